What follows belongs to an exercise in optimizing a design on an open flow for small area; a production flow would make more cautious choices. The RTL was checked by simulation tests, not by an equivalence proof against the original design. Runs are listed by start time; runs that overlapped did not see each other's results, and the first one shown may already differ from the original design. Not every run is shown, and edits may drop behaviour that the tests do not exercise. The clock port is modelled as an ideal driver; clocking choices that lean on that would not hold on a real chip.

<file path="design/flow/design.v">
package side_ch_pkg;
	localparam int REG_DATA_W = 32;
	localparam int REG_ADDR_W = 4;
	localparam logic [REG_ADDR_W-1:0] REG_TRIG_SEL     = 4'd0;
	localparam logic [REG_ADDR_W-1:0] REG_RSSI_TH      = 4'd1;
	localparam logic [REG_ADDR_W-1:0] REG_CAP_LEN      = 4'd2;
	localparam logic [REG_ADDR_W-1:0] REG_EVENT_SEL    = 4'd3;
	localparam logic [REG_ADDR_W-1:0] REG_ADDR2_TARGET = 4'd4;
	localparam logic [REG_ADDR_W-1:0] REG_ARM          = 4'd5;
	localparam logic [REG_ADDR_W-1:0] REG_CNT_BASE     = 4'd8;
	localparam logic [REG_ADDR_W-1:0] REG_DROP_CNT     = 4'd14;
	localparam int NUM_EVENTS = 6;
	localparam int COUNTER_W  = 16;
	localparam int RSSI_W     = 11;
	localparam int ADDR2_W    = 48;
	localparam int IQ_W      = 16;
	localparam int CAP_LEN_W = 8;
	localparam int TRIG_W    = 2;
	localparam logic [TRIG_W-1:0] TRIG_FREE_RUN = 2'd0;
	localparam logic [TRIG_W-1:0] TRIG_RSSI     = 2'd1;
	localparam logic [TRIG_W-1:0] TRIG_FCS_OK   = 2'd2;
	localparam int CAP_STATE_W = 2;
	localparam logic [CAP_STATE_W-1:0] CAP_IDLE  = 2'd0;
	localparam logic [CAP_STATE_W-1:0] CAP_ARMED = 2'd1;
	localparam logic [CAP_STATE_W-1:0] CAP_RUN   = 2'd2;
	localparam int FIFO_DEPTH = 16;
	localparam int FIFO_AW    = 4;
	localparam int STREAM_W   = 64;
	typedef logic [2*IQ_W-1:0] iq_sample_t;
	typedef logic [NUM_EVENTS-1:0][COUNTER_W-1:0] counter_arr_t;
endpackage
`timescale 1ns/1ps
import side_ch_pkg::*;
module side_ch_reg_bank
(
	input  logic                     clk,
	input  logic                     arst_n,
	input  logic                     reg_wr,
	input  logic                     reg_rd,
	input  logic [REG_ADDR_W-1:0]    reg_addr,
	input  logic [REG_DATA_W-1:0]    reg_wdata,
	input  logic [NUM_EVENTS-1:0][COUNTER_W-1:0] counters,
	input  logic [REG_DATA_W-1:0]    drop_cnt,
	output logic [REG_DATA_W-1:0]    reg_rdata,
	output logic                     reg_rvalid,
	output logic [TRIG_W-1:0]        cfg_trig_sel,
	output logic signed [RSSI_W-1:0] cfg_rssi_th,
	output logic [CAP_LEN_W-1:0]     cfg_cap_len,
	output logic [NUM_EVENTS-1:0]    cfg_event_sel,
	output logic [REG_DATA_W-1:0]    cfg_addr2_target,
	output logic                     cfg_arm,
	output logic [NUM_EVENTS-1:0]    cfg_counter_clr
);
	logic [NUM_EVENTS-1:0] clr_next;
	logic [REG_DATA_W-1:0] rd_next;
	always_comb
	begin
		for (int i = 0; i < NUM_EVENTS; i++)
		begin
			clr_next[i] = reg_wr && (reg_addr == REG_ADDR_W'(REG_CNT_BASE + i));
		end
	end
	always_ff @(posedge clk or negedge arst_n)
	begin
		if (!arst_n)
		begin
			cfg_trig_sel     <= '0;
			cfg_rssi_th      <= '0;
			cfg_cap_len      <= '0;
			cfg_event_sel    <= '0;
			cfg_addr2_target <= '0;
			cfg_arm          <= 1'b0;
			cfg_counter_clr  <= '0;
		end
		else
		begin
			cfg_arm         <= reg_wr && (reg_addr == REG_ARM);
			cfg_counter_clr <= clr_next;
			if (reg_wr)
			begin
				case (reg_addr)
					REG_TRIG_SEL:     cfg_trig_sel     <= reg_wdata[TRIG_W-1:0];
					REG_RSSI_TH:      cfg_rssi_th      <= $signed(reg_wdata[RSSI_W-1:0]);
					REG_CAP_LEN:      cfg_cap_len      <= reg_wdata[CAP_LEN_W-1:0];
					REG_EVENT_SEL:    cfg_event_sel    <= reg_wdata[NUM_EVENTS-1:0];
					REG_ADDR2_TARGET: cfg_addr2_target <= reg_wdata;
					default:          ;
				endcase
			end
		end
	end
	always_comb
	begin
		rd_next = '0;
		case (reg_addr)
			REG_TRIG_SEL:     rd_next = REG_DATA_W'(cfg_trig_sel);
			REG_RSSI_TH:      rd_next = {{(REG_DATA_W-RSSI_W){1'b0}}, cfg_rssi_th};
			REG_CAP_LEN:      rd_next = REG_DATA_W'(cfg_cap_len);
			REG_EVENT_SEL:    rd_next = REG_DATA_W'(cfg_event_sel);
			REG_ADDR2_TARGET: rd_next = cfg_addr2_target;
			REG_DROP_CNT:     rd_next = drop_cnt;
			default:          rd_next = '0;
		endcase
		for (int i = 0; i < NUM_EVENTS; i++)
		begin
			if (reg_addr == REG_ADDR_W'(REG_CNT_BASE + i))
				rd_next = REG_DATA_W'(counters[i]);
		end
	end
	always_ff @(posedge clk or negedge arst_n)
	begin
		if (!arst_n)
		begin
			reg_rvalid <= 1'b0;
			reg_rdata  <= '0;
		end
		else
		begin
			reg_rvalid <= reg_rd;
			if (reg_rd)
				reg_rdata <= rd_next;
		end
	end
endmodule
`timescale 1ns/1ps
import side_ch_pkg::*;
module side_ch_event_counters
(
	input  logic                     clk,
	input  logic                     arst_n,
	input  logic                     short_preamble_detected,
	input  logic                     long_preamble_detected,
	input  logic                     pkt_header_valid_strobe,
	input  logic                     pkt_header_valid,
	input  logic                     fcs_in_strobe,
	input  logic                     fcs_ok,
	input  logic                     phy_tx_start,
	input  logic                     phy_tx_done,
	input  logic                     tx_pkt_need_ack,
	input  logic                     pkt_for_me,
	input  logic [ADDR2_W-1:0]       addr2,
	input  logic signed [RSSI_W-1:0] rssi_half_db,
	output logic [NUM_EVENTS-1:0][COUNTER_W-1:0] counters,
	input  logic [NUM_EVENTS-1:0]    cfg_event_sel,
	input  logic [REG_DATA_W-1:0]    cfg_addr2_target,
	input  logic signed [RSSI_W-1:0] cfg_rssi_th,
	input  logic [NUM_EVENTS-1:0]    cfg_counter_clr
);
	logic                  fcs_good;
	logic                  addr2_match;
	logic                  rssi_above;
	logic                  rssi_above_d;
	logic                  rssi_cross;
	logic [NUM_EVENTS-1:0] ev;
	assign fcs_good    = fcs_in_strobe && fcs_ok;
	assign addr2_match = (addr2[REG_DATA_W-1:0] == cfg_addr2_target);
	assign rssi_above  = (rssi_half_db > cfg_rssi_th);
	assign rssi_cross  = rssi_above && !rssi_above_d;
	always_comb
	begin
		ev[0] = cfg_event_sel[0] ? long_preamble_detected : short_preamble_detected;
		ev[1] = pkt_header_valid_strobe &&
			(cfg_event_sel[1] ? !pkt_header_valid : pkt_header_valid);
		ev[2] = fcs_in_strobe && (cfg_event_sel[2] ? !fcs_ok : fcs_ok);
		ev[3] = cfg_event_sel[3] ? phy_tx_done : phy_tx_start;
		ev[4] = fcs_good && (cfg_event_sel[4] ? pkt_for_me : addr2_match);
		ev[5] = cfg_event_sel[5] ? (phy_tx_start && tx_pkt_need_ack) : rssi_cross;
	end
	always_ff @(posedge clk or negedge arst_n)
	begin
		if (!arst_n)
			rssi_above_d <= 1'b0;
		else
			rssi_above_d <= rssi_above;
	end
	always_ff @(posedge clk or negedge arst_n)
	begin
		if (!arst_n)
		begin
			counters <= '0;
		end
		else
		begin
			for (int i = 0; i < NUM_EVENTS; i++)
			begin
				if (cfg_counter_clr[i])
					counters[i] <= '0;
				else if (ev[i])
					counters[i] <= counters[i] + COUNTER_W'(1);
			end
		end
	end
endmodule
`timescale 1ns/1ps
import side_ch_pkg::*;
module side_ch_iq_capture
(
	input  logic                     clk,
	input  logic                     arst_n,
	input  logic [2*IQ_W-1:0]        sample0_in,
	input  logic [2*IQ_W-1:0]        sample1_in,
	input  logic                     sample_in_strobe,
	input  logic signed [RSSI_W-1:0] rssi_half_db,
	input  logic                     fcs_in_strobe,
	input  logic                     fcs_ok,
	output logic [STREAM_W-1:0]      cap_word,
	output logic                     cap_valid,
	output logic                     cap_last,
	input  logic [TRIG_W-1:0]        cfg_trig_sel,
	input  logic signed [RSSI_W-1:0] cfg_rssi_th,
	input  logic [CAP_LEN_W-1:0]     cfg_cap_len,
	input  logic                     cfg_arm
);
	logic [CAP_STATE_W-1:0] state;
	logic [CAP_LEN_W-1:0]   remaining;
	logic                   fcs_seen;
	logic                   trig_hit;
	logic                   take;
	logic [2*IQ_W-1:0]      s0_sw;
	logic [2*IQ_W-1:0]      s1_sw;
	assign s0_sw = {sample0_in[IQ_W-1:0], sample0_in[2*IQ_W-1:IQ_W]};
	assign s1_sw = {sample1_in[IQ_W-1:0], sample1_in[2*IQ_W-1:IQ_W]};
	always_comb
	begin
		case (cfg_trig_sel)
			TRIG_RSSI:   trig_hit = sample_in_strobe && (rssi_half_db > cfg_rssi_th);
			TRIG_FCS_OK: trig_hit = sample_in_strobe && fcs_seen;
			default:     trig_hit = sample_in_strobe;
		endcase
	end
	assign take = ((state == CAP_ARMED) && trig_hit) || ((state == CAP_RUN) && sample_in_strobe);
	always_ff @(posedge clk or negedge arst_n)
	begin
		if (!arst_n)
		begin
			state     <= CAP_IDLE;
			remaining <= '0;
			fcs_seen  <= 1'b0;
			cap_valid <= 1'b0;
			cap_last  <= 1'b0;
		end
		else
		begin
			cap_valid <= take;
			cap_last  <= take && (remaining == CAP_LEN_W'(1));
			case (state)
				CAP_IDLE:
				begin
					if (cfg_arm && (cfg_cap_len != '0))
					begin
						state     <= CAP_ARMED;
						remaining <= cfg_cap_len;
						fcs_seen  <= 1'b0;
					end
				end
				CAP_ARMED:
				begin
					if (fcs_in_strobe && fcs_ok)
						fcs_seen <= 1'b1;
				end
				CAP_RUN:  ;
				default:  state <= CAP_IDLE;
			endcase
			if (take)
			begin
				remaining <= remaining - CAP_LEN_W'(1);
				state     <= (remaining == CAP_LEN_W'(1)) ? CAP_IDLE : CAP_RUN;
			end
		end
	end
	always_ff @(posedge clk)
	begin
		if (take)
			cap_word <= {s1_sw, s0_sw};
	end
endmodule
`timescale 1ns/1ps
import side_ch_pkg::*;
module side_ch_stream_fifo
(
	input  logic                  clk,
	input  logic                  arst_n,
	input  logic [STREAM_W-1:0]   cap_word,
	input  logic                  cap_valid,
	input  logic                  cap_last,
	input  logic                  m_axis_tready,
	output logic                  m_axis_tvalid,
	output logic [STREAM_W-1:0]   m_axis_tdata,
	output logic                  m_axis_tlast,
	output logic [REG_DATA_W-1:0] drop_cnt
);
	logic [STREAM_W:0]  mem [0:FIFO_DEPTH-1];
	logic [FIFO_AW-1:0] wr_ptr;
	logic [FIFO_AW-1:0] rd_ptr;
	logic [FIFO_AW:0]   count;
	logic               full;
	logic               push;
	logic               pop;
	assign full = (count == (FIFO_AW+1)'(FIFO_DEPTH));
	assign push = cap_valid && !full;
	assign pop  = m_axis_tvalid && m_axis_tready;
	assign m_axis_tvalid = (count != '0);
	assign m_axis_tdata  = mem[rd_ptr][STREAM_W-1:0];
	assign m_axis_tlast  = m_axis_tvalid && mem[rd_ptr][STREAM_W];
	always_ff @(posedge clk)
	begin
		if (push)
			mem[wr_ptr] <= {cap_last, cap_word};
	end
	always_ff @(posedge clk or negedge arst_n)
	begin
		if (!arst_n)
		begin
			wr_ptr   <= '0;
			rd_ptr   <= '0;
			count    <= '0;
			drop_cnt <= '0;
		end
		else
		begin
			if (push)
				wr_ptr <= wr_ptr + FIFO_AW'(1);
			if (pop)
				rd_ptr <= rd_ptr + FIFO_AW'(1);
			case ({push, pop})
				2'b10:   count <= count + (FIFO_AW+1)'(1);
				2'b01:   count <= count - (FIFO_AW+1)'(1);
				default: count <= count;
			endcase
			if (cap_valid && full)
				drop_cnt <= drop_cnt + REG_DATA_W'(1);
		end
	end
endmodule
`timescale 1ns/1ps
import side_ch_pkg::*;
module side_ch
(
	input  logic                     clk,
	input  logic                     arst_n,
	input  logic                     reg_wr,
	input  logic                     reg_rd,
	input  logic [REG_ADDR_W-1:0]    reg_addr,
	input  logic [REG_DATA_W-1:0]    reg_wdata,
	output logic [REG_DATA_W-1:0]    reg_rdata,
	output logic                     reg_rvalid,
	input  logic                     short_preamble_detected,
	input  logic                     long_preamble_detected,
	input  logic                     pkt_header_valid_strobe,
	input  logic                     pkt_header_valid,
	input  logic                     fcs_in_strobe,
	input  logic                     fcs_ok,
	input  logic                     phy_tx_start,
	input  logic                     phy_tx_done,
	input  logic                     tx_pkt_need_ack,
	input  logic                     pkt_for_me,
	input  logic [ADDR2_W-1:0]       addr2,
	input  logic signed [RSSI_W-1:0] rssi_half_db,
	input  logic [2*IQ_W-1:0]        sample0_in,
	input  logic [2*IQ_W-1:0]        sample1_in,
	input  logic                     sample_in_strobe,
	output logic                     m_axis_tvalid,
	output logic [STREAM_W-1:0]      m_axis_tdata,
	output logic                     m_axis_tlast,
	input  logic                     m_axis_tready
);
	logic [NUM_EVENTS-1:0][COUNTER_W-1:0] counters;
	logic [REG_DATA_W-1:0] drop_cnt;
	logic [STREAM_W-1:0]   cap_word;
	logic                  cap_valid;
	logic                  cap_last;
	logic [TRIG_W-1:0]        cfg_trig_sel;
	logic signed [RSSI_W-1:0] cfg_rssi_th;
	logic [CAP_LEN_W-1:0]     cfg_cap_len;
	logic [NUM_EVENTS-1:0]    cfg_event_sel;
	logic [REG_DATA_W-1:0]    cfg_addr2_target;
	logic                     cfg_arm;
	logic [NUM_EVENTS-1:0]    cfg_counter_clr;
	side_ch_reg_bank i_reg_bank (
		.clk        (clk),
		.arst_n     (arst_n),
		.reg_wr     (reg_wr),
		.reg_rd     (reg_rd),
		.reg_addr   (reg_addr),
		.reg_wdata  (reg_wdata),
		.counters   (counters),
		.drop_cnt   (drop_cnt),
		.reg_rdata  (reg_rdata),
		.reg_rvalid (reg_rvalid),
		.cfg_trig_sel     (cfg_trig_sel),
		.cfg_rssi_th      (cfg_rssi_th),
		.cfg_cap_len      (cfg_cap_len),
		.cfg_event_sel    (cfg_event_sel),
		.cfg_addr2_target (cfg_addr2_target),
		.cfg_arm          (cfg_arm),
		.cfg_counter_clr  (cfg_counter_clr)
	);
	side_ch_event_counters i_event_counters (
		.clk                     (clk),
		.arst_n                  (arst_n),
		.short_preamble_detected (short_preamble_detected),
		.long_preamble_detected  (long_preamble_detected),
		.pkt_header_valid_strobe (pkt_header_valid_strobe),
		.pkt_header_valid        (pkt_header_valid),
		.fcs_in_strobe           (fcs_in_strobe),
		.fcs_ok                  (fcs_ok),
		.phy_tx_start            (phy_tx_start),
		.phy_tx_done             (phy_tx_done),
		.tx_pkt_need_ack         (tx_pkt_need_ack),
		.pkt_for_me              (pkt_for_me),
		.addr2                   (addr2),
		.rssi_half_db            (rssi_half_db),
		.counters                (counters),
		.cfg_event_sel           (cfg_event_sel),
		.cfg_addr2_target        (cfg_addr2_target),
		.cfg_rssi_th             (cfg_rssi_th),
		.cfg_counter_clr         (cfg_counter_clr)
	);
	side_ch_iq_capture i_iq_capture (
		.clk              (clk),
		.arst_n           (arst_n),
		.sample0_in       (sample0_in),
		.sample1_in       (sample1_in),
		.sample_in_strobe (sample_in_strobe),
		.rssi_half_db     (rssi_half_db),
		.fcs_in_strobe    (fcs_in_strobe),
		.fcs_ok           (fcs_ok),
		.cap_word         (cap_word),
		.cap_valid        (cap_valid),
		.cap_last         (cap_last),
		.cfg_trig_sel     (cfg_trig_sel),
		.cfg_rssi_th      (cfg_rssi_th),
		.cfg_cap_len      (cfg_cap_len),
		.cfg_arm          (cfg_arm)
	);
	side_ch_stream_fifo i_stream_fifo (
		.clk           (clk),
		.arst_n        (arst_n),
		.cap_word      (cap_word),
		.cap_valid     (cap_valid),
		.cap_last      (cap_last),
		.m_axis_tready (m_axis_tready),
		.m_axis_tvalid (m_axis_tvalid),
		.m_axis_tdata  (m_axis_tdata),
		.m_axis_tlast  (m_axis_tlast),
		.drop_cnt      (drop_cnt)
	);
endmodule
</file>
<file path="design/flow/run.sh">
#!/bin/bash
# synth_recipe.tcl (not shown) runs the flow's synth.tcl, then flattens the netlist and writes it again
# the make line also repeats each setting of config.mk as NAME=value (left out here)
make -C /OpenROAD-flow-scripts/flow DESIGN_CONFIG=/design/flow/config.mk WORK_HOME=/design/flow/orfs CLKGATE_MAP_FILE= SYNTH_SCRIPT=/design/flow/synth_recipe.tcl finish
</file>
<file path="design/flow/config.mk">
export PLATFORM = sky130hd
export DESIGN_NAME = side_ch
export DESIGN_NICKNAME = side_ch
export VERILOG_FILES = /design/flow/design.v
export SDC_FILE = /design/flow/constraint.sdc
export NUM_CORES = 4
export LEC_CHECK = 0
export CAP_MARGIN = 20
export CORE_MARGIN = 2
export CORE_UTILIZATION = 40
export SLEW_MARGIN = 20
</file>
<file path="design/flow/constraint.sdc">
create_clock -name core_clock -period 6.0 [get_ports {clk}]
set_input_delay 1.2000 -clock core_clock [delete_from_list [all_inputs] [get_ports {clk}]]
set_output_delay 1.2000 -clock core_clock [all_outputs]
set_load 0.01 [all_outputs]
</file>
==> results.yml, run 1 <==
outcome:
  outcome: "no timing/DRC/antenna violations"
floorplanning:
  die_area_um2: 139000
  rows: 135
  start_util_pct: 40.3
  ios: 274
  dieWidth_um: 373
  core_um2: 135000
  die_height_um: 373
critical_path:
  path_buf_inv: 2
  cp_data_required_time_ps: 4800
  cp-end-kind: "primary output"
  path_cells: "buf_4, mux4_2, mux4_2, clkdlybuf4s50_1"
  max_stage_delay_ps: 1030
  path_common_cell: "mux4_2"
  start_kind: "flip-flop"
  cpMaxStageDelayCell: "dfrtp_4"
  arrival_ps: 3870
  crit_fanout: 40
  worstSetupPathType: "flip-flop to primary output"
  critPathTopFamily: "multiplexers"
cells_and_area:
  fin_util_pct: 47.5
  antenna_cells: 0
  final_nets: 3456
  drive_above_1_share_pct: 21.1
  finalInstanceArea_um2: 64300
  syn_to_final_growth_pct: 18.0
route:
  drtIter0Drc: 2558
  wl_um: 131000
  wl_per_cell_um: 25.5
  vias: 28387
  antenna_left: 0
  drc: 0
  dr.pass1.iters: 5
  via_per_inst: 5.52
grt:
  grt_pass1_vias: 28983
  grt_usage_pct: 19.0
  antenna_found_initial: 11
  grt_remaining_overflow: 0
  grt_pass1_wl_um: 194000
  use_met3_pct: 3.88
  met2_usage_pct: 30.9
  grt_max_degree: 119
  busiest_layer: "met2"
  grt_use_met1_pct: 25.5
synthesis:
  netlist_instances: 2917
  avgSynthCellArea_um2: 18.7
  syn-num-nets: 3127
  synth_top_area_cell: "edfxtp_1"
  ys.warnings.count: 4
  synth_top_area_share_pct: 60.9
  synth_flop_cell: "edfxtp_1"
  synth_cell_types: 69
  synth-async-reset-ratio_pct: 18.7
  ys_ff_latch: 1358
  synth_edf_count: 1104
  netlist_top_cells_area: "edfxtp_1 61%, mux4_2 13%, dfrtp_1 12%"
  syn_area_um2: 54500
  ys_seq_area_share_pct: 72.5
sta:
  clock.fmax_ghz: 0.197
  rsz0062_at_grt: "no"
  fin_crit_sh_pct: 84.4
  finalSetupViolCount: 0
  hold_ws_ps: 457
  skew_ps: 29.6
  period_needed_ps: 5070
  finalSetupTns_ps: 0
  slew_headroom_pct: 29.0
  finalHoldViolations: 0
  tightest_slew_ps: 1060
  maxSlewViolCount: 0
placed_design:
  dpl_cell_area_um2: 59600
  place_congestion: 0.835
  port_buffers: 257
  dp_hpwl_um: 76500
worst_hold_path:
  hp-class: "input pin to asynchronous set/reset pin"
clock_network:
  ctsHoldBuffers: 0
  insertion_delay_ps: 780
  cts.clk_slew.worst_paths_ps: 60
  cts_buffer_depth: 3
  numCtsBuffers: 146
  cts_tree: "built"
  post-cts-setup-buffer-count: 0
  h-tree-depth: 4
  post_cts_resized: 0
  clock-sinks: 1358
  cts-root-buf: "clkbuf_16"
job:
  drv_cap: 0
synthesized netlist by cell type (all sizes together) (12+ instances only):
cell type     n
a211oi       12
a21oi        53
a22oi        31
a31oi        17
and3         18
buf          57
clkbuf       88
dfrtp       254
edfxtp     1104
ha           34
inv          72
mux2         75
mux2i        12
mux4        325
nand2        99
nand3        76
nand4        63
nor2        139
nor2b        13
nor3         18
o21ai        60
o22ai        23
o31ai        12
or3          25
or4          15
xnor2        81
xor2         45
sequential cells by signal, summed over array words and instances (netlist names), 4 cells and up:
| name | cells |
|---|---|
| i_stream_fifo.count | 5 |
| i_iq_capture.cap_word | 64 |
| i_reg_bank.cfg_counter_clr | 6 |
| i_stream_fifo.mem | 1040 |
| i_reg_bank.cfg_addr2_target | 32 |
| i_iq_capture.remaining | 8 |
| i_stream_fifo.drop_cnt | 32 |
| i_stream_fifo.rd_ptr | 4 |
| i_reg_bank.reg_rdata | 32 |
| i_reg_bank.cfg_rssi_th | 11 |
| i_reg_bank.cfg_event_sel | 6 |
| i_reg_bank.cfg_cap_len | 8 |
| i_event_counters.counters | 96 |
| i_stream_fifo.wr_ptr | 4 |
per-stage QoR:
step	cells	setup WS, ps
6_report	5139	933
3_5_place_dp	4879	984
4_1_cts	5139	786
2_1_floorplan	2917	1630
3_3_place_gp	4878	1040
5_1_grt	5139	730
logic make-up after synthesis:
logic type / count (synthesis) / synth area share, %
XOR/XNOR: 126 / 2.03
flip-flops: 1358 / 72.5
AND/OR/NAND/NOR: 517 / 4.84
buffers and inverters: 218 / 1.61
multiplexers: 412 / 15.2
AO/OA/AOI/OAI: 251 / 2.95
adder cells (fa/ha/maj): 35 / 0.818
worst register-to-register path: stages, from the launching register on:
cell and delay (ps):
dfrtp_1 340, inv_1 80, ha_1 320, nand2_1 60, o21ai_0 570, a221o_1 400, a21oi_2 80, buf_4 210
inv_4 740, buf_4 510
per-layer routing:
| layer | vias up | part of all wire [%] |
|---|---|---|
| met1 | 14943 | 42 |
| met2 | 837 | 49 |
| li1 | 12404 | - |
| met4 | 6 | 2.9 |
| met3 | 197 | 6.1 |
| met5 | - | 0.024 |
path summary, 6_finish.rpt:
check,from,to,slack [ps],cells after the start
max reg2reg,i_reg_bank.cfg_rssi_th[6]$_DFFE_PN0P_,i_iq_capture.cap_word[1]$_DFFE_PP_,2310,9
max in group asynchronous,arst_n,i_stream_fifo.rd_ptr[0]$_DFFE_PN0P_,4330,2
min in group core_clock,i_stream_fifo.drop_cnt[31]$_DFFE_PN0P_,i_stream_fifo.drop_cnt[31]$_DFFE_PN0P_,500,1
min reg2reg,i_stream_fifo.drop_cnt[31]$_DFFE_PN0P_,i_stream_fifo.drop_cnt[31]$_DFFE_PN0P_,500,1
max,i_stream_fifo.rd_ptr[0]$_DFFE_PN0P_,m_axis_tdata[16],930,4
min,arst_n,i_event_counters.counters[79]$_DFFE_PN0P_,460,1
area by class of cell:
type | instances | area [µm²]
well taps | 1781 | 2230
repair buffers | 327 | 3330
flip-flops and latches | 1358 | 39500
multi-input cells | 1341 | 14200
clock buffers | 181 | 3880
inverters | 72 | 273
clock inverters | 79 | 815
fillers | 11301 | 71000
placed cells by master (no fill, tap or decap), types with 7 or more instances in the layout:
master           instances
mux2_2                  72
buf_4                   52
a211oi_1                12
inv_1                   71
o31ai_1                 12
edfxtp_1              1104
nand2_1                 98
clkinv_2                21
o22ai_1                 23
bufinv_16               10
nor2_4                  12
nand3_1                 76
a31oi_1                 17
clkinv_1                27
clkbuf_16              147
clkbuf_1                27
a21oi_1                 51
xnor2_1                 81
or3_1                   25
and2_1                   8
clkdlybuf4s50_1        255
nor4_1                   7
inv_6                    7
o21ai_0                 60
nand4_1                 63
nand2b_1                 9
a22oi_1                 31
nor3_1                  13
dfrtp_1                250
buf_12                  17
or4_1                   15
and3_1                  18
mux4_2                 325
clkbuf_8                 7
nor2_1                 127
ha_1                    34
nor2b_1                 13
xor2_1                  45
mux2i_1                 12
Power of run 1 is not shown: the default activity estimate is doubtful for this run.
==> inputs of run 2 (changes only) <==
--- a/design/flow/design.v
+++ b/design/flow/design.v
@@ -53,4 +53,6 @@
 );
-	logic [NUM_EVENTS-1:0] clr_next;
+	logic                  wr_q;
+	logic [REG_ADDR_W-1:0] addr_q;
 	logic [REG_DATA_W-1:0] rd_next;
+	assign cfg_arm = wr_q && (addr_q == REG_ARM);
 	always_comb
@@ -59,5 +61,9 @@
 		begin
-			clr_next[i] = reg_wr && (reg_addr == REG_ADDR_W'(REG_CNT_BASE + i));
+			cfg_counter_clr[i] = wr_q && (addr_q == REG_ADDR_W'(REG_CNT_BASE + i));
 		end
 	end
+	always_ff @(posedge clk)
+	begin
+		addr_q <= reg_addr;
+	end
 	always_ff @(posedge clk or negedge arst_n)
@@ -71,4 +77,3 @@
 			cfg_addr2_target <= '0;
-			cfg_arm          <= 1'b0;
-			cfg_counter_clr  <= '0;
+			wr_q             <= 1'b0;
 		end
@@ -76,4 +81,3 @@
 		begin
-			cfg_arm         <= reg_wr && (reg_addr == REG_ARM);
-			cfg_counter_clr <= clr_next;
+			wr_q <= reg_wr;
 			if (reg_wr)
@@ -109,2 +113,6 @@
 	end
+	always_ff @(posedge clk)
+	begin
+		reg_rdata <= rd_next;
+	end
 	always_ff @(posedge clk or negedge arst_n)
@@ -112,12 +120,5 @@
 		if (!arst_n)
-		begin
 			reg_rvalid <= 1'b0;
-			reg_rdata  <= '0;
-		end
 		else
-		begin
 			reg_rvalid <= reg_rd;
-			if (reg_rd)
-				reg_rdata <= rd_next;
-		end
 	end
@@ -141,3 +142,3 @@
 	input  logic [ADDR2_W-1:0]       addr2,
-	input  logic signed [RSSI_W-1:0] rssi_half_db,
+	input  logic                     rssi_above,
 	output logic [NUM_EVENTS-1:0][COUNTER_W-1:0] counters,
@@ -145,3 +146,2 @@
 	input  logic [REG_DATA_W-1:0]    cfg_addr2_target,
-	input  logic signed [RSSI_W-1:0] cfg_rssi_th,
 	input  logic [NUM_EVENTS-1:0]    cfg_counter_clr
@@ -150,3 +150,2 @@
 	logic                  addr2_match;
-	logic                  rssi_above;
 	logic                  rssi_above_d;
@@ -156,3 +155,2 @@
 	assign addr2_match = (addr2[REG_DATA_W-1:0] == cfg_addr2_target);
-	assign rssi_above  = (rssi_half_db > cfg_rssi_th);
 	assign rssi_cross  = rssi_above && !rssi_above_d;
@@ -202,10 +200,9 @@
 	input  logic                     sample_in_strobe,
-	input  logic signed [RSSI_W-1:0] rssi_half_db,
+	input  logic                     rssi_above,
 	input  logic                     fcs_in_strobe,
 	input  logic                     fcs_ok,
-	output logic [STREAM_W-1:0]      cap_word,
-	output logic                     cap_valid,
-	output logic                     cap_last,
+	output logic [STREAM_W-1:0]      take_word,
+	output logic                     take,
+	output logic                     take_last,
 	input  logic [TRIG_W-1:0]        cfg_trig_sel,
-	input  logic signed [RSSI_W-1:0] cfg_rssi_th,
 	input  logic [CAP_LEN_W-1:0]     cfg_cap_len,
@@ -217,7 +214,5 @@
 	logic                   trig_hit;
-	logic                   take;
-	logic [2*IQ_W-1:0]      s0_sw;
-	logic [2*IQ_W-1:0]      s1_sw;
-	assign s0_sw = {sample0_in[IQ_W-1:0], sample0_in[2*IQ_W-1:IQ_W]};
-	assign s1_sw = {sample1_in[IQ_W-1:0], sample1_in[2*IQ_W-1:IQ_W]};
+	logic                   last_word;
+	assign take_word = {sample1_in[IQ_W-1:0], sample1_in[2*IQ_W-1:IQ_W],
+	                    sample0_in[IQ_W-1:0], sample0_in[2*IQ_W-1:IQ_W]};
 	always_comb
@@ -225,8 +220,10 @@
 		case (cfg_trig_sel)
-			TRIG_RSSI:   trig_hit = sample_in_strobe && (rssi_half_db > cfg_rssi_th);
-			TRIG_FCS_OK: trig_hit = sample_in_strobe && fcs_seen;
-			default:     trig_hit = sample_in_strobe;
+			TRIG_RSSI:   trig_hit = rssi_above;
+			TRIG_FCS_OK: trig_hit = fcs_seen;
+			default:     trig_hit = 1'b1;
 		endcase
 	end
-	assign take = ((state == CAP_ARMED) && trig_hit) || ((state == CAP_RUN) && sample_in_strobe);
+	assign take      = sample_in_strobe && ((state == CAP_RUN) || ((state == CAP_ARMED) && trig_hit));
+	assign last_word = (remaining == CAP_LEN_W'(1));
+	assign take_last = take && last_word;
 	always_ff @(posedge clk or negedge arst_n)
@@ -238,4 +235,2 @@
 			fcs_seen  <= 1'b0;
-			cap_valid <= 1'b0;
-			cap_last  <= 1'b0;
 		end
@@ -243,4 +238,2 @@
 		begin
-			cap_valid <= take;
-			cap_last  <= take && (remaining == CAP_LEN_W'(1));
 			case (state)
@@ -266,3 +259,3 @@
 				remaining <= remaining - CAP_LEN_W'(1);
-				state     <= (remaining == CAP_LEN_W'(1)) ? CAP_IDLE : CAP_RUN;
+				state     <= last_word ? CAP_IDLE : CAP_RUN;
 			end
@@ -270,7 +263,2 @@
 	end
-	always_ff @(posedge clk)
-	begin
-		if (take)
-			cap_word <= {s1_sw, s0_sw};
-	end
 endmodule
@@ -282,5 +270,5 @@
 	input  logic                  arst_n,
-	input  logic [STREAM_W-1:0]   cap_word,
-	input  logic                  cap_valid,
-	input  logic                  cap_last,
+	input  logic [STREAM_W-1:0]   take_word,
+	input  logic                  take,
+	input  logic                  take_last,
 	input  logic                  m_axis_tready,
@@ -291,20 +279,39 @@
 );
-	logic [STREAM_W:0]  mem [0:FIFO_DEPTH-1];
-	logic [FIFO_AW-1:0] wr_ptr;
-	logic [FIFO_AW-1:0] rd_ptr;
-	logic [FIFO_AW:0]   count;
-	logic               full;
-	logic               push;
-	logic               pop;
-	assign full = (count == (FIFO_AW+1)'(FIFO_DEPTH));
-	assign push = cap_valid && !full;
+	logic [STREAM_W:0]       mem [0:FIFO_DEPTH-1];
+	logic [FIFO_AW-1:0]      wr_ptr;
+	logic [FIFO_AW-1:0]      rd_ptr;
+	logic [FIFO_AW:0]        count;
+	logic                    offered;
+	logic                    full;
+	logic                    push;
+	logic                    pop;
+	logic [FIFO_AW:0]        count_nx;
+	logic [FIFO_AW-1:0]      wr_ptr_nx;
+	logic                    wr_en;
+	logic [FIFO_DEPTH-1:0]   rd_sel;
+	logic [STREAM_W:0]       rd_word;
+	assign full = count[FIFO_AW];
+	assign push = offered && !full;
 	assign pop  = m_axis_tvalid && m_axis_tready;
-	assign m_axis_tvalid = (count != '0);
-	assign m_axis_tdata  = mem[rd_ptr][STREAM_W-1:0];
-	assign m_axis_tlast  = m_axis_tvalid && mem[rd_ptr][STREAM_W];
+	assign count_nx  = count + (FIFO_AW+1)'(push) - (FIFO_AW+1)'(pop);
+	assign wr_ptr_nx = wr_ptr + FIFO_AW'(push);
+	assign wr_en = take && !count_nx[FIFO_AW];
 	always_ff @(posedge clk)
 	begin
-		if (push)
-			mem[wr_ptr] <= {cap_last, cap_word};
+		for (int i = 0; i < FIFO_DEPTH; i++)
+			if (wr_en && (wr_ptr_nx == FIFO_AW'(i)))
+				mem[i] <= {take_last, take_word};
 	end
+	always_comb
+	begin
+		rd_word = '0;
+		for (int i = 0; i < FIFO_DEPTH; i++)
+		begin
+			rd_sel[i] = (rd_ptr == FIFO_AW'(i));
+			rd_word   = rd_word | ({(STREAM_W+1){rd_sel[i]}} & mem[i]);
+		end
+	end
+	assign m_axis_tvalid = (count != '0);
+	assign m_axis_tdata  = rd_word[STREAM_W-1:0];
+	assign m_axis_tlast  = rd_word[STREAM_W];
 	always_ff @(posedge clk or negedge arst_n)
@@ -313,2 +320,3 @@
 		begin
+			offered  <= 1'b0;
 			wr_ptr   <= '0;
@@ -320,12 +328,8 @@
 		begin
-			if (push)
-				wr_ptr <= wr_ptr + FIFO_AW'(1);
+			offered <= take;
+			wr_ptr  <= wr_ptr_nx;
+			count   <= count_nx;
 			if (pop)
 				rd_ptr <= rd_ptr + FIFO_AW'(1);
-			case ({push, pop})
-				2'b10:   count <= count + (FIFO_AW+1)'(1);
-				2'b01:   count <= count - (FIFO_AW+1)'(1);
-				default: count <= count;
-			endcase
-			if (cap_valid && full)
+			if (offered && full)
 				drop_cnt <= drop_cnt + REG_DATA_W'(1);
@@ -368,5 +372,6 @@
 	logic [REG_DATA_W-1:0] drop_cnt;
-	logic [STREAM_W-1:0]   cap_word;
-	logic                  cap_valid;
-	logic                  cap_last;
+	logic [STREAM_W-1:0]   take_word;
+	logic                  take;
+	logic                  take_last;
+	logic                  rssi_above;
 	logic [TRIG_W-1:0]        cfg_trig_sel;
@@ -378,2 +383,3 @@
 	logic [NUM_EVENTS-1:0]    cfg_counter_clr;
+	assign rssi_above = (rssi_half_db > cfg_rssi_th);
 	side_ch_reg_bank i_reg_bank (
@@ -411,3 +417,3 @@
 		.addr2                   (addr2),
-		.rssi_half_db            (rssi_half_db),
+		.rssi_above              (rssi_above),
 		.counters                (counters),
@@ -415,3 +421,2 @@
 		.cfg_addr2_target        (cfg_addr2_target),
-		.cfg_rssi_th             (cfg_rssi_th),
 		.cfg_counter_clr         (cfg_counter_clr)
@@ -424,10 +429,9 @@
 		.sample_in_strobe (sample_in_strobe),
-		.rssi_half_db     (rssi_half_db),
+		.rssi_above       (rssi_above),
 		.fcs_in_strobe    (fcs_in_strobe),
 		.fcs_ok           (fcs_ok),
-		.cap_word         (cap_word),
-		.cap_valid        (cap_valid),
-		.cap_last         (cap_last),
+		.take_word        (take_word),
+		.take             (take),
+		.take_last        (take_last),
 		.cfg_trig_sel     (cfg_trig_sel),
-		.cfg_rssi_th      (cfg_rssi_th),
 		.cfg_cap_len      (cfg_cap_len),
@@ -438,5 +442,5 @@
 		.arst_n        (arst_n),
-		.cap_word      (cap_word),
-		.cap_valid     (cap_valid),
-		.cap_last      (cap_last),
+		.take_word     (take_word),
+		.take          (take),
+		.take_last     (take_last),
 		.m_axis_tready (m_axis_tready),
==> run 2 against run 1 <==
First-iteration DRC count increased by 40%. Count of clock-buffer cells in the layout decreased by 2. Worst hold slack got worse by 58 ps. Global-route usage increased by 2.9 points. Cell area decreased by 6.6%. Final cell count increased by 3.9%. Die area decreased by 7.2%. Area after synthesis decreased by 7.3%. Routed wire length increased by 8.9%. Sequential share of layout area increased by 0.74 points. Non-clock buffer count increased by 29. Core utilization increased by 0.34 points. Critical path type unchanged. Largest cell class unchanged.
==> results.yml, run 2 <==
synthesis:
  synth_cell_types: 67
  netlist_instances: 3254
  avgSynthCellArea_um2: 15.5
  syn-num-nets: 3468
  syn_area_um2: 50500
  synth_edf_count: 1040
  synth_top_area_share_pct: 61.8
  yosys-top-cells-count: "1040 x edfxtp_1, 215 x a22oi_1, 215 x dfrtp_1, 177 x nand2_1, 174 x nor2_1"
  synth_top_area_cell: "edfxtp_1"
  netlist_top_cells_area: "edfxtp_1 62%, dfrtp_1 11%, a22oi_1 3.2%"
  synth_most_common_cell: "edfxtp_1"
  synth_flop_cell: "edfxtp_1"
  synth-async-reset-ratio_pct: 16.7
  ys.warnings.count: 5
  ys_seq_area_share_pct: 73.9
  ys_ff_latch: 1291
critical_path:
  cpMaxStageDelayCell: "and2_2"
  max_stage_delay_ps: 940
  timing.rr.start: "i_stream_fifo.count[2]$_DFF_PN0_"
  path_cells: "inv_1, ha_1, nor2b_2, and2_2, a221oi_1, and3_1, o211ai_1, clkdlybuf4s50_1"
  crit_fanout: 29
  cp_data_required_time_ps: 4800
  critPathCapture: "m_axis_tdata[38]"
  worstSetupPathType: "flip-flop to primary output"
  crit_start: "i_stream_fifo.rd_ptr[0]$_DFFE_PN0P_"
  cp.depth: 8
  r2r_cells: 17
  path_buf_inv: 2
  start_kind: "flip-flop"
  rr_endpoint: "i_stream_fifo.mem[5][22]$_DFFE_PP_"
  arrival_ps: 4520
  critPathTopFamily: "simple AND/OR/NAND/NOR gates"
  reg2reg_slack_ps: 1740
  cp-end-kind: "primary output"
sta:
  clock.fmax_ghz: 0.175
  finalSetupTns_ps: 0
  period_needed_ps: 5720
  rsz0062_at_grt: "no"
  tightest_slew_ps: 1100
  finalHoldViolations: 0
  slew_headroom_pct: 26.8
  skew_ps: 36.0
  maxSlewViolCount: 0
  finalSetupViolCount: 0
  setup_ws_ps: 280
  fin_crit_sh_pct: 95.3
route:
  wl_per_cell_um: 26.7
  antenna_left: 0
  drc: 0
  drtIter0Drc: 3575
  vias: 30983
  wl_um: 143000
  dr.pass1.iters: 8
  via_per_inst: 5.80
cells_and_area:
  regArea_um2: 37300
  largest_reg_flops: 1040
  drive_above_1_share_pct: 11.8
  final_nets: 3795
  syn_to_final_growth_pct: 18.8
  final_common_cell: "edfxtp_1"
  fin_util_pct: 47.8
  reg_top3: "i_stream_fifo.mem x1040, i_event_counters.counters x96"
  multi_input_area_um2: 12600
  fill_cells: 10787
  top_register: "i_stream_fifo.mem"
  layout_common_cells: "1040 x edfxtp_1, 256 x clkdlybuf4s50_1, 215 x a22oi_1"
placed_design:
  dp_hpwl_um: 84200
  place_congestion: 0.881
  dp_slack_ps: 822
  port_buffers: 257
clock_network:
  numCtsBuffers: 138
  clock-sinks: 1291
  ctsHoldBuffers: 0
  post_cts_resized: 0
  h-tree-depth: 4
  cts_buffer_depth: 3
  insertion_delay_ps: 770
  post-cts-setup-buffer-count: 0
  cts_tree: "built"
  cts-root-buf: "clkbuf_16"
  cts.clk_slew.worst_paths_ps: 60
grt:
  grt_max_degree: 95
  grt_pass1_vias: 30154
  grt_pass1_wl_um: 208000
  grt_usage_pct: 21.8
  antenna_found_initial: 11
  grt_remaining_overflow: 0
floorplanning:
  core_um2: 125000
  dieWidth_um: 359
  ios: 274
  rows: 130
  die_area_um2: 129000
  start_util_pct: 40.3
  die_height_um: 359
worst_hold_path:
  hp-class: "input pin to asynchronous set/reset pin"
job:
  drv_cap: 0
outcome:
  outcome: "no timing/DRC/antenna violations"
==> run 2: per-stage QoR <==
step,hold slack (ps),instances,area [µm²]
after floorplan,446,3254,50500
final,399,5340,60000
after CTS,434,5338,60000
after global placement,468,5089,55700
after global routing,458,5339,60000
after detailed placement,475,5091,55700
==> run 2: layout make-up <==
type,instances,area share [%]
Timing Repair Buffer,356,6.03
Antenna cell,2,0.00834
Sequential cell,1291,62.2
Inverter,40,0.250
Tap cell,1650,3.44
Clock buffer,179,6.23
Clock inverter,68,0.861
Multi-Input combinational cell,1754,20.9
==> run 2: worst min path at each step <==
stage	start	endpoint	slack, ps	cells after the start
global route	arst_n	i_event_counters.counters[69]$_DFFE_PN0P_	460	1
global placement	i_stream_fifo.drop_cnt[31]$_DFFE_PN0P_	i_stream_fifo.drop_cnt[31]$_DFFE_PN0P_	470	1
finish	arst_n	i_event_counters.counters[67]$_DFFE_PN0P_	400	1
CTS	arst_n	i_event_counters.counters[67]$_DFFE_PN0P_	430	1
detailed placement	i_stream_fifo.drop_cnt[31]$_DFFE_PN0P_	i_stream_fifo.drop_cnt[31]$_DFFE_PN0P_	470	1
floorplan	i_stream_fifo.drop_cnt[31]$_DFFE_PN0P_	i_stream_fifo.drop_cnt[31]$_DFFE_PN0P_	450	1
==> run 2: kinds of logic after synthesis <==
family / after synthesis / synth area share [%]
mux: 149 / 3.38
buf+inv: 209 / 1.62
flops: 1291 / 73.9
simple gates: 702 / 6.76
xor+xnor: 157 / 2.72
compound gates: 707 / 10.6
fa+ha+maj: 39 / 0.981
==> run 2: layer usage <==
metal | vias up | part of all wire [%] | global-route usage, %
met2 | 1300 | 47 | 35.2
met1 | 15911 | 43 | 30.4
met5 | - | 0.046 | 0
met4 | 12 | 2.1 | 5.44
met3 | 198 | 7.8 | 4.09
li1 | 13562 | - | -
Power of run 2 is not shown: the default activity estimate is doubtful for this run.
==> inputs of run 3 (changes only) <==
--- a/design/flow/design.v
+++ b/design/flow/design.v
@@ -289,2 +289,3 @@
 	logic [FIFO_AW-1:0]      wr_ptr_nx;
+	logic                    full_nx;
 	logic                    wr_en;
@@ -297,3 +298,4 @@
 	assign wr_ptr_nx = wr_ptr + FIFO_AW'(push);
-	assign wr_en = take && !count_nx[FIFO_AW];
+	assign full_nx = !pop && (full || (offered && (count == (FIFO_AW+1)'(FIFO_DEPTH-1))));
+	assign wr_en   = take && !full_nx;
 	always_ff @(posedge clk)
==> design/flow/flow/run.sh (new file) <==
#!/bin/bash
# Standard ORFS layout (standard.sh, standard synthesis unchanged) with two changes:
# port buffers use the smallest buffer cell, and clock tree synthesis uses clkbuf_16 sink
# clusters of up to 25 flip-flops within 100 um, without dummy loads.
set -euo pipefail
bash standard.sh finish \
  "BUFFER_PORTS_ARGS=-buffer_cell sky130_fd_sc_hd__buf_1" \
  "CTS_ARGS=-sink_clustering_enable -repair_clock_nets -dont_use_dummy_load -buf_list sky130_fd_sc_hd__clkbuf_16 -sink_clustering_size 25 -sink_clustering_max_diameter 100" \
  > make_finish.log 2>&1
==> design/flow/standard.sh (new file) <==
#!/bin/bash
# synth_recipe.tcl (not shown) runs the flow's synth.tcl, then flattens the netlist and writes it again
# the make line also repeats each setting of config.mk as NAME=value (left out here)
make -C /OpenROAD-flow-scripts/flow DESIGN_CONFIG=/design/flow/config.mk WORK_HOME=/design/flow/orfs CLKGATE_MAP_FILE= SYNTH_SCRIPT=/design/flow/synth_recipe.tcl "${@:-finish}"
removed: design/flow/run.sh
==> run 3 against run 2 <==
Die area about the same. Count of clock-buffer cells in the layout decreased by 120. First-iteration DRC count decreased by 1.1%. Clock skew increased by 67 ps.
==> results.yml, run 3 <==
cells_and_area:
  drive_above_1_share_pct: 8.85
  regArea_um2: 37300
  fill_cells: 11246
  reg_top3: "i_stream_fifo.mem x1040, i_event_counters.counters x96"
  multi_input_area_um2: 12600
  layout_common_cells: "1040 x edfxtp_1, 256 x buf_1, 230 x a22oi_1"
  largest_reg_flops: 1040
  final_common_cell: "edfxtp_1"
  syn_to_final_growth_pct: 9.89
  top_register: "i_stream_fifo.mem"
  final_nets: 3718
critical_path:
  critPathTopFamily: "simple AND/OR/NAND/NOR gates"
  arrival_ps: 4350
  cp_data_required_time_ps: 4800
  r2r_cells: 11
  worstSetupPathType: "flip-flop to primary output"
  cpMaxStageDelayCell: "and2_2"
  path_cells: "nor2_2, buf_4, and2_2, buf_4, a221oi_1, nand4_1, buf_1"
  max_stage_delay_ps: 900
  crit_fanout: 36
  reg2reg_slack_ps: 2130
  cp-end-kind: "primary output"
  crit_start: "i_stream_fifo.rd_ptr[3]$_DFFE_PN0P_"
  path_buf_inv: 3
  rr_endpoint: "i_stream_fifo.mem[10][45]$_DFFE_PP_"
  path_common_cell: "buf_4"
  cp.depth: 7
  critPathCapture: "m_axis_tdata[30]"
  timing.rr.start: "i_reg_bank.cfg_rssi_th[9]$_DFFE_PN0P_"
  start_kind: "flip-flop"
floorplanning:
  ios: 274
  rows: 130
  core_um2: 126000
  dieWidth_um: 359
  die_area_um2: 129000
  die_height_um: 359
  start_util_pct: 40.3
placed_design:
  port_buffers: 257
  place_congestion: 0.862
  dp_hpwl_um: 83900
  dp_slack_ps: 1200
sta:
  finalHoldViolations: 0
  clock.fmax_ghz: 0.180
  hold_ws_ps: 478
  finalSetupTns_ps: 0
  period_needed_ps: 5550
  skew_ps: 103
  setup_ws_ps: 448
  rsz0062_at_grt: "no"
  fin_crit_sh_pct: 92.5
  maxSlewViolCount: 0
  finalSetupViolCount: 0
  slew_headroom_pct: 29.2
  tightest_slew_ps: 1060
job:
  drv_cap: 0
route:
  wl_um: 142000
  wl_per_cell_um: 27.5
  dr.pass1.iters: 6
  via_per_inst: 5.93
  antenna_left: 0
  drtIter0Drc: 3537
  vias: 30544
  drc: 0
clock_network:
  post_cts_resized: 0
  insertion_delay_ps: 710
  h-tree-depth: 2
  cts_tree: "built"
  cts_buffer_depth: 3
  cts-root-buf: "clkbuf_16"
  post-cts-setup-buffer-count: 0
  clock-sinks: 1291
  cts.clk_slew.worst_paths_ps: 100
  numCtsBuffers: 59
  ctsHoldBuffers: 0
outcome:
  outcome: "no timing/DRC/antenna violations"
synthesis:
  netlist_top_cells_area: "edfxtp_1 62%, dfrtp_1 11%, a22oi_1 3.4%"
  synth_top_area_cell: "edfxtp_1"
  avgSynthCellArea_um2: 15.5
  syn_area_um2: 50500
  synth_flop_cell: "edfxtp_1"
  synth_cell_types: 72
  synth_edf_count: 1040
  synth_most_common_cell: "edfxtp_1"
  synth-async-reset-ratio_pct: 16.7
  netlist_instances: 3266
  yosys-top-cells-count: "1040 x edfxtp_1, 230 x a22oi_1, 215 x dfrtp_1, 190 x nand2_1, 181 x nor2_1"
  ys.warnings.count: 5
  synth_top_area_share_pct: 61.8
  ys_ff_latch: 1291
  syn-num-nets: 3481
  ys_seq_area_share_pct: 73.9
worst_hold_path:
  hp-class: "flip-flop to flip-flop"
  hp-start: "i_stream_fifo.drop_cnt[31]$_DFFE_PN0P_"
grt:
  grt_max_degree: 156
  grt_remaining_overflow: 0
  grt_pass1_wl_um: 205000
  grt_usage_pct: 21.4
  antenna_found_initial: 16
  grt_pass1_vias: 29399
## run 3: cell count changes in the layout (fill, tap and decap cells not counted), sizes merged, moves of 27 or more
cell,change
clkbuf,-119
nor3,-28
clkdlybuf4s50,-256
clkinv,-53
buf,+246
a22o,-27
## run 3: worst min-delay path by stage
stage,end,slack [ps],cells after the start
final,i_stream_fifo.drop_cnt[31]$_DFFE_PN0P_,480,1
after global routing,i_stream_fifo.drop_cnt[31]$_DFFE_PN0P_,490,1
after CTS,i_stream_fifo.drop_cnt[31]$_DFFE_PN0P_,480,1
after detailed placement,i_stream_fifo.drop_cnt[31]$_DFFE_PN0P_,470,1
after global placement,i_stream_fifo.drop_cnt[31]$_DFFE_PN0P_,470,1
after floorplan,i_stream_fifo.drop_cnt[31]$_DFFE_PN0P_,440,1
## run 3: logic make-up after synthesis
kind of cell             synth area share (%)
AO/OA/AOI/OAI                            10.7
flip-flops                               73.9
AND/OR/NAND/NOR                          6.75
multiplexers                             3.25
buffers and inverters                    1.68
adder cells (fa/ha/maj)                  1.00
XOR/XNOR                                 2.72
## run 3: layout make-up
type	instances	share of cell area (%)
Sequential cell	1291	67.2
Clock buffer	59	2.66
Antenna cell	3	0.0135
Multi-Input combinational cell	1761	22.7
Timing Repair Buffer	347	3.43
Tap cell	1650	3.72
Inverter	43	0.291
## run 3: metrics by stage
stage          utilization, %  cell area, µm²  cells
2_1_floorplan               -           50500   3266
3_3_place_gp             43.1           54100   5092
3_5_place_dp             43.1           54100   5092
4_1_cts                  44.2           55500   5151
5_1_grt                  44.2           55500   5153
6_report                 44.2           55500   5154
## run 3: routing by layer
layer / vias to the layer above / global-route usage [%] / part of all wire (%)
met2: 1321 / 34.9 / 47
met3: 181 / 3.51 / 8.5
met5: - / 0 / 0.086
met4: 18 / 5.09 / 2.2
li1: 13275 / - / -
met1: 15749 / 30.0 / 42
Power of run 3 is not shown: the default activity estimate is doubtful for this run.
==> inputs of run 4 (changes only) <==
--- a/design/flow/design.v
+++ b/design/flow/design.v
@@ -173,2 +173,15 @@
 	end
+	logic [NUM_EVENTS-1:0][COUNTER_W-1:0] cnt_inc;
+	for (genvar i = 0; i < NUM_EVENTS; i++)
+	begin : g_inc
+		logic [COUNTER_W:0]   carry;
+		logic [COUNTER_W-1:0] cnt;
+		assign cnt      = counters[i];
+		assign carry[0] = ev[i];
+		for (genvar b = 0; b < COUNTER_W; b++)
+		begin : g_bit
+			assign cnt_inc[i][b] = cnt[b] ^ carry[b];
+			assign carry[b+1]    = cnt[b] & carry[b];
+		end
+	end
 	always_ff @(posedge clk or negedge arst_n)
@@ -185,4 +198,4 @@
 					counters[i] <= '0;
-				else if (ev[i])
-					counters[i] <= counters[i] + COUNTER_W'(1);
+				else
+					counters[i] <= cnt_inc[i];
 			end
@@ -232,5 +245,3 @@
 		begin
-			state     <= CAP_IDLE;
-			remaining <= '0;
-			fcs_seen  <= 1'b0;
+			state <= CAP_IDLE;
 		end
@@ -238,2 +249,13 @@
 		begin
+			if (take)
+				state <= last_word ? CAP_IDLE : CAP_RUN;
+			else if ((state == CAP_IDLE) && cfg_arm && (cfg_cap_len != '0))
+				state <= CAP_ARMED;
+			else if (state == CAP_STATE_W'(3))
+				state <= CAP_IDLE;
+		end
+	end
+	always_ff @(posedge clk)
+	begin
+		begin
 			case (state)
@@ -243,3 +265,2 @@
 					begin
-						state     <= CAP_ARMED;
 						remaining <= cfg_cap_len;
@@ -253,10 +274,6 @@
 				end
-				CAP_RUN:  ;
-				default:  state <= CAP_IDLE;
+				default:  ;
 			endcase
 			if (take)
-			begin
 				remaining <= remaining - CAP_LEN_W'(1);
-				state     <= last_word ? CAP_IDLE : CAP_RUN;
-			end
 		end
@@ -281,3 +298,3 @@
 	logic [FIFO_AW-1:0]      wr_ptr;
-	logic [FIFO_AW-1:0]      rd_ptr;
+	logic [FIFO_DEPTH-1:0]   rd_oh;
 	logic [FIFO_AW:0]        count;
@@ -291,3 +308,2 @@
 	logic                    wr_en;
-	logic [FIFO_DEPTH-1:0]   rd_sel;
 	logic [STREAM_W:0]       rd_word;
@@ -300,2 +316,13 @@
 	assign wr_en   = take && !full_nx;
+	logic [REG_DATA_W:0]   drop_carry;
+	logic [REG_DATA_W-1:0] drop_inc;
+	always_comb
+	begin
+		drop_carry[0] = offered && full;
+		for (int b = 0; b < REG_DATA_W; b++)
+		begin
+			drop_inc[b]     = drop_cnt[b] ^ drop_carry[b];
+			drop_carry[b+1] = drop_cnt[b] & drop_carry[b];
+		end
+	end
 	always_ff @(posedge clk)
@@ -311,4 +338,3 @@
 		begin
-			rd_sel[i] = (rd_ptr == FIFO_AW'(i));
-			rd_word   = rd_word | ({(STREAM_W+1){rd_sel[i]}} & mem[i]);
+			rd_word = rd_word | ({(STREAM_W+1){rd_oh[i]}} & mem[i]);
 		end
@@ -324,3 +350,3 @@
 			wr_ptr   <= '0;
-			rd_ptr   <= '0;
+			rd_oh    <= FIFO_DEPTH'(1);
 			count    <= '0;
@@ -334,5 +360,4 @@
 			if (pop)
-				rd_ptr <= rd_ptr + FIFO_AW'(1);
-			if (offered && full)
-				drop_cnt <= drop_cnt + REG_DATA_W'(1);
+				rd_oh <= {rd_oh[FIFO_DEPTH-2:0], rd_oh[FIFO_DEPTH-1]};
+			drop_cnt <= drop_inc;
 		end
==> run 4 against run 3 <==
Final cell count decreased by 9.9%. Global-route usage fell by 0.34 points. Via count decreased by 9.3%. Critical path depth is 26 higher. Core utilization increased by 0.10 points. Worst hold slack gained 15 ps. Highest routed layer unchanged.
==> results.yml, run 4 <==
sta:
  maxSlewViolCount: 0
  finalSetupViolCount: 0
  period_needed_ps: 5800
  finalSetupTns_ps: 0
  finalHoldViolations: 0
  slew_headroom_pct: 26.1
  fin_crit_sh_pct: 96.7
  hold_ws_ps: 493
  setup_ws_ps: 196
  tightest_slew_ps: 1110
  skew_ps: 81.4
  clock.fmax_ghz: 0.172
job:
  drv_cap: 0
floorplanning:
  start_util_pct: 40.4
  core_um2: 122000
  die_height_um: 355
  rows: 128
  die_area_um2: 126000
  dieWidth_um: 355
  ios: 274
route:
  drtIter0Drc: 3153
  vias: 27709
  dr.pass1.iters: 5
  via_per_inst: 5.97
  wl_um: 135000
  antenna_left: 0
  drc: 0
  wl_per_cell_um: 29.0
synthesis:
  netlist_instances: 2777
  netlist_top_cells_area: "edfxtp_1 64%, dfrtp_1 11%, a22o_1 5.0%"
  synth_cell_types: 64
  ys_seq_area_share_pct: 76.5
  ys.warnings.count: 5
  synth_top_area_share_pct: 63.9
  synth_top_area_cell: "edfxtp_1"
  synth-async-reset-ratio_pct: 16.7
  synth_edf_count: 1049
  ys_ff_latch: 1303
  synth_most_common_cell: "edfxtp_1"
  syn-num-nets: 3098
  yosys-top-cells-count: "1049 x edfxtp_1, 284 x a22o_1, 260 x a221oi_1, 217 x dfrtp_1, 145 x ha_1"
  avgSynthCellArea_um2: 17.7
  syn_area_um2: 49300
  synth_flop_cell: "edfxtp_1"
grt:
  grt_pass1_wl_um: 194000
  antenna_found_initial: 19
  grt_pass1_vias: 27321
  grt_remaining_overflow: 0
  grt_max_degree: 105
  grt_usage_pct: 21.1
cells_and_area:
  fin_util_pct: 44.3
  reg_top3: "i_stream_fifo.mem x1040, i_event_counters.counters x96"
  fill_cells: 10675
  drive_above_1_share_pct: 9.53
  syn_to_final_growth_pct: 9.84
  largest_reg_flops: 1040
  final_nets: 3336
  layout_common_cells: "1049 x edfxtp_1, 284 x a22o_1, 260 x a221oi_1"
  top_register: "i_stream_fifo.mem"
  final_common_cell: "edfxtp_1"
critical_path:
  arrival_ps: 6370
  cp-end-kind: "flip-flop"
  r2r_cells: 33
  rr_endpoint: "i_stream_fifo.drop_cnt[31]$_DFF_PN0_"
  timing.rr.start: "i_stream_fifo.count[4]$_DFF_PN0_"
  worstSetupPathType: "flip-flop to flip-flop"
  cp_data_required_time_ps: 6560
  path_common_cell: "ha_2"
  cpMaxStageDelayCell: "dfrtp_1"
  reg2reg_slack_ps: 200
  start_kind: "flip-flop"
  max_stage_delay_ps: 380
  crit_fanout: 2
clock_network:
  numCtsBuffers: 58
  insertion_delay_ps: 730
  cts-root-buf: "clkbuf_16"
  cts.clk_slew.worst_paths_ps: 100
  h-tree-depth: 2
  ctsHoldBuffers: 0
  cts_tree: "built"
  cts_buffer_depth: 3
  clock-sinks: 1303
worst_hold_path:
  min_to: "i_reg_bank.reg_rdata[14]$_DFF_P_"
  hp-class: "flip-flop to flip-flop"
  hp-start: "i_event_counters.counters[94]$_DFF_PN0_"
  whs_path_depth: 2
placed_design:
  port_buffers: 257
  dp_slack_ps: -522
  dp_hpwl_um: 72400
  place_congestion: 0.847
outcome:
  outcome: "no timing/DRC/antenna violations"
run 4: cell types whose count changed in the layout (fill, tap and decap cells not counted), sizes merged, moves of 45 or more:
| cell | before | now |
|---|---|---|
| xor2 | 69 | 8 |
| nor2b | 17 | 74 |
| mux2i | 54 | 6 |
| nand2 | 190 | 35 |
| nor2 | 182 | 31 |
| o21ai | 96 | 25 |
| a222oi | 51 | 2 |
| a221oi | 87 | 260 |
| ha | 39 | 145 |
| a22o | 105 | 284 |
| a22oi | 230 | 25 |
| nand3 | 91 | 16 |
| and3 | 46 | 1 |
run 4: layout make-up:
| class | instances | area [µm²] | area share, % |
|---|---|---|---|
| inverters | 38 | 143 | 0.264 |
| diodes | 5 | 12.5 | 0.0231 |
| repair buffers | 327 | 1570 | 2.90 |
| clock buffers | 58 | 1450 | 2.68 |
| multi-input cells | 1287 | 11200 | 20.6 |
| flip-flops and latches | 1303 | 37700 | 69.7 |
| well taps | 1625 | 2030 | 3.76 |
run 4: timing repair:
item	in CTS	in global routing
endpoints found under the setup margin	4	2
pin swaps	1	0
setup buffers	0	1
resized for setup	26	13
run 4: per-stage QoR:
stage | cell area, µm² | instances
3_3_place_gp | 52400 | 4577
6_report | 54100 | 4643
4_1_cts | 54000 | 4636
5_1_grt | 54100 | 4642
2_1_floorplan | 49300 | 2777
3_5_place_dp | 52500 | 4578
run 4: worst max-delay path by stage:
stage               slack, ps                        startpoint                                   end
global route               -9   i_stream_fifo.offered$_DFF_PN0_  i_stream_fifo.drop_cnt[31]$_DFF_PN0_
finish                    200  i_stream_fifo.count[4]$_DFF_PN0_  i_stream_fifo.drop_cnt[31]$_DFF_PN0_
CTS                         2  i_stream_fifo.count[4]$_DFF_PN0_  i_stream_fifo.drop_cnt[31]$_DFF_PN0_
floorplan               -1380                   rssi_half_db[8]     i_stream_fifo.mem[5][0]$_DFFE_PP_
detailed placement       -520   i_stream_fifo.offered$_DFF_PN0_  i_stream_fifo.drop_cnt[31]$_DFF_PN0_
global placement         -420   i_stream_fifo.offered$_DFF_PN0_  i_stream_fifo.drop_cnt[31]$_DFF_PN0_
run 4: logic make-up (layout without fill, tap and decap cells):
| kind of cell | count (synthesis) | after routing | share of synthesized area (%) |
|---|---|---|---|
| buffers and inverters | 187 | 423 | 1.48 |
| AO/OA/AOI/OAI | 671 | 671 | 11.5 |
| other | 0 | 5 | 0 |
| multiplexers | 92 | 92 | 2.11 |
| flip-flops | 1303 | 1303 | 76.5 |
| XOR/XNOR | 53 | 53 | 0.942 |
| adder cells (fa/ha/maj) | 146 | 146 | 3.72 |
| AND/OR/NAND/NOR | 325 | 325 | 3.73 |
run 4: worst max-delay path: cells and delay by family, from the launching register on:
kind | cells | cell delay, ps
xor+xnor | 1 | 130
flops | 1 | 380
simple gates | 1 | 160
fa+ha+maj | 31 | 5000
run 4: metal layers:
layer	vias to the layer above	track usage, %	wire length, µm
met2	957	34.1	63800
li1	11801	-	-
met4	22	4.32	2600
met1	14760	30.1	58300
met3	169	3.46	9890
met5	-	0	138
Power of run 4 is not shown: the default activity estimate is doubtful for this run.
==> inputs of run 5 (changes only) <==
--- a/design/flow/design.v
+++ b/design/flow/design.v
@@ -95,19 +95,15 @@
 	end
+	logic [15:0] rd_sel;
 	always_comb
 	begin
-		rd_next = '0;
-		case (reg_addr)
-			REG_TRIG_SEL:     rd_next = REG_DATA_W'(cfg_trig_sel);
-			REG_RSSI_TH:      rd_next = {{(REG_DATA_W-RSSI_W){1'b0}}, cfg_rssi_th};
-			REG_CAP_LEN:      rd_next = REG_DATA_W'(cfg_cap_len);
-			REG_EVENT_SEL:    rd_next = REG_DATA_W'(cfg_event_sel);
-			REG_ADDR2_TARGET: rd_next = cfg_addr2_target;
-			REG_DROP_CNT:     rd_next = drop_cnt;
-			default:          rd_next = '0;
-		endcase
+		for (int a = 0; a < 16; a++)
+			rd_sel[a] = (reg_addr == REG_ADDR_W'(a));
+		rd_next = ({REG_DATA_W{rd_sel[REG_TRIG_SEL]}}     & REG_DATA_W'(cfg_trig_sel))
+		        | ({REG_DATA_W{rd_sel[REG_RSSI_TH]}}      & {{(REG_DATA_W-RSSI_W){1'b0}}, cfg_rssi_th})
+		        | ({REG_DATA_W{rd_sel[REG_CAP_LEN]}}      & REG_DATA_W'(cfg_cap_len))
+		        | ({REG_DATA_W{rd_sel[REG_EVENT_SEL]}}    & REG_DATA_W'(cfg_event_sel))
+		        | ({REG_DATA_W{rd_sel[REG_ADDR2_TARGET]}} & cfg_addr2_target)
+		        | ({REG_DATA_W{rd_sel[REG_DROP_CNT]}}     & drop_cnt);
 		for (int i = 0; i < NUM_EVENTS; i++)
-		begin
-			if (reg_addr == REG_ADDR_W'(REG_CNT_BASE + i))
-				rd_next = REG_DATA_W'(counters[i]);
-		end
+			rd_next = rd_next | ({REG_DATA_W{rd_sel[REG_CNT_BASE + i]}} & REG_DATA_W'(counters[i]));
 	end
@@ -316,11 +312,16 @@
 	assign wr_en   = take && !full_nx;
-	logic [REG_DATA_W:0]   drop_carry;
+	logic                  drop_ev;
 	logic [REG_DATA_W-1:0] drop_inc;
-	always_comb
-	begin
-		drop_carry[0] = offered && full;
-		for (int b = 0; b < REG_DATA_W; b++)
-		begin
-			drop_inc[b]     = drop_cnt[b] ^ drop_carry[b];
-			drop_carry[b+1] = drop_cnt[b] & drop_carry[b];
+	assign drop_ev = offered && full;
+	for (genvar k = 0; k < REG_DATA_W/8; k++)
+	begin : g_drop_byte
+		logic [8:0] c;
+		if (k == 0)
+			assign c[0] = drop_ev;
+		else
+			assign c[0] = drop_ev && (&drop_cnt[8*k-1:0]);
+		for (genvar b = 0; b < 8; b++)
+		begin : g_bit
+			assign drop_inc[8*k+b] = drop_cnt[8*k+b] ^ c[b];
+			assign c[b+1]          = drop_cnt[8*k+b] & c[b];
 		end
==> design/flow/flow/run.sh (replaced) <==
#!/bin/bash
# Standard ORFS layout (standard.sh, standard synthesis unchanged) with two changes:
# port buffers use the smallest buffer cell, and clock tree synthesis uses clkbuf_16 sink
# clusters of up to 28 flip-flops within 100 um, without dummy loads.
set -euo pipefail
bash standard.sh finish \
  "BUFFER_PORTS_ARGS=-buffer_cell sky130_fd_sc_hd__buf_1" \
  "CTS_ARGS=-sink_clustering_enable -repair_clock_nets -dont_use_dummy_load -buf_list sky130_fd_sc_hd__clkbuf_16 -sink_clustering_size 28 -sink_clustering_max_diameter 100" \
  > make_finish.log 2>&1
==> run 5 against run 4 <==
Still clean on timing, DRC and antenna. Global-route usage increased by 0.18 points. Synthesized cell count down 1.2%. Die area is 0.36% lower. Area after synthesis shrank 0.37%. Largest cell class unchanged.
==> results.yml, run 5 <==
worst_hold_path:
  hp-class: "flip-flop to flip-flop"
clock_network:
  clock-sinks: 1303
  cts_buffer_depth: 3
  numCtsBuffers: 56
  insertion_delay_ps: 700
  post_cts_resized: 0
  cts.clk_slew.worst_paths_ps: 110
  h-tree-depth: 2
  cts_tree: "built"
  post-cts-setup-buffer-count: 0
  ctsHoldBuffers: 0
  cts-root-buf: "clkbuf_16"
placed_design:
  dpl_cell_area_um2: 52200
  port_buffers: 257
  dp_hpwl_um: 74500
  place_congestion: 0.875
  dp_slack_ps: 168
floorplanning:
  start_util_pct: 40.3
  core_um2: 122000
  dieWidth_um: 354
  rows: 128
  die_height_um: 354
  die_area_um2: 126000
  ios: 274
synthesis:
  synth_top_area_cell: "edfxtp_1"
  avgSynthCellArea_um2: 17.9
  synth_top_area_share_pct: 64.2
  synth_flop_cell: "edfxtp_1"
  ys.warnings.count: 5
  synth-async-reset-ratio_pct: 16.7
  synth_cell_types: 61
  synth_most_common_cell: "edfxtp_1"
  syn-num-nets: 3062
  netlist_instances: 2744
  ys_ff_latch: 1303
  syn_area_um2: 49100
  ys_seq_area_share_pct: 76.8
  synth_edf_count: 1049
  netlist_top_cells_area: "edfxtp_1 64%, dfrtp_1 11%, a22o_1 5.1%"
  yosys-top-cells-count: "1049 x edfxtp_1, 287 x a22o_1, 270 x a221oi_1, 217 x dfrtp_1, 142 x ha_1"
route:
  antenna_left: 0
  wl_um: 136000
  via_per_inst: 5.97
  vias: 27465
  dr.pass1.iters: 6
  drc: 0
  wl_per_cell_um: 29.6
  drtIter0Drc: 3075
sta:
  slew_headroom_pct: 25.3
  fin_crit_sh_pct: 86.2
  period_needed_ps: 5170
  finalSetupViolCount: 0
  clock.fmax_ghz: 0.193
  skew_ps: 109
  tightest_slew_ps: 1120
  maxSlewViolCount: 0
  setup_ws_ps: 830
  rsz0062_at_grt: "no"
  finalHoldViolations: 0
cells_and_area:
  top_register: "i_stream_fifo.mem"
  finalInstanceArea_um2: 53600
  layout_common_cells: "1049 x edfxtp_1, 287 x a22o_1, 270 x a221oi_1"
  syn_to_final_growth_pct: 9.26
  reg_top3: "i_stream_fifo.mem x1040, i_event_counters.counters x96"
  drive_above_1_share_pct: 8.13
  final_nets: 3286
  largest_reg_flops: 1040
  final_common_cell: "edfxtp_1"
critical_path:
  cp_data_required_time_ps: 6510
  worstSetupPathType: "input pin to flip-flop"
  arrival_ps: 5680
  crit_fanout: 3
  cp-end-kind: "flip-flop"
  start_kind: "input pin"
grt:
  grt_max_degree: 87
  grt_remaining_overflow: 0
  antenna_found_initial: 21
  grt_pass1_wl_um: 194000
  grt_usage_pct: 21.2
  grt_pass1_vias: 27081
outcome:
  outcome: "no timing/DRC/antenna violations"
job:
  drv_cap: 0
==> run 5: cell count changes after synthesis, sizes merged, moves of 7 or more <==
cell,change
a221oi,+10
a22oi,+11
o21ai,-19
nand2b,-7
o22ai,-10
a21oi,-12
nor2,+15
nand4,+15
nor3,-15
==> run 5: final timing paths <==
check	start	end	slack, ps	cells after the start
worst max-delay path	rssi_half_db[6]	i_event_counters.counters[95]$_DFF_PN0_	830	24
worst min-delay path	i_reg_bank.cfg_rssi_th[2]$_DFFE_PN0P_	i_reg_bank.cfg_rssi_th[2]$_DFFE_PN0P_	520	1
worst max register to register	i_reg_bank.cfg_rssi_th[6]$_DFFE_PN0P_	i_event_counters.counters[95]$_DFF_PN0_	910	24
worst min register to register	i_reg_bank.cfg_rssi_th[2]$_DFFE_PN0P_	i_reg_bank.cfg_rssi_th[2]$_DFFE_PN0P_	520	1
max in group asynchronous	arst_n	i_reg_bank.cfg_addr2_target[29]$_DFFE_PN0P_	4300	2
min in group asynchronous	arst_n	i_event_counters.counters[72]$_DFF_PN0_	670	1
==> run 5: metrics by stage <==
stage / std cells / setup TNS, ps / hold slack, ps / util, %
final: 4599 / 0 / 519 / 44.1
after global placement: 4534 / 0 / 487 / 42.9
after floorplan: 2744 / -36070 / 442 / -
after global routing: 4595 / 0 / 544 / 44.0
after detailed placement: 4535 / 0 / 495 / 42.9
after CTS: 4591 / 0 / 521 / 44.0
==> run 5: worst max-delay path, stage by stage <==
cell and delay, ps:
buf_1 70, ha_1 320, a21oi_1 130, o21ai_0 100, a211o_1 380, and2_1 210, a32o_1 270, ha_1 210
ha_1 190, ha_1 180, ha_1 190, ha_1 190, ha_1 180, ha_1 180, ha_1 180, ha_1 180
ha_1 180, ha_1 190, ha_1 190, ha_1 180, ha_1 170, ha_1 180, xnor2_1 150, nor2_1 60
==> run 5: final cells by class <==
class	count	area [µm²]
Fill cell	10767	68100
Sequential cell	1303	37700
Multi-Input combinational cell	1255	10800
Tap cell	1625	2030
Timing Repair Buffer	314	1470
Clock buffer	56	1400
Inverter	38	143
Antenna cell	8	20.0
==> run 5: logic make-up after synthesis <==
family	Yosys count	share of synthesized area (%)
xor gates and xnor gates	56	0.999
buffers and inverters	186	1.48
and+or+nand+nor	325	3.81
DFF	1303	76.8
AOI/OAI and AO/OA	643	11.3
muxes	88	2.01
adders and majority gates	143	3.66
==> run 5: metal layers <==
metal  share of wire (%)  GRT usage, %  vias up  wire length, µm
met4                 1.9          4.75       24             2620
li1                    -             -    11659                -
met5                0.10             0        -              142
met2                  48          34.4     1079            65000
met1                  42          29.9    14538            57700
met3                 7.8          3.87      165            10500
Power of run 5 is not shown: the default activity estimate is doubtful for this run.
==> inputs of run 6 (changes only) <==
==> design/flow/flow/run.sh (replaced) <==
#!/bin/bash
# ORFS layout through standard.sh with three changes:
#  - synthesis is the standard flow's own script (synth_recipe.tcl) with only the combinational
#    mapping changed: abc runs flow/area.abc, an area-oriented mapping, in place of
#    the flow's speed script (flip-flop mapping, flattening and naming are unchanged);
#  - port buffers use the smallest buffer cell;
#  - clock tree synthesis uses clkbuf_16 sink clusters of up to 28 flip-flops within
#    100 um, without dummy loads.
set -euo pipefail
W=$(pwd)
cat > "$W/flow_synth.tcl" <<EOS
proc abc {args} {
  set i [lsearch -exact \$args -script]
  if {\$i >= 0} { set args [lreplace \$args [expr {\$i+1}] [expr {\$i+1}] $W/flow/area.abc] }
  yosys abc {*}\$args
}
source $W/synth_recipe.tcl
EOS
bash standard.sh finish \
  "SYNTH_SCRIPT=$W/flow_synth.tcl" \
  "BUFFER_PORTS_ARGS=-buffer_cell sky130_fd_sc_hd__buf_1" \
  "CTS_ARGS=-sink_clustering_enable -repair_clock_nets -dont_use_dummy_load -buf_list sky130_fd_sc_hd__clkbuf_16 -sink_clustering_size 28 -sink_clustering_max_diameter 100" \
  > make_finish.log 2>&1
==> design/flow/flow/area.abc (new file) <==
&get -n
&st
&dch
&nf -R 1000 -p -C 32 -F 8
&put
==> run 6 against run 5 <==
Worst hold slack worse by 66 ps. Area after synthesis fell by 2.9%. Critical path depth up 1. First-iteration DRC count up 29%. Worst setup slack gained 27 ps. Routed wire length decreased by 6.7%. Sequential cell count unchanged. Clock skew grew 14 ps. Register-to-register slack improved by 50 ps. Sequential share of layout area rose by 0.78 points.
==> results.yml, run 6 <==
outcome:
  outcome: "no timing/DRC/antenna violations"
floorplanning:
  start_util_pct: 40.4
  dieWidth_um: 349
  die_height_um: 349
  rows: 126
  ios: 274
  die_area_um2: 122000
  core_um2: 118000
route:
  wl_per_cell_um: 28.5
  drc: 0
  vias: 27110
  wl_um: 127000
  via_per_inst: 6.08
  dr.pass1.iters: 9
  antenna_left: 0
  drtIter0Drc: 3968
worst_hold_path:
  hp-start: "i_stream_fifo.drop_cnt[31]$_DFF_PN0_"
  hp-class: "flip-flop to flip-flop"
synthesis:
  synth_top_area_share_pct: 66.1
  yosys-top-cells-count: "1049 x edfxtp_1, 281 x a222oi_1, 217 x dfrtp_1, 142 x ha_1, 105 x a22oi_1"
  ys_seq_area_share_pct: 79.1
  ys.warnings.count: 5
  synth_edf_count: 1049
  ys_ff_latch: 1303
  synth_cell_types: 40
  netlist_instances: 2526
  synth_flop_cell: "edfxtp_1"
  syn-num-nets: 2844
  avgSynthCellArea_um2: 18.9
  netlist_top_cells_area: "edfxtp_1 66%, dfrtp_1 11%, a222oi_1 5.9%"
  synth_most_common_cell: "edfxtp_1"
  synth-async-reset-ratio_pct: 16.7
  synth_top_area_cell: "edfxtp_1"
  syn_area_um2: 47700
job:
  drv_cap: 0
critical_path:
  crit_fanout: 3
  worstSetupPathType: "input pin to flip-flop"
  timing.rr.start: "i_reg_bank.cfg_rssi_th[2]$_DFFE_PN0P_"
  arrival_ps: 5730
  crit_start: "rssi_half_db[2]"
  cp-end-kind: "flip-flop"
  cp_data_required_time_ps: 6590
  start_kind: "input pin"
sta:
  finalSetupTns_ps: 0
  hold_ws_ps: 454
  tightest_slew_ps: 1140
  clock.fmax_ghz: 0.194
  finalHoldViolations: 0
  slew_headroom_pct: 24.1
  rsz0062_at_grt: "no"
  fin_crit_sh_pct: 85.7
  finalSetupViolCount: 0
  maxSlewViolCount: 0
  period_needed_ps: 5140
  skew_ps: 123
  setup_ws_ps: 858
clock_network:
  cts-root-buf: "clkbuf_16"
  post_cts_resized: 0
  post-cts-setup-buffer-count: 0
  cts_buffer_depth: 3
  cts_tree: "built"
  cts.clk_slew.worst_paths_ps: 110
  numCtsBuffers: 54
  ctsHoldBuffers: 0
  h-tree-depth: 2
  insertion_delay_ps: 690
  clock-sinks: 1303
placed_design:
  place_congestion: 0.827
  dp_hpwl_um: 72700
  dp_slack_ps: 125
  port_buffers: 257
grt:
  grt_pass1_vias: 27141
  grt_remaining_overflow: 0
  grt_pass1_wl_um: 183000
  antenna_found_initial: 17
  grt_max_degree: 85
  grt_usage_pct: 20.4
cells_and_area:
  reg_top3: "i_stream_fifo.mem x1040, i_event_counters.counters x96"
  final_common_cell: "edfxtp_1"
  fin_util_pct: 44.9
  largest_reg_flops: 1040
  drive_above_1_share_pct: 5.86
  top_register: "i_stream_fifo.mem"
  fill_cells: 10100
  syn_to_final_growth_pct: 11.2
  final_nets: 3237
  layout_common_cells: "1049 x edfxtp_1, 281 x a222oi_1, 256 x buf_1"
## run 6: kinds of logic (layout without fill, tap and decap cells)
kind of cell    after synthesis  count (layout)  share of synthesized area [%]
compound gates              488             488                           9.15
xor+xnor                     55              55                           1.01
fa+ha+maj                   143             143                           3.77
buf+inv                      27             418                          0.213
flops                      1303            1303                           79.1
mux                          65              65                           1.54
other cells                   0               5                              0
simple gates                445             445                           5.26
## run 6: path summary, 6_finish.rpt
path | to | slack [ps] | cells after the start
worst min register to register | i_reg_bank.reg_rdata[31]$_DFF_P_ | 450 | 1
min in group asynchronous | i_event_counters.counters[30]$_DFF_PN0_ | 610 | 1
worst min-delay path | i_reg_bank.reg_rdata[31]$_DFF_P_ | 450 | 1
max in group asynchronous | i_stream_fifo.drop_cnt[31]$_DFF_PN0_ | 4210 | 2
worst max register to register | i_event_counters.counters[95]$_DFF_PN0_ | 960 | 25
worst max-delay path | i_event_counters.counters[95]$_DFF_PN0_ | 860 | 25
## run 6: metrics by stage
stage                     area (µm²)  std cells
after floorplan                47700       2526
after global placement         51600       4399
after detailed placement       51600       4399
after CTS                      53000       4453
after global routing           53000       4455
final                          53000       4458
## run 6: worst max-delay path, stage by stage
cell	delay, ps
buf_1	90
ha_1	330
a21oi_1	130
o21ai_0	90
a221oi_1	340
a21boi_0	140
o21a_1	180
a32o_1	240
ha_1	190
ha_1	180
ha_1	180
ha_1	190
ha_1	180
ha_1	180
ha_1	180
ha_1	180
ha_1	170
ha_1	170
ha_1	180
ha_1	180
ha_1	180
ha_1	180
ha_1	180
xor2_1	150
and2_0	140
## run 6: area by class of cell
class	count	area [µm²]	area share, %
inverter	27	101	0.191
antenna	5	12.5	0.0236
clock buffer	54	1350	2.55
multi-input combinational	1196	10000	18.9
tap	1536	1920	3.63
timing repair buffer	337	1870	3.53
sequential	1303	37700	71.1
## run 6: per-layer routing
layer,track usage [%],wire length (µm)
met5,0,139
met4,5.81,3410
met3,3.51,11700
met2,34.2,61400
met1,27.3,50400
Power of run 6 is not shown: the default activity estimate is doubtful for this run.
==> inputs of run 7 (changes only) <==
--- a/design/flow/design.v
+++ b/design/flow/design.v
@@ -294,9 +294,7 @@
 	logic [FIFO_AW-1:0]      wr_ptr;
-	logic [FIFO_DEPTH-1:0]   rd_oh;
-	logic [FIFO_AW:0]        count;
-	logic                    offered;
+	logic [FIFO_AW-1:0]      rd_ptr;
 	logic                    full;
+	logic                    offered;
 	logic                    push;
 	logic                    pop;
-	logic [FIFO_AW:0]        count_nx;
 	logic [FIFO_AW-1:0]      wr_ptr_nx;
@@ -305,8 +303,6 @@
 	logic [STREAM_W:0]       rd_word;
-	assign full = count[FIFO_AW];
 	assign push = offered && !full;
 	assign pop  = m_axis_tvalid && m_axis_tready;
-	assign count_nx  = count + (FIFO_AW+1)'(push) - (FIFO_AW+1)'(pop);
 	assign wr_ptr_nx = wr_ptr + FIFO_AW'(push);
-	assign full_nx = !pop && (full || (offered && (count == (FIFO_AW+1)'(FIFO_DEPTH-1))));
+	assign full_nx = !pop && (full || (offered && (wr_ptr + FIFO_AW'(1) == rd_ptr)));
 	assign wr_en   = take && !full_nx;
@@ -339,6 +335,6 @@
 		begin
-			rd_word = rd_word | ({(STREAM_W+1){rd_oh[i]}} & mem[i]);
+			rd_word = rd_word | ({(STREAM_W+1){rd_ptr == FIFO_AW'(i)}} & mem[i]);
 		end
 	end
-	assign m_axis_tvalid = (count != '0);
+	assign m_axis_tvalid = full || (wr_ptr != rd_ptr);
 	assign m_axis_tdata  = rd_word[STREAM_W-1:0];
@@ -351,4 +347,4 @@
 			wr_ptr   <= '0;
-			rd_oh    <= FIFO_DEPTH'(1);
-			count    <= '0;
+			rd_ptr   <= '0;
+			full     <= 1'b0;
 			drop_cnt <= '0;
@@ -359,5 +355,5 @@
 			wr_ptr  <= wr_ptr_nx;
-			count   <= count_nx;
+			full    <= full_nx;
 			if (pop)
-				rd_oh <= {rd_oh[FIFO_DEPTH-2:0], rd_oh[FIFO_DEPTH-1]};
+				rd_ptr <= rd_ptr + FIFO_AW'(1);
 			drop_cnt <= drop_inc;
==> run 7 against run 6 <==
Routed wire length down 0.91%. Cell area down 0.81%. Via count shrank 2.0%. Die area is 0.79% lower.
==> results.yml, run 7 <==
critical_path:
  arrival_ps: 5830
  critPathTopFamily: "adder cells"
  timing.rr.start: "i_reg_bank.cfg_rssi_th[3]$_DFFE_PN0P_"
  crit_start: "rssi_half_db[9]"
  cp_data_required_time_ps: 6570
  worstSetupPathType: "input pin to flip-flop"
  path_buf_inv: 1
  cpMaxStageDelayCell: "ha_1"
  cp-end-kind: "flip-flop"
  max_stage_delay_ps: 330
  start_kind: "input pin"
  path_common_cell: "ha_1"
  crit_fanout: 3
synthesis:
  synth_edf_count: 1049
  synth_cell_types: 36
  ys_ff_latch: 1287
  ys_seq_area_share_pct: 78.9
  yosys-top-cells-count: "1049 x edfxtp_1, 259 x a222oi_1, 202 x dfrtp_1, 140 x ha_1, 127 x nand2_1"
  synth_top_area_cell: "edfxtp_1"
  synth-async-reset-ratio_pct: 15.7
  synth_flop_cell: "edfxtp_1"
  syn_area_um2: 47300
  syn-num-nets: 2854
  synth_top_area_share_pct: 66.6
  netlist_instances: 2539
  ys.warnings.count: 5
  netlist_top_cells_area: "edfxtp_1 67%, dfrtp_1 11%, a222oi_1 5.5%"
  synth_most_common_cell: "edfxtp_1"
  avgSynthCellArea_um2: 18.6
cells_and_area:
  top_register: "i_stream_fifo.mem"
  regArea_um2: 37300
  reg_top3: "i_stream_fifo.mem x1040, i_event_counters.counters x96"
  layout_common_cells: "1049 x edfxtp_1, 259 x a222oi_1, 256 x buf_1"
  final_nets: 3234
  final_common_cell: "edfxtp_1"
  layout.cells.non_filler: 4464
  drive_above_1_share_pct: 5.52
  multi_input_area_um2: 10200
  syn_to_final_growth_pct: 11.2
  largest_reg_flops: 1040
  fill_cells: 10127
  finalInstanceArea_um2: 52600
clock_network:
  post_cts_resized: 0
  insertion_delay_ps: 690
  cts_tree: "built"
  cts-root-buf: "clkbuf_16"
  h-tree-depth: 2
  ctsHoldBuffers: 0
  cts.clk_slew.worst_paths_ps: 100
  numCtsBuffers: 54
  post-cts-setup-buffer-count: 0
  cts_buffer_depth: 3
  clock-sinks: 1287
sta:
  slew_headroom_pct: 23.8
  maxSlewViolCount: 0
  skew_ps: 123
  finalSetupViolCount: 0
  tightest_slew_ps: 1140
  fin_crit_sh_pct: 87.7
  clock.fmax_ghz: 0.190
  finalHoldViolations: 0
  setup_ws_ps: 740
  rsz0062_at_grt: "no"
  period_needed_ps: 5260
route:
  wl_um: 126000
  drtIter0Drc: 3524
  wl_per_cell_um: 28.2
  dr.pass1.iters: 8
  antenna_left: 0
  via_per_inst: 5.95
  vias: 26570
  drc: 0
job:
  drv_cap: 0
floorplanning:
  die_area_um2: 121000
  core_um2: 118000
  ios: 274
  start_util_pct: 40.2
  die_height_um: 348
  dieWidth_um: 348
  rows: 126
placed_design:
  dp.cells: 4399
  dp_slack_ps: 37.2
  dp_hpwl_um: 69700
  dpl_cell_area_um2: 51200
  place_congestion: 0.810
  port_buffers: 257
grt:
  grt_max_degree: 141
  grt_remaining_overflow: 0
  grt_pass1_vias: 27208
  grt_pass1_wl_um: 182000
  antenna_found_initial: 21
  grt_usage_pct: 20.5
worst_hold_path:
  hp-class: "flip-flop to flip-flop"
  hp-start: "i_event_counters.counters[82]$_DFF_PN0_"
outcome:
  outcome: "no timing/DRC/antenna violations"
==> run 7: changes by cell type after synthesis, sizes merged, moves of 21 or more <==
cell    before  now
nand4       34   60
and3         8   30
and4        57   33
nor2        57   33
a222oi     281  259
a221oi      24   45
a22o        35   56
nand3       66   41
a22oi      105   78
nand2       82  127
==> run 7: area by class of cell <==
class | instances | area share (%)
flip-flops and latches | 1287 | 70.9
multi-input cells | 1231 | 19.4
well taps | 1536 | 3.66
repair buffers | 324 | 3.28
clock buffers | 54 | 2.57
inverters | 21 | 0.150
diodes | 11 | 0.0524
==> run 7: routing by layer <==
metal | share of wire (%) | routed length, µm | GRT usage [%] | vias up
li1 | - | - | - | 11515
met1 | 39 | 49300 | 26.3 | 13717
met2 | 50 | 63200 | 35.5 | 1128
met3 | 7.8 | 9850 | 3.46 | 188
met4 | 2.7 | 3410 | 6.08 | 22
met5 | 0.11 | 144 | 0 | -
==> run 7: worst paths after layout <==
check                                                                    to  slack [ps]  cells past startpoint
worst max-delay path                i_event_counters.counters[95]$_DFF_PN0_         740                     25
worst min-delay path                        i_reg_bank.reg_rdata[2]$_DFF_P_         490                      2
worst max register to register      i_event_counters.counters[95]$_DFF_PN0_         900                     22
worst min register to register              i_reg_bank.reg_rdata[2]$_DFF_P_         490                      2
max in group asynchronous           i_event_counters.counters[56]$_DFF_PN0_        4050                      2
min in group asynchronous       i_reg_bank.cfg_addr2_target[27]$_DFFE_PN0P_         680                      1
==> run 7: cells by family after synthesis <==
kind of cell,share of synthesized area (%)
and+or+nand+nor,5.93
buffers and inverters,0.167
muxes,1.17
xor gates and xnor gates,1.11
adders and majority gates,3.71
DFF,78.9
AOI/OAI and AO/OA,9.07
==> run 7: worst register-to-register path, delay by kind of cell, from the launching register on <==
kind / cells / cell delay, ps
fa+ha+maj: 16 / 3130
simple gates: 2 / 270
compound gates: 2 / 900
xor+xnor: 1 / 150
flops: 1 / 390
buf+inv: 1 / 130
==> run 7: per-stage QoR <==
step	setup TNS, ps	hold WS (ps)	util, %
floorplan	-288240	442	-
global placement	0	467	43.5
detailed placement	0	470	43.5
CTS	0	498	44.7
global route	0	524	44.7
finish	0	491	44.7
Power of run 7 is not shown: the default activity estimate is doubtful for this run.
==> inputs of run 8 (changes only) <==
--- a/design/flow/flow/run.sh
+++ b/design/flow/flow/run.sh
@@ -6,4 +6,4 @@
 #  - port buffers use the smallest buffer cell;
-#  - clock tree synthesis uses clkbuf_16 sink clusters of up to 28 flip-flops within
-#    100 um, without dummy loads.
+#  - clock tree synthesis uses clkbuf_16 sink clusters of up to 32 flip-flops within
+#    120 um, without dummy loads.
 set -euo pipefail
@@ -21,3 +21,3 @@
   "BUFFER_PORTS_ARGS=-buffer_cell sky130_fd_sc_hd__buf_1" \
-  "CTS_ARGS=-sink_clustering_enable -repair_clock_nets -dont_use_dummy_load -buf_list sky130_fd_sc_hd__clkbuf_16 -sink_clustering_size 28 -sink_clustering_max_diameter 100" \
+  "CTS_ARGS=-sink_clustering_enable -repair_clock_nets -dont_use_dummy_load -buf_list sky130_fd_sc_hd__clkbuf_16 -sink_clustering_size 32 -sink_clustering_max_diameter 120" \
   > make_finish.log 2>&1
--- a/design/flow/config.mk
+++ b/design/flow/config.mk
@@ -9,3 +9,3 @@
 export CORE_MARGIN = 2
-export CORE_UTILIZATION = 40
+export CORE_UTILIZATION = 70
 export SLEW_MARGIN = 20
==> run 8 against run 7 <==
Die area fell by 42%. Non-clock buffer count is 2 lower. Critical path type unchanged. Sequential share of layout area rose by 1.6 points. Largest cell class unchanged. Count of clock-buffer cells in the layout shrank 8. Global-route usage grew 12 points. Still clean on timing, DRC and antenna.
==> results.yml, run 8 <==
outcome:
  outcome: "no timing/DRC/antenna violations"
clock_network:
  ctsHoldBuffers: 0
  insertion_delay_ps: 660
  numCtsBuffers: 46
  clock-sinks: 1287
  h-tree-depth: 2
  cts_tree: "built"
  post_cts_resized: 0
  cts.clk_slew.worst_paths_ps: 120
  post-cts-setup-buffer-count: 0
  cts-root-buf: "clkbuf_16"
  cts_buffer_depth: 3
route:
  wl_um: 113000
  wl_per_cell_um: 29.8
  drtIter0Drc: 4224
  vias: 26916
  via_per_inst: 7.11
  antenna_left: 0
  drc: 0
  dr.pass1.iters: 13
synthesis:
  netlist_instances: 2539
  ys_seq_area_share_pct: 78.9
  synth_edf_count: 1049
  ys_ff_latch: 1287
  yosys-top-cells-count: "1049 x edfxtp_1, 259 x a222oi_1, 202 x dfrtp_1, 140 x ha_1, 127 x nand2_1"
  synth-async-reset-ratio_pct: 15.7
  syn-num-nets: 2854
  synth_flop_cell: "edfxtp_1"
  synth_top_area_share_pct: 66.6
  synth_top_area_cell: "edfxtp_1"
  syn_area_um2: 47300
  ys.warnings.count: 5
  netlist_top_cells_area: "edfxtp_1 67%, dfrtp_1 11%, a222oi_1 5.5%"
  avgSynthCellArea_um2: 18.6
  synth_most_common_cell: "edfxtp_1"
  synth_cell_types: 36
floorplanning:
  dieWidth_um: 264
  core_um2: 67000
  start_util_pct: 70.5
  die_height_um: 264
  die_area_um2: 69600
  rows: 95
  ios: 274
critical_path:
  cp-end-kind: "flip-flop"
  critPathTopFamily: "adder cells"
  max_stage_delay_ps: 340
  cpMaxStageDelayCell: "ha_1"
  crit_fanout: 4
  path_buf_inv: 1
  arrival_ps: 5750
  cp_data_required_time_ps: 6530
  path_common_cell: "ha_1"
  worstSetupPathType: "input pin to flip-flop"
  start_kind: "input pin"
grt:
  grt_max_degree: 142
  grt_usage_pct: 32.4
  antenna_found_initial: 10
  grt_pass1_vias: 27257
  grt_remaining_overflow: 0
  grt_pass1_wl_um: 167000
sta:
  clock.fmax_ghz: 0.191
  tightest_slew_ps: 991
  skew_ps: 67.3
  finalSetupViolCount: 0
  slew_headroom_pct: 33.9
  period_needed_ps: 5230
  hold_ws_ps: 492
  finalSetupTns_ps: 0
  maxSlewViolCount: 0
  finalHoldViolations: 0
  rsz0062_at_grt: "no"
  fin_crit_sh_pct: 87.1
cells_and_area:
  final_nets: 3224
  syn_to_final_growth_pct: 8.77
  final_common_cell: "edfxtp_1"
  largest_reg_flops: 1040
  layout_common_cells: "1049 x edfxtp_1, 259 x a222oi_1, 256 x buf_1"
  reg_top3: "i_stream_fifo.mem x1040, i_event_counters.counters x96"
  drive_above_1_share_pct: 5.13
  top_register: "i_stream_fifo.mem"
job:
  drv_cap: 0
placed_design:
  dp_hpwl_um: 63800
  place_congestion: 0.881
  port_buffers: 257
worst_hold_path:
  hp-class: "flip-flop to flip-flop"
run 8: cell families after synthesis:
family | count (synthesis) | share of synthesized area [%]
simple gates | 503 | 5.93
compound gates | 479 | 9.07
flops | 1287 | 78.9
fa+ha+maj | 140 | 3.71
mux | 49 | 1.17
xor+xnor | 60 | 1.11
buf+inv | 21 | 0.167
run 8: worst register-to-register path, delay by kind of cell (launching register included):
kind            cells  cell delay (ps)
fa+ha+maj          16             3170
compound gates      3              550
simple gates        3              480
flops               1              370
xor+xnor            2              290
buf+inv             1              110
run 8: area by class of cell:
type | count | area, µm²
Sequential cell | 1287 | 37300
Fill cell | 3787 | 15600
Multi-Input combinational cell | 1231 | 10200
Timing Repair Buffer | 322 | 1640
Clock buffer | 46 | 1150
Tap cell | 873 | 1090
Inverter | 21 | 78.8
Antenna cell | 7 | 17.5
run 8: metal layers:
metal	share of wire [%]	GRT usage (%)	vias to the layer above
met5	0.047	0	-
met1	36	44.6	13554
met2	50	54.5	1679
met4	3.1	11.0	8
met3	11	4.48	205
li1	-	-	11470
run 8: path summary, 6_finish.rpt:
| check | endpoint | cells past startpoint | from | slack [ps] |
|---|---|---|---|---|
| worst max-delay path | i_event_counters.counters[95]$_DFF_PN0_ | 25 | rssi_half_db[10] | 770 |
| worst min-delay path | i_stream_fifo.drop_cnt[31]$_DFF_PN0_ | 1 | i_stream_fifo.drop_cnt[31]$_DFF_PN0_ | 490 |
| worst max register to register | i_event_counters.counters[95]$_DFF_PN0_ | 25 | i_reg_bank.cfg_rssi_th[10]$_DFFE_PN0P_ | 950 |
| worst min register to register | i_stream_fifo.drop_cnt[31]$_DFF_PN0_ | 1 | i_stream_fifo.drop_cnt[31]$_DFF_PN0_ | 490 |
| max in group asynchronous | i_reg_bank.cfg_addr2_target[30]$_DFFE_PN0P_ | 2 | arst_n | 3990 |
| min in group asynchronous | i_event_counters.counters[95]$_DFF_PN0_ | 1 | arst_n | 690 |
run 8: through the flow:
stage / setup WS [ps] / cells / cell area [µm²] / utilization [%]
floorplan: -367 / 2539 / 47400 / -
global placement: 195 / 3734 / 50300 / 75.0
detailed placement: 98.3 / 3734 / 50300 / 75.0
CTS: 789 / 3780 / 51400 / 76.7
global route: 651 / 3785 / 51400 / 76.7
finish: 774 / 3787 / 51400 / 76.7
Power of run 8 is not shown: the default activity estimate is doubtful for this run.
==> inputs of run 9 (changes only) <==
==> design/flow/flow/run.sh (replaced) <==
#!/bin/bash
# ORFS layout through standard.sh with three changes:
#  - synthesis is the standard flow's own script (synth_recipe.tcl) with only the combinational
#    mapping changed: no adder cells are extracted (ADDER_MAP_FILE empty), and abc
#    runs flow/area.abc, an area-oriented mapping, in place of the flow's speed
#    script (flip-flop mapping, flattening and naming are unchanged);
#  - port buffers use the smallest buffer cell;
#  - clock tree synthesis uses clkbuf_16 sink clusters of up to 30 flip-flops within
#    120 um, without dummy loads.
set -euo pipefail
W=$(pwd)
cat > "$W/flow_synth.tcl" <<EOS
proc abc {args} {
  set i [lsearch -exact \$args -script]
  if {\$i >= 0} { set args [lreplace \$args [expr {\$i+1}] [expr {\$i+1}] $W/flow/area.abc] }
  yosys abc {*}\$args
}
source $W/synth_recipe.tcl
EOS
bash standard.sh finish \
  "SYNTH_SCRIPT=$W/flow_synth.tcl" \
  "ADDER_MAP_FILE=" \
  "BUFFER_PORTS_ARGS=-buffer_cell sky130_fd_sc_hd__buf_1" \
  "CTS_ARGS=-sink_clustering_enable -repair_clock_nets -dont_use_dummy_load -buf_list sky130_fd_sc_hd__clkbuf_16 -sink_clustering_size 30 -sink_clustering_max_diameter 120" \
  > make_finish.log 2>&1
==> run 9 against run 8 <==
Count of clock-buffer cells in the layout rose by 2. Highest routed layer unchanged. Worst setup slack improved by 300 ps. Cell area fell by 0.84%.
==> results.yml, run 9 <==
worst_hold_path:
  hp-class: "flip-flop to flip-flop"
  whs_path_depth: 1
job:
  drv_cap: 0
cells_and_area:
  top_register: "i_stream_fifo.mem"
  reg_top3: "i_stream_fifo.mem x1040, i_event_counters.counters x96"
  layout_common_cells: "1049 x edfxtp_1, 262 x a222oi_1, 256 x buf_1"
  final_nets: 3142
  multi_input_area_um2: 9670
  fill_cells: 3656
  largest_reg_flops: 1040
  final_common_cell: "edfxtp_1"
  layout.cells.non_filler: 3835
  drive_above_1_share_pct: 5.26
  regArea_um2: 37300
  syn_to_final_growth_pct: 9.08
synthesis:
  synth_top_area_cell: "edfxtp_1"
  syn-num-nets: 2764
  synth_edf_count: 1049
  ys_seq_area_share_pct: 79.7
  synth_flop_cell: "edfxtp_1"
  syn_area_um2: 46700
  synth_cell_types: 42
  yosys-top-cells-count: "1049 x edfxtp_1, 262 x a222oi_1, 202 x dfrtp_1, 114 x nor2_1, 98 x a22oi_1"
  ys_ff_latch: 1287
  netlist_instances: 2589
  netlist_top_cells_area: "edfxtp_1 67%, dfrtp_1 11%, a222oi_1 5.6%"
  ys.warnings.count: 5
  avgSynthCellArea_um2: 18.1
  synth_most_common_cell: "edfxtp_1"
  synth-async-reset-ratio_pct: 15.7
  synth_top_area_share_pct: 67.4
sta:
  finalSetupViolCount: 0
  slew_headroom_pct: 23.8
  clock.fmax_ghz: 0.203
  finalSetupTns_ps: 0
  fin_crit_sh_pct: 82.1
  period_needed_ps: 4930
  tightest_slew_ps: 1140
  maxSlewViolCount: 0
  finalHoldViolations: 0
  skew_ps: 36.0
  rsz0062_at_grt: "no"
floorplanning:
  start_util_pct: 70.8
  core_um2: 66000
  ios: 274
  die_area_um2: 68900
  die_height_um: 262
  dieWidth_um: 262
  rows: 94
critical_path:
  cpMaxStageDelayCell: "nor2_4"
  max_stage_delay_ps: 790
  cp-end-kind: "primary output"
  critPathTopFamily: "simple AND/OR/NAND/NOR gates"
  worstSetupPathType: "flip-flop to primary output"
  cp.depth: 7
  r2r_cells: 18
  start_kind: "flip-flop"
  cp_data_required_time_ps: 4800
  path_cells: "nand2b_1, nor2_4, buf_12, a222oi_1, and4_1, nand3_1, buf_1"
  crit_fanout: 42
  arrival_ps: 3730
  path_buf_inv: 2
clock_network:
  numCtsBuffers: 48
  h-tree-depth: 2
  insertion_delay_ps: 640
  post_cts_resized: 0
  post-cts-setup-buffer-count: 0
  cts_tree: "built"
  ctsHoldBuffers: 0
  cts_buffer_depth: 3
  cts.clk_slew.worst_paths_ps: 110
  cts-root-buf: "clkbuf_16"
  clock-sinks: 1287
grt:
  grt_pass1_vias: 27491
  grt_pass1_wl_um: 169000
  grt_remaining_overflow: 0
  grt_usage_pct: 32.8
  grt_max_degree: 107
  antenna_found_initial: 10
route:
  dr.pass1.iters: 9
  wl_um: 113000
  drtIter0Drc: 4191
  wl_per_cell_um: 29.4
  vias: 27566
  drc: 0
  antenna_left: 0
  via_per_inst: 7.19
placed_design:
  dp.cells: 3781
  dp_hpwl_um: 65300
  place_congestion: 0.897
  port_buffers: 257
outcome:
  outcome: "no timing/DRC/antenna violations"
==> run 9: logic make-up (layout without fill, tap and decap cells) <==
family | after synthesis | in the layout | synth area share, %
multiplexers | 58 | 58 | 1.39
buffers and inverters | 11 | 387 | 0.0883
AO/OA/AOI/OAI | 541 | 541 | 10.0
other | 0 | 6 | 0
XOR/XNOR | 113 | 113 | 2.12
AND/OR/NAND/NOR | 579 | 579 | 6.63
flip-flops | 1287 | 1287 | 79.7
==> run 9: worst reg2reg max path, delay by kind of cell, from the launching register on <==
kind	cells	cell delay, ps
compound gates	5	1430
xor+xnor	1	170
flops	1	440
simple gates	12	2540
==> run 9: area by class of cell <==
class | instances | share of cell area [%]
Clock buffer | 48 | 2.36
Multi-Input combinational cell | 1291 | 19.0
Inverter | 11 | 0.0810
Antenna cell | 6 | 0.0294
Tap cell | 864 | 2.12
Timing Repair Buffer | 328 | 3.34
Sequential cell | 1287 | 73.1
==> run 9: path summary, 6_finish.rpt <==
check                                                                    to                                  start  slack, ps
worst max-delay path                                       m_axis_tdata[33]    i_stream_fifo.rd_ptr[2]$_DFFE_PN0P_       1070
worst min-delay path                    i_stream_fifo.drop_cnt[8]$_DFF_PN0_    i_stream_fifo.drop_cnt[8]$_DFF_PN0_        510
worst max register to register      i_event_counters.counters[95]$_DFF_PN0_  i_reg_bank.cfg_rssi_th[4]$_DFFE_PN0P_       1350
max in group asynchronous                 i_stream_fifo.wr_ptr[0]$_DFF_PN0_                                 arst_n       4230
min in group asynchronous       i_reg_bank.cfg_addr2_target[15]$_DFFE_PN0P_                                 arst_n        630
worst min register to register          i_stream_fifo.drop_cnt[8]$_DFF_PN0_    i_stream_fifo.drop_cnt[8]$_DFF_PN0_        510
==> run 9: per-layer routing <==
metal  vias to the layer above  share of wire (%)  track usage (%)
met5                         -              0.044                0
met4                         8                2.6             9.34
met3                       215                 11             5.24
met2                      1618                 49             54.6
met1                     14008                 37             45.9
li1                      11717                  -                -
==> run 9: through the flow <==
stage	util (%)	setup WS, ps	cell area, µm²	hold WS (ps)
floorplan	-	-222	46700	447
global placement	75.4	634	49800	477
detailed placement	75.4	550	49800	484
CTS	77.3	1150	51000	502
global route	77.3	730	51000	530
finish	77.3	1070	51000	505
Power of run 9 is not shown: the default activity estimate is doubtful for this run.
==> inputs of run 10 (changes only) <==
--- a/design/flow/design.v
+++ b/design/flow/design.v
@@ -407,3 +407,13 @@
 	logic [NUM_EVENTS-1:0]    cfg_counter_clr;
-	assign rssi_above = (rssi_half_db > cfg_rssi_th);
+	logic [RSSI_W:0]   gt_chain;
+	logic [RSSI_W-1:0] ua;
+	logic [RSSI_W-1:0] ub;
+	assign ua = {~rssi_half_db[RSSI_W-1], rssi_half_db[RSSI_W-2:0]};
+	assign ub = {~cfg_rssi_th[RSSI_W-1], cfg_rssi_th[RSSI_W-2:0]};
+	assign gt_chain[0] = 1'b0;
+	for (genvar b = 0; b < RSSI_W; b++)
+	begin : g_gt
+		assign gt_chain[b+1] = (ua[b] & ~ub[b]) | (ua[b] & gt_chain[b]) | (~ub[b] & gt_chain[b]);
+	end
+	assign rssi_above = gt_chain[RSSI_W];
 	side_ch_reg_bank i_reg_bank (
==> run 10 against run 9 <==
Global-route usage down 0.32 points. Maximum frequency down 15%. Cell area up 1.4%. Final cell count up 0.86%. Sequential share of layout area down 1.0 points. Critical path depth up 17. Worst hold slack better by 5.7 ps. Register-to-register slack worse by 760 ps. Non-clock buffer count up 53. Area after synthesis down 0.43%. First-iteration DRC count up 5.3%.
==> results.yml, run 10 <==
route:
  wl_um: 112000
  drtIter0Drc: 4415
  via_per_inst: 7.14
  dr.pass1.iters: 10
  vias: 27604
  drc: 0
  wl_per_cell_um: 28.8
  antenna_left: 0
synthesis:
  netlist_instances: 2572
  syn_area_um2: 46500
  avgSynthCellArea_um2: 18.1
  netlist_top_cells_area: "edfxtp_1 68%, dfrtp_1 11%, a222oi_1 6.0%"
  synth_cell_types: 42
  ys_seq_area_share_pct: 80.1
  ys_ff_latch: 1287
  ys.warnings.count: 5
  synth-async-reset-ratio_pct: 15.7
  syn-num-nets: 2747
  yosys-top-cells-count: "1049 x edfxtp_1, 279 x a222oi_1, 202 x dfrtp_1, 142 x a22oi_1, 122 x nor2_1"
  synth_most_common_cell: "edfxtp_1"
  synth_flop_cell: "edfxtp_1"
  synth_top_area_cell: "edfxtp_1"
  synth_edf_count: 1049
  synth_top_area_share_pct: 67.7
grt:
  grt_pass1_vias: 27312
  grt_pass1_wl_um: 165000
  grt_usage_pct: 32.4
  antenna_found_initial: 2
  grt_max_degree: 171
  grt_remaining_overflow: 0
sta:
  period_needed_ps: 5780
  maxSlewViolCount: 0
  finalHoldViolations: 0
  fin_crit_sh_pct: 96.3
  skew_ps: 26.6
  clock.fmax_ghz: 0.173
  tightest_slew_ps: 1140
  rsz0062_at_grt: "no"
  finalSetupTns_ps: 0
  slew_headroom_pct: 24.0
  setup_ws_ps: 225
  finalSetupViolCount: 0
clock_network:
  insertion_delay_ps: 640
  post_cts_resized: 0
  cts_buffer_depth: 3
  h-tree-depth: 2
  ctsHoldBuffers: 0
  clock-sinks: 1287
  numCtsBuffers: 48
  cts_tree: "built"
  post-cts-setup-buffer-count: 0
  cts.clk_slew.worst_paths_ps: 110
  cts-root-buf: "clkbuf_16"
critical_path:
  critPathTopFamily: "adder cells"
  cp-end-kind: "flip-flop"
  reg2reg_slack_ps: 590
  path_common_cell: "maj3_2"
  max_stage_delay_ps: 310
  crit_fanout: 4
  start_kind: "input pin"
  cp_data_required_time_ps: 6550
  path_cells: "buf_1, nor2b_1, maj3_2, maj3_2, maj3_2, maj3_2, maj3_2, maj3_2, maj3_2, maj3_2, maj3_2, maj3_2, a32oi_1, nor2b_1, and3_1, and3_4, and2_4, and3_4, and3_4, and2_4, and3_4, and2_4, and3_4, nor3_2"
  path_buf_inv: 1
  cpMaxStageDelayCell: "maj3_2"
  worstSetupPathType: "input pin to flip-flop"
  arrival_ps: 6330
floorplanning:
  core_um2: 65700
  die_height_um: 262
  die_area_um2: 68600
  ios: 274
  rows: 94
  dieWidth_um: 262
  start_util_pct: 70.8
cells_and_area:
  top_register: "i_stream_fifo.mem"
  fin_util_pct: 78.7
  final_nets: 3178
  syn_to_final_growth_pct: 11.1
  reg_top3: "i_stream_fifo.mem x1040, i_event_counters.counters x96"
  drive_above_1_share_pct: 7.66
  fill_cells: 3585
  largest_reg_flops: 1040
  final_common_cell: "edfxtp_1"
  layout_common_cells: "1049 x edfxtp_1, 279 x a222oi_1, 256 x buf_1"
worst_hold_path:
  hp-class: "flip-flop to flip-flop"
placed_design:
  place_congestion: 0.874
  dp_hpwl_um: 69100
  dp_slack_ps: -390
  port_buffers: 257
outcome:
  outcome: "no timing/DRC/antenna violations"
job:
  drv_cap: 0
run 10: cell types whose count changed in the layout (fill, tap and decap cells not counted), sizes merged, moves of 8 or more:
cell | before | now
mux2 | 56 | 48
nor2 | 114 | 122
nand3 | 94 | 74
nand4 | 8 | 29
xor2 | 62 | 53
nand2b | 18 | 10
nand2 | 88 | 77
a21oi | 51 | 62
a22oi | 98 | 142
buf | 327 | 380
a22o | 55 | 20
a222oi | 262 | 279
maj3 | 0 | 10
a221oi | 44 | 10
run 10: stage by stage:
| step | hold slack [ps] | cell area, µm² | std cells |
|---|---|---|---|
| final | 511 | 51700 | 3868 |
| after global routing | 521 | 51700 | 3865 |
| after detailed placement | 491 | 50500 | 3817 |
| after global placement | 474 | 50500 | 3817 |
| after floorplan | 446 | 46700 | 2572 |
| after CTS | 512 | 51700 | 3865 |
run 10: layout make-up:
type	count	area (µm²)	share of cell area (%)
inverter	17	63.8	0.123
clock buffer	48	1200	2.32
timing repair buffer	381	2590	5.00
multi-input combinational	1268	9510	18.4
tap	864	1080	2.09
sequential	1287	37300	72.1
antenna	3	7.51	0.0145
run 10: logic make-up (layout without fill, tap and decap cells):
logic type               count (synthesis)  after routing  share of synthesized area (%)
AND/OR/NAND/NOR                        569            569                           6.58
other                                    0              3                              0
AO/OA/AOI/OAI                          538            538                           9.87
buffers and inverters                   17            446                          0.137
multiplexers                            50             50                           1.20
adder cells (fa/ha/maj)                 10             10                          0.215
flip-flops                            1287           1287                           80.1
XOR/XNOR                               101            101                           1.90
run 10: path summary, 6_finish.rpt:
kind,start,to,cells after the start
setup reg to reg,i_reg_bank.cfg_rssi_th[1]$_DFFE_PN0P_,i_event_counters.counters[95]$_DFF_PN0_,23
min in group asynchronous,arst_n,i_reg_bank.reg_rvalid$_DFF_PN0_,1
hold / removal,i_stream_fifo.drop_cnt[8]$_DFF_PN0_,i_stream_fifo.drop_cnt[8]$_DFF_PN0_,1
hold reg to reg,i_stream_fifo.drop_cnt[8]$_DFF_PN0_,i_stream_fifo.drop_cnt[8]$_DFF_PN0_,1
setup / recovery,rssi_half_db[0],i_event_counters.counters[95]$_DFF_PN0_,24
max in group asynchronous,arst_n,i_event_counters.counters[61]$_DFF_PN0_,2
run 10: metal layers:
layer / global-route usage (%) / routed length, µm / vias to the layer above
met1: 45.1 / 40500 / 13850
met5: 0 / 13 / -
met3: 4.91 / 12100 / 232
met2: 53.9 / 55000 / 1753
li1: - / - / 11767
met4: 10.7 / 3850 / 2
Power of run 10 is not shown: the default activity estimate is doubtful for this run.
==> inputs of run 11 (changes only) <==
--- a/design/flow/design.v
+++ b/design/flow/design.v
@@ -293,4 +293,3 @@
 	logic [STREAM_W:0]       mem [0:FIFO_DEPTH-1];
-	logic [FIFO_AW-1:0]      wr_ptr;
-	logic [FIFO_AW-1:0]      rd_ptr;
+	logic [FIFO_AW:0]        count;
 	logic                    full;
@@ -299,11 +298,12 @@
 	logic                    pop;
-	logic [FIFO_AW-1:0]      wr_ptr_nx;
 	logic                    full_nx;
-	logic                    wr_en;
+	logic                    shift;
+	logic [FIFO_AW-1:0]      head;
 	logic [STREAM_W:0]       rd_word;
+	assign full = count[FIFO_AW];
 	assign push = offered && !full;
 	assign pop  = m_axis_tvalid && m_axis_tready;
-	assign wr_ptr_nx = wr_ptr + FIFO_AW'(push);
-	assign full_nx = !pop && (full || (offered && (wr_ptr + FIFO_AW'(1) == rd_ptr)));
-	assign wr_en   = take && !full_nx;
+	assign full_nx = !pop && (full || (offered && (count == (FIFO_AW+1)'(FIFO_DEPTH-1))));
+	assign shift   = take && !full_nx;
+	assign head    = count[FIFO_AW-1:0] + (push ? FIFO_AW'(0) : FIFO_AW'(FIFO_DEPTH-1));
 	logic                  drop_ev;
@@ -326,5 +326,8 @@
 	begin
-		for (int i = 0; i < FIFO_DEPTH; i++)
-			if (wr_en && (wr_ptr_nx == FIFO_AW'(i)))
-				mem[i] <= {take_last, take_word};
+		if (shift)
+		begin
+			mem[0] <= {take_last, take_word};
+			for (int i = 1; i < FIFO_DEPTH; i++)
+				mem[i] <= mem[i-1];
+		end
 	end
@@ -335,6 +338,6 @@
 		begin
-			rd_word = rd_word | ({(STREAM_W+1){rd_ptr == FIFO_AW'(i)}} & mem[i]);
+			rd_word = rd_word | ({(STREAM_W+1){head == FIFO_AW'(i)}} & mem[i]);
 		end
 	end
-	assign m_axis_tvalid = full || (wr_ptr != rd_ptr);
+	assign m_axis_tvalid = (count != '0);
 	assign m_axis_tdata  = rd_word[STREAM_W-1:0];
@@ -346,5 +349,3 @@
 			offered  <= 1'b0;
-			wr_ptr   <= '0;
-			rd_ptr   <= '0;
-			full     <= 1'b0;
+			count    <= '0;
 			drop_cnt <= '0;
@@ -354,6 +355,3 @@
 			offered <= take;
-			wr_ptr  <= wr_ptr_nx;
-			full    <= full_nx;
-			if (pop)
-				rd_ptr <= rd_ptr + FIFO_AW'(1);
+			count   <= count + (FIFO_AW+1)'(push) - (FIFO_AW+1)'(pop);
 			drop_cnt <= drop_inc;
==> run 11 against run 10 <==
Still clean. Worst hold slack worse by 78 ps. Sequential cell count down 4. Global-route usage decreased by 1.7 points. Cell area down 1.1%. Sequential share of layout area is 0.64 points higher. Clock skew rose by 10 ps. Register-to-register slack got worse by 170 ps. Synthesized cell count down 0.70%. Die area down 0.38%. Critical endpoint unchanged. Largest cell class unchanged.
==> results.yml, run 11 <==
sta:
  clock.fmax_ghz: 0.170
  rsz0062_at_grt: "yes"
  slew_headroom_pct: 26.7
  finalHoldViolations: 0
  tightest_slew_ps: 1100
  maxSlewViolCount: 0
  fin_crit_sh_pct: 98.1
  period_needed_ps: 5890
  skew_ps: 37.1
  finalSetupViolCount: 0
synthesis:
  synth_fa_ha_area_share_pct: 0.259
  synth-simple-area-share_pct: 6.49
  muxShareOfSynthArea_pct: 1.21
  yosys-top-cells-count: "1049 x edfxtp_1, 275 x a222oi_1, 198 x dfrtp_1, 108 x nand2_1, 105 x nor2_1"
  synth-xor-area-share_pct: 1.91
  netlist_top_cells_area: "edfxtp_1 68%, dfrtp_1 11%, a222oi_1 5.9%"
  synth_top_area_cell: "edfxtp_1"
  netlist_instances: 2554
  synth_edf_count: 1049
  ys.warnings.count: 5
  ys_seq_area_share_pct: 80.2
  synth_most_common_cell: "edfxtp_1"
  synth-async-reset-ratio_pct: 15.4
  syn_area_um2: 46400
  synth_cell_types: 44
  synth_flop_cell: "edfxtp_1"
  avgSynthCellArea_um2: 18.2
  syn-num-nets: 2729
  synth_compound_area_share_pct: 9.82
  synth_comb_area_leader: "compound AO/OA/AOI/OAI gates"
  synth_top_area_share_pct: 67.9
  ys_ff_latch: 1283
cells_and_area:
  largest_reg_flops: 1040
  drive_above_1_share_pct: 6.90
  layout_common_cells: "1049 x edfxtp_1, 275 x a222oi_1, 256 x buf_1"
  final_common_cell: "edfxtp_1"
  reg_top3: "i_stream_fifo.mem x1040, i_event_counters.counters x96"
  syn_to_final_growth_pct: 10.3
  fin_util_pct: 77.9
  top_register: "i_stream_fifo.mem"
  final_nets: 3147
  fill_cells: 3582
critical_path:
  worstSetupPathType: "input pin to flip-flop"
  r2r_cells: 23
  cp_data_required_time_ps: 6480
  path_common_cell: "maj3_2"
  critPathTopFamily: "adder cells"
  cp.depth: 24
  max_stage_delay_ps: 330
  timing.rr.start: "i_reg_bank.cfg_rssi_th[1]$_DFFE_PN0P_"
  crit_start: "rssi_half_db[0]"
  crit_fanout: 4
  arrival_ps: 6370
  cp-end-kind: "flip-flop"
  start_kind: "input pin"
  path_cells: "buf_1, nor2b_4, maj3_2, maj3_2, maj3_2, maj3_2, maj3_2, maj3_2, maj3_2, maj3_2, maj3_2, maj3_2, a32oi_2, nor2b_1, and3_1, and3_4, and2_4, and3_4, and3_4, and2_4, and3_4, and2_4, a21oi_4, nor3_4"
  cpMaxStageDelayCell: "maj3_2"
  path_buf_inv: 1
  rr_endpoint: "i_event_counters.counters[95]$_DFF_PN0_"
  reg2reg_slack_ps: 420
  critPathCapture: "i_event_counters.counters[95]$_DFF_PN0_"
route:
  drc: 0
  wl_per_cell_um: 27.5
  antenna_left: 0
  drtIter0Drc: 4188
  via_per_inst: 7.03
  vias: 26970
  dr.pass1.iters: 10
  wl_um: 106000
placed_design:
  port_buffers: 257
  dp_hpwl_um: 65300
  place_congestion: 0.857
clock_network:
  cts_buffer_depth: 3
  insertion_delay_ps: 640
  h-tree-depth: 2
  cts.clk_slew.worst_paths_ps: 110
  clock-sinks: 1283
  numCtsBuffers: 48
  cts_tree: "built"
  cts-root-buf: "clkbuf_16"
job:
  drv_cap: 0
floorplanning:
  dieWidth_um: 261
  core_um2: 65600
  die_area_um2: 68300
  die_height_um: 261
  rows: 94
  start_util_pct: 70.6
  ios: 274
grt:
  grt_remaining_overflow: 0
  grt_pass1_wl_um: 158000
  grt_pass1_vias: 27130
  grt_max_degree: 85
  grt_usage_pct: 30.8
  antenna_found_initial: 7
worst_hold_path:
  hp-class: "flip-flop to flip-flop"
outcome:
  outcome: "no timing/DRC/antenna violations"
[run 11: cell count changes after synthesis, sizes merged, moves of 4 or more]
cell,before,now
and4,67,54
dfrtp,202,198
a221o,0,6
a222oi,279,275
nor2,122,105
nand4,29,37
nand3,74,60
a221oi,10,29
and3,43,49
nand2,77,108
a21oi,62,58
a22oi,142,95
a22o,20,35
[run 11: final cells by class]
type                    instances  area, µm²  area share [%]
diodes                          2       5.00         0.00979
clock buffers                  48       1200            2.35
inverters                      16       60.1           0.117
multi-input cells            1256       9370            18.3
flip-flops and latches       1283      37200            72.7
well taps                     864       1080            2.11
repair buffers                367       2240            4.38
[run 11: what timing repair did]
| action | CTS | global route |
|---|---|---|
| gates resized for setup | 22 | 8 |
| endpoints found under the setup margin | 8 | 5 |
| gates cloned | 0 | 1 |
| setup buffers | 1 | 5 |
| pin swaps | 7 | 14 |
| hold buffers | 0 | 0 |
[run 11: worst min-delay path by stage]
| stage | start | end | slack (ps) | depth (start not counted) |
|---|---|---|---|---|
| finish | i_stream_fifo.mem[8][47]$_DFFE_PP_ | i_stream_fifo.mem[9][47]$_DFFE_PP_ | 430 | 0 |
| global route | i_stream_fifo.mem[8][22]$_DFFE_PP_ | i_stream_fifo.mem[9][22]$_DFFE_PP_ | 450 | 0 |
| CTS | i_stream_fifo.mem[8][47]$_DFFE_PP_ | i_stream_fifo.mem[9][47]$_DFFE_PP_ | 440 | 0 |
| detailed placement | i_stream_fifo.mem[13][30]$_DFFE_PP_ | i_stream_fifo.mem[14][30]$_DFFE_PP_ | 430 | 0 |
| global placement | i_stream_fifo.mem[2][55]$_DFFE_PP_ | i_stream_fifo.mem[3][55]$_DFFE_PP_ | 430 | 0 |
| floorplan | i_stream_fifo.mem[11][10]$_DFFE_PP_ | i_stream_fifo.mem[12][10]$_DFFE_PP_ | 430 | 0 |
[run 11: logic make-up (layout without fill, tap and decap cells)]
family / count (synthesis) / after routing
flip-flops: 1283 / 1283
AND/OR/NAND/NOR: 568 / 569
AO/OA/AOI/OAI: 524 / 524
XOR/XNOR: 101 / 101
multiplexers: 50 / 50
buffers and inverters: 16 / 431
adder cells (fa/ha/maj): 12 / 12
other: 0 / 2
[run 11: routing by layer]
| metal | vias up | part of all wire, % | track usage (%) |
|---|---|---|---|
| met1 | 13608 | 37 | 41.9 |
| met4 | 12 | 3.1 | 10.1 |
| met5 | - | 0.071 | 0 |
| met3 | 200 | 9.7 | 5.05 |
| met2 | 1493 | 51 | 51.8 |
| li1 | 11657 | - | - |
[run 11: worst register-to-register path: stages, from the launching register on]
cell and delay (ps):
dfrtp_1 360, clkinv_1 100, maj3_2 320, maj3_2 300, maj3_2 320, maj3_2 310, maj3_2 330, maj3_2 310
maj3_2 310, maj3_2 310, maj3_2 310, maj3_2 330, a32oi_2 180, nor2b_1 80, and3_1 180, and3_4 200
and2_4 160, and3_4 160, and3_4 180, and2_4 150, and3_4 170, and2_4 180, a21oi_4 170, nor3_4 50
[run 11: metrics by stage]
| stage | TNS [ps] | hold WS, ps | instances | setup slack (ps) | cell area, µm² |
|---|---|---|---|---|---|
| after floorplan | - | 425 | 2554 | -14710 | 46400 |
| after global placement | -566230 | 428 | 3777 | -1310 | 49700 |
| after detailed placement | -614410 | 432 | 3777 | -1420 | 49700 |
| after CTS | 0 | 441 | 3826 | 20.3 | 51000 |
| after global routing | -47.2 | 449 | 3835 | -29.0 | 51100 |
| final | 0 | 433 | 3836 | 113 | 51100 |
Power of run 11 is not shown: the default activity estimate is doubtful for this run.
==> inputs of run 12 (changes only) <==
--- a/design/flow/design.v
+++ b/design/flow/design.v
@@ -179,3 +179,6 @@
 			assign cnt_inc[i][b] = cnt[b] ^ carry[b];
-			assign carry[b+1]    = cnt[b] & carry[b];
+			if (b == COUNTER_W/2 - 1)
+				assign carry[b+1] = ev[i] & (&cnt[b:0]);
+			else
+				assign carry[b+1] = cnt[b] & carry[b];
 		end
@@ -405,13 +408,3 @@
 	logic [NUM_EVENTS-1:0]    cfg_counter_clr;
-	logic [RSSI_W:0]   gt_chain;
-	logic [RSSI_W-1:0] ua;
-	logic [RSSI_W-1:0] ub;
-	assign ua = {~rssi_half_db[RSSI_W-1], rssi_half_db[RSSI_W-2:0]};
-	assign ub = {~cfg_rssi_th[RSSI_W-1], cfg_rssi_th[RSSI_W-2:0]};
-	assign gt_chain[0] = 1'b0;
-	for (genvar b = 0; b < RSSI_W; b++)
-	begin : g_gt
-		assign gt_chain[b+1] = (ua[b] & ~ub[b]) | (ua[b] & gt_chain[b]) | (~ub[b] & gt_chain[b]);
-	end
-	assign rssi_above = gt_chain[RSSI_W];
+	assign rssi_above = (rssi_half_db > cfg_rssi_th);
 	side_ch_reg_bank i_reg_bank (
==> run 12 against run 11 <==
Count of clock-buffer cells in the layout unchanged. Synthesized cell count increased by 1.2%. Register-to-register slack improved by 570 ps. Non-clock buffer count decreased by 56. Sequential share of layout area increased by 0.61 points. Area after synthesis increased by 0.38%. Clock skew increased by 4.9 ps. Via count decreased by 0.57%. Critical endpoint is now m_axis_tdata[10]. Highest routed layer unchanged.
==> results.yml, run 12 <==
outcome:
  outcome: "no timing/DRC/antenna violations"
cells_and_area:
  regArea_um2: 37200
  largest_reg_flops: 1040
  syn_to_final_growth_pct: 8.97
  final_nets: 3122
  multi_input_area_um2: 9530
  drive_above_1_share_pct: 4.45
  fin_util_pct: 77.1
  top_register: "i_stream_fifo.mem"
  layout.cells.non_filler: 3813
  reg_top3: "i_stream_fifo.mem x1040, i_event_counters.counters x96"
  finalInstanceArea_um2: 50700
  fill_cells: 3679
  final_common_cell: "edfxtp_1"
  layout_common_cells: "1049 x edfxtp_1, 260 x a222oi_1, 256 x buf_1"
placed_design:
  place_congestion: 0.857
  port_buffers: 257
  dp.cells: 3759
  dpl_cell_area_um2: 49400
  dp_hpwl_um: 60300
synthesis:
  synth_comb_area_leader: "compound AO/OA/AOI/OAI gates"
  avgSynthCellArea_um2: 18.0
  synth_fa_ha_area_share_pct: 0.0430
  synth_top_area_share_pct: 67.7
  syn_area_um2: 46500
  synth_top_area_cell: "edfxtp_1"
  synth_flop_cell: "edfxtp_1"
  ys_ff_latch: 1283
  synth-xor-area-share_pct: 1.60
  synth_most_common_cell: "edfxtp_1"
  netlist_top_cells_area: "edfxtp_1 68%, dfrtp_1 11%, a222oi_1 5.6%"
  ys.warnings.count: 5
  synth_cell_types: 50
  synth_edf_count: 1049
  netlist_instances: 2585
  muxShareOfSynthArea_pct: 1.47
  ys_seq_area_share_pct: 79.9
  syn-num-nets: 2760
  synth_compound_area_share_pct: 10.1
  synth-simple-area-share_pct: 6.81
  synth-async-reset-ratio_pct: 15.4
  yosys-top-cells-count: "1049 x edfxtp_1, 260 x a222oi_1, 198 x dfrtp_1, 143 x nand2_1, 88 x nor2_1"
sta:
  skew_ps: 42.0
  finalHoldViolations: 0
  clock.fmax_ghz: 0.178
  maxSlewViolCount: 0
  finalSetupTns_ps: 0
  tightest_slew_ps: 1150
  rsz0062_at_grt: "no"
  fin_crit_sh_pct: 93.5
  finalSetupViolCount: 0
  period_needed_ps: 5610
  slew_headroom_pct: 23.6
clock_network:
  cts.clk_slew.worst_paths_ps: 110
  cts-root-buf: "clkbuf_16"
  h-tree-depth: 2
  insertion_delay_ps: 630
  post-cts-setup-buffer-count: 0
  ctsHoldBuffers: 0
  clock-sinks: 1283
  cts_buffer_depth: 3
  numCtsBuffers: 48
  cts_tree: "built"
route:
  drtIter0Drc: 4087
  dr.pass1.iters: 9
  wl_per_cell_um: 26.5
  via_per_inst: 7.03
  antenna_left: 0
  wl_um: 101000
  drc: 0
  vias: 26816
worst_hold_path:
  hp-class: "flip-flop to flip-flop"
grt:
  grt_usage_pct: 29.2
  grt_remaining_overflow: 0
  grt_pass1_wl_um: 153000
  grt_max_degree: 216
  grt_pass1_vias: 26579
  antenna_found_initial: 3
critical_path:
  cp-end-kind: "primary output"
  worstSetupPathType: "flip-flop to primary output"
  cp_data_required_time_ps: 4800
  start_kind: "flip-flop"
  reg2reg_slack_ps: 990
  crit_fanout: 54
  arrival_ps: 4410
floorplanning:
  die_height_um: 262
  ios: 274
  dieWidth_um: 262
  start_util_pct: 70.8
  core_um2: 65700
  die_area_um2: 68600
  rows: 94
job:
  drv_cap: 0
==> run 12: cell types whose count changed after synthesis, moves of 11 or more <==
cell,previous run,this run
nor2b_1,18,29
a221oi_1,29,44
a222oi_1,275,260
xnor2_1,50,34
nand2_1,108,143
a22o_1,35,54
nor2_1,105,88
nand4_1,37,52
a22oi_1,95,73
and4_1,54,38
==> run 12: kinds of logic after synthesis <==
kind of cell               Yosys count
adders and majority gates            2
AOI/OAI and AO/OA                  543
and+or+nand+nor                    599
DFF                               1283
muxes                               61
buffers and inverters               12
xor gates and xnor gates            85
==> run 12: final cells by class <==
type | count | share of cell area [%]
Antenna cell | 4 | 0.0197
Inverter | 12 | 0.0888
Clock buffer | 48 | 2.37
Timing Repair Buffer | 311 | 3.29
Multi-Input combinational cell | 1291 | 18.8
Sequential cell | 1283 | 73.3
Tap cell | 864 | 2.13
==> run 12: worst max-delay path, cell delays in order, from the launching register on <==
cell	delay (ps)
dfrtp_1	450
nor2b_1	240
or3_1	450
xnor2_2	570
nand2_2	380
nor2_4	470
buf_12	430
a22oi_1	110
and3_1	230
nand4_1	110
buf_1	320
==> run 12: per-layer routing <==
metal	global-route usage, %	wire [µm]
met2	48.0	50500
met5	0	27
met4	8.49	2820
met1	41.7	38500
met3	4.38	9290
==> run 12: path summary, 6_finish.rpt <==
check                                                    start                                     end  cells after the start
max                            i_stream_fifo.offered$_DFF_PN0_                        m_axis_tdata[10]                     10
min in group asynchronous                               arst_n    i_stream_fifo.drop_cnt[29]$_DFF_PN0_                      1
max in group asynchronous                               arst_n  i_reg_bank.cfg_trig_sel[0]$_DFFE_PN0P_                      2
min reg2reg                i_stream_fifo.mem[12][64]$_DFFE_PP_     i_stream_fifo.mem[13][64]$_DFFE_PP_                      0
max reg2reg                i_stream_fifo.drop_cnt[0]$_DFF_PN0_    i_stream_fifo.drop_cnt[30]$_DFF_PN0_                     19
min                        i_stream_fifo.mem[12][64]$_DFFE_PP_     i_stream_fifo.mem[13][64]$_DFFE_PP_                      0
==> run 12: metrics by stage <==
| stage | hold WS (ps) | setup WS, ps |
|---|---|---|
| floorplan | 425 | -13720 |
| global placement | 429 | 579 |
| detailed placement | 432 | 459 |
| CTS | 429 | 194 |
| global route | 440 | 148 |
| finish | 425 | 391 |
==> run 12: repair_timing <==
action	in CTS	in global routing
pin swaps	1	1
gates cloned	0	1
endpoints found under the setup margin	53	10
gates resized for setup	1	1
Power of run 12 is not shown: the default activity estimate is doubtful for this run.
==> inputs of run 13 (changes only) <==
--- a/design/flow/design.v
+++ b/design/flow/design.v
@@ -408,3 +408,23 @@
 	logic [NUM_EVENTS-1:0]    cfg_counter_clr;
-	assign rssi_above = (rssi_half_db > cfg_rssi_th);
+	localparam int RSSI_LO = 6;
+	logic [RSSI_W-1:0]      ua;
+	logic [RSSI_W-1:0]      ub;
+	logic [RSSI_LO:0]       gt_lo;
+	logic [RSSI_W-RSSI_LO:0] gt_hi0;
+	logic [RSSI_W-RSSI_LO:0] gt_hi1;
+	assign ua = {~rssi_half_db[RSSI_W-1], rssi_half_db[RSSI_W-2:0]};
+	assign ub = {~cfg_rssi_th[RSSI_W-1], cfg_rssi_th[RSSI_W-2:0]};
+	assign gt_lo[0]  = 1'b0;
+	assign gt_hi0[0] = 1'b0;
+	assign gt_hi1[0] = 1'b1;
+	for (genvar b = 0; b < RSSI_LO; b++)
+	begin : g_gt_lo
+		assign gt_lo[b+1] = (ua[b] & ~ub[b]) | (ua[b] & gt_lo[b]) | (~ub[b] & gt_lo[b]);
+	end
+	for (genvar b = 0; b < RSSI_W - RSSI_LO; b++)
+	begin : g_gt_hi
+		assign gt_hi0[b+1] = (ua[RSSI_LO+b] & ~ub[RSSI_LO+b]) | (ua[RSSI_LO+b] & gt_hi0[b]) | (~ub[RSSI_LO+b] & gt_hi0[b]);
+		assign gt_hi1[b+1] = (ua[RSSI_LO+b] & ~ub[RSSI_LO+b]) | (ua[RSSI_LO+b] & gt_hi1[b]) | (~ub[RSSI_LO+b] & gt_hi1[b]);
+	end
+	assign rssi_above = gt_lo[RSSI_LO] ? gt_hi1[RSSI_W-RSSI_LO] : gt_hi0[RSSI_W-RSSI_LO];
 	side_ch_reg_bank i_reg_bank (
==> run 13 against run 12 <==
Core utilization is 0.099 points higher. Critical path type unchanged. First-iteration DRC count is 10% higher. Die area is 0.13% lower. Routed wire length is 3.7% higher. Cell area is 0.13% higher. Final cell count is 0.47% higher. Via count is 1.3% higher. Highest routed layer unchanged. Worst setup slack better by 210 ps. Sequential share of layout area is 0.094 points lower. Area after synthesis is 0.13% lower. Still clean on timing, DRC and antenna.
==> results.yml, run 13 <==
outcome:
  outcome: "no timing/DRC/antenna violations"
synthesis:
  synth_compound_area_share_pct: 9.76
  netlist_instances: 2577
  netlist_top_cells_area: "edfxtp_1 68%, dfrtp_1 11%, a222oi_1 6.1%"
  synth_cell_types: 49
  synth_fa_ha_area_share_pct: 0.258
  ys.warnings.count: 5
  synth-async-reset-ratio_pct: 15.4
  synth_top_area_cell: "edfxtp_1"
  synth_comb_area_leader: "compound AO/OA/AOI/OAI gates"
  synth-xor-area-share_pct: 1.58
  synth_most_common_cell: "edfxtp_1"
  muxShareOfSynthArea_pct: 1.42
  synth-simple-area-share_pct: 6.84
  syn_area_um2: 46500
  yosys-top-cells-count: "1049 x edfxtp_1, 285 x a222oi_1, 198 x dfrtp_1, 143 x nand2_1, 100 x nor2_1"
  synth_edf_count: 1049
  ys_seq_area_share_pct: 80.0
  syn-num-nets: 2752
  ys_ff_latch: 1283
  synth_top_area_share_pct: 67.8
  avgSynthCellArea_um2: 18.0
  synth_flop_cell: "edfxtp_1"
sta:
  clock.fmax_ghz: 0.185
  fin_crit_sh_pct: 90.0
  tightest_slew_ps: 1110
  period_needed_ps: 5400
  maxSlewViolCount: 0
  finalHoldViolations: 0
  rsz0062_at_grt: "no"
  skew_ps: 31.3
  finalSetupTns_ps: 0
  slew_headroom_pct: 25.4
  finalSetupViolCount: 0
  hold_ws_ps: 447
clock_network:
  clock-sinks: 1283
  ctsHoldBuffers: 0
  cts_buffer_depth: 3
  cts-root-buf: "clkbuf_16"
  post_cts_resized: 0
  insertion_delay_ps: 640
  post-cts-setup-buffer-count: 0
  numCtsBuffers: 48
  cts_tree: "built"
  cts.clk_slew.worst_paths_ps: 110
  h-tree-depth: 2
critical_path:
  arrival_ps: 4200
  max_stage_delay_ps: 560
  crit_fanout: 37
  start_kind: "flip-flop"
  cpMaxStageDelayCell: "buf_4"
  worstSetupPathType: "flip-flop to primary output"
  path_cells: "nor2b_1, or3_1, xnor2_1, nand2_1, nor2_4, buf_4, a222oi_1, and4_1, nand4_1, buf_1"
  cp-end-kind: "primary output"
  cp_data_required_time_ps: 4800
cells_and_area:
  largest_reg_flops: 1040
  reg_top3: "i_stream_fifo.mem x1040, i_event_counters.counters x96"
  final_common_cell: "edfxtp_1"
  syn_to_final_growth_pct: 9.26
  final_nets: 3141
  top_register: "i_stream_fifo.mem"
  regArea_um2: 37200
  layout_common_cells: "1049 x edfxtp_1, 285 x a222oi_1, 256 x buf_1"
  fill_cells: 3715
  layout.cells.non_filler: 3831
  multi_input_area_um2: 9430
  finalInstanceArea_um2: 50800
  drive_above_1_share_pct: 5.47
placed_design:
  dpl_cell_area_um2: 49600
  dp_hpwl_um: 63600
  place_congestion: 0.884
  port_buffers: 257
  dp.cells: 3779
floorplanning:
  rows: 94
  dieWidth_um: 262
  ios: 274
  start_util_pct: 70.7
  die_area_um2: 68500
  die_height_um: 262
  core_um2: 65700
route:
  vias: 27155
  dr.pass1.iters: 10
  drtIter0Drc: 4508
  wl_per_cell_um: 27.4
  antenna_left: 0
  via_per_inst: 7.09
  wl_um: 105000
  drc: 0
job:
  drv_cap: 0
grt:
  grt_pass1_vias: 27081
  grt_remaining_overflow: 0
  grt_usage_pct: 30.5
  antenna_found_initial: 3
  grt_pass1_wl_um: 158000
  grt_max_degree: 126
worst_hold_path:
  hp-class: "flip-flop to flip-flop"
## run 13: changes by cell type after synthesis, moves of 6 or more
| cell | before | now |
|---|---|---|
| maj3_1 | 2 | 12 |
| clkinv_1 | 12 | 18 |
| nand3_1 | 51 | 40 |
| nand4b_1 | 13 | 5 |
| and2_0 | 22 | 15 |
| a22oi_1 | 73 | 83 |
| a222oi_1 | 260 | 285 |
| and4_1 | 38 | 56 |
| nand4_1 | 52 | 62 |
| a22o_1 | 54 | 31 |
| nor2_1 | 88 | 100 |
| a221oi_1 | 44 | 20 |
| nor2b_1 | 29 | 19 |
## run 13: area by class of cell
class	count	area share, %
Multi-Input combinational cell	1276	18.6
Sequential cell	1283	73.2
Timing Repair Buffer	339	3.56
Tap cell	864	2.13
Antenna cell	3	0.0148
Clock buffer	48	2.37
Inverter	18	0.143
## run 13: worst paths after layout
kind	start	slack [ps]	cells after the start	to
max in group asynchronous	arst_n	4070	2	i_reg_bank.cfg_addr2_target[30]$_DFFE_PN0P_
hold / removal	i_stream_fifo.mem[6][18]$_DFFE_PP_	450	0	i_stream_fifo.mem[7][18]$_DFFE_PP_
setup / recovery	i_stream_fifo.offered$_DFF_PN0_	600	10	m_axis_tdata[34]
hold reg to reg	i_stream_fifo.mem[6][18]$_DFFE_PP_	450	0	i_stream_fifo.mem[7][18]$_DFFE_PP_
setup reg to reg	i_reg_bank.cfg_rssi_th[0]$_DFFE_PN0P_	1280	20	i_event_counters.counters[95]$_DFF_PN0_
min in group asynchronous	arst_n	720	1	i_reg_bank.cfg_addr2_target[1]$_DFFE_PN0P_
## run 13: through the flow
stage | worst slack, ps | utilization, %
after global routing | 315 | 77.2
after detailed placement | 372 | 75.4
after floorplan | -14790 | -
final | 600 | 77.2
after global placement | 456 | 75.4
after CTS | 601 | 77.2
## run 13: critical path: cells and delay by family (launching register included)
family	cells	cell delay, ps
simple gates	6	1540
compound gates	1	220
buf+inv	2	860
flops	1	460
xor+xnor	1	470
## run 13: cell families after synthesis
logic type      count (synthesis)
xor+xnor                       84
simple gates                  600
compound gates                521
mux                            59
buf+inv                        18
flops                        1283
fa+ha+maj                      12
## run 13: routing by layer
layer / up-vias / GRT usage (%) / routed length (µm)
li1: 11711 / - / -
met2: 1465 / 51.2 / 52600
met1: 13767 / 41.9 / 38700
met3: 208 / 4.44 / 9970
met5: - / 0 / 33
met4: 4 / 9.99 / 3460
Power of run 13 is not shown: the default activity estimate is doubtful for this run.
==> inputs of run 14 (changes only) <==
--- a/design/flow/design.v
+++ b/design/flow/design.v
@@ -408,23 +408,3 @@
 	logic [NUM_EVENTS-1:0]    cfg_counter_clr;
-	localparam int RSSI_LO = 6;
-	logic [RSSI_W-1:0]      ua;
-	logic [RSSI_W-1:0]      ub;
-	logic [RSSI_LO:0]       gt_lo;
-	logic [RSSI_W-RSSI_LO:0] gt_hi0;
-	logic [RSSI_W-RSSI_LO:0] gt_hi1;
-	assign ua = {~rssi_half_db[RSSI_W-1], rssi_half_db[RSSI_W-2:0]};
-	assign ub = {~cfg_rssi_th[RSSI_W-1], cfg_rssi_th[RSSI_W-2:0]};
-	assign gt_lo[0]  = 1'b0;
-	assign gt_hi0[0] = 1'b0;
-	assign gt_hi1[0] = 1'b1;
-	for (genvar b = 0; b < RSSI_LO; b++)
-	begin : g_gt_lo
-		assign gt_lo[b+1] = (ua[b] & ~ub[b]) | (ua[b] & gt_lo[b]) | (~ub[b] & gt_lo[b]);
-	end
-	for (genvar b = 0; b < RSSI_W - RSSI_LO; b++)
-	begin : g_gt_hi
-		assign gt_hi0[b+1] = (ua[RSSI_LO+b] & ~ub[RSSI_LO+b]) | (ua[RSSI_LO+b] & gt_hi0[b]) | (~ub[RSSI_LO+b] & gt_hi0[b]);
-		assign gt_hi1[b+1] = (ua[RSSI_LO+b] & ~ub[RSSI_LO+b]) | (ua[RSSI_LO+b] & gt_hi1[b]) | (~ub[RSSI_LO+b] & gt_hi1[b]);
-	end
-	assign rssi_above = gt_lo[RSSI_LO] ? gt_hi1[RSSI_W-RSSI_LO] : gt_hi0[RSSI_W-RSSI_LO];
+	assign rssi_above = (rssi_half_db > cfg_rssi_th);
 	side_ch_reg_bank i_reg_bank (
--- a/design/flow/config.mk
+++ b/design/flow/config.mk
@@ -9,3 +9,3 @@
 export CORE_MARGIN = 2
-export CORE_UTILIZATION = 70
+export CORE_UTILIZATION = 76
 export SLEW_MARGIN = 20
==> run 14 against run 13 <==
First-iteration DRC count down 2.9%. Area after synthesis up 0.13%. Synthesized cell count up 0.31%. Largest cell class unchanged. Non-clock buffer count down 13. Via count up 1.5%. Still clean on timing, DRC and antenna. Worst hold slack worse by 20 ps. Routed wire length up 0.61%. Cell area down 0.12%. Global-route usage up 2.8 points. Register-to-register slack worse by 390 ps.
==> results.yml, run 14 <==
synthesis:
  ys_ff_latch: 1283
  synth-async-reset-ratio_pct: 15.4
  synth_top_area_cell: "edfxtp_1"
  netlist_instances: 2585
  avgSynthCellArea_um2: 18.0
  syn_area_um2: 46500
  syn-num-nets: 2760
  ys.warnings.count: 5
  synth_top_area_share_pct: 67.7
  ys_seq_area_share_pct: 79.9
  netlist_top_cells_area: "edfxtp_1 68%, dfrtp_1 11%, a222oi_1 5.6%"
  synth_cell_types: 50
  yosys-top-cells-count: "1049 x edfxtp_1, 260 x a222oi_1, 198 x dfrtp_1, 143 x nand2_1, 88 x nor2_1"
  synth_flop_cell: "edfxtp_1"
  synth_most_common_cell: "edfxtp_1"
  synth_edf_count: 1049
floorplanning:
  die_area_um2: 63200
  ios: 274
  die_height_um: 251
  dieWidth_um: 251
  start_util_pct: 77.0
  rows: 90
  core_um2: 60500
cells_and_area:
  layout_common_cells: "1049 x edfxtp_1, 260 x a222oi_1, 256 x buf_1"
  drive_above_1_share_pct: 4.83
  reg_top3: "i_stream_fifo.mem x1040, i_event_counters.counters x96"
  top_register: "i_stream_fifo.mem"
  final_common_cell: "edfxtp_1"
  syn_to_final_growth_pct: 8.98
  final_nets: 3136
  largest_reg_flops: 1040
route:
  antenna_left: 0
  wl_um: 105000
  wl_per_cell_um: 28.1
  via_per_inst: 7.36
  dr.pass1.iters: 10
  drc: 0
  vias: 27567
  drtIter0Drc: 4377
sta:
  clock.fmax_ghz: 0.171
  slew_headroom_pct: 18.9
  tightest_slew_ps: 1220
  finalSetupViolCount: 0
  fin_crit_sh_pct: 97.6
  skew_ps: 56.8
  finalSetupTns_ps: 0
  maxSlewViolCount: 0
  finalHoldViolations: 0
  rsz0062_at_grt: "no"
  period_needed_ps: 5860
clock_network:
  cts.clk_slew.worst_paths_ps: 120
  cts-root-buf: "clkbuf_16"
  cts_tree: "built"
  numCtsBuffers: 48
  h-tree-depth: 2
  ctsHoldBuffers: 0
  clock-sinks: 1283
  insertion_delay_ps: 650
  cts_buffer_depth: 3
grt:
  grt_remaining_overflow: 0
  grt_pass1_wl_um: 160000
  grt_usage_pct: 33.2
  grt_max_degree: 177
  antenna_found_initial: 3
  grt_pass1_vias: 27766
critical_path:
  crit_fanout: 24
  arrival_ps: 4660
  cp_data_required_time_ps: 4800
  start_kind: "flip-flop"
  worstSetupPathType: "flip-flop to primary output"
  cp-end-kind: "primary output"
  r2r_cells: 19
worst_hold_path:
  whs_path_depth: 0
  hp-class: "flip-flop to flip-flop"
placed_design:
  place_congestion: 0.855
  port_buffers: 257
  dp_hpwl_um: 62300
outcome:
  outcome: "no timing/DRC/antenna violations"
job:
  drv_cap: 0
-- run 14: cell types whose count changed in the layout (fill, tap and decap cells not counted), sizes merged, moves of 12 or more --
| cell | delta |
|---|---|
| nor2 | -12 |
| a221oi | +24 |
| a222oi | -25 |
| buf | -14 |
| a22o | +23 |
| and4 | -18 |
-- run 14: area by class of cell --
cell class | instances | area [µm²]
Clock buffer | 48 | 1200
Tap cell | 782 | 978
Inverter | 12 | 45.0
Multi-Input combinational cell | 1290 | 9510
Sequential cell | 1283 | 37200
Timing Repair Buffer | 326 | 1790
Antenna cell | 7 | 17.5
Fill cell | 2830 | 9760
-- run 14: worst paths after layout --
check,from,to,slack [ps]
min,i_stream_fifo.mem[2][14]$_DFFE_PP_,i_stream_fifo.mem[3][14]$_DFFE_PP_,430
max,i_stream_fifo.count[4]$_DFF_PN0_,m_axis_tdata[18],140
max reg2reg,i_stream_fifo.count[4]$_DFF_PN0_,i_stream_fifo.drop_cnt[30]$_DFF_PN0_,890
min in group asynchronous,arst_n,i_reg_bank.cfg_addr2_target[24]$_DFFE_PN0P_,480
max in group asynchronous,arst_n,i_iq_capture.state[1]$_DFFE_PN0P_,4210
min reg2reg,i_stream_fifo.mem[2][14]$_DFFE_PP_,i_stream_fifo.mem[3][14]$_DFFE_PP_,430
-- run 14: what timing repair did --
action / 4_1_cts / 5_1_grt
endpoints found under the setup margin: 4 / 0
setup buffers: 0 / 0
resized for setup: 1 / 0
-- run 14: kinds of logic after synthesis --
| kind of cell | after synthesis | synth area share [%] |
|---|---|---|
| flip-flops | 1283 | 79.9 |
| AND/OR/NAND/NOR | 599 | 6.81 |
| AO/OA/AOI/OAI | 543 | 10.1 |
| XOR/XNOR | 85 | 1.60 |
| multiplexers | 61 | 1.47 |
| buffers and inverters | 12 | 0.0968 |
| adder cells (fa/ha/maj) | 2 | 0.0430 |
-- run 14: metrics by stage --
step | setup WS [ps] | utilization [%] | cell area [µm²] | instances | hold WS (ps)
after floorplan | -13720 | - | 46600 | 2585 | 425
after global placement | 708 | 81.8 | 49500 | 3693 | 427
after detailed placement | 562 | 81.8 | 49500 | 3693 | 431
after CTS | 198 | 83.8 | 50700 | 3741 | 414
after global routing | 21.6 | 83.8 | 50700 | 3743 | 440
final | 143 | 83.9 | 50700 | 3748 | 427
-- run 14: critical path: stages, from the launching register on --
cell and delay, ps:
dfrtp_1 480, nor2b_1 540, or3_1 310, xnor2_2 220, nand2b_1 390, nor2_4 910, buf_4 430, a22o_1 190
a221oi_1 50, and4_1 240, nand3_1 100, buf_1 160
-- run 14: layer usage --
layer	wire (µm)	GRT usage, %
met5	0	0
met4	3270	10.7
met3	11500	5.20
met2	53300	56.8
met1	37300	45.0
Power of run 14 is not shown: the default activity estimate is doubtful for this run.
==> inputs of run 15 (changes only) <==
--- a/design/flow/flow/run.sh
+++ b/design/flow/flow/run.sh
@@ -7,3 +7,3 @@
 #  - port buffers use the smallest buffer cell;
-#  - clock tree synthesis uses clkbuf_16 sink clusters of up to 30 flip-flops within
+#  - clock tree synthesis uses clkbuf_16 sink clusters of up to 33 flip-flops within
 #    120 um, without dummy loads.
@@ -23,3 +23,3 @@
   "BUFFER_PORTS_ARGS=-buffer_cell sky130_fd_sc_hd__buf_1" \
-  "CTS_ARGS=-sink_clustering_enable -repair_clock_nets -dont_use_dummy_load -buf_list sky130_fd_sc_hd__clkbuf_16 -sink_clustering_size 30 -sink_clustering_max_diameter 120" \
+  "CTS_ARGS=-sink_clustering_enable -repair_clock_nets -dont_use_dummy_load -buf_list sky130_fd_sc_hd__clkbuf_16 -sink_clustering_size 33 -sink_clustering_max_diameter 120" \
   > make_finish.log 2>&1
--- a/design/flow/config.mk
+++ b/design/flow/config.mk
@@ -9,3 +9,3 @@
 export CORE_MARGIN = 2
-export CORE_UTILIZATION = 76
+export CORE_UTILIZATION = 70
 export SLEW_MARGIN = 20
==> run 15 against run 14 <==
Clock skew is 5.7 ps lower. Global-route usage down 3.9 points. Maximum frequency is 4.7% higher. Critical path type unchanged. Largest cell class unchanged.
==> results.yml, run 15 <==
outcome:
  outcome: "no timing/DRC/antenna violations"
synthesis:
  netlist_top_cells_area: "edfxtp_1 68%, dfrtp_1 11%, a222oi_1 5.6%"
  netlist_instances: 2585
  synth_top_area_cell: "edfxtp_1"
  yosys-top-cells-count: "1049 x edfxtp_1, 260 x a222oi_1, 198 x dfrtp_1, 143 x nand2_1, 88 x nor2_1"
  synth-async-reset-ratio_pct: 15.4
  syn_area_um2: 46500
  synth_top_area_share_pct: 67.7
  synth_cell_types: 50
  avgSynthCellArea_um2: 18.0
  synth_edf_count: 1049
  synth_most_common_cell: "edfxtp_1"
  syn-num-nets: 2760
  synth_flop_cell: "edfxtp_1"
  ys_seq_area_share_pct: 79.9
  ys_ff_latch: 1283
  ys.warnings.count: 5
critical_path:
  worstSetupPathType: "flip-flop to primary output"
  reg2reg_slack_ps: 1000
  start_kind: "flip-flop"
  rr_endpoint: "i_stream_fifo.drop_cnt[30]$_DFF_PN0_"
  timing.rr.start: "i_stream_fifo.drop_cnt[0]$_DFF_PN0_"
  cp_data_required_time_ps: 4800
  crit_fanout: 26
  r2r_cells: 19
  arrival_ps: 4390
  cp-end-kind: "primary output"
  crit_start: "i_stream_fifo.offered$_DFF_PN0_"
route:
  via_per_inst: 7.05
  wl_per_cell_um: 26.5
  dr.pass1.iters: 9
  drtIter0Drc: 4106
  wl_um: 101000
  antenna_left: 0
  vias: 26846
  drc: 0
sta:
  clock.fmax_ghz: 0.179
  tightest_slew_ps: 1240
  fin_crit_sh_pct: 93.2
  period_needed_ps: 5590
  rsz0062_at_grt: "no"
  maxSlewViolCount: 0
  skew_ps: 51.1
  slew_headroom_pct: 17.3
  finalHoldViolations: 0
  finalSetupViolCount: 0
  finalSetupTns_ps: 0
job:
  drv_cap: 0
cells_and_area:
  fill_cells: 3688
  drive_above_1_share_pct: 4.29
  final_common_cell: "edfxtp_1"
  largest_reg_flops: 1040
  syn_to_final_growth_pct: 8.70
  multi_input_area_um2: 9530
  regArea_um2: 37200
  top_register: "i_stream_fifo.mem"
  layout_common_cells: "1049 x edfxtp_1, 260 x a222oi_1, 256 x buf_1"
  final_nets: 3117
  reg_top3: "i_stream_fifo.mem x1040, i_event_counters.counters x96"
grt:
  grt_pass1_vias: 26522
  grt_pass1_wl_um: 153000
  antenna_found_initial: 3
  grt_remaining_overflow: 0
  grt_max_degree: 216
  grt_usage_pct: 29.3
worst_hold_path:
  whs_path_depth: 0
  hp-start: "i_stream_fifo.mem[12][64]$_DFFE_PP_"
  hp-class: "flip-flop to flip-flop"
  min_to: "i_stream_fifo.mem[13][64]$_DFFE_PP_"
floorplanning:
  rows: 94
  ios: 274
  core_um2: 65700
  start_util_pct: 70.8
  die_area_um2: 68600
  dieWidth_um: 262
  die_height_um: 262
clock_network:
  cts.clk_slew.worst_paths_ps: 120
  cts_tree: "built"
  post-cts-setup-buffer-count: 0
  clock-sinks: 1283
  numCtsBuffers: 44
  h-tree-depth: 2
  cts_buffer_depth: 3
  insertion_delay_ps: 650
  cts-root-buf: "clkbuf_16"
  ctsHoldBuffers: 0
placed_design:
  port_buffers: 257
  place_congestion: 0.857
  dp_hpwl_um: 60300
==> run 15: how the worst max path moves through the flow <==
| stage | to | slack, ps | depth (start not counted) |
|---|---|---|---|
| after detailed placement | m_axis_tdata[59] | 460 | 10 |
| after floorplan | i_stream_fifo.mem[0][0]$_DFFE_PP_ | -13720 | 10 |
| final | m_axis_tdata[44] | 410 | 10 |
| after global placement | m_axis_tdata[59] | 580 | 10 |
| after CTS | m_axis_tdata[59] | 210 | 10 |
| after global routing | m_axis_tdata[10] | 160 | 10 |
==> run 15: cell families after synthesis <==
logic type	Yosys count	synth area share (%)
multiplexers	61	1.47
buffers and inverters	12	0.0968
AND/OR/NAND/NOR	599	6.81
XOR/XNOR	85	1.60
adder cells (fa/ha/maj)	2	0.0430
AO/OA/AOI/OAI	543	10.1
flip-flops	1283	79.9
==> run 15: area by class of cell <==
type,count,share of cell area (%)
diodes,4,0.0198
multi-input cells,1291,18.8
well taps,864,2.14
repair buffers,310,3.25
clock buffers,44,2.18
inverters,12,0.0890
flip-flops and latches,1283,73.5
==> run 15: per-stage QoR <==
step                      util (%)  cells  setup slack (ps)  hold WS (ps)  instance area, µm²
after global placement        75.2   3759               579           429               49400
after floorplan                  -   2585            -13720           425               46600
after global routing          76.9   3805               159           456               50600
after detailed placement      75.2   3759               459           432               49400
final                         76.9   3808               407           438               50600
after CTS                     76.9   3804               213           443               50600
==> run 15: repair_timing <==
item,4_1_cts,5_1_grt
pin swaps,1,0
gates cloned,1,0
gates resized for setup,1,1
setup endpoints to repair,51,4
==> run 15: critical path, cell delays in order (launching register included) <==
cell and delay, ps:
dfrtp_1 460, nor2b_1 250, or3_1 450, xnor2_2 570
nand2b_1 390, nor2_4 680, buf_12 290, a222oi_1 100
and4_1 230, nand3_1 80, buf_1 270
==> run 15: routing by layer <==
layer / wire length (µm) / up-vias / global-route usage (%)
met1: 38100 / 13658 / 41.4
met3: 9550 / 157 / 5.15
met5: 27 / - / 0
met2: 50600 / 1364 / 48.4
li1: - / 11663 / -
met4: 2460 / 4 / 7.39
Power of run 15 is not shown: the default activity estimate is doubtful for this run.
==> inputs of run 16 (changes only) <==
--- a/design/flow/flow/run.sh
+++ b/design/flow/flow/run.sh
@@ -7,3 +7,3 @@
 #  - port buffers use the smallest buffer cell;
-#  - clock tree synthesis uses clkbuf_16 sink clusters of up to 33 flip-flops within
+#  - clock tree synthesis uses clkbuf_16 sink clusters of up to 32 flip-flops within
 #    120 um, without dummy loads.
@@ -23,3 +23,3 @@
   "BUFFER_PORTS_ARGS=-buffer_cell sky130_fd_sc_hd__buf_1" \
-  "CTS_ARGS=-sink_clustering_enable -repair_clock_nets -dont_use_dummy_load -buf_list sky130_fd_sc_hd__clkbuf_16 -sink_clustering_size 33 -sink_clustering_max_diameter 120" \
+  "CTS_ARGS=-sink_clustering_enable -repair_clock_nets -dont_use_dummy_load -buf_list sky130_fd_sc_hd__clkbuf_16 -sink_clustering_size 32 -sink_clustering_max_diameter 120" \
   > make_finish.log 2>&1
==> run 16 against run 15 <==
Cell area hardly changed. Sequential cell count stayed put. First-iteration DRC count is 0.51% lower. Non-clock buffer count stayed put. Worst setup slack better by 8.9 ps. Final cell count hardly changed. Critical path type unchanged. Critical endpoint is now m_axis_tdata[10]. Highest routed layer unchanged.
==> results.yml, run 16 <==
synthesis:
  synth_cell_types: 50
  netlist_instances: 2585
  synth_flop_cell: "edfxtp_1"
  synth-xor-area-share_pct: 1.60
  muxShareOfSynthArea_pct: 1.47
  synth_compound_area_share_pct: 10.1
  synth-async-reset-ratio_pct: 15.4
  synth-simple-area-share_pct: 6.81
  netlist_top_cells_area: "edfxtp_1 68%, dfrtp_1 11%, a222oi_1 5.6%"
  synth_fa_ha_area_share_pct: 0.0430
  yosys-top-cells-count: "1049 x edfxtp_1, 260 x a222oi_1, 198 x dfrtp_1, 143 x nand2_1, 88 x nor2_1"
  synth_edf_count: 1049
  syn-num-nets: 2760
  ys_seq_area_share_pct: 79.9
  ys_ff_latch: 1283
  ys.warnings.count: 5
  synth_most_common_cell: "edfxtp_1"
  avgSynthCellArea_um2: 18.0
  synth_comb_area_leader: "compound AO/OA/AOI/OAI gates"
  syn_area_um2: 46500
  synth_top_area_cell: "edfxtp_1"
  synth_top_area_share_pct: 67.7
outcome:
  outcome: "no timing/DRC/antenna violations"
cells_and_area:
  final_common_cell: "edfxtp_1"
  drive_above_1_share_pct: 4.35
  top_register: "i_stream_fifo.mem"
  largest_reg_flops: 1040
  final_nets: 3119
  syn_to_final_growth_pct: 8.80
  layout_common_cells: "1049 x edfxtp_1, 260 x a222oi_1, 256 x buf_1"
  reg_top3: "i_stream_fifo.mem x1040, i_event_counters.counters x96"
  fill_cells: 3678
job:
  drv_cap: 0
grt:
  grt_pass1_vias: 26505
  grt_max_degree: 216
  grt_remaining_overflow: 0
  grt_pass1_wl_um: 153000
  met2_usage_pct: 48.3
  use_met3_pct: 4.47
  grt_usage_pct: 29.2
  grt_use_met1_pct: 41.3
  busiest_layer: "met2"
  antenna_found_initial: 3
floorplanning:
  die_height_um: 262
  core_um2: 65700
  ios: 274
  rows: 94
  die_area_um2: 68600
  dieWidth_um: 262
  start_util_pct: 70.8
route:
  wl_per_cell_um: 26.4
  vias: 26784
  via_per_inst: 7.03
  drc: 0
  antenna_left: 0
  dr.pass1.iters: 8
  drtIter0Drc: 4085
  wl_um: 101000
sta:
  maxSlewViolCount: 0
  period_needed_ps: 5580
  finalSetupTns_ps: 0
  skew_ps: 75.6
  rsz0062_at_grt: "no"
  finalHoldViolations: 0
  fin_crit_sh_pct: 93.1
  finalSetupViolCount: 0
  tightest_slew_ps: 1250
  clock.fmax_ghz: 0.179
  slew_headroom_pct: 16.5
clock_network:
  ctsHoldBuffers: 0
  clock-sinks: 1283
  h-tree-depth: 2
  numCtsBuffers: 46
  cts_buffer_depth: 3
  cts-root-buf: "clkbuf_16"
  cts_tree: "built"
  cts.clk_slew.worst_paths_ps: 120
  insertion_delay_ps: 620
  post-cts-setup-buffer-count: 0
critical_path:
  cp-end-kind: "primary output"
  start_kind: "flip-flop"
  cp_data_required_time_ps: 4800
  critPathTopFamily: "simple AND/OR/NAND/NOR gates"
  max_stage_delay_ps: 570
  cpMaxStageDelayCell: "xnor2_2"
  timing.rr.start: "i_stream_fifo.drop_cnt[0]$_DFF_PN0_"
  path_buf_inv: 2
  crit_fanout: 54
  critPathCapture: "m_axis_tdata[10]"
  crit_start: "i_stream_fifo.offered$_DFF_PN0_"
  cp.depth: 10
  reg2reg_slack_ps: 1000
  worstSetupPathType: "flip-flop to primary output"
  path_cells: "nor2b_1, or3_1, xnor2_2, nand2_2, nor2_4, buf_12, a22oi_1, and3_1, nand4_1, buf_1"
  rr_endpoint: "i_stream_fifo.drop_cnt[30]$_DFF_PN0_"
  arrival_ps: 4380
  r2r_cells: 19
placed_design:
  dp_hpwl_um: 60300
  place_congestion: 0.857
  port_buffers: 257
worst_hold_path:
  hp-class: "flip-flop to flip-flop"
## run 16: cell counts after synthesis
No cell type changed its count.
## run 16: layer usage
layer  share of wire (%)  up-vias
met5               0.043        -
met3                 9.2      164
met1                  38    13627
met2                  50     1319
met4                 2.6        6
li1                    -    11668
## run 16: cell type report
cell class              count  area [µm²]  share of cell area, %
flip-flops and latches   1283       37200                   73.4
repair buffers            310        1640                   3.24
inverters                  12        45.0                 0.0890
clock buffers              46        1150                   2.27
multi-input cells        1291        9530                   18.8
diodes                      3        7.51                 0.0148
well taps                 864        1080                   2.14
## run 16: through the flow
step	util (%)	cells	hold slack, ps	worst slack, ps	cell area [µm²]
2_1_floorplan	-	2585	425	-13720	46600
3_3_place_gp	75.2	3759	429	579	49400
5_1_grt	77.0	3806	456	181	50600
3_5_place_dp	75.2	3759	432	459	49400
4_1_cts	77.0	3806	452	202	50600
6_report	77.0	3809	440	415	50600
## run 16: logic make-up (layout without fill, tap and decap cells)
kind of cell	Yosys count	after routing
multiplexers	61	61
AO/OA/AOI/OAI	543	543
XOR/XNOR	85	85
AND/OR/NAND/NOR	599	600
buffers and inverters	12	368
flip-flops	1283	1283
adder cells (fa/ha/maj)	2	2
other	0	3
## run 16: worst min path at each step
stage                                              from                             endpoint  cells past startpoint
finish              i_stream_fifo.mem[12][64]$_DFFE_PP_  i_stream_fifo.mem[13][64]$_DFFE_PP_                      0
CTS                 i_stream_fifo.mem[12][64]$_DFFE_PP_  i_stream_fifo.mem[13][64]$_DFFE_PP_                      0
global placement    i_stream_fifo.mem[12][19]$_DFFE_PP_  i_stream_fifo.mem[13][19]$_DFFE_PP_                      0
detailed placement  i_stream_fifo.mem[12][14]$_DFFE_PP_  i_stream_fifo.mem[13][14]$_DFFE_PP_                      0
floorplan           i_stream_fifo.mem[11][11]$_DFFE_PP_  i_stream_fifo.mem[12][11]$_DFFE_PP_                      0
global route         i_stream_fifo.mem[0][19]$_DFFE_PP_   i_stream_fifo.mem[1][19]$_DFFE_PP_                      0
## run 16: repair_timing
action,4_1_cts,5_1_grt
endpoints found under the setup margin,56,3
pin swaps,1,0
gates resized for setup,1,1
gates cloned,1,0
## run 16: worst reg2reg max path, cell delays in order (launching register included)
cell	delay [ps]
dfrtp_1	470
nand4_1	240
nand2b_1	250
nor2b_1	260
and3_1	290
nand3_1	160
nor2b_1	250
and3_1	340
nor2b_1	340
nand2_1	140
nor2_1	280
nand3_1	220
nand3b_1	270
nor2b_1	260
nand3_1	180
nor2b_1	240
nand3_1	180
nor2b_1	250
nand3_1	150
nor2b_1	150
Power of run 16 is not shown: the default activity estimate is doubtful for this run.
==> inputs of run 17 (changes only) <==
--- a/design/flow/config.mk
+++ b/design/flow/config.mk
@@ -10,2 +10,3 @@
 export CORE_UTILIZATION = 70
+export GPL_TIMING_DRIVEN = 0
 export SLEW_MARGIN = 20
==> run 17 against run 16 <==
Global-route usage is 1.4 points higher. Clock skew increased by 6.6 ps. Maximum frequency shrank 3.3%. Final cell count is 2.0% higher. Non-clock buffer count is 74 higher. Register-to-register slack worse by 460 ps. Critical path depth increased by 2.
==> results.yml, run 17 <==
outcome:
  outcome: "no timing/DRC/antenna violations"
clock_network:
  cts_buffer_depth: 3
  cts.clk_slew.worst_paths_ps: 120
  post-cts-setup-buffer-count: 0
  h-tree-depth: 2
  insertion_delay_ps: 640
  cts_tree: "built"
  clock-sinks: 1283
  numCtsBuffers: 46
  cts-root-buf: "clkbuf_16"
synthesis:
  synth_cell_types: 50
  yosys-top-cells-count: "1049 x edfxtp_1, 260 x a222oi_1, 198 x dfrtp_1, 143 x nand2_1, 88 x nor2_1"
  synth_top_area_share_pct: 67.7
  synth_top_area_cell: "edfxtp_1"
  ys_ff_latch: 1283
  netlist_top_cells_area: "edfxtp_1 68%, dfrtp_1 11%, a222oi_1 5.6%"
  synth-async-reset-ratio_pct: 15.4
  synth_edf_count: 1049
  synth_most_common_cell: "edfxtp_1"
  netlist_instances: 2585
  synth_flop_cell: "edfxtp_1"
  syn-num-nets: 2760
  ys.warnings.count: 5
  avgSynthCellArea_um2: 18.0
  syn_area_um2: 46500
  ys_seq_area_share_pct: 79.9
floorplanning:
  core_um2: 65700
  die_height_um: 262
  ios: 274
  start_util_pct: 70.8
  die_area_um2: 68600
  rows: 94
  dieWidth_um: 262
grt:
  antenna_found_initial: 6
  grt_max_degree: 34
  grt_usage_pct: 30.5
  grt_pass1_wl_um: 159000
  grt_pass1_vias: 27416
  grt_remaining_overflow: 0
critical_path:
  start_kind: "flip-flop"
  crit_start: "i_stream_fifo.offered$_DFF_PN0_"
  cp_data_required_time_ps: 4800
  worstSetupPathType: "flip-flop to primary output"
  timing.rr.start: "i_reg_bank.cfg_rssi_th[0]$_DFFE_PN0P_"
  arrival_ps: 4580
  cp-end-kind: "primary output"
  crit_fanout: 16
route:
  vias: 27451
  wl_um: 106000
  drc: 0
  wl_per_cell_um: 27.4
  via_per_inst: 7.07
  drtIter0Drc: 4072
  antenna_left: 0
  dr.pass1.iters: 10
worst_hold_path:
  hp-class: "flip-flop to flip-flop"
  hp-start: "i_stream_fifo.mem[6][31]$_DFFE_PP_"
sta:
  maxSlewViolCount: 0
  fin_crit_sh_pct: 96.3
  finalHoldViolations: 0
  clock.fmax_ghz: 0.173
  slew_headroom_pct: 38.8
  finalSetupTns_ps: 0
  finalSetupViolCount: 0
  rsz0062_at_grt: "no"
  skew_ps: 82.2
  tightest_slew_ps: 910
  period_needed_ps: 5780
cells_and_area:
  fill_cells: 3346
  multi_input_area_um2: 9550
  layout_common_cells: "1049 x edfxtp_1, 260 x a222oi_1, 256 x buf_1"
  regArea_um2: 37200
  final_nets: 3192
  largest_reg_flops: 1040
  top_register: "i_stream_fifo.mem"
  reg_top3: "i_stream_fifo.mem x1040, i_event_counters.counters x96"
  drive_above_1_share_pct: 6.87
  syn_to_final_growth_pct: 13.3
  final_common_cell: "edfxtp_1"
placed_design:
  dp_hpwl_um: 71600
  place_congestion: 0.837
  port_buffers: 257
job:
  drv_cap: 0
==> run 17: changes by cell type in the layout (fill, tap and decap cells not counted), sizes merged <==
cell and delta:
buf +75, diode +3, clkbuf -1, nor2 -1
==> run 17: final cells by class <==
type | instances | area share (%)
diodes | 6 | 0.0285
clock buffers | 46 | 2.18
flip-flops and latches | 1283 | 70.5
well taps | 864 | 2.05
multi-input cells | 1290 | 18.1
repair buffers | 384 | 7.05
inverters | 12 | 0.0854
==> run 17: final timing paths <==
check | slack, ps | cells past startpoint | to
setup / recovery | 220 | 12 | m_axis_tdata[15]
hold / removal | 450 | 0 | i_stream_fifo.mem[7][31]$_DFFE_PP_
setup reg to reg | 540 | 22 | i_stream_fifo.mem[12][1]$_DFFE_PP_
hold reg to reg | 450 | 0 | i_stream_fifo.mem[7][31]$_DFFE_PP_
max in group asynchronous | 4220 | 5 | i_stream_fifo.count[0]$_DFF_PN0_
min in group asynchronous | 530 | 1 | i_reg_bank.cfg_addr2_target[29]$_DFFE_PN0P_
==> run 17: metrics by stage <==
| step | setup slack, ps | std cells | utilization, % | instance area [µm²] | hold WS (ps) |
|---|---|---|---|---|---|
| floorplan | -13720 | 2585 | - | 46600 | 425 |
| global route | 27.0 | 3882 | 80.2 | 52700 | 458 |
| detailed placement | -329 | 3833 | 78.4 | 51500 | 431 |
| CTS | 239 | 3879 | 80.2 | 52700 | 452 |
| global placement | -18290 | 3706 | 74.0 | 48600 | 429 |
| finish | 222 | 3885 | 80.2 | 52700 | 453 |
==> run 17: timing repair <==
| action | 4_1_cts | 5_1_grt |
|---|---|---|
| endpoints found under the setup margin | 38 | 0 |
| resized for setup | 1 | 0 |
| hold buffers | 0 | 0 |
==> run 17: logic make-up after synthesis <==
group	Yosys count	synth area share, %
adder cells (fa/ha/maj)	2	0.0430
multiplexers	61	1.47
XOR/XNOR	85	1.60
flip-flops	1283	79.9
AND/OR/NAND/NOR	599	6.81
AO/OA/AOI/OAI	543	10.1
buffers and inverters	12	0.0968
==> run 17: metal layers <==
layer / wire length [µm] / part of all wire, % / global-route usage, % / vias up
li1: - / - / - / 11846
met1: 39200 / 37 / 42.4 / 13910
met2: 53800 / 51 / 51.5 / 1515
met3: 10700 / 10 / 4.68 / 174
met4: 2660 / 2.5 / 8.32 / 6
met5: 42 / 0.039 / 0 / -
==> run 17: critical path, cell delays in order (launching register included) <==
cell	delay, ps
dfrtp_1	430
nor2b_1	240
or3_1	450
xnor2_2	540
nand2_1	410
nor2_4	510
buf_16	230
buf_12	200
buf_16	180
a222oi_1	120
and4_1	260
nand3_1	70
buf_1	290
Power of run 17 is not shown: the default activity estimate is doubtful for this run.
==> inputs of run 18 (changes only) <==
--- a/design/flow/config.mk
+++ b/design/flow/config.mk
@@ -7,6 +7,5 @@
 export LEC_CHECK = 0
-export CAP_MARGIN = 20
+export CAP_MARGIN = 5
 export CORE_MARGIN = 2
 export CORE_UTILIZATION = 70
-export GPL_TIMING_DRIVEN = 0
-export SLEW_MARGIN = 20
+export SLEW_MARGIN = 5
==> run 18 against run 17 <==
Sequential cell count unchanged. Worst setup slack better by 35 ps. Critical endpoint is now m_axis_tdata[10]. Worst hold slack worse by 16 ps. Highest routed layer unchanged. Maximum frequency grew 0.60%. Critical path depth is 2 lower. Sequential share of layout area grew 3.0 points. Non-clock buffer count shrank 74. Largest cell class unchanged. Global-route usage shrank 1.4 points. Critical path type unchanged.
==> results.yml, run 18 <==
outcome:
  outcome: "no timing/DRC/antenna violations"
floorplanning:
  rows: 94
  dieWidth_um: 262
  die_height_um: 262
  core_um2: 65700
  die_area_um2: 68600
  start_util_pct: 70.8
  ios: 274
synthesis:
  yosys-top-cells-count: "1049 x edfxtp_1, 260 x a222oi_1, 198 x dfrtp_1, 143 x nand2_1, 88 x nor2_1"
  syn_area_um2: 46500
  avgSynthCellArea_um2: 18.0
  netlist_top_cells_area: "edfxtp_1 68%, dfrtp_1 11%, a222oi_1 5.6%"
  synth_edf_count: 1049
  synth_most_common_cell: "edfxtp_1"
  synth_top_area_share_pct: 67.7
  ys_seq_area_share_pct: 79.9
  ys.warnings.count: 5
  synth_flop_cell: "edfxtp_1"
  ys_ff_latch: 1283
  synth-async-reset-ratio_pct: 15.4
  synth_top_area_cell: "edfxtp_1"
  synth_cell_types: 50
  netlist_instances: 2585
  syn-num-nets: 2760
cells_and_area:
  final_nets: 3119
  multi_input_area_um2: 9510
  top_register: "i_stream_fifo.mem"
  regArea_um2: 37200
  drive_above_1_share_pct: 4.18
  syn_to_final_growth_pct: 8.75
  layout_common_cells: "1049 x edfxtp_1, 260 x a222oi_1, 256 x buf_1"
  final_common_cell: "edfxtp_1"
  fill_cells: 3674
  largest_reg_flops: 1040
  reg_top3: "i_stream_fifo.mem x1040, i_event_counters.counters x96"
critical_path:
  critPathTopFamily: "simple AND/OR/NAND/NOR gates"
  crit_fanout: 54
  worstSetupPathType: "flip-flop to primary output"
  arrival_ps: 4540
  max_stage_delay_ps: 540
  cp_data_required_time_ps: 4800
  start_kind: "flip-flop"
  path_buf_inv: 2
  cpMaxStageDelayCell: "xnor2_2"
  cp-end-kind: "primary output"
  path_cells: "nor2b_1, or3_1, xnor2_2, nand2_1, nor2_4, buf_12, a22oi_1, and3_1, nand4_1, buf_1"
sta:
  finalSetupTns_ps: 0
  skew_ps: 79.0
  slew_headroom_pct: 17.6
  period_needed_ps: 5740
  fin_crit_sh_pct: 95.7
  finalHoldViolations: 0
  maxSlewViolCount: 0
  clock.fmax_ghz: 0.174
  rsz0062_at_grt: "no"
  tightest_slew_ps: 1230
  finalSetupViolCount: 0
clock_network:
  post-cts-setup-buffer-count: 0
  insertion_delay_ps: 620
  cts_tree: "built"
  cts.clk_slew.worst_paths_ps: 120
  clock-sinks: 1283
  h-tree-depth: 2
  cts-root-buf: "clkbuf_16"
  numCtsBuffers: 46
  cts_buffer_depth: 3
job:
  drv_cap: 0
placed_design:
  dp_hpwl_um: 60200
  place_congestion: 0.857
  port_buffers: 257
grt:
  grt_usage_pct: 29.1
  antenna_found_initial: 2
  grt_max_degree: 216
  grt_remaining_overflow: 0
  grt_pass1_wl_um: 152000
  grt_pass1_vias: 26506
route:
  drtIter0Drc: 4093
  vias: 26862
  wl_per_cell_um: 26.4
  drc: 0
  wl_um: 101000
  dr.pass1.iters: 10
  antenna_left: 0
  via_per_inst: 7.06
worst_hold_path:
  hp-class: "flip-flop to flip-flop"
run 18: cell counts after synthesis:
Identical to the previous run, type by type.
run 18: worst register-to-register path: stages (launching register included):
cell      delay (ps)
dfrtp_1          470
nand4_1          240
nand2b_1         250
nor2b_1          240
and3_1           280
nand3_1          160
nor2b_1          260
and3_1           340
nor2b_1          340
nand2_1          140
nor2_1           280
nand3_1          200
nand3b_1         270
nor2b_1          270
nand3_1          180
nor2b_1          240
nand3_1          180
nor2b_1          240
nand3_1          150
nor2b_1          150
run 18: layout make-up:
type,instances,share of cell area (%)
well taps,864,2.14
flip-flops and latches,1283,73.5
multi-input cells,1291,18.8
repair buffers,310,3.24
clock buffers,46,2.27
diodes,1,0.00494
inverters,12,0.0890
run 18: per-stage QoR:
step	hold WS, ps	util [%]	instances	instance area [µm²]	setup WS, ps
after floorplan	425	-	2585	46600	-13720
after global placement	429	75.2	3759	49400	579
after detailed placement	432	75.2	3759	49400	475
after CTS	437	77.0	3806	50600	200
after global routing	447	77.0	3806	50600	26.4
final	437	77.0	3807	50600	257
run 18: cells by family (layout without fill, tap and decap cells):
group                      after synthesis  in the layout  share of synthesized area, %
and+or+nand+nor                        599            600                          6.81
DFF                                   1283           1283                          79.9
adders and majority gates                2              2                        0.0430
AOI/OAI and AO/OA                      543            543                          10.1
muxes                                   61             61                          1.47
buffers and inverters                   12            368                        0.0968
other                                    0              1                             0
xor gates and xnor gates                85             85                          1.60
run 18: worst paths after layout:
| kind | startpoint | to | slack [ps] | cells after the start |
|---|---|---|---|---|
| min in group asynchronous | arst_n | i_stream_fifo.drop_cnt[31]$_DFF_PN0_ | 540 | 1 |
| worst min-delay path | i_stream_fifo.mem[12][64]$_DFFE_PP_ | i_stream_fifo.mem[13][64]$_DFFE_PP_ | 440 | 0 |
| worst max register to register | i_stream_fifo.drop_cnt[0]$_DFF_PN0_ | i_stream_fifo.drop_cnt[30]$_DFF_PN0_ | 1020 | 19 |
| worst min register to register | i_stream_fifo.mem[12][64]$_DFFE_PP_ | i_stream_fifo.mem[13][64]$_DFFE_PP_ | 440 | 0 |
| max in group asynchronous | arst_n | i_reg_bank.cfg_event_sel[2]$_DFFE_PN0P_ | 4100 | 2 |
| worst max-delay path | i_stream_fifo.offered$_DFF_PN0_ | m_axis_tdata[10] | 260 | 10 |
run 18: what timing repair did:
| item | CTS | global route |
|---|---|---|
| gates resized for setup | 1 | 0 |
| setup endpoints to repair | 57 | 0 |
| hold buffers | 0 | 0 |
run 18: routing by layer:
metal	track usage (%)	part of all wire, %	up-vias
li1	-	-	11662
met1	41.5	38	13619
met2	48.2	50	1419
met3	4.05	9.5	158
met4	8.22	2.7	4
met5	0	0.027	-
Power of run 18 is not shown: the default activity estimate is doubtful for this run.

[what the ideal ports hide]
The flow's constraints put no driver on any port. The routed layouts listed below were extracted and timed again, unchanged, in two steps. Step 1 sets driving cells, clkbuf_16 on the clock port and buf_2 on the other inputs (assumed; they add their load-dependent delay and slew). Step 2 also shifts input and output timing later by t, the mid clock arrival at the registers, as if the neighbouring blocks saw the same clock. Slacks: ideal / step 1 / step 2; pairs: ideal / step 1.
| run | t (ns) | setup WS [ns] | hold slack, ns | worst data-port slew with drivers (ns) |
|---|---|---|---|---|
| run 1 | 0.843 | 0.933 / 0.855 / 1.059 | 0.457 / 0.427 / 0.500 | 0.15 |
| run 2 | 0.827 | 0.280 / 0.202 / 0.693 | 0.399 / 0.373 / 0.484 | 0.16 |
| run 3 | 0.743 | 0.448 / 0.373 / 1.115 | 0.478 / 0.478 / 0.478 | 0.15 |
| run 4 | 0.748 | 0.196 / 0.196 / 0.020 | 0.493 / 0.475 / 0.493 | 0.16 |
| run 5 | 0.725 | 0.830 / 0.862 / 0.137 | 0.519 / 0.519 / 0.519 | 0.16 |
| run 6 | 0.721 | 0.858 / 0.910 / 0.190 | 0.454 / 0.454 / 0.454 | 0.15 |
| run 7 | 0.702 | 0.740 / 0.777 / 0.076 | 0.491 / 0.491 / 0.491 | 0.15 |
| run 8 | 0.692 | 0.774 / 0.816 / 0.125 | 0.492 / 0.492 / 0.492 | 0.11 |
| run 9 | 0.694 | 1.074 / 1.005 / 0.483 | 0.505 / 0.505 / 0.505 | 0.14 |
| run 10 | 0.692 | 0.225 / 0.258 / -0.433 | 0.511 / 0.502 / 0.511 | 0.10 |
| run 11 | 0.691 | 0.113 / 0.161 / -0.530 | 0.433 / 0.433 / 0.433 | 0.10 |
| run 12 | 0.679 | 0.391 / 0.325 / 0.426 | 0.425 / 0.425 / 0.425 | 0.13 |
| run 13 | 0.693 | 0.600 / 0.533 / 0.392 | 0.447 / 0.447 / 0.447 | 0.14 |
| run 14 | 0.690 | 0.143 / 0.080 / 0.561 | 0.427 / 0.427 / 0.427 | 0.13 |
| run 15 | 0.692 | 0.407 / 0.341 / 0.472 | 0.438 / 0.438 / 0.438 | 0.13 |
| run 16 | 0.649 | 0.415 / 0.352 / 0.477 | 0.440 / 0.440 / 0.440 | 0.11 |
| run 17 | 0.661 | 0.222 / 0.155 / -0.316 | 0.453 / 0.453 / 0.453 | 0.12 |
| run 18 | 0.661 | 0.257 / 0.190 / 0.499 | 0.437 / 0.437 / 0.437 | 0.11 |
Met with ideal ports but missed after step 2: setup timing in run 10, run 11 and run 17. For run 5, which loses most, drivers alone change the setup slack by +0.032 ns; drivers and shift together by -0.693 ns.
